Background: an optimization exercise with open tools, aiming at small area, a short achievable clock period and few clock cycles per item. Do not read the settings as production practice. Function was checked by simulation only, so behaviour that the tests miss may differ from the original. The runs stand in the order in which they began. Some may have run side by side, so a run need not build on the results above it, and the first need not be the original design. Some runs may be left out. An edit can pass the tests and still lose a function that they never use. Power and IR drop assume default switching activity.

==> flow/design.v <==
`default_nettype none
package gdk_pkg;
  localparam int KEY_W  = 16;
  localparam int SITE_W = 31;
  localparam int END_W  = 32;
  localparam int SIZE_W = 9;
  localparam int FLANK_W = 16;
  localparam int THR_W  = 16;
  localparam int CFG_AW = 3;
  localparam int CFG_DW = 32;
  localparam logic [THR_W-1:0]   THR_RESET   = 16'd655;
  localparam logic [FLANK_W-1:0] FLANK_RESET = 16'd50;
  typedef enum logic [0:0] {
    REG_SHARE_THRESHOLD = 1'b0,
    REG_FLANK_LENGTH    = 1'b1
  } gdk_reg_t;
  typedef struct packed {
    logic [THR_W-1:0]   share_threshold;
    logic [FLANK_W-1:0] flank_length;
  } gdk_cfg_t;
endpackage
`default_nettype wire
`default_nettype none
module gdk_cfg_regs
(
  input  wire logic              clk,
  input  wire logic              rst_n,
  input  wire logic              psel,
  input  wire logic              penable,
  input  wire logic              pwrite,
  input  wire logic [gdk_pkg::CFG_AW-1:0] paddr,
  input  wire logic [gdk_pkg::CFG_DW-1:0] pwdata,
  output logic      [gdk_pkg::CFG_DW-1:0] prdata,
  output logic                   pready,
  output gdk_pkg::gdk_cfg_t               cfg
);
  gdk_pkg::gdk_cfg_t cfg_r;
  gdk_pkg::gdk_cfg_t cfg_nxt;
  gdk_pkg::gdk_reg_t reg_sel;
  logic     wr_en;
  assign reg_sel = gdk_pkg::gdk_reg_t'(paddr[2]);
  assign wr_en   = psel && penable && pwrite;
  assign pready  = 1'b1;
  assign cfg     = cfg_r;
  always_comb begin
    cfg_nxt = cfg_r;
    if (wr_en) begin
      case (reg_sel)
        gdk_pkg::REG_SHARE_THRESHOLD: cfg_nxt.share_threshold = pwdata[gdk_pkg::THR_W-1:0];
        gdk_pkg::REG_FLANK_LENGTH:    cfg_nxt.flank_length    = pwdata[gdk_pkg::FLANK_W-1:0];
        default: ;
      endcase
    end
  end
  always_comb begin
    case (reg_sel)
      gdk_pkg::REG_SHARE_THRESHOLD: prdata = gdk_pkg::CFG_DW'(cfg_r.share_threshold);
      gdk_pkg::REG_FLANK_LENGTH:    prdata = gdk_pkg::CFG_DW'(cfg_r.flank_length);
      default:             prdata = '0;
    endcase
  end
  always_ff @(posedge clk) begin
    if (!rst_n) begin
      cfg_r.share_threshold <= gdk_pkg::THR_RESET;
      cfg_r.flank_length    <= gdk_pkg::FLANK_RESET;
    end else begin
      cfg_r <= cfg_nxt;
    end
  end
endmodule
`default_nettype wire
`default_nettype none
module gdk_entry_mem #(
  parameter int DEPTH = 64,
  parameter int WIDTH = 25
) (
  input  wire logic                     clk,
  input  wire logic                     we,
  input  wire logic [$clog2(DEPTH)-1:0] waddr,
  input  wire logic [WIDTH-1:0]         wdata,
  input  wire logic                     re,
  input  wire logic [$clog2(DEPTH)-1:0] raddr,
  output logic      [WIDTH-1:0]         rdata
);
  logic [WIDTH-1:0] mem [DEPTH];
  logic [WIDTH-1:0] rdata_r;
  assign rdata = rdata_r;
  always_ff @(posedge clk) begin
    if (we) begin
      mem[waddr] <= wdata;
    end
    if (re) begin
      rdata_r <= mem[raddr];
    end
  end
endmodule
`default_nettype wire
`default_nettype none
module group_dominant_key_detect
#(
  parameter int MAX_KEYS  = 64,
  parameter int MAX_GROUP = 256,
  parameter int KEY_BITS  = 16
) (
  input  wire logic              clk,
  input  wire logic              rst_n,
  input  wire logic               in_valid,
  output logic                    in_ready,
  input  wire logic [gdk_pkg::KEY_W-1:0]   in_target_key,
  input  wire logic [gdk_pkg::SITE_W-1:0]  in_site_position,
  input  wire logic               in_group_end,
  output logic                    out_valid,
  input  wire logic               out_ready,
  output logic                    out_assigned,
  output logic      [gdk_pkg::KEY_W-1:0]   out_dominant_key,
  output logic      [gdk_pkg::SITE_W-1:0]  out_window_start,
  output logic      [gdk_pkg::END_W-1:0]   out_window_end,
  output logic      [gdk_pkg::SIZE_W-1:0]  out_group_size,
  output logic                    out_overflow,
  input  wire logic              psel,
  input  wire logic              penable,
  input  wire logic              pwrite,
  input  wire logic [gdk_pkg::CFG_AW-1:0] paddr,
  input  wire logic [gdk_pkg::CFG_DW-1:0] pwdata,
  output logic      [gdk_pkg::CFG_DW-1:0] prdata,
  output logic                   pready
);
  localparam int KW = (KEY_BITS < gdk_pkg::KEY_W) ? KEY_BITS : gdk_pkg::KEY_W;
  localparam int IW = $clog2(MAX_KEYS);
  localparam int NW = $clog2(MAX_KEYS + 1);
  localparam int CW = $clog2(MAX_GROUP + 1);
  localparam int EW = KW + CW;
  localparam int PW = gdk_pkg::THR_W + CW;
  localparam logic [CW-1:0] GROUP_LIMIT = CW'(MAX_GROUP);
  localparam logic [NW-1:0] KEY_LIMIT   = NW'(MAX_KEYS);
  typedef enum logic [4:0] {
    S_IDLE = 5'b00001,
    S_SCAN = 5'b00010,
    S_MUL  = 5'b00100,
    S_EVAL = 5'b01000,
    S_OUT  = 5'b10000
  } state_t;
  gdk_pkg::gdk_cfg_t cfg;
  state_t          state_r, state_nxt;
  logic            in_group_r, in_group_nxt;
  logic            ovf_r, ovf_nxt;
  logic [NW-1:0]   distinct_r, distinct_nxt;
  logic [CW-1:0]   total_r, total_nxt;
  logic [gdk_pkg::SITE_W-1:0] site_r, site_nxt;
  logic [KW-1:0]   key_r, key_nxt;
  logic            last_r, last_nxt;
  logic [NW-1:0]   idx_r, idx_nxt;
  logic            pend_r, pend_nxt;
  logic [IW-1:0]   pend_idx_r, pend_idx_nxt;
  logic [PW-1:0]   prod_r, prod_nxt;
  logic [1:0]      n_above_r, n_above_nxt;
  logic [KW-1:0]   winner_r, winner_nxt;
  logic              out_valid_r, out_valid_nxt;
  logic              res_assigned_r, res_assigned_nxt;
  logic [gdk_pkg::KEY_W-1:0]  res_key_r, res_key_nxt;
  logic [gdk_pkg::SITE_W-1:0] res_start_r, res_start_nxt;
  logic [gdk_pkg::END_W-1:0]  res_end_r, res_end_nxt;
  logic [gdk_pkg::SIZE_W-1:0] res_size_r, res_size_nxt;
  logic              res_ovf_r, res_ovf_nxt;
  logic            mem_we, mem_re;
  logic [IW-1:0]   mem_waddr, mem_raddr;
  logic [EW-1:0]   mem_wdata, mem_rdata;
  logic [KW-1:0]   rd_key;
  logic [CW-1:0]   rd_cnt;
  logic            issue;
  logic            accept;
  gdk_cfg_regs u_cfg (
    .clk     (clk),
    .rst_n   (rst_n),
    .psel    (psel),
    .penable (penable),
    .pwrite  (pwrite),
    .paddr   (paddr),
    .pwdata  (pwdata),
    .prdata  (prdata),
    .pready  (pready),
    .cfg     (cfg)
  );
  gdk_entry_mem #(
    .DEPTH (MAX_KEYS),
    .WIDTH (EW)
  ) u_mem (
    .clk   (clk),
    .we    (mem_we),
    .waddr (mem_waddr),
    .wdata (mem_wdata),
    .re    (mem_re),
    .raddr (mem_raddr),
    .rdata (mem_rdata)
  );
  assign rd_key = mem_rdata[EW-1:CW];
  assign rd_cnt = mem_rdata[CW-1:0];
  assign in_ready = (state_r == S_IDLE);
  assign accept      = in_valid && (state_r == S_IDLE);
  assign issue     = (idx_r < distinct_r);
  assign mem_raddr = idx_r[IW-1:0];
  assign out_valid        = out_valid_r;
  assign out_assigned     = res_assigned_r;
  assign out_dominant_key = res_key_r;
  assign out_window_start = res_start_r;
  assign out_window_end   = res_end_r;
  assign out_group_size   = res_size_r;
  assign out_overflow     = res_ovf_r;
  always_comb begin
    state_nxt    = state_r;
    in_group_nxt = in_group_r;
    ovf_nxt      = ovf_r;
    distinct_nxt = distinct_r;
    total_nxt    = total_r;
    site_nxt     = site_r;
    key_nxt      = key_r;
    last_nxt     = last_r;
    idx_nxt      = idx_r;
    pend_nxt     = pend_r;
    pend_idx_nxt = pend_idx_r;
    prod_nxt     = prod_r;
    n_above_nxt  = n_above_r;
    winner_nxt   = winner_r;
    out_valid_nxt    = out_valid_r && !out_ready;
    res_assigned_nxt = res_assigned_r;
    res_key_nxt      = res_key_r;
    res_start_nxt    = res_start_r;
    res_end_nxt      = res_end_r;
    res_size_nxt     = res_size_r;
    res_ovf_nxt      = res_ovf_r;
    mem_we    = 1'b0;
    mem_waddr = '0;
    mem_wdata = '0;
    mem_re    = 1'b0;
    case (state_r)
      S_IDLE: begin
        if (accept) begin
          key_nxt  = in_target_key[KW-1:0];
          last_nxt = in_group_end;
          idx_nxt  = '0;
          pend_nxt = 1'b0;
          if (!in_group_r) begin
            distinct_nxt = '0;
            total_nxt    = '0;
            ovf_nxt      = 1'b0;
            site_nxt     = in_site_position;
            in_group_nxt = 1'b1;
          end
          state_nxt = S_SCAN;
        end
      end
      S_SCAN: begin
        if (total_r >= GROUP_LIMIT) begin
          ovf_nxt   = 1'b1;
          state_nxt = last_r ? S_MUL : S_IDLE;
        end else if (pend_r && rd_key == key_r) begin
          mem_we    = 1'b1;
          mem_waddr = pend_idx_r;
          mem_wdata = {key_r, rd_cnt + CW'(1)};
          total_nxt = total_r + CW'(1);
          state_nxt = last_r ? S_MUL : S_IDLE;
        end else if (issue) begin
          mem_re       = 1'b1;
          idx_nxt      = idx_r + NW'(1);
          pend_nxt     = 1'b1;
          pend_idx_nxt = idx_r[IW-1:0];
        end else begin
          if (distinct_r < KEY_LIMIT) begin
            mem_we       = 1'b1;
            mem_waddr    = distinct_r[IW-1:0];
            mem_wdata    = {key_r, CW'(1)};
            distinct_nxt = distinct_r + NW'(1);
            total_nxt    = total_r + CW'(1);
          end else begin
            ovf_nxt = 1'b1;
          end
          state_nxt = last_r ? S_MUL : S_IDLE;
        end
      end
      S_MUL: begin
        prod_nxt    = PW'(cfg.share_threshold) * PW'(total_r);
        n_above_nxt = '0;
        winner_nxt  = '0;
        idx_nxt     = '0;
        pend_nxt    = 1'b0;
        state_nxt   = S_EVAL;
      end
      S_EVAL: begin
        if (pend_r && ({rd_cnt, gdk_pkg::THR_W'(0)} > prod_r)) begin
          winner_nxt = rd_key;
          if (n_above_r != 2'd2) begin
            n_above_nxt = n_above_r + 2'd1;
          end
        end
        if (issue) begin
          mem_re   = 1'b1;
          idx_nxt  = idx_r + NW'(1);
          pend_nxt = 1'b1;
        end else begin
          pend_nxt  = 1'b0;
          state_nxt = S_OUT;
        end
      end
      S_OUT: begin
        if (!out_valid_r || out_ready) begin
          out_valid_nxt    = 1'b1;
          res_assigned_nxt = (n_above_r == 2'd1) && !ovf_r;
          res_key_nxt      = ((n_above_r == 2'd1) && !ovf_r) ? gdk_pkg::KEY_W'(winner_r) : '0;
          res_start_nxt    = (site_r > gdk_pkg::SITE_W'(cfg.flank_length))
                             ? site_r - gdk_pkg::SITE_W'(cfg.flank_length) : '0;
          res_end_nxt      = gdk_pkg::END_W'(site_r) + gdk_pkg::END_W'(cfg.flank_length);
          res_size_nxt     = gdk_pkg::SIZE_W'(total_r);
          res_ovf_nxt      = ovf_r;
          in_group_nxt     = 1'b0;
          state_nxt        = S_IDLE;
        end
      end
      default: begin
        state_nxt = S_IDLE;
      end
    endcase
  end
  always_ff @(posedge clk) begin
    if (!rst_n) begin
      state_r     <= S_IDLE;
      in_group_r  <= 1'b0;
      ovf_r       <= 1'b0;
      distinct_r  <= '0;
      total_r     <= '0;
      site_r      <= '0;
      idx_r       <= '0;
      pend_r      <= 1'b0;
      n_above_r   <= '0;
      out_valid_r <= 1'b0;
    end else begin
      state_r     <= state_nxt;
      in_group_r  <= in_group_nxt;
      ovf_r       <= ovf_nxt;
      distinct_r  <= distinct_nxt;
      total_r     <= total_nxt;
      site_r      <= site_nxt;
      idx_r       <= idx_nxt;
      pend_r      <= pend_nxt;
      n_above_r   <= n_above_nxt;
      out_valid_r <= out_valid_nxt;
    end
  end
  always_ff @(posedge clk) begin
    key_r          <= key_nxt;
    last_r         <= last_nxt;
    pend_idx_r     <= pend_idx_nxt;
    prod_r         <= prod_nxt;
    winner_r       <= winner_nxt;
    res_assigned_r <= res_assigned_nxt;
    res_key_r      <= res_key_nxt;
    res_start_r    <= res_start_nxt;
    res_end_r      <= res_end_nxt;
    res_size_r     <= res_size_nxt;
    res_ovf_r      <= res_ovf_nxt;
  end
endmodule
`default_nettype wire
==> flow/run.sh <==
#!/bin/bash
# synth_recipe.tcl (not shown) runs the flow's synth.tcl, then flattens the netlist and writes it again
# the make line also repeats each setting of config.mk as NAME=value (left out here)
make -C /OpenROAD-flow-scripts/flow DESIGN_CONFIG=/design/flow/config.mk WORK_HOME=/design/flow/orfs CLKGATE_MAP_FILE= SYNTH_SCRIPT=/design/flow/synth_recipe.tcl finish
==> flow/config.mk <==
export PLATFORM = sky130hd
export DESIGN_NAME = group_dominant_key_detect
export DESIGN_NICKNAME = group_dominant_key_detect
export VERILOG_FILES = /design/flow/design.v
export SDC_FILE = /design/flow/constraint.sdc
export NUM_CORES = 4
export LEC_CHECK = 0
export CAP_MARGIN = 20
export CORE_MARGIN = 2
export CORE_UTILIZATION = 40
export SLEW_MARGIN = 20
==> flow/constraint.sdc <==
create_clock -name core_clock -period 6.5 [get_ports {clk}]
set_input_delay 1.3000 -clock core_clock [delete_from_list [all_inputs] [get_ports {clk}]]
set_output_delay 1.3000 -clock core_clock [all_outputs]
set_load 0.01 [all_outputs]
==> results.toml, run 1 <==
[run_status]
status = "finished clean"

[grt]
grt_overflow_total = 0
gr-usage-all-layers = 0.200
grt_max_degree = 125
antenna_found_initial = 12
first_global_vias = 40900
grt_pass1_wl_um = 292000

[synth]
synth-edff-count = 1779
synthCells = 4211
synth_area_per_cell_um2 = 18.8
yosys.area.top_type = "edfxtp_1"
synth-seq-area-share = 0.700
synth_top_area_share = 0.676
synthArstFlopShare = 0
synthTopCellsByArea = "edfxtp_1 68%, mux4_2 15%, fa_1 2.6%"
synth-seq-cells = 1876
yosys.cell_types.count = 80
yosysWarningCount = 3
syn-cell-area_mm2 = 0.0791
ys.flop_type = "edfxtp_1"

[worst_setup_path]
path_class = "reg -> reg"
path_max_fanout = 22
cp.arrival_ns = 5.93
crit_path_end_kind = "flop"
start_kind = "flop"
cp.required_ns = 7.01

[clocking]
clkSinkCount = 1876
clockBufferDepth = 3
cts_made_buffers = 186
cts_tree = "done"
clkLatencyLatePin_ns = 0.82
post_cts_buffers = 0
clk_pin_slew_worst_paths_ns = 0.06
ctsHtreeMaxLevel = 4
cts-root-buf = "clkbuf_16"
cts_resized = 0
ctsHoldBuffers = 0

[routing]
drc = 0
wl_per_cell_um = 27.7
vias = 40500
drtIter0Drc = 3772
ant_nets = 0
routed_wl_um = 202000
dr.pass1.iters = 7
via_per_inst = 5.56

[floorplanning]
core_mm2 = 0.197
num_rows = 163
die-area_mm2 = 0.201
start_util = 0.402
die_h_um = 449
pin_count = 215
die_w_um = 449

[final_layout]
multi_input_area_mm2 = 0.0225
drive_gt1_frac = 0.231
regArea_mm2 = 0.0554
fin_nets = 4776
n_fill_cell = 16600
syn_to_final_growth_pct = 15.1
finish.utilization = 0.462

[power]
combPwrFrac = 0.030
pwr-share-clk = 0.428
p_per_area_mw_per_mm2 = 268
ir_drop_mv = 0.268
total_power_mw = 24.4
switching_share = 0.209
intPower_mw = 19.3
power.leakage_nw = 27.0
switchingPower_mw = 5.11
seq_power_share = 0.542

[timing]
rsz0062_at_grt = "false"
setup_viol = 0
clock.fmax_mhz = 185
relSlewSlack = 0.269
worst_clock_skew_ns = 0.0623
period_needed_ns = 5.42
setup_tns_ns = 0
worst_pin_slew_ns = 1.10
drv_slew = 0
finalCritPeriodShare = 0.833
hold_viol = 0

[placement]
gp_congestion = 0.862
hpwl_um = 122000
place.port_buffers = 179

[job]
maxCapViolCount = 0

[hold_path]
hp-class = "reg -> reg"
-- metrics by stage --
| stage | instance area, um2 | hold slack, ns | std cells | worst slack [ns] |
|---|---|---|---|---|
| 4_1_cts | 91000 | 0.475 | 7279 | 1.06 |
| 5_1_grt | 91000 | 0.494 | 7288 | 0.845 |
| 2_1_floorplan | 79100 | 0.406 | 4226 | 0.497 |
| 6_report | 91000 | 0.480 | 7293 | 1.08 |
| 3_3_place_gp | 84800 | 0.458 | 6926 | 1.12 |
| 3_5_place_dp | 85000 | 0.460 | 6937 | 1.09 |
-- layer usage --
layer  global-route usage  wire length, um  part of all wire  up-vias
met5                    0               34           0.00017        -
met4               0.0621             6200             0.031        6
met3               0.0351            12800             0.063      259
met2                0.323            98500              0.49     1367
met1                0.276            84900              0.42    21700
li1                     -                -                 -    17200
-- worst max-delay path, cell delays in order (launching register included) --
cell	delay, ns
dfxtp_1	0.85
nand2_1	0.18
fa_1	0.58
inv_1	0.06
fa_1	0.48
fa_1	0.55
inv_1	0.05
fa_1	0.50
inv_1	0.05
ha_1	0.32
a21o_1	0.18
a21o_1	0.21
a311o_1	0.40
o21ai_0	0.25
nand2_1	0.11
a41oi_1	0.26
xnor2_1	0.11
-- power groups by stage --
stage | sequential (mW) | combinational (mW) | clock (mW)
floorplan | 13.4 | 0.511 | 0
global placement | 13.5 | 0.723 | 0
detailed placement | 13.5 | 0.731 | 0
CTS | 13.2 | 0.733 | 10.7
global route | 13.2 | 0.809 | 11.1
finish | 13.2 | 0.734 | 10.5
-- cells in the mapped netlist, types with 6 or more instances --
| cell type | n |
|---|---|
| nand4_1 | 21 |
| fa_1 | 101 |
| buf_1 | 7 |
| xor2_1 | 37 |
| nand2b_1 | 19 |
| or3_1 | 12 |
| o22ai_1 | 8 |
| dfxtp_1 | 97 |
| o21ai_0 | 42 |
| mux4_2 | 525 |
| o21a_1 | 9 |
| a21o_1 | 20 |
| edfxtp_1 | 1779 |
| and3_1 | 37 |
| mux2i_1 | 7 |
| nand4b_1 | 7 |
| o211ai_1 | 11 |
| nor2b_1 | 16 |
| nor3b_1 | 6 |
| a21oi_1 | 115 |
| xnor2_1 | 53 |
| nor3_1 | 31 |
| nand3b_1 | 7 |
| nand2_1 | 241 |
| inv_1 | 189 |
| o31a_1 | 6 |
| a31oi_1 | 14 |
| and2_1 | 131 |
| o31ai_1 | 9 |
| o21bai_1 | 14 |
| nor4_1 | 16 |
| buf_2 | 48 |
| mux2_2 | 26 |
| nor2_1 | 143 |
| buf_4 | 21 |
| clkbuf_1 | 165 |
| ha_1 | 99 |
| nand3_1 | 46 |
-- final timing paths --
check	from	end	slack, ns	cells after the start
max	total_r[0]	prod_r[24]	1.08	16
max reg2reg	total_r[0]	prod_r[24]	1.08	16
min reg2reg	site_r[13]	site_r[13]	0.48	2
min	site_r[13]	site_r[13]	0.48	2
-- area by class of cell --
class                   count  share of cell area
clock buffers             236              0.0541
multi-input cells        1917               0.248
inverters                 189             0.00779
clock inverters           106              0.0108
diodes                     13            0.000357
flip-flops and latches   1876               0.608
repair buffers            316              0.0346
well taps                2640              0.0363
-- registers in the layout, indices dropped and copies added, names as in the netlist, 2 cells and up --
signal	flops
distinct_r	7
u_mem.rdata_r	25
res_start_r	31
total_r	9
winner_r	16
site_r	31
pend_idx_r	6
res_end_r	32
res_size_r	9
res_key_r	16
idx_r	7
u_mem.mem	1600
prod_r	25
n_above_r	2
u_cfg.cfg_r	32
key_r	16
state_r	5
-- cell families after synthesis --
kind of cell | synth area share
flip-flops | 0.700
AND/OR/NAND/NOR | 0.0489
multiplexers | 0.154
buffers and inverters | 0.0226
AO/OA/AOI/OAI | 0.0225
adder cells (fa/ha/maj) | 0.0412
XOR/XNOR | 0.00997
other | 0.0000950
-- cell usage in the layout (no fill, tap or decap), types with 99 or more instances in the layout --
cell type,netlist,final
clkbuf_16,0,190
edfxtp_1,1779,1779
a21oi_1,115,115
and2_1,131,131
mux4_2,525,525
buf_4,21,115
ha_1,99,99
nand2_1,241,241
clkdlybuf4s50_1,0,179
inv_1,189,188
fa_1,101,101
Testbench counts, summed over its fixed seeds: cycles 167,998, items 32,211.
==> inputs of run 2 (changes only) <==
==> flow/design.v (replaced) <==
`default_nettype none
package gdk_pkg;
  localparam int KEY_W  = 16;
  localparam int SITE_W = 31;
  localparam int END_W  = 32;
  localparam int SIZE_W = 9;
  localparam int FLANK_W = 16;
  localparam int THR_W  = 16;
  localparam int CFG_AW = 3;
  localparam int CFG_DW = 32;
  localparam logic [THR_W-1:0]   THR_RESET   = 16'd655;
  localparam logic [FLANK_W-1:0] FLANK_RESET = 16'd50;
  typedef enum logic [0:0] {
    REG_SHARE_THRESHOLD = 1'b0,
    REG_FLANK_LENGTH    = 1'b1
  } gdk_reg_t;
  typedef struct packed {
    logic [THR_W-1:0]   share_threshold;
    logic [FLANK_W-1:0] flank_length;
  } gdk_cfg_t;
endpackage
`default_nettype wire
`default_nettype none
module gdk_cfg_regs
(
  input  wire logic              clk,
  input  wire logic              rst_n,
  input  wire logic              psel,
  input  wire logic              penable,
  input  wire logic              pwrite,
  input  wire logic [gdk_pkg::CFG_AW-1:0] paddr,
  input  wire logic [gdk_pkg::CFG_DW-1:0] pwdata,
  output logic      [gdk_pkg::CFG_DW-1:0] prdata,
  output logic                   pready,
  output gdk_pkg::gdk_cfg_t               cfg
);
  gdk_pkg::gdk_cfg_t cfg_r;
  logic [15:0]       rd_r;
  logic              wr_en;
  assign wr_en   = psel && penable && pwrite;
  assign pready  = 1'b1;
  assign cfg     = cfg_r;
  assign prdata  = {16'd0, rd_r};
  always_ff @(posedge clk) begin
    if (!rst_n) begin
      cfg_r.share_threshold <= gdk_pkg::THR_RESET;
      cfg_r.flank_length    <= gdk_pkg::FLANK_RESET;
    end else if (wr_en) begin
      if (paddr[2]) cfg_r.flank_length    <= pwdata[gdk_pkg::FLANK_W-1:0];
      else          cfg_r.share_threshold <= pwdata[gdk_pkg::THR_W-1:0];
    end
  end
  always_ff @(posedge clk) begin
    rd_r <= paddr[2] ? cfg_r.flank_length : cfg_r.share_threshold;
  end
endmodule
`default_nettype wire
`default_nettype none
module gdk_entry_mem #(
  parameter int DEPTH = 64,
  parameter int KW    = 16,
  parameter int CW    = 8
) (
  input  wire logic             clk,
  input  wire logic [KW-1:0]    srch_key,
  output logic      [DEPTH-1:0] srch_hit,
  input  wire logic [DEPTH-1:0] rd_sel,
  output logic      [CW-1:0]    rd_cnt,
  input  wire logic             init,
  output logic      [DEPTH-1:0] free_sel,
  output logic                  full,
  input  wire logic             alloc,
  input  wire logic             bump,
  input  wire logic [KW-1:0]    wr_key,
  input  wire logic [CW-1:0]    wr_cnt
);
  logic [KW-1:0]    key_q [DEPTH];
  logic [CW-1:0]    cnt_q [DEPTH];
  logic [DEPTH-1:0] val_q;
  assign full = val_q[DEPTH-1];
  always_comb begin
    rd_cnt = '0;
    for (int i = 0; i < DEPTH; i++) begin
      rd_cnt = rd_cnt | (cnt_q[i] & {CW{rd_sel[i]}});
    end
  end
  for (genvar i = 0; i < DEPTH; i++) begin : g_ent
    if (i == 0) begin : g_f0
      assign free_sel[i] = init || !val_q[0];
    end else begin : g_fi
      assign free_sel[i] = !init && val_q[i-1] && !val_q[i];
    end
    assign srch_hit[i] = val_q[i] && (key_q[i] == srch_key);
    always_ff @(posedge clk) begin
      if (alloc && free_sel[i]) begin
        key_q[i] <= wr_key;
      end
      if ((alloc && free_sel[i]) || (bump && rd_sel[i])) begin
        cnt_q[i] <= wr_cnt;
      end
      if (init) begin
        val_q[i] <= (i == 0);
      end else if (alloc && free_sel[i]) begin
        val_q[i] <= 1'b1;
      end
    end
  end
endmodule
`default_nettype wire
`default_nettype none
module group_dominant_key_detect
#(
  parameter int MAX_KEYS  = 64,
  parameter int MAX_GROUP = 256,
  parameter int KEY_BITS  = 16
) (
  input  wire logic              clk,
  input  wire logic              rst_n,
  input  wire logic               in_valid,
  output logic                    in_ready,
  input  wire logic [gdk_pkg::KEY_W-1:0]   in_target_key,
  input  wire logic [gdk_pkg::SITE_W-1:0]  in_site_position,
  input  wire logic               in_group_end,
  output logic                    out_valid,
  input  wire logic               out_ready,
  output logic                    out_assigned,
  output logic      [gdk_pkg::KEY_W-1:0]   out_dominant_key,
  output logic      [gdk_pkg::SITE_W-1:0]  out_window_start,
  output logic      [gdk_pkg::END_W-1:0]   out_window_end,
  output logic      [gdk_pkg::SIZE_W-1:0]  out_group_size,
  output logic                    out_overflow,
  input  wire logic              psel,
  input  wire logic              penable,
  input  wire logic              pwrite,
  input  wire logic [gdk_pkg::CFG_AW-1:0] paddr,
  input  wire logic [gdk_pkg::CFG_DW-1:0] pwdata,
  output logic      [gdk_pkg::CFG_DW-1:0] prdata,
  output logic                   pready
);
  localparam int N   = MAX_KEYS;
  localparam int KW  = gdk_pkg::KEY_W;
  localparam int SW  = gdk_pkg::SITE_W;
  localparam int CW  = 8;                  
  localparam int TW  = 9;                  
  localparam int PW  = gdk_pkg::THR_W + 8;  
  gdk_pkg::gdk_cfg_t cfg;
  gdk_cfg_regs u_cfg (
    .clk     (clk),
    .rst_n   (rst_n),
    .psel    (psel),
    .penable (penable),
    .pwrite  (pwrite),
    .paddr   (paddr),
    .pwdata  (pwdata),
    .prdata  (prdata),
    .pready  (pready),
    .cfg     (cfg)
  );
  logic          open_r;                  
  logic          a_v, a_first, a_last;
  logic [KW-1:0] a_key;
  logic [SW-1:0] a_site;
  logic          b_v, b_first, b_last;
  logic [KW-1:0] b_key;
  logic [SW-1:0] b_site;
  logic [N-1:0]  b_match;
  logic          g_pend;                  
  logic [TW-1:0] g_max1;
  logic [7:0]    g_max2;
  logic [KW-1:0] g_top;
  logic [TW-1:0] g_total;
  logic [PW-1:0] g_prod;
  logic          g_ovf;
  logic [SW-1:0] g_site;
  logic          o_v;
  logic          o_assigned;
  logic [KW-1:0] o_key;
  logic [SW-1:0] o_start;
  logic [gdk_pkg::END_W-1:0] o_end;
  logic [TW-1:0] o_size;
  logic          o_ovf;
  logic [N-1:0]  t_hit, t_free;
  logic          t_full;
  logic [CW-1:0] t_cnt;
  logic          b_hit, drop, cnt_ok, alloc, init;
  logic [CW-1:0] cnt_inc;
  assign b_hit   = |b_match;
  assign init    = b_v && b_first;
  assign drop    = !b_first && (g_total[TW-1] || (!b_hit && t_full));
  assign cnt_ok  = b_v && !drop;
  assign alloc   = cnt_ok && !b_hit;
  assign cnt_inc = t_cnt + CW'(1);
  gdk_entry_mem #(
    .DEPTH (N),
    .KW    (KW),
    .CW    (CW)
  ) u_mem (
    .clk      (clk),
    .srch_key (a_key),
    .srch_hit (t_hit),
    .rd_sel   (b_match),
    .rd_cnt   (t_cnt),
    .init     (init),
    .free_sel (t_free),
    .full     (t_full),
    .alloc    (alloc),
    .bump     (cnt_ok),
    .wr_key   (b_key),
    .wr_cnt   (cnt_inc)
  );
  logic stall_b, xfer;
  logic same_prev;
  logic [N-1:0] match_nxt;
  assign xfer    = g_pend && (!o_v || out_ready);
  assign stall_b = b_v && b_first && g_pend && !xfer;
  assign in_ready = !(a_v && b_v && b_first && g_pend && o_v);
  assign same_prev = b_v && (b_key == a_key);
  always_comb begin
    if (a_first) begin
      match_nxt = '0;
    end else if (same_prev) begin
      match_nxt = b_hit ? b_match : t_free;
    end else if (b_v && b_first) begin
      match_nxt = '0;
    end else begin
      match_nxt = t_hit;
    end
  end
  always_ff @(posedge clk) begin
    if (!rst_n) begin
      a_v    <= 1'b0;
      open_r <= 1'b0;
    end else begin
      a_v <= in_ready ? in_valid : (a_v && stall_b);
      if (in_valid && in_ready) open_r <= !in_group_end;
    end
  end
  always_ff @(posedge clk) begin
    if (in_ready) begin
      a_key   <= in_target_key;
      a_site  <= in_site_position;
      a_last  <= in_group_end;
      a_first <= !open_r;
    end
  end
  always_ff @(posedge clk) begin
    if (!rst_n) begin
      b_v <= 1'b0;
    end else begin
      b_v <= stall_b || a_v;
    end
  end
  always_ff @(posedge clk) begin
    if (!stall_b) begin
      b_match <= match_nxt;
      b_key   <= a_key;
      b_site  <= a_site;
      b_first <= a_first;
      b_last  <= a_last;
    end
  end
  always_ff @(posedge clk) begin
    if (!rst_n) begin
      g_pend <= 1'b0;
    end else begin
      g_pend <= (b_v && b_last && !stall_b) || (g_pend && !xfer);
    end
  end
  always_ff @(posedge clk) begin
    if (b_v && !stall_b) begin
      if (b_first) begin
        g_max1  <= TW'(1);
        g_max2  <= '0;
        g_top   <= b_key;
        g_total <= TW'(1);
        g_prod  <= PW'(cfg.share_threshold);
        g_ovf   <= 1'b0;
        g_site  <= b_site;
      end else if (drop) begin
        g_ovf   <= 1'b1;
      end else begin
        g_total <= g_total + TW'(1);
        g_prod  <= g_prod + PW'(cfg.share_threshold);
        if (b_key == g_top) begin
          g_max1 <= g_max1 + TW'(1);
        end else if (TW'(t_cnt) == g_max1) begin
          g_max1 <= g_max1 + TW'(1);
          g_max2 <= g_max1[7:0];
          g_top  <= b_key;
        end else if (t_cnt == g_max2) begin
          g_max2 <= g_max2 + 8'd1;
        end
      end
    end
  end
  logic          res_assigned;
  logic [7:0]    res_lim;
  logic [SW:0]   res_diff;
  assign res_lim      = g_prod[PW-1:PW-8];
  assign res_assigned = !g_ovf && (g_max1 > TW'(res_lim)) && !(g_max2 > res_lim);
  assign res_diff     = {1'b0, g_site} - (SW+1)'(cfg.flank_length);
  always_ff @(posedge clk) begin
    if (!rst_n) begin
      o_v <= 1'b0;
    end else begin
      o_v <= xfer || (o_v && !out_ready);
    end
  end
  always_ff @(posedge clk) begin
    if (xfer) begin
      o_assigned <= res_assigned;
      o_key      <= res_assigned ? g_top : '0;
      o_start    <= res_diff[SW] ? '0 : res_diff[SW-1:0];
      o_end      <= gdk_pkg::END_W'(g_site) + gdk_pkg::END_W'(cfg.flank_length);
      o_size     <= g_total;
      o_ovf      <= g_ovf;
    end
  end
  assign out_valid        = o_v;
  assign out_assigned     = o_assigned;
  assign out_dominant_key = o_key;
  assign out_window_start = o_start;
  assign out_window_end   = o_end;
  assign out_group_size   = o_size;
  assign out_overflow     = o_ovf;
endmodule
`default_nettype wire
==> run 2 against run 1 <==
Compared with the run above: final area rose by 3.3%; synthesized area increased by 3.9%; non-clock buffer count grew 24; via count increased by 18%; clock power increased by 8%; count of clock-buffer cells in the layout rose by 40; critical path depth is 8 lower; first-iteration DRC count is 46% higher; maximum frequency increased by 7.2%; clock skew down 0.012 ns; flip-flop and latch count increased by 126.
==> results.toml, run 2 <==
[timing]
period_needed_ns = 5.05
finalCritPeriodShare = 0.777
drv_slew = 0
worst_pin_slew_ns = 1.19
setup_viol = 0
relSlewSlack = 0.202
clock.fmax_mhz = 198
rsz0062_at_grt = "false"
hold_viol = 0
worst_clock_skew_ns = 0.0500
setup_tns_ns = 0

[worst_setup_path]
cp-endpoint = "g_max1[3]"
crit_path_end_kind = "flop"
rrSetupSlack_ns = 1.45
crit_path_cell_trace = "a22o_1, a221oi_1, nand4_1, or4_1, xor2_1, nor4_2, nand3_2, a31oi_1"
slowest_delay_ns = 0.95
path_max_fanout = 16
regToRegStartpoint = "b_match[17]"
cp.required_ns = 6.94
startpoint = "b_match[17]"
start_kind = "flop"
reg2regPathDepth = 8
cp_num_buf_inv = 0
cp.arrival_ns = 5.49
crit_family = "compound AO/OA/AOI/OAI gates"
path_class = "reg -> reg"
rr_endpoint = "g_max1[3]"
cpMaxStageDelayCell = "a31oi_1"
crit_cells = 8

[grt]
grt_pass1_wl_um = 341000
first_global_vias = 46400
grt_max_degree = 68
gr-usage-all-layers = 0.226
grt_overflow_total = 0
antenna_found_initial = 7

[final_layout]
stdcell_count = 8499
drive_gt1_frac = 0.0895
mostFrequentLayoutCell = "edfxtp_1"
largestRegisters = "u_mem.key_q x1024, u_mem.cnt_q x512, b_match x64"
regMostFlops = "u_mem.key_q"
mostFrequentLayoutCells = "1886 x edfxtp_1, 936 x xor2_1, 286 x nand2_1, 208 x xnor2_1"
fin_nets = 5794
largest_reg_flops = 1024
syn_to_final_growth_pct = 14.4
n_fill_cell = 17900

[clocking]
ctsHoldBuffers = 0
clockBufferDepth = 3
post_cts_buffers = 0
cts_made_buffers = 201
clkSinkCount = 2002
clkLatencyLatePin_ns = 0.86
ctsHtreeMaxLevel = 4
cts-root-buf = "clkbuf_16"
cts_resized = 0
clk_pin_slew_worst_paths_ns = 0.06
cts_tree = "done"

[placement]
hpwl_um = 139000
dp.cells = 8118
place.port_buffers = 179
gp_congestion = 0.930

[synth]
synth_area_per_cell_um2 = 15.3
yosys.cell_types.count = 65
yosysWarningCount = 5
yosys-top-cells-count = "1886 x edfxtp_1, 939 x xor2_1, 287 x nand2_1"
synth-edff-count = 1886
synth-seq-cells = 2002
synth_most_common_cell = "edfxtp_1"
synthCells = 5358
ys.flop_type = "edfxtp_1"
synth-seq-area-share = 0.718
synthTopCellsByArea = "edfxtp_1 69%, xor2_1 10%, dfxtp_1 2.8%"
synthArstFlopShare = 0
yosys.area.top_type = "edfxtp_1"
syn-cell-area_mm2 = 0.0822
synth_top_area_share = 0.689

[routing]
routed_wl_um = 241000
via_per_inst = 5.62
drtIter0Drc = 5505
ant_nets = 0
vias = 47800
drc = 0
dr.pass1.iters = 7
wl_per_cell_um = 28.3

[floorplanning]
die_w_um = 457
pin_count = 215
die-area_mm2 = 0.209
core_mm2 = 0.204
die_h_um = 457
num_rows = 166
start_util = 0.402

[power]
ir_drop_mv = 0.304
p_per_area_mw_per_mm2 = 283
total_power_mw = 26.6
power.leakage_nw = 31.3

[job]
maxCapViolCount = 0

[run_status]
status = "finished clean"

[hold_path]
hp-class = "reg -> reg"
run 2: cell count changes after synthesis, moves of 131 or more:
cell / previous run / this run
inv_1: 189 / 53
xnor2_1: 53 / 211
nor3_1: 31 / 191
mux4_2: 525 / 0
xor2_1: 37 / 939
nor4_1: 16 / 202
a22o_1: 0 / 131
run 2: worst min path at each step:
| stage | start | endpoint | slack (ns) | cells past startpoint |
|---|---|---|---|---|
| after floorplan | a_last | b_last | 0.40 | 0 |
| after global placement | b_site[4] | g_site[4] | 0.40 | 0 |
| after detailed placement | a_site[10] | b_site[10] | 0.40 | 0 |
| after CTS | a_site[12] | b_site[12] | 0.41 | 0 |
| after global routing | b_site[20] | g_site[20] | 0.42 | 0 |
| final | b_site[14] | g_site[14] | 0.42 | 0 |
run 2: per-stage QoR:
stage                     hold slack, ns  instance area, um2   util  worst slack [ns]
after global routing               0.421               94000  0.460              1.31
final                              0.415               94000  0.460              1.45
after CTS                          0.408               94000  0.460              1.49
after floorplan                    0.400               82200      -             0.582
after global placement             0.400               87600  0.429              1.57
after detailed placement           0.405               87600  0.429              1.52
run 2: layout make-up:
| class | count | area [um2] | share of cell area |
|---|---|---|---|
| tap | 2688 | 3360 | 0.0358 |
| antenna | 4 | 10.0 | 0.000107 |
| clock buffer | 276 | 5340 | 0.0568 |
| clock inverter | 101 | 1000 | 0.0107 |
| multi-input combinational | 3034 | 22000 | 0.234 |
| sequential | 2002 | 59000 | 0.627 |
| timing repair buffer | 340 | 3130 | 0.0333 |
| inverter | 54 | 204 | 0.00217 |
run 2: report_power, final:
group	internal (mW)	switching (mW)	leakage [nW]	total [mW]
Clock	6.30	5.02	3.05	11.3
Combinational	0.331	0.743	10.6	1.07
Sequential	14.1	0.0548	17.7	14.2
Total	20.7	5.82	31.3	26.6
run 2: cell families after synthesis:
kind of cell / after synthesis / share of synthesized area
flip-flops: 2002 / 0.718
AND/OR/NAND/NOR: 1183 / 0.0720
XOR/XNOR: 1150 / 0.123
AO/OA/AOI/OAI: 586 / 0.0545
buffers and inverters: 337 / 0.0184
adder cells (fa/ha/maj): 71 / 0.0111
multiplexers: 27 / 0.00369
other: 2 / 0.0000914
run 2: layer usage:
layer | vias up | track usage | part of all wire
met5 | - | 0 | 0.00015
met3 | 451 | 0.0431 | 0.081
met1 | 24600 | 0.304 | 0.41
li1 | 20600 | - | -
met4 | 8 | 0.0715 | 0.033
met2 | 2141 | 0.369 | 0.47
Testbench counts for the RTL of run 2, summed over its fixed seeds: cycles 32,382, items 32,211.
==> inputs of run 3 (changes only) <==
--- a/flow/config.mk
+++ b/flow/config.mk
@@ -6,6 +6,8 @@
 export NUM_CORES = 4
 export LEC_CHECK = 0
+export ABC_CLOCK_PERIOD_IN_PS = 3000
 export CAP_MARGIN = 20
 export CORE_MARGIN = 2
 export CORE_UTILIZATION = 40
+export SETUP_SLACK_MARGIN = 3.0
 export SLEW_MARGIN = 20
==> run 3 against run 2 <==
Compared with the run above: still clean; sequential power barely moved; flip-flop and latch count is the same; power grew 1.5%; largest cell class unchanged; largest power group unchanged; highest routed layer is now met4.
==> results.toml, run 3 <==
[final_layout]
regArea_mm2 = 0.0590
mostFrequentLayoutCells = "1886 x edfxtp_1, 934 x xor2_1, 284 x nand2_1, 256 x buf_4, 209 x clkbuf_16"
largest_reg_flops = 1024
largestRegisters = "u_mem.key_q x1024, u_mem.cnt_q x512, b_match x64"
finish.utilization = 0.480
mostFrequentLayoutCell = "edfxtp_1"
multi_input_area_mm2 = 0.0233
fin_nets = 6010
regMostFlops = "u_mem.key_q"
n_fill_cell = 17400
syn_to_final_growth_pct = 19.4
drive_gt1_frac = 0.163

[clocking]
ctsHtreeMaxLevel = 4
clkLatencyLatePin_ns = 0.86
cts-root-buf = "clkbuf_16"
clockBufferDepth = 3
clk_pin_slew_worst_paths_ns = 0.06
clkSinkCount = 2002
cts_made_buffers = 202
cts_tree = "done"

[synth]
muxShareOfSynthArea = 0.00369
synth-seq-cells = 2002
synth-simple-area-share = 0.0720
synth_comb_area_leader = "XOR/XNOR gates"
yosys-top-cells-count = "1886 x edfxtp_1, 939 x xor2_1, 287 x nand2_1"
synthCells = 5358
synth-adder-area-share = 0.0111
yosys.area_share.xor_xnor = 0.123
yosysWarningCount = 5
synth_most_common_cell = "edfxtp_1"
synth_top_area_share = 0.689
synthArstFlopShare = 0
syn-cell-area_mm2 = 0.0822
ys.flop_type = "edfxtp_1"
synthTopCellsByArea = "edfxtp_1 69%, xor2_1 10%, dfxtp_1 2.8%"
synth-seq-area-share = 0.718
synth-edff-count = 1886
synth_area_per_cell_um2 = 15.3
yosys.cell_types.count = 65
synth_compound_area_frac = 0.0545
yosys.area.top_type = "edfxtp_1"

[timing]
setup_tns_ns = 0
period_needed_ns = 3.76
worst_pin_slew_ns = 1.03
relSlewSlack = 0.311
drv_slew = 0
finalCritPeriodShare = 0.578
clock.fmax_mhz = 266
rsz0062_at_grt = "true"
setup_viol = 0
hold_viol = 0
worst_clock_skew_ns = 0.0829

[worst_setup_path]
start_kind = "flop"
cpMaxStageDelayCell = "or4_4"
path_class = "reg -> reg"
crit_path_cell_trace = "buf_6, a22o_1, a221oi_4, nand4_1, or4_4, xor2_2, nor3_4, and3_4, nand2_1, a21oi_4, buf_12, clkbuf_16"
crit_path_end_kind = "flop"
cp.arrival_ns = 4.31
path_max_fanout = 8
slowest_delay_ns = 0.68
cp.required_ns = 7.05

[job]
maxCapViolCount = 0

[grt]
antenna_found_initial = 3
grt_pass1_wl_um = 354000
first_global_vias = 47900
grt_overflow_total = 0
grt_max_degree = 67
gr-usage-all-layers = 0.235

[floorplanning]
num_rows = 166
pin_count = 215
start_util = 0.402
core_mm2 = 0.204
die_w_um = 457
die-area_mm2 = 0.209
die_h_um = 457

[placement]
place.port_buffers = 179
gp_congestion = 0.947
hpwl_um = 138000

[run_status]
status = "finished clean"

[routing]
routed_wl_um = 255000
wl_per_cell_um = 29.3
vias = 49800
ant_nets = 0
drtIter0Drc = 6312
dr.pass1.iters = 6
drc = 0
via_per_inst = 5.71

[hold_path]
hp-class = "reg -> reg"

[power]
ir_drop_mv = 0.237
p_per_area_mw_per_mm2 = 275
power.leakage_nw = 32.9
run 3: cell counts after synthesis:
No cell type changed its count.
run 3: through the flow:
stage | area (um2) | hold WS (ns) | setup slack (ns) | cells | power (mW)
after floorplan | 82500 | 0.400 | 2.33 | 5373 | 15.0
after global placement | 87800 | 0.401 | 1.44 | 8114 | 15.5
after detailed placement | 87800 | 0.405 | 1.46 | 8114 | 15.5
after CTS | 97100 | 0.415 | 2.86 | 8665 | 27.0
after global routing | 98100 | 0.420 | 2.79 | 8711 | 27.6
final | 98100 | 0.416 | 2.74 | 8714 | 27.0
run 3: critical path, delay by kind of cell (launching register included):
kind / cells / cell delay [ns]
compound gates: 3 / 0.74
flops: 1 / 0.47
xor+xnor: 1 / 0.19
buf+inv: 3 / 0.48
simple gates: 5 / 1.58
run 3: cell type report:
type / count / share of cell area
Antenna cell: 5 / 0.000128
Clock buffer: 271 / 0.0561
Clock inverter: 105 / 0.0110
Inverter: 54 / 0.00224
Multi-Input combinational cell: 3037 / 0.237
Sequential cell: 2002 / 0.601
Tap cell: 2688 / 0.0343
Timing Repair Buffer: 551 / 0.0583
Timing Repair inverter: 1 / 0.0000765
run 3: path summary, 6_finish.rpt:
kind                             startpoint    endpoint  slack (ns)  cells after the start
worst max-delay path            b_match[29]   g_top[14]        2.74                     12
worst min-delay path             b_site[23]  g_site[23]        0.42                      0
worst max register to register  b_match[29]   g_top[14]        2.74                     12
worst min register to register   b_site[23]  g_site[23]        0.42                      0
run 3: routing by layer:
metal / wire [um] / share of wire / GRT usage / up-vias
met4: 9570 / 0.038 / 0.0804 / 0
met5: 0 / 0 / 0 / -
met3: 23000 / 0.090 / 0.0419 / 514
met1: 103000 / 0.41 / 0.321 / 25700
met2: 119000 / 0.47 / 0.378 / 2558
li1: - / - / - / 21100
run 3: power breakdown:
group	internal, mW	total (mW)	switching [mW]
Clock	6.56	11.6	5.07
Sequential	14.1	14.2	0.0493
Combinational	0.359	1.16	0.805
Total	21.0	27.0	5.93
run 3: kinds of logic (layout without fill, tap and decap cells):
kind of cell,after synthesis,after routing
AO/OA/AOI/OAI,586,586
AND/OR/NAND/NOR,1183,1185
adder cells (fa/ha/maj),71,71
other,2,22
flip-flops,2002,2002
XOR/XNOR,1150,1151
multiplexers,27,27
buffers and inverters,337,982
run 3: timing repair:
| item | CTS | global route |
|---|---|---|
| pin swaps | 32 | 35 |
| gates cloned | 7 | 11 |
| resized for setup | 206 | 121 |
| setup buffers | 168 | 33 |
| setup endpoints to repair | 2253 | 1001 |
| hold buffers | 0 | 0 |
==> inputs of run 4 (changes only) <==
--- a/flow/design.v
+++ b/flow/design.v
@@ -60,5 +60,5 @@
   parameter int DEPTH = 64,
   parameter int KW    = 16,
-  parameter int CW    = 8
+  parameter int CW    = 7
 ) (
   input  wire logic             clk,
@@ -141,6 +141,6 @@
   localparam int KW  = gdk_pkg::KEY_W;
   localparam int SW  = gdk_pkg::SITE_W;
-  localparam int CW  = 8;                  
-  localparam int TW  = 9;                  
+  localparam int CW  = 7;                   
+  localparam int TW  = 9;                   
   localparam int PW  = gdk_pkg::THR_W + 8;  
   gdk_pkg::gdk_cfg_t cfg;
@@ -158,4 +158,5 @@
   );
   logic          open_r;                  
+  logic          rdy_r;                   
   logic          a_v, a_first, a_last;
   logic [KW-1:0] a_key;
@@ -165,4 +166,11 @@
   logic [SW-1:0] b_site;
   logic [N-1:0]  b_match;
+  logic [TW-1:0] b_total;                 
+  logic          b_ovf;
+  logic          c_v, c_first, c_last, c_cnt_ok, c_ovf;
+  logic [KW-1:0] c_key;
+  logic [SW-1:0] c_site;
+  logic [CW-1:0] c_cnt;
+  logic [TW-1:0] c_total;
   logic          g_pend;                  
   logic [TW-1:0] g_max1;
@@ -180,15 +188,18 @@
   logic [TW-1:0] o_size;
   logic          o_ovf;
+  logic xfer, stall, go;
+  logic a_v_n, c_v_n, c_first_n, g_pend_n, o_v_n;
+  assign xfer  = g_pend && (!o_v || out_ready);
+  assign stall = c_v && c_first && g_pend && !xfer;
+  assign go    = !stall;
   logic [N-1:0]  t_hit, t_free;
   logic          t_full;
   logic [CW-1:0] t_cnt;
   logic          b_hit, drop, cnt_ok, alloc, init;
-  logic [CW-1:0] cnt_inc;
-  assign b_hit   = |b_match;
-  assign init    = b_v && b_first;
-  assign drop    = !b_first && (g_total[TW-1] || (!b_hit && t_full));
-  assign cnt_ok  = b_v && !drop;
-  assign alloc   = cnt_ok && !b_hit;
-  assign cnt_inc = t_cnt + CW'(1);
+  assign b_hit  = |b_match;
+  assign init   = b_v && b_first && go;
+  assign drop   = !b_first && (b_total[TW-1] || (!b_hit && t_full));
+  assign cnt_ok = b_v && !drop && go;
+  assign alloc  = cnt_ok && !b_hit;
   gdk_entry_mem #(
     .DEPTH (N),
@@ -207,12 +218,8 @@
     .bump     (cnt_ok),
     .wr_key   (b_key),
-    .wr_cnt   (cnt_inc)
+    .wr_cnt   (t_cnt + CW'(1))
   );
-  logic stall_b, xfer;
-  logic same_prev;
-  logic [N-1:0] match_nxt;
-  assign xfer    = g_pend && (!o_v || out_ready);
-  assign stall_b = b_v && b_first && g_pend && !xfer;
-  assign in_ready = !(a_v && b_v && b_first && g_pend && o_v);
+  logic          same_prev;
+  logic [N-1:0]  match_nxt;
   assign same_prev = b_v && (b_key == a_key);
   always_comb begin
@@ -227,4 +234,5 @@
     end
   end
+  assign a_v_n = rdy_r ? in_valid : (a_v && stall);
   always_ff @(posedge clk) begin
     if (!rst_n) begin
@@ -232,10 +240,10 @@
       open_r <= 1'b0;
     end else begin
-      a_v <= in_ready ? in_valid : (a_v && stall_b);
-      if (in_valid && in_ready) open_r <= !in_group_end;
+      a_v <= a_v_n;
+      if (in_valid && rdy_r) open_r <= !in_group_end;
     end
   end
   always_ff @(posedge clk) begin
-    if (in_ready) begin
+    if (rdy_r) begin
       a_key   <= in_target_key;
       a_site  <= in_site_position;
@@ -247,10 +255,10 @@
     if (!rst_n) begin
       b_v <= 1'b0;
-    end else begin
-      b_v <= stall_b || a_v;
+    end else if (go) begin
+      b_v <= a_v;
     end
   end
   always_ff @(posedge clk) begin
-    if (!stall_b) begin
+    if (go) begin
       b_match <= match_nxt;
       b_key   <= a_key;
@@ -261,32 +269,63 @@
   end
   always_ff @(posedge clk) begin
+    if (b_v && go) begin
+      if (b_first) begin
+        b_total <= TW'(1);
+        b_ovf   <= 1'b0;
+      end else if (drop) begin
+        b_ovf   <= 1'b1;
+      end else begin
+        b_total <= b_total + TW'(1);
+      end
+    end
+  end
+  assign c_v_n     = go ? b_v : c_v;
+  assign c_first_n = go ? b_first : c_first;
+  always_ff @(posedge clk) begin
+    if (!rst_n) begin
+      c_v <= 1'b0;
+    end else begin
+      c_v <= c_v_n;
+    end
+  end
+  always_ff @(posedge clk) begin
+    if (go) begin
+      c_first  <= b_first;
+      c_last   <= b_last;
+      c_cnt_ok <= !drop;
+      c_key    <= b_key;
+      c_site   <= b_site;
+      c_cnt    <= t_cnt;
+      c_total  <= b_first ? TW'(1) : (b_total + TW'(!drop));
+      c_ovf    <= !b_first && (b_ovf || drop);
+    end
+  end
+  assign g_pend_n = (c_v && c_last && go) || (g_pend && !xfer);
+  always_ff @(posedge clk) begin
     if (!rst_n) begin
       g_pend <= 1'b0;
     end else begin
-      g_pend <= (b_v && b_last && !stall_b) || (g_pend && !xfer);
+      g_pend <= g_pend_n;
     end
   end
   always_ff @(posedge clk) begin
-    if (b_v && !stall_b) begin
-      if (b_first) begin
-        g_max1  <= TW'(1);
-        g_max2  <= '0;
-        g_top   <= b_key;
-        g_total <= TW'(1);
-        g_prod  <= PW'(cfg.share_threshold);
-        g_ovf   <= 1'b0;
-        g_site  <= b_site;
-      end else if (drop) begin
-        g_ovf   <= 1'b1;
-      end else begin
-        g_total <= g_total + TW'(1);
-        g_prod  <= g_prod + PW'(cfg.share_threshold);
-        if (b_key == g_top) begin
+    if (c_v && go) begin
+      g_total <= c_total;
+      g_ovf   <= c_ovf;
+      if (c_first) begin
+        g_max1 <= TW'(1);
+        g_max2 <= '0;
+        g_top  <= c_key;
+        g_prod <= PW'(cfg.share_threshold);
+        g_site <= c_site;
+      end else if (c_cnt_ok) begin
+        g_prod <= g_prod + PW'(cfg.share_threshold);
+        if (c_key == g_top) begin
           g_max1 <= g_max1 + TW'(1);
-        end else if (TW'(t_cnt) == g_max1) begin
+        end else if (TW'(c_cnt) == g_max1) begin
           g_max1 <= g_max1 + TW'(1);
           g_max2 <= g_max1[7:0];
-          g_top  <= b_key;
-        end else if (t_cnt == g_max2) begin
+          g_top  <= c_key;
+        end else if (8'(c_cnt) == g_max2) begin
           g_max2 <= g_max2 + 8'd1;
         end
@@ -300,9 +339,10 @@
   assign res_assigned = !g_ovf && (g_max1 > TW'(res_lim)) && !(g_max2 > res_lim);
   assign res_diff     = {1'b0, g_site} - (SW+1)'(cfg.flank_length);
+  assign o_v_n = xfer || (o_v && !out_ready);
   always_ff @(posedge clk) begin
     if (!rst_n) begin
       o_v <= 1'b0;
     end else begin
-      o_v <= xfer || (o_v && !out_ready);
+      o_v <= o_v_n;
     end
   end
@@ -317,4 +357,12 @@
     end
   end
+  always_ff @(posedge clk) begin
+    if (!rst_n) begin
+      rdy_r <= 1'b1;
+    end else begin
+      rdy_r <= !(a_v_n && c_v_n && c_first_n && g_pend_n && o_v_n);
+    end
+  end
+  assign in_ready         = rdy_r;
   assign out_valid        = o_v;
   assign out_assigned     = o_assigned;
==> run 4 against run 3 <==
Compared with the run above: still clean on timing, DRC and antenna; final cell count shrank 2.2%; count of clock-buffer cells in the layout is 8 higher; clock skew shrank 0.044 ns; non-clock buffer count down 105; flip-flop and latch count increased by 15; sequential power about the same; synthesized area barely moved; power down 0.18%; combinational power is essentially flat; maximum frequency increased by 5.4%; via count shrank 3.4%; worst hold slack lost 0.0024 ns; critical path type unchanged; critical endpoint is now u_mem.cnt_q[48][5].
==> results.toml, run 4 <==
[clocking]
ctsHoldBuffers = 0
clkSinkCount = 2017
clk_pin_slew_worst_paths_ns = 0.06
cts-root-buf = "clkbuf_16"
clockBufferDepth = 3
clkLatencyLatePin_ns = 0.86
ctsHtreeMaxLevel = 4
cts_made_buffers = 199
cts_tree = "done"

[routing]
vias = 48100
drtIter0Drc = 6188
routed_wl_um = 246000
wl_per_cell_um = 28.8
ant_nets = 0
drc = 0
via_per_inst = 5.64
dr.pass1.iters = 5

[synth]
yosys.area.top_type = "edfxtp_1"
ys.flop_type = "edfxtp_1"
synth_area_per_cell_um2 = 15.5
synthTopCellsByArea = "edfxtp_1 69%, xnor2_1 12%, dfxtp_1 2.9%"
synth_top_area_share = 0.694
synth-seq-area-share = 0.723
yosys.cell_types.count = 70
synth_most_common_cell = "edfxtp_1"
synth-edff-count = 1898
yosysWarningCount = 5
synthArstFlopShare = 0
yosys-top-cells-count = "1898 x edfxtp_1, 1094 x xnor2_1, 303 x nand4_1"
synthCells = 5285
synth-seq-cells = 2017
syn-cell-area_mm2 = 0.0821

[final_layout]
finish.utilization = 0.471
fin_nets = 5831
largestRegisters = "u_mem.key_q x1024, u_mem.cnt_q x448, b_match x64"
syn_to_final_growth_pct = 17.1
largest_reg_flops = 1024
mostFrequentLayoutCells = "1898 x edfxtp_1, 1093 x xnor2_1, 303 x nand4_1, 232 x buf_4, 208 x clkbuf_16"
design_area_mm2 = 0.0962
drive_gt1_frac = 0.127
n_fill_cell = 17500
stdcell_count = 8525
regMostFlops = "u_mem.key_q"
mostFrequentLayoutCell = "edfxtp_1"

[worst_setup_path]
slowest_delay_ns = 0.71
path_max_fanout = 32
path_class = "reg -> reg"
cpMaxStageDelayCell = "or4_4"
reg2regPathDepth = 9
rr_endpoint = "u_mem.cnt_q[48][5]"
cp.required_ns = 7.07
regToRegStartpoint = "b_match[20]"
start_kind = "flop"
cp.arrival_ns = 4.14
crit_path_end_kind = "flop"
crit_path_cell_trace = "buf_4, a22o_1, a221oi_1, nand4_1, or4_4, and3_1, xor2_4, buf_4, buf_16"
cp_common_cell = "buf_4"
rrSetupSlack_ns = 2.93

[power]
p_per_area_mw_per_mm2 = 280
power.leakage_nw = 31.7
combPwrFrac = 0.044
ir_drop_mv = 0.249
switchingPower_mw = 5.76
switching_share = 0.214
intPower_mw = 21.1
total_power_mw = 26.9
seq_power_share = 0.531
pwr-share-clk = 0.425

[grt]
gr-usage-all-layers = 0.231
grt_pass1_wl_um = 348000
grt_max_degree = 66
met3_usage = 0.0376
grt_util_met2 = 0.366
antenna_found_initial = 11
grt_overflow_total = 0
first_global_vias = 46700
use_met1 = 0.326
top_usage_layer = "met2"

[hold_path]
min-delay-start = "b_site[13]"
whs_endpoint = "c_site[13]"
hp-class = "reg -> reg"
holdPathStages = 0

[timing]
clock.fmax_mhz = 280
worst_clock_skew_ns = 0.0384
holdWs_ns = 0.413
rsz0062_at_grt = "true"
drv_slew = 0
worst_slack_ns = 2.93
worst_pin_slew_ns = 1.18
setup_viol = 0
hold_viol = 0
relSlewSlack = 0.210
period_needed_ns = 3.57
finalCritPeriodShare = 0.549
setup_tns_ns = 0

[placement]
place.port_buffers = 179
gp_congestion = 0.997
dp.cells = 8047
placed_cell_area_mm2 = 0.0883
place_ws_ns = 1.33
hpwl_um = 145000

[floorplanning]
die_w_um = 457
core_mm2 = 0.204
die-area_mm2 = 0.209
num_rows = 166
pin_count = 215
start_util = 0.402
die_h_um = 457

[run_status]
status = "finished clean"

[job]
maxCapViolCount = 0
==> run 4: cell count changes after synthesis, moves of 76 or more <==
cell,before,now
nor2_1,213,137
nor4_1,202,93
nand4_1,133,303
xnor2_1,211,1094
nand2_1,287,161
nor3_1,191,70
xor2_1,939,58
==> run 4: area by class of cell <==
class                      count  area (um2)  area share
antenna                        3        7.51   0.0000780
clock buffer                 279        5560      0.0578
clock inverter                88         852     0.00886
inverter                     117         468     0.00487
multi-input combinational   2887       22400       0.233
sequential                  2017       59400       0.617
tap                         2688        3360      0.0350
timing repair buffer         446        4150      0.0431
==> run 4: critical path: cells and delay by family (launching register included) <==
family | cells | cell delay, ns
AOI/OAI and AO/OA | 2 | 0.83
DFF | 1 | 0.43
xor gates and xnor gates | 1 | 0.16
buffers and inverters | 3 | 0.58
and+or+nand+nor | 3 | 1.25
==> run 4: worst max path at each step <==
stage,slack (ns),start,cells after the start,to
after floorplan,2.29,b_match[8],9,u_mem.cnt_q[0][6]
after CTS,2.99,b_match[47],10,u_mem.cnt_q[58][3]
after detailed placement,1.33,out_ready,10,u_mem.cnt_q[19][3]
final,2.93,b_match[20],9,u_mem.cnt_q[48][5]
after global placement,0.83,out_ready,9,u_mem.cnt_q[19][5]
after global routing,3.00,b_match[22],10,u_mem.cnt_q[57][5]
==> run 4: logic make-up (layout without fill, tap and decap cells) <==
kind of cell | Yosys count | in the layout | synth area share
and+or+nand+nor | 967 | 968 | 0.0627
adders and majority gates | 73 | 73 | 0.0114
other | 2 | 20 | 0.0000915
buffers and inverters | 397 | 930 | 0.0192
AOI/OAI and AO/OA | 650 | 650 | 0.0570
xor gates and xnor gates | 1152 | 1152 | 0.123
DFF | 2017 | 2017 | 0.723
muxes | 27 | 27 | 0.00367
==> run 4: what timing repair did <==
item	4_1_cts	5_1_grt
resized for setup	78	38
gates cloned	1	4
setup buffers	80	23
pin swaps	63	9
setup endpoints to repair	2110	1308
==> run 4: power by group through the flow <==
stage               Sequential, mW  Clock (mW)  Combinational, mW
finish                        14.3        11.4               1.17
global route                  14.3        12.1               1.25
CTS                           14.3        11.6               1.17
detailed placement            14.6           0               1.16
global placement              14.6           0               1.15
floorplan                     14.6           0              0.635
==> run 4: routing by layer <==
| layer | vias to the layer above | part of all wire |
|---|---|---|
| met5 | - | 0.00035 |
| met4 | 12 | 0.031 |
| met3 | 384 | 0.078 |
| met2 | 2201 | 0.46 |
| met1 | 24800 | 0.43 |
| li1 | 20700 | - |
Testbench counts for the RTL of run 4, summed over its fixed seeds: cycles 32,390, items 32,211.
==> inputs of run 5 (changes only) <==
--- a/flow/design.v
+++ b/flow/design.v
@@ -70,4 +70,5 @@
   output logic      [DEPTH-1:0] free_sel,
   output logic                  full,
+  input  wire logic             wr,
   input  wire logic             alloc,
   input  wire logic             bump,
@@ -93,8 +94,8 @@
     assign srch_hit[i] = val_q[i] && (key_q[i] == srch_key);
     always_ff @(posedge clk) begin
-      if (alloc && free_sel[i]) begin
+      if (wr && free_sel[i]) begin
         key_q[i] <= wr_key;
       end
-      if ((alloc && free_sel[i]) || (bump && rd_sel[i])) begin
+      if (wr && (free_sel[i] || (bump && rd_sel[i]))) begin
         cnt_q[i] <= wr_cnt;
       end
@@ -196,5 +197,5 @@
   logic          t_full;
   logic [CW-1:0] t_cnt;
-  logic          b_hit, drop, cnt_ok, alloc, init;
+  logic          b_hit, drop, cnt_ok, alloc, init, t_wr, t_bump;
   assign b_hit  = |b_match;
   assign init   = b_v && b_first && go;
@@ -202,4 +203,6 @@
   assign cnt_ok = b_v && !drop && go;
   assign alloc  = cnt_ok && !b_hit;
+  assign t_wr   = b_v && go;
+  assign t_bump = !b_total[TW-1];
   gdk_entry_mem #(
     .DEPTH (N),
@@ -215,6 +218,7 @@
     .free_sel (t_free),
     .full     (t_full),
+    .wr       (t_wr),
     .alloc    (alloc),
-    .bump     (cnt_ok),
+    .bump     (t_bump),
     .wr_key   (b_key),
     .wr_cnt   (t_cnt + CW'(1))
--- a/flow/config.mk
+++ b/flow/config.mk
@@ -6,8 +6,8 @@
 export NUM_CORES = 4
 export LEC_CHECK = 0
-export ABC_CLOCK_PERIOD_IN_PS = 3000
+export ABC_CLOCK_PERIOD_IN_PS = 2500
 export CAP_MARGIN = 20
 export CORE_MARGIN = 2
 export CORE_UTILIZATION = 40
-export SETUP_SLACK_MARGIN = 3.0
+export SETUP_SLACK_MARGIN = 4.0
 export SLEW_MARGIN = 20
==> run 5 against run 4 <==
Compared with the run above: routed wire length grew 11%; power grew 1.6%; clock skew grew 0.024 ns; sequential share of layout area shrank 4.8 points; via count grew 7.1%; highest routed layer unchanged.
==> results.toml, run 5 <==
[run_status]
status = "finished clean"

[clocking]
cts_made_buffers = 202
clockBufferDepth = 3
cts_tree = "done"
clkSinkCount = 2017
cts-root-buf = "clkbuf_16"
ctsHtreeMaxLevel = 4
clk_pin_slew_worst_paths_ns = 0.06
clkLatencyLatePin_ns = 0.86
ctsHoldBuffers = 0

[worst_setup_path]
cp-endpoint = "u_mem.cnt_q[56][4]"
rr_endpoint = "u_mem.cnt_q[56][4]"
cp.required_ns = 7.13
cp.arrival_ns = 4.08
slowest_delay_ns = 0.54
cp_num_buf_inv = 3
regToRegStartpoint = "b_match[36]"
path_max_fanout = 32
crit_family = "simple AND/OR/NAND/NOR gates"
cpMaxStageDelayCell = "or4_4"
rrSetupSlack_ns = 3.05
crit_path_cell_trace = "buf_4, a22o_1, a221oi_2, nand4_1, or4_4, ha_4, buf_6, nand2_4, xnor2_4, buf_12"
start_kind = "flop"
reg2regPathDepth = 10
path_class = "reg -> reg"
startpoint = "b_match[36]"
crit_cells = 10
crit_path_end_kind = "flop"

[final_layout]
mostFrequentLayoutCell = "edfxtp_1"
syn_to_final_growth_pct = 26.9
regMostFlops = "u_mem.key_q"
n_fill_cell = 16600
largest_reg_flops = 1024
drive_gt1_frac = 0.257
largestRegisters = "u_mem.key_q x1024, u_mem.cnt_q x448, b_match x64"
mostFrequentLayoutCells = "1898 x edfxtp_1, 1076 x xnor2_1, 347 x buf_4, 243 x nand4_1, 222 x clkbuf_16"
multi_input_area_mm2 = 0.0256
fin_nets = 6210
regArea_mm2 = 0.0594
stdcell_count = 8917

[routing]
wl_per_cell_um = 30.5
drtIter0Drc = 6993
routed_wl_um = 272000
dr.pass1.iters = 6
vias = 51500
drc = 0
via_per_inst = 5.77
ant_nets = 0

[placement]
place.port_buffers = 179
gp_congestion = 0.976
place_ws_ns = 1.48
hpwl_um = 140000
dp.cells = 8023

[hold_path]
holdPathStages = 0
hp-class = "reg -> reg"

[grt]
grt_overflow_total = 0
grt_max_degree = 75
gr-usage-all-layers = 0.248
grt_pass1_wl_um = 369000
antenna_found_initial = 16
first_global_vias = 48500

[synth]
ys.flop_type = "edfxtp_1"
yosys-top-cells-count = "1898 x edfxtp_1, 1091 x xnor2_1, 243 x nand4_1"
synthArstFlopShare = 0
synth_most_common_cell = "edfxtp_1"
synth-seq-cells = 2017
synth-edff-count = 1898
yosysWarningCount = 5
yosys.cell_types.count = 71
synth_top_area_share = 0.692
synthTopCellsByArea = "edfxtp_1 69%, xnor2_1 12%, dfxtp_1 2.9%"
synth-seq-area-share = 0.721
syn-cell-area_mm2 = 0.0823
yosys.area.top_type = "edfxtp_1"
synthCells = 5320
synth_area_per_cell_um2 = 15.5

[floorplanning]
die_w_um = 458
pin_count = 215
start_util = 0.402
die-area_mm2 = 0.209
num_rows = 166
die_h_um = 458
core_mm2 = 0.205

[timing]
drv_slew = 0
setup_tns_ns = 0
finalCritPeriodShare = 0.531
worst_clock_skew_ns = 0.0627
hold_viol = 0
rsz0062_at_grt = "true"
worst_slack_ns = 3.05
clock.fmax_mhz = 290
period_needed_ns = 3.45
worst_pin_slew_ns = 1.23
relSlewSlack = 0.180
setup_viol = 0

[job]
maxCapViolCount = 0

[power]
power.leakage_nw = 34.5
p_per_area_mw_per_mm2 = 262
ir_drop_mv = 0.253
run 5: cell count changes in the layout (fill, tap and decap cells not counted), moves of 60 or more:
| cell | change |
|---|---|
| a21oi_2 | +69 |
| buf_12 | +71 |
| buf_2 | +88 |
| buf_4 | +115 |
| buf_6 | +83 |
| clkdlybuf4s50_1 | -110 |
| nand4_1 | -60 |
run 5: routing by layer:
metal  wire length, um  vias up  track usage
met4             14900       18        0.107
met2            123000     2857        0.387
li1                  -    21600            -
met5               116        -            0
met1            106000    26300        0.334
met3             27900      705       0.0532
run 5: worst min-delay path by stage:
stage	start	endpoint	slack, ns
2_1_floorplan	a_last	b_last	0.40
3_3_place_gp	a_site[18]	b_site[18]	0.40
3_5_place_dp	b_site[14]	c_site[14]	0.40
4_1_cts	c_site[14]	g_site[14]	0.41
5_1_grt	b_site[24]	c_site[24]	0.42
6_report	b_site[7]	c_site[7]	0.40
run 5: cells by family (layout without fill, tap and decap cells):
logic type	after synthesis	in the layout	synth area share
adder cells (fa/ha/maj)	73	73	0.0114
other	2	22	0.0000912
flip-flops	2017	2017	0.721
multiplexers	22	22	0.00296
buffers and inverters	406	1290	0.0194
AO/OA/AOI/OAI	641	644	0.0585
AND/OR/NAND/NOR	1009	1011	0.0640
XOR/XNOR	1150	1150	0.122
run 5: report_power, final:
part / switching, mW / internal [mW] / total (mW)
Sequential: 0.0956 / 14.2 / 14.3
Combinational: 0.884 / 0.508 / 1.39
Clock: 5.06 / 6.54 / 11.6
Total: 6.04 / 21.3 / 27.3
run 5: stage by stage:
| step | area [um2] | hold WS [ns] | util | power (mW) |
|---|---|---|---|---|
| 2_1_floorplan | 83300 | 0.400 | - | 15.3 |
| 6_report | 104000 | 0.403 | 0.510 | 27.3 |
| 4_1_cts | 101000 | 0.413 | 0.495 | 27.4 |
| 3_3_place_gp | 88200 | 0.401 | 0.431 | 15.8 |
| 5_1_grt | 104000 | 0.417 | 0.510 | 28.0 |
| 3_5_place_dp | 88200 | 0.405 | 0.431 | 15.8 |
run 5: cell type report:
type	instances	area share
Sequential cell	2017	0.569
Clock inverter	116	0.0110
Clock buffer	265	0.0514
Timing Repair Buffer	784	0.0860
Antenna cell	5	0.000120
Multi-Input combinational cell	2917	0.245
Tap cell	2688	0.0322
Inverter	123	0.00468
Timing Repair inverter	2	0.000312
run 5: timing repair:
action | 4_1_cts | 5_1_grt
pin swaps | 202 | 162
cloned | 62 | 24
setup buffers | 346 | 76
endpoints found under the setup margin | 2570 | 1723
gates resized for setup | 1026 | 388
hold endpoints to repair | 0 | 0
Testbench counts for the RTL of run 5, summed over its fixed seeds: cycles 32,390, items 32,211.
==> inputs of run 6 (changes only) <==
--- a/flow/design.v
+++ b/flow/design.v
@@ -67,4 +67,5 @@
   input  wire logic [DEPTH-1:0] rd_sel,
   output logic      [CW-1:0]    rd_cnt,
+  input  wire logic             new_grp,
   input  wire logic             init,
   output logic      [DEPTH-1:0] free_sel,
@@ -72,6 +73,7 @@
   input  wire logic             wr,
   input  wire logic             alloc,
-  input  wire logic             bump,
   input  wire logic [KW-1:0]    wr_key,
+  input  wire logic             cnt_we,
+  input  wire logic [DEPTH-1:0] cnt_sel,
   input  wire logic [CW-1:0]    wr_cnt
 );
@@ -88,7 +90,7 @@
   for (genvar i = 0; i < DEPTH; i++) begin : g_ent
     if (i == 0) begin : g_f0
-      assign free_sel[i] = init || !val_q[0];
+      assign free_sel[i] = new_grp || !val_q[0];
     end else begin : g_fi
-      assign free_sel[i] = !init && val_q[i-1] && !val_q[i];
+      assign free_sel[i] = !new_grp && val_q[i-1] && !val_q[i];
     end
     assign srch_hit[i] = val_q[i] && (key_q[i] == srch_key);
@@ -97,5 +99,5 @@
         key_q[i] <= wr_key;
       end
-      if (wr && (free_sel[i] || (bump && rd_sel[i]))) begin
+      if (cnt_we && cnt_sel[i]) begin
         cnt_q[i] <= wr_cnt;
       end
@@ -173,4 +175,6 @@
   logic [SW-1:0] c_site;
   logic [CW-1:0] c_cnt;
+  logic [N-1:0]  c_tgt;                   
+  logic          b_fwd;                   
   logic [TW-1:0] c_total;
   logic          g_pend;                  
@@ -197,5 +201,5 @@
   logic          t_full;
   logic [CW-1:0] t_cnt;
-  logic          b_hit, drop, cnt_ok, alloc, init, t_wr, t_bump;
+  logic          b_hit, drop, cnt_ok, alloc, init, t_wr;
   assign b_hit  = |b_match;
   assign init   = b_v && b_first && go;
@@ -204,5 +208,4 @@
   assign alloc  = cnt_ok && !b_hit;
   assign t_wr   = b_v && go;
-  assign t_bump = !b_total[TW-1];
   gdk_entry_mem #(
     .DEPTH (N),
@@ -215,4 +218,5 @@
     .rd_sel   (b_match),
     .rd_cnt   (t_cnt),
+    .new_grp  (b_v && b_first),
     .init     (init),
     .free_sel (t_free),
@@ -220,7 +224,8 @@
     .wr       (t_wr),
     .alloc    (alloc),
-    .bump     (t_bump),
     .wr_key   (b_key),
-    .wr_cnt   (t_cnt + CW'(1))
+    .cnt_we   (c_v && c_cnt_ok && go),
+    .cnt_sel  (c_tgt),
+    .wr_cnt   (c_cnt + CW'(1))
   );
   logic          same_prev;
@@ -266,4 +271,5 @@
     if (go) begin
       b_match <= match_nxt;
+      b_fwd   <= same_prev && !a_first;
       b_key   <= a_key;
       b_site  <= a_site;
@@ -300,5 +306,6 @@
       c_key    <= b_key;
       c_site   <= b_site;
-      c_cnt    <= t_cnt;
+      c_cnt    <= b_fwd ? (c_cnt + CW'(1)) : t_cnt;
+      c_tgt    <= b_hit ? b_match : t_free;
       c_total  <= b_first ? TW'(1) : (b_total + TW'(!drop));
       c_ovf    <= !b_first && (b_ovf || drop);
--- a/flow/config.mk
+++ b/flow/config.mk
@@ -9,5 +9,5 @@
 export CAP_MARGIN = 20
 export CORE_MARGIN = 2
-export CORE_UTILIZATION = 40
-export SETUP_SLACK_MARGIN = 4.0
+export CORE_UTILIZATION = 60
+export SETUP_SLACK_MARGIN = 3.5
 export SLEW_MARGIN = 20
==> run 6 against run 5 <==
Compared with the run above: worst hold slack improved by 0.0082 ns; global-route usage rose by 10 points; power rose by 2.0%; non-clock buffer count fell by 423; sequential share of layout area rose by 5.8 points; synthesized area rose by 3.9%; utilization rose by 18 points; setup slack improved by 0.38 ns; flip-flop and latch count rose by 65; critical endpoint is now c_cnt[5].
==> results.toml, run 6 <==
[worst_setup_path]
regToRegStartpoint = "b_match[10]"
cp.required_ns = 7.04
cp.arrival_ns = 3.61
startpoint = "b_match[10]"
path_max_fanout = 9
path_class = "reg -> reg"
start_kind = "flop"
crit_path_end_kind = "flop"

[synth]
synth_most_common_cell = "edfxtp_1"
synth-seq-cells = 2082
yosys.area.top_type = "edfxtp_1"
synth-seq-area-share = 0.717
yosys-top-cells-count = "1963 x edfxtp_1, 893 x xnor2_1, 322 x nand4_1"
syn-cell-area_mm2 = 0.0855
synth_area_per_cell_um2 = 15.1
synthCells = 5663
yosys.cell_types.count = 72
synthTopCellsByArea = "edfxtp_1 69%, xnor2_1 9.1%, dfxtp_1 2.8%"
synth_top_area_share = 0.689
synthArstFlopShare = 0
yosysWarningCount = 5
ys.flop_type = "edfxtp_1"
synth-edff-count = 1963

[power]
ir_drop_mv = 0.255
total_power_mw = 27.9
p_per_area_mw_per_mm2 = 285
power.leakage_nw = 31.5

[final_layout]
n_fill_cell = 9662
largestRegisters = "u_mem.key_q x1024, u_mem.cnt_q x448"
syn_to_final_growth_pct = 14.4
multi_input_area_mm2 = 0.0236
drive_gt1_frac = 0.121
mostFrequentLayoutCell = "edfxtp_1"
regMostFlops = "u_mem.key_q"
mostFrequentLayoutCells = "1963 x edfxtp_1, 889 x xnor2_1, 322 x nand4_1, 254 x xor2_1, 241 x nor2_1"
finish.utilization = 0.691
fin_nets = 6111
largest_reg_flops = 1024
design_area_mm2 = 0.0978
regArea_mm2 = 0.0613

[routing]
drc = 0
drtIter0Drc = 7099
wl_per_cell_um = 31.7
ant_nets = 0
dr.pass1.iters = 6
via_per_inst = 6.40
vias = 51300
routed_wl_um = 254000

[placement]
placed_cell_area_mm2 = 0.0899
gp_congestion = 0.891
place.port_buffers = 179
place_ws_ns = 1.43
hpwl_um = 143000

[grt]
antenna_found_initial = 14
first_global_vias = 48400
grt_overflow_total = 0
grt_max_degree = 80
grt_pass1_wl_um = 357000
gr-usage-all-layers = 0.348

[hold_path]
min-delay-start = "a_site[13]"
hp-class = "reg -> reg"

[clocking]
clockBufferDepth = 3
cts-root-buf = "clkbuf_16"
cts_tree = "done"
clk_pin_slew_worst_paths_ns = 0.07
ctsHtreeMaxLevel = 4
clkSinkCount = 2082
ctsHoldBuffers = 0
cts_made_buffers = 205
clkLatencyLatePin_ns = 0.85

[floorplanning]
die_h_um = 381
die-area_mm2 = 0.146
core_mm2 = 0.141
start_util = 0.605
die_w_um = 381
num_rows = 138
pin_count = 215

[timing]
relSlewSlack = 0.220
period_needed_ns = 3.07
finalCritPeriodShare = 0.473
setup_viol = 0
worst_slack_ns = 3.43
worst_clock_skew_ns = 0.0355
setup_tns_ns = 0
rsz0062_at_grt = "true"
hold_viol = 0
clock.fmax_mhz = 325
worst_pin_slew_ns = 1.16
drv_slew = 0

[run_status]
status = "finished clean"

[job]
maxCapViolCount = 0
run 6: layer usage:
layer | wire length (um) | GRT usage | vias to the layer above
li1 | - | - | 21700
met1 | 98300 | 0.484 | 26100
met2 | 118000 | 0.551 | 2978
met3 | 27500 | 0.0669 | 539
met4 | 10200 | 0.126 | 4
met5 | 25 | 0 | -
run 6: what timing repair did:
action / CTS / global route
resized for setup: 201 / 65
pin swaps: 18 / 15
setup buffers: 31 / 11
cloned: 8 / 1
endpoints found under the setup margin: 1596 / 410
hold endpoints to repair: 0 / 0
run 6: cell type report:
class / count / share of cell area
Inverter: 72 / 0.00307
Tap cell: 1890 / 0.0242
Timing Repair Buffer: 361 / 0.0344
Clock buffer: 269 / 0.0584
Clock inverter: 117 / 0.0109
Multi-Input combinational cell: 3223 / 0.241
Sequential cell: 2082 / 0.627
Timing Repair inverter: 3 / 0.000409
Antenna cell: 3 / 0.0000768
run 6: worst max-delay path, stage by stage (launching register included):
cell and delay, ns:
edfxtp_1 0.40, buf_4 0.25, a22oi_1 0.21, nand2_1 0.07
a221oi_1 0.80, nand4_1 0.27, nor4_1 0.50, a21oi_1 0.24
run 6: path summary, 6_finish.rpt:
path / endpoint / slack [ns] / depth (start not counted)
worst max-delay path: c_cnt[5] / 3.43 / 7
worst min-delay path: b_site[13] / 0.41 / 0
worst max register to register: c_cnt[5] / 3.43 / 7
worst min register to register: b_site[13] / 0.41 / 0
run 6: stage by stage:
stage / hold slack (ns) / std cells
5_1_grt: 0.420 / 8020
6_report: 0.411 / 8020
3_5_place_dp: 0.405 / 7580
2_1_floorplan: 0.400 / 5678
3_3_place_gp: 0.401 / 7580
4_1_cts: 0.408 / 8005
run 6: logic make-up after synthesis:
family / after synthesis / synth area share
buffers and inverters: 378 / 0.0186
adder cells (fa/ha/maj): 73 / 0.0109
other: 2 / 0.0000878
AO/OA/AOI/OAI: 608 / 0.0472
flip-flops: 2082 / 0.717
XOR/XNOR: 1149 / 0.118
AND/OR/NAND/NOR: 1343 / 0.0844
multiplexers: 28 / 0.00364
run 6: power breakdown:
| part | internal, mW | switching (mW) |
|---|---|---|
| sequential | 14.7 | 0.0696 |
| clock | 6.82 | 5.09 |
| combinational | 0.395 | 0.812 |
| total | 21.9 | 5.97 |
Testbench counts for the RTL of run 6, summed over its fixed seeds: cycles 32,390, items 32,211.
==> inputs of run 7 (changes only) <==
--- a/flow/design.v
+++ b/flow/design.v
@@ -177,5 +177,4 @@
   logic [N-1:0]  c_tgt;                   
   logic          b_fwd;                   
-  logic [TW-1:0] c_total;
   logic          g_pend;                  
   logic [TW-1:0] g_max1;
@@ -193,9 +192,9 @@
   logic [TW-1:0] o_size;
   logic          o_ovf;
-  logic xfer, stall, go;
+  logic xfer, stall, stall_n, go;
   logic a_v_n, c_v_n, c_first_n, g_pend_n, o_v_n;
-  assign xfer  = g_pend && (!o_v || out_ready);
-  assign stall = c_v && c_first && g_pend && !xfer;
-  assign go    = !stall;
+  assign xfer    = g_pend && (!o_v || out_ready);
+  assign go      = !stall;
+  assign stall_n = c_v_n && c_first_n && g_pend_n && o_v_n;
   logic [N-1:0]  t_hit, t_free;
   logic          t_full;
@@ -236,5 +235,5 @@
       match_nxt = '0;
     end else if (same_prev) begin
-      match_nxt = b_hit ? b_match : t_free;
+      match_nxt = b_match | t_free;
     end else if (b_v && b_first) begin
       match_nxt = '0;
@@ -307,6 +306,5 @@
       c_site   <= b_site;
       c_cnt    <= b_fwd ? (c_cnt + CW'(1)) : t_cnt;
-      c_tgt    <= b_hit ? b_match : t_free;
-      c_total  <= b_first ? TW'(1) : (b_total + TW'(!drop));
+      c_tgt    <= b_match | t_free;
       c_ovf    <= !b_first && (b_ovf || drop);
     end
@@ -322,7 +320,7 @@
   always_ff @(posedge clk) begin
     if (c_v && go) begin
-      g_total <= c_total;
       g_ovf   <= c_ovf;
       if (c_first) begin
+        g_total <= TW'(1);
         g_max1 <= TW'(1);
         g_max2 <= '0;
@@ -331,5 +329,6 @@
         g_site <= c_site;
       end else if (c_cnt_ok) begin
-        g_prod <= g_prod + PW'(cfg.share_threshold);
+        g_total <= g_total + TW'(1);
+        g_prod  <= g_prod + PW'(cfg.share_threshold);
         if (c_key == g_top) begin
           g_max1 <= g_max1 + TW'(1);
@@ -371,6 +370,8 @@
     if (!rst_n) begin
       rdy_r <= 1'b1;
+      stall <= 1'b0;
     end else begin
-      rdy_r <= !(a_v_n && c_v_n && c_first_n && g_pend_n && o_v_n);
+      rdy_r <= !(a_v_n && stall_n);
+      stall <= stall_n;
     end
   end
==> run 7 against run 6 <==
Compared with the run above: register-to-register slack barely moved; highest routed layer is now met4; maximum frequency fell by 0.47%; first-iteration DRC count fell by 3.1%; setup slack got worse by 0.014 ns; synthesized area fell by 0.82%; flip-flop and latch count fell by 8; final area barely moved; utilization rose by 0.72 points; largest cell class unchanged; die area fell by 0.81%; count of clock-buffer cells in the layout rose by 29; global-route usage rose by 0.67 points; power fell by 0.75%.
==> results.toml, run 7 <==
[run_status]
status = "finished clean"

[grt]
grt_util_met2 = 0.566
first_global_vias = 49400
grt_overflow_total = 0
use_met1 = 0.482
top_usage_layer = "met2"
antenna_found_initial = 5
gr-usage-all-layers = 0.354
met3_usage = 0.0691
grt_pass1_wl_um = 363000
grt_max_degree = 81

[synth]
ys.flop_type = "edfxtp_1"
yosys-top-cells-count = "1954 x edfxtp_1, 892 x xnor2_1, 258 x xor2_1"
synthArstFlopShare = 0
muxShareOfSynthArea = 0.00353
synth_top_area_share = 0.692
yosys.cell_types.count = 71
synth_comb_area_leader = "XOR/XNOR gates"
synth-seq-cells = 2074
yosys.area.top_type = "edfxtp_1"
synth-adder-area-share = 0.0110
synth_most_common_cell = "edfxtp_1"
synth-seq-area-share = 0.720
yosysWarningCount = 5
synth_compound_area_frac = 0.0520
syn-cell-area_mm2 = 0.0848
synthCells = 5618
synth-edff-count = 1954
synthTopCellsByArea = "edfxtp_1 69%, xnor2_1 9.2%, dfxtp_1 2.8%"
synth-simple-area-share = 0.0746
yosys.area_share.xor_xnor = 0.119
synth_area_per_cell_um2 = 15.1

[clocking]
clkSinkCount = 2074
ctsHoldBuffers = 0
clockBufferDepth = 3
clkLatencyLatePin_ns = 0.83
ctsHtreeMaxLevel = 4
cts_tree = "done"
cts_made_buffers = 203
cts-root-buf = "clkbuf_16"
clk_pin_slew_worst_paths_ns = 0.06

[worst_setup_path]
regToRegStartpoint = "b_match[54]"
path_class = "reg -> reg"
path_max_fanout = 9
start_kind = "flop"
rrSetupSlack_ns = 3.41
rr_endpoint = "c_cnt[2]"
cp.required_ns = 7.01
cp.arrival_ns = 3.60
reg2regPathDepth = 5
crit_path_end_kind = "flop"

[routing]
ant_nets = 0
drc = 0
wl_per_cell_um = 32.4
drtIter0Drc = 6879
via_per_inst = 6.48
dr.pass1.iters = 6
routed_wl_um = 259000
vias = 51700

[timing]
worst_clock_skew_ns = 0.0277
hold_viol = 0
setup_viol = 0
setup_tns_ns = 0
relSlewSlack = 0.299
finalCritPeriodShare = 0.475
period_needed_ns = 3.09
rsz0062_at_grt = "true"
clock.fmax_mhz = 324
worst_pin_slew_ns = 1.05
drv_slew = 0

[hold_path]
min-delay-start = "c_site[20]"
hp-class = "reg -> reg"
holdPathStages = 0
whs_endpoint = "g_site[20]"

[final_layout]
fin_nets = 6095
syn_to_final_growth_pct = 15.2
largest_reg_flops = 1024
regMostFlops = "u_mem.key_q"
drive_gt1_frac = 0.117
mostFrequentLayoutCells = "1954 x edfxtp_1, 889 x xnor2_1, 256 x xor2_1, 253 x nand4_1, 214 x a21oi_1"
n_fill_cell = 9539
stdcell_count = 7983
mostFrequentLayoutCell = "edfxtp_1"
largestRegisters = "u_mem.key_q x1024, u_mem.cnt_q x448"

[placement]
dp.cells = 7542
hpwl_um = 144000
place.port_buffers = 179
gp_congestion = 0.958

[floorplanning]
start_util = 0.606
core_mm2 = 0.140
pin_count = 215
die_w_um = 380
die-area_mm2 = 0.144
num_rows = 137
die_h_um = 380

[power]
power.leakage_nw = 30.9
ir_drop_mv = 0.326
p_per_area_mw_per_mm2 = 283
total_power_mw = 27.7

[job]
maxCapViolCount = 0
==> run 7: cell families after synthesis <==
kind of cell    after synthesis
compound gates              650
simple gates               1217
mux                          27
flops                      2074
fa+ha+maj                    73
other cells                   2
xor+xnor                   1150
buf+inv                     425
==> run 7: repair_timing <==
action | in CTS | in global routing
setup endpoints to repair | 916 | 715
setup buffers | 13 | 37
gates cloned | 11 | 1
pin swaps | 3 | 28
resized for setup | 152 | 55
==> run 7: where the power goes <==
| group | internal [mW] | total [mW] | switching (mW) | leakage (nW) |
|---|---|---|---|---|
| Sequential | 14.6 | 14.7 | 0.0593 | 18.4 |
| Combinational | 0.405 | 1.27 | 0.862 | 9.34 |
| Clock | 6.72 | 11.7 | 5.00 | 3.22 |
| Total | 21.7 | 27.7 | 5.92 | 30.9 |
==> run 7: how the worst max path moves through the flow <==
stage	depth (start not counted)	from	slack (ns)	to
2_1_floorplan	5	stall	1.87	u_mem.key_q[0][0]
3_3_place_gp	7	b_match[19]	2.71	u_mem.val_q[27]
3_5_place_dp	7	b_match[19]	2.68	u_mem.val_q[16]
4_1_cts	4	b_v	3.37	u_mem.key_q[36][1]
5_1_grt	10	u_cfg.cfg_r[0]	3.40	o_start[28]
6_report	5	b_match[54]	3.41	c_cnt[2]
==> run 7: metrics by stage <==
step | hold WS [ns] | instance area [um2] | util | worst slack [ns]
detailed placement | 0.405 | 89700 | 0.641 | 2.68
floorplan | 0.400 | 84900 | - | 1.87
finish | 0.407 | 97700 | 0.699 | 3.41
CTS | 0.414 | 96800 | 0.692 | 3.37
global route | 0.413 | 97700 | 0.699 | 3.40
global placement | 0.400 | 89500 | 0.640 | 2.71
==> run 7: critical path, cell delays in order, from the launching register on <==
cell	delay (ns)
edfxtp_1	0.70
a22o_1	0.35
a221oi_2	0.44
nand4_1	0.26
nor4_1	0.78
a21oi_1	0.22
==> run 7: layout make-up <==
type	instances	area, um2	area share
Clock buffer	298	5790	0.0593
Clock inverter	79	781	0.00799
Multi-Input combinational cell	3135	23100	0.237
Sequential cell	2074	61100	0.625
Timing Repair inverter	2	10.0	0.000102
Inverter	126	480	0.00492
Timing Repair Buffer	391	4070	0.0417
Tap cell	1876	2350	0.0240
Antenna cell	2	5.00	0.0000512
==> run 7: metal layers <==
layer | share of wire | wire (um)
met2 | 0.47 | 122000
met1 | 0.38 | 97600
met5 | 0 | 0
met3 | 0.11 | 27600
met4 | 0.046 | 12000
Testbench counts for the RTL of run 7, summed over its fixed seeds: cycles 32,391, items 32,211.
==> inputs of run 8 (changes only) <==
--- a/flow/config.mk
+++ b/flow/config.mk
@@ -9,5 +9,5 @@
 export CAP_MARGIN = 20
 export CORE_MARGIN = 2
-export CORE_UTILIZATION = 60
-export SETUP_SLACK_MARGIN = 3.5
+export CORE_UTILIZATION = 65
+export SETUP_SLACK_MARGIN = 3.9
 export SLEW_MARGIN = 20
==> run 8 against run 7 <==
Compared with the run above: still clean; clock power about the same; sequential share of layout area down 2.4 points; via count up 5.4%; global-route usage up 6.4 points; critical endpoint is now u_mem.val_q[49]; largest power group unchanged.
==> results.toml, run 8 <==
[power]
total_power_mw = 27.5
power.leakage_nw = 32.4
p_per_area_mw_per_mm2 = 271
ir_drop_mv = 0.285

[timing]
worst_slack_ns = 3.47
finalCritPeriodShare = 0.466
rsz0062_at_grt = "true"
period_needed_ns = 3.03
worst_pin_slew_ns = 1.10
drv_slew = 0
setup_tns_ns = 0
holdWs_ns = 0.392
worst_clock_skew_ns = 0.0404
clock.fmax_mhz = 330
hold_viol = 0
setup_viol = 0
relSlewSlack = 0.265

[routing]
drtIter0Drc = 9038
drc = 0
dr.pass1.iters = 7
ant_nets = 0
via_per_inst = 6.80
met2_length_um = 124000
wl_met3_um = 40700
highest_layer = "met5"
wl_met1_um = 96700
vias = 54500
wl_per_cell_um = 35.2
routed_wl_um = 282000

[placement]
gp_congestion = 0.972
hpwl_um = 140000
place_ws_ns = 2.65
dp.cells = 7393
place.port_buffers = 179

[grt]
grt_pass1_wl_um = 383000
grt_overflow_total = 0
antenna_found_initial = 17
first_global_vias = 50900
gr-usage-all-layers = 0.419
grt_max_degree = 169

[floorplanning]
pin_count = 215
core_mm2 = 0.129
num_rows = 132
start_util = 0.655
die_w_um = 365
die_h_um = 365
die-area_mm2 = 0.133

[synth]
synth-seq-cells = 2074
synth_most_common_cell = "edfxtp_1"
synth_area_per_cell_um2 = 15.1
synth-seq-area-share = 0.720
yosysWarningCount = 5
synthTopCellsByArea = "edfxtp_1 69%, xnor2_1 9.2%, dfxtp_1 2.8%"
synthCells = 5618
synthArstFlopShare = 0
yosys.cell_types.count = 71
ys.flop_type = "edfxtp_1"
synth-edff-count = 1954
yosys-top-cells-count = "1954 x edfxtp_1, 892 x xnor2_1, 258 x xor2_1"
syn-cell-area_mm2 = 0.0848
synth_top_area_share = 0.692
yosys.area.top_type = "edfxtp_1"

[final_layout]
mostFrequentLayoutCells = "1954 x edfxtp_1, 885 x xnor2_1, 255 x xor2_1, 253 x nand4_1, 222 x buf_4"
regMostFlops = "u_mem.key_q"
mostFrequentLayoutCell = "edfxtp_1"
syn_to_final_growth_pct = 19.9
drive_gt1_frac = 0.204
stdcell_count = 8017
largest_reg_flops = 1024
fin_nets = 6262
largestRegisters = "u_mem.key_q x1024, u_mem.cnt_q x448"

[clocking]
ctsHtreeMaxLevel = 4
cts-root-buf = "clkbuf_16"
cts_made_buffers = 200
clkLatencyLatePin_ns = 0.85
clockBufferDepth = 3
cts_tree = "done"
clk_pin_slew_worst_paths_ns = 0.07
clkSinkCount = 2074

[worst_setup_path]
crit_cells = 10
cp.required_ns = 7.26
cp_num_buf_inv = 4
reg2regPathDepth = 10
rr_endpoint = "u_mem.val_q[49]"
path_class = "reg -> reg"
slowest_delay_ns = 0.45
crit_family = "simple AND/OR/NAND/NOR gates"
cp-endpoint = "u_mem.val_q[49]"
rrSetupSlack_ns = 3.47
start_kind = "flop"
path_max_fanout = 8
crit_path_cell_trace = "buf_12, nor4_4, nand4_1, nor4_4, nor4b_4, buf_6, buf_6, buf_16, a21oi_2, nor2_1"
cp.arrival_ns = 3.79
startpoint = "b_match[31]"
cpMaxStageDelayCell = "edfxtp_1"
regToRegStartpoint = "b_match[31]"
crit_path_end_kind = "flop"

[job]
maxCapViolCount = 0

[hold_path]
holdPathStages = 0
hp-class = "reg -> reg"

[run_status]
status = "finished clean"
run 8: worst reg2reg max path, delay by kind of cell, from the launching register on:
family                 cells  cell delay (ns)
flip-flops                 1             0.45
buffers and inverters      4             0.68
AO/OA/AOI/OAI              1             0.13
AND/OR/NAND/NOR            5             1.70
run 8: power by group:
| part | total, mW | leakage [nW] | internal [mW] | switching (mW) |
|---|---|---|---|---|
| Clock | 11.4 | 3.09 | 6.42 | 4.97 |
| Combinational | 1.42 | 10.9 | 0.485 | 0.940 |
| Sequential | 14.7 | 18.4 | 14.6 | 0.0685 |
| Total | 27.5 | 32.4 | 21.5 | 5.98 |
run 8: worst min-delay path by stage:
stage,slack (ns),to,start
finish,0.39,b_site[15],a_site[15]
global route,0.41,b_site[15],a_site[15]
CTS,0.40,c_site[13],b_site[13]
detailed placement,0.40,b_site[17],a_site[17]
global placement,0.40,c_site[17],b_site[17]
floorplan,0.40,b_last,a_last
run 8: area by class of cell:
cell class	instances	area [um2]
antenna	6	15.0
clock buffer	295	5700
clock inverter	76	651
fill	7445	27800
inverter	126	483
multi-input combinational	3138	25000
sequential	2074	61100
tap	1742	2180
timing repair buffer	560	6450
run 8: cells by family after synthesis:
| kind of cell | after synthesis | synth area share |
|---|---|---|
| DFF | 2074 | 0.720 |
| and+or+nand+nor | 1217 | 0.0746 |
| xor gates and xnor gates | 1150 | 0.119 |
| AOI/OAI and AO/OA | 650 | 0.0520 |
| buffers and inverters | 425 | 0.0197 |
| adders and majority gates | 73 | 0.0110 |
| muxes | 27 | 0.00353 |
| other | 2 | 0.0000886 |
run 8: per-stage QoR:
step / util / area (um2)
after detailed placement: 0.690 / 89400
after CTS: 0.771 / 99900
after floorplan: - / 84900
after global routing: 0.785 / 102000
final: 0.785 / 102000
after global placement: 0.690 / 89300
run 8: what timing repair did:
action	in CTS	in global routing
setup buffers	160	43
endpoints found under the setup margin	1483	825
gates cloned	38	6
pin swaps	149	93
gates resized for setup	820	264
hold buffers	0	0
run 8: layer usage:
| layer | up-vias | GRT usage |
|---|---|---|
| li1 | 22000 | - |
| met1 | 27200 | 0.553 |
| met2 | 4276 | 0.617 |
| met3 | 1017 | 0.122 |
| met4 | 20 | 0.262 |
| met5 | - | 0 |
==> inputs of run 9 (changes only) <==
--- a/flow/design.v
+++ b/flow/design.v
@@ -163,4 +163,5 @@
   logic          rdy_r;                   
   logic          a_v, a_first, a_last;
+  logic          a_same;                  
   logic [KW-1:0] a_key;
   logic [SW-1:0] a_site;
@@ -230,5 +231,5 @@
   logic          same_prev;
   logic [N-1:0]  match_nxt;
-  assign same_prev = b_v && (b_key == a_key);
+  assign same_prev = a_same;
   always_comb begin
     if (a_first) begin
@@ -258,4 +259,5 @@
       a_last  <= in_group_end;
       a_first <= !open_r;
+      a_same  <= a_v ? (in_target_key == a_key) : (stall && b_v && (in_target_key == b_key));
     end
   end
--- a/flow/config.mk
+++ b/flow/config.mk
@@ -9,5 +9,6 @@
 export CAP_MARGIN = 20
 export CORE_MARGIN = 2
-export CORE_UTILIZATION = 65
-export SETUP_SLACK_MARGIN = 3.9
+export CORE_UTILIZATION = 60
+export CTS_BUF_LIST = sky130_fd_sc_hd__clkbuf_4 sky130_fd_sc_hd__clkbuf_8
+export SETUP_SLACK_MARGIN = 3.5
 export SLEW_MARGIN = 20
==> run 9 against run 8 <==
Compared with the run above: via count decreased by 5.7%; synthesized cell count is 0.91% lower; critical path type unchanged; first-iteration DRC count shrank 26%; clock skew rose by 0.017 ns; non-clock buffer count is 191 lower.
==> results.toml, run 9 <==
[grt]
met3_usage = 0.0725
antenna_found_initial = 20
first_global_vias = 49400
top_usage_layer = "met2"
grt_util_met2 = 0.521
use_met1 = 0.485
grt_overflow_total = 0
grt_pass1_wl_um = 351000
gr-usage-all-layers = 0.341
grt_max_degree = 78

[final_layout]
fin_nets = 6168
regMostFlops = "u_mem.key_q"
largestRegisters = "u_mem.key_q x1024, u_mem.cnt_q x448"
syn_to_final_growth_pct = 13.8
mostFrequentLayoutCell = "edfxtp_1"
mostFrequentLayoutCells = "1955 x edfxtp_1, 1009 x xor2_1, 362 x clkbuf_8, 274 x nor4_1, 190 x nand2_1"
stdcell_count = 8136
largest_reg_flops = 1024
drive_gt1_frac = 0.136
finish.utilization = 0.690
design_area_mm2 = 0.0965

[synth]
yosys.area_share.xor_xnor = 0.121
yosys.area.top_type = "edfxtp_1"
yosys.cell_types.count = 70
yosys-top-cells-count = "1955 x edfxtp_1, 1012 x xor2_1, 285 x nor4_1"
synth-adder-area-share = 0.0110
synth-edff-count = 1955
synth-seq-cells = 2075
syn-cell-area_mm2 = 0.0848
synth_area_per_cell_um2 = 15.2
synthArstFlopShare = 0
synth_compound_area_frac = 0.0498
synth_top_area_share = 0.692
synth-seq-area-share = 0.721
muxShareOfSynthArea = 0.00342
synthTopCellsByArea = "edfxtp_1 69%, xor2_1 10%, dfxtp_1 2.8%"
synth_most_common_cell = "edfxtp_1"
synthCells = 5567
synth_comb_area_leader = "XOR/XNOR gates"
yosysWarningCount = 5
synth-simple-area-share = 0.0776
ys.flop_type = "edfxtp_1"

[routing]
ant_nets = 0
vias = 51400
wl_per_cell_um = 30.6
drc = 0
drtIter0Drc = 6679
via_per_inst = 6.32
routed_wl_um = 249000
dr.pass1.iters = 14

[clocking]
cts-root-buf = "clkbuf_8"
clkLatencyLatePin_ns = 1.00
clockBufferDepth = 4
clk_pin_slew_worst_paths_ns = 0.06
ctsHtreeMaxLevel = 5
cts_tree = "done"
clkSinkCount = 2075
cts_made_buffers = 347
ctsHoldBuffers = 0

[power]
combPwrFrac = 0.043
total_power_mw = 26.8
switching_share = 0.221
pwr-share-clk = 0.409
power.leakage_nw = 33.9
seq_power_share = 0.549
ir_drop_mv = 0.221
intPower_mw = 20.9
switchingPower_mw = 5.93
p_per_area_mw_per_mm2 = 278

[worst_setup_path]
start_kind = "flop"
crit_family = "simple AND/OR/NAND/NOR gates"
cpMaxStageDelayCell = "nor4_1"
crit_path_cell_trace = "buf_4, a21oi_1, nand2_1, a221oi_1, nand4_1, nor4_1, a21oi_1"
crit_path_end_kind = "flop"
slowest_delay_ns = 1.07
cp.arrival_ns = 3.72
path_class = "reg -> reg"
cp_num_buf_inv = 1
cp_common_cell = "a21oi_1"
path_max_fanout = 8
cp.required_ns = 7.16

[timing]
period_needed_ns = 3.06
hold_viol = 0
finalCritPeriodShare = 0.471
holdWs_ns = 0.399
worst_pin_slew_ns = 1.24
worst_clock_skew_ns = 0.0578
relSlewSlack = 0.165
setup_tns_ns = 0
rsz0062_at_grt = "false"
worst_slack_ns = 3.44
drv_slew = 0
clock.fmax_mhz = 326
setup_viol = 0

[floorplanning]
die_h_um = 380
core_mm2 = 0.140
pin_count = 215
start_util = 0.606
die-area_mm2 = 0.144
num_rows = 137
die_w_um = 380

[placement]
gp_congestion = 0.967
hpwl_um = 143000
place.port_buffers = 179
placed_cell_area_mm2 = 0.0893
dp.cells = 7488
place_ws_ns = 2.49

[job]
maxCapViolCount = 0

[run_status]
status = "finished clean"

[hold_path]
hp-class = "reg -> reg"
==> run 9: cell types whose count changed after synthesis, moves of 64 or more <==
cell / change
inv_1: -64
nand4_1: -183
nor3_1: -113
nor4_1: +183
xnor2_1: -737
xor2_1: +754
==> run 9: power groups by stage <==
stage	clock network [mW]	logic, mW	registers (mW)
floorplan	0	0.589	15.0
global placement	0	1.11	15.0
detailed placement	0	1.12	15.0
CTS	11.1	1.12	14.7
global route	11.6	1.20	14.7
finish	11.0	1.14	14.7
==> run 9: worst paths after layout <==
check | startpoint | to | slack [ns] | cells past startpoint
worst max register to register | b_match[10] | c_cnt[4] | 3.44 | 7
worst max-delay path | b_match[10] | c_cnt[4] | 3.44 | 7
worst min register to register | c_site[20] | g_site[20] | 0.40 | 0
worst min-delay path | c_site[20] | g_site[20] | 0.40 | 0
==> run 9: kinds of logic after synthesis <==
family                     Yosys count
muxes                               26
adders and majority gates           73
xor gates and xnor gates          1167
AOI/OAI and AO/OA                  632
DFF                               2075
buffers and inverters              357
and+or+nand+nor                   1235
other                                2
==> run 9: layout make-up <==
class | instances | area [um2]
fillers | 9869 | 43400
repair buffers | 369 | 3460
flip-flops and latches | 2075 | 61100
multi-input cells | 3151 | 22900
diodes | 11 | 27.5
inverters | 61 | 233
clock buffers | 488 | 5930
clock inverters | 104 | 495
repair inverters | 1 | 5.00
well taps | 1876 | 2350
==> run 9: per-layer routing <==
| layer | part of all wire | vias up |
|---|---|---|
| li1 | - | 21700 |
| met2 | 0.46 | 3057 |
| met5 | 0.00023 | - |
| met4 | 0.038 | 4 |
| met3 | 0.11 | 586 |
| met1 | 0.40 | 26100 |
==> run 9: timing repair <==
item,4_1_cts,5_1_grt
setup buffers,21,20
gates cloned,2,2
endpoints found under the setup margin,541,334
pin swaps,7,15
gates resized for setup,269,43
endpoints found under the hold margin,0,0
Testbench counts for the RTL of run 9, summed over its fixed seeds: cycles 32,391, items 32,211.
==> inputs of run 10 (changes only) <==
--- a/flow/config.mk
+++ b/flow/config.mk
@@ -13,2 +13,3 @@
 export SETUP_SLACK_MARGIN = 3.5
 export SLEW_MARGIN = 20
+export TNS_END_PERCENT = 5
==> run 10 against run 9 <==
Compared with the run above: highest routed layer unchanged; final area barely moved; critical endpoint is now c_cnt[3]; critical path depth fell by 1; count of clock-buffer cells in the layout rose by 7; routed wire length fell by 0.12%.
==> results.toml, run 10 <==
[synth]
synth_top_area_share = 0.692
yosys.area_share.xor_xnor = 0.121
syn-cell-area_mm2 = 0.0848
yosysWarningCount = 5
synthTopCellsByArea = "edfxtp_1 69%, xor2_1 10%, dfxtp_1 2.8%"
synth-adder-area-share = 0.0110
synth-edff-count = 1955
synth_area_per_cell_um2 = 15.2
synth-simple-area-share = 0.0776
ys.flop_type = "edfxtp_1"
synth_compound_area_frac = 0.0498
yosys.cell_types.count = 70
synthArstFlopShare = 0
yosys-top-cells-count = "1955 x edfxtp_1, 1012 x xor2_1, 285 x nor4_1"
muxShareOfSynthArea = 0.00342
synth_comb_area_leader = "XOR/XNOR gates"
synth-seq-cells = 2075
synth-seq-area-share = 0.721
synthCells = 5567
synth_most_common_cell = "edfxtp_1"
yosys.area.top_type = "edfxtp_1"

[clocking]
clkSinkCount = 2075
cts-root-buf = "clkbuf_8"
cts_made_buffers = 344
cts_tree = "done"
ctsHtreeMaxLevel = 5
ctsHoldBuffers = 0
clkLatencyLatePin_ns = 1.02
clk_pin_slew_worst_paths_ns = 0.06
clockBufferDepth = 4

[final_layout]
regMostFlops = "u_mem.key_q"
syn_to_final_growth_pct = 13.7
drive_gt1_frac = 0.129
mostFrequentLayoutCell = "edfxtp_1"
largest_reg_flops = 1024
mostFrequentLayoutCells = "1955 x edfxtp_1, 1008 x xor2_1, 385 x clkbuf_8, 281 x nor4_1, 190 x nand2_1"
stdcell_count = 8120
fin_nets = 6148
largestRegisters = "u_mem.key_q x1024, u_mem.cnt_q x448"

[grt]
grt_overflow_total = 0
grt_pass1_wl_um = 350000
grt_max_degree = 141
gr-usage-all-layers = 0.340
antenna_found_initial = 12
first_global_vias = 49200

[timing]
hold_viol = 0
setup_viol = 0
holdWs_ns = 0.394
clock.fmax_mhz = 313
rsz0062_at_grt = "true"
setup_tns_ns = 0
worst_clock_skew_ns = 0.0500
finalCritPeriodShare = 0.491
worst_pin_slew_ns = 1.13
period_needed_ns = 3.19
drv_slew = 0
relSlewSlack = 0.247
worst_slack_ns = 3.31

[power]
switchingPower_mw = 5.97
seq_power_share = 0.544
switching_share = 0.221
ir_drop_mv = 0.220
combPwrFrac = 0.043
p_per_area_mw_per_mm2 = 281
intPower_mw = 21.1
power.leakage_nw = 34.0
pwr-share-clk = 0.413

[hold_path]
hp-class = "reg -> reg"
holdPathStages = 0

[worst_setup_path]
path_max_fanout = 9
start_kind = "flop"
cp.arrival_ns = 3.91
cp.required_ns = 7.22
reg2regPathDepth = 6
crit_path_end_kind = "flop"
path_class = "reg -> reg"

[floorplanning]
die_h_um = 380
die-area_mm2 = 0.144
core_mm2 = 0.140
start_util = 0.606
num_rows = 137
die_w_um = 380
pin_count = 215

[placement]
hpwl_um = 146000
place_ws_ns = 2.48
gp_congestion = 0.991
place.port_buffers = 179
dp.cells = 7489

[job]
maxCapViolCount = 0

[routing]
routed_wl_um = 248000
wl_per_cell_um = 30.6
drtIter0Drc = 6841
dr.pass1.iters = 6
vias = 51300
via_per_inst = 6.32
drc = 0
ant_nets = 0

[run_status]
status = "finished clean"
## run 10: cell counts after synthesis
No cell type changed its count.
## run 10: through the flow
| stage | cell area, um2 | utilization | power, mW |
|---|---|---|---|
| after floorplan | 84900 | - | 15.6 |
| after global placement | 89200 | 0.638 | 16.1 |
| final | 96400 | 0.689 | 27.1 |
| after global routing | 96400 | 0.689 | 27.8 |
| after detailed placement | 89300 | 0.638 | 16.1 |
| after CTS | 96000 | 0.686 | 27.1 |
## run 10: layout make-up
class,count,area (um2)
sequential,2075,61100
fill,9743,43500
multi-input combinational,3151,22700
clock buffer,495,6120
timing repair buffer,352,3360
tap,1876,2350
clock inverter,99,483
inverter,61,233
antenna,10,25.0
timing repair inverter,1,5.00
## run 10: power groups by stage
stage	clock network [mW]	registers (mW)	logic [mW]
after global placement	0	15.0	1.12
after global routing	11.9	14.7	1.21
after CTS	11.3	14.7	1.14
final	11.2	14.7	1.16
after floorplan	0	15.0	0.588
after detailed placement	0	15.0	1.13
## run 10: critical path, cell delays in order, from the launching register on
cell	delay, ns
edfxtp_1	0.70
a21oi_1	0.26
nand2_1	0.13
a221oi_1	0.50
nand4_1	0.25
nor4_1	0.82
a21oi_1	0.22
## run 10: metal layers
| layer | up-vias | track usage | wire (um) |
|---|---|---|---|
| li1 | 21700 | - | - |
| met1 | 26200 | 0.489 | 99800 |
| met2 | 2948 | 0.522 | 114000 |
| met3 | 503 | 0.0702 | 25800 |
| met4 | 2 | 0.118 | 8340 |
| met5 | - | 0 | 13 |
## run 10: logic make-up (layout without fill, tap and decap cells)
| family | after synthesis | in the layout |
|---|---|---|
| DFF | 2075 | 2075 |
| and+or+nand+nor | 1235 | 1235 |
| xor gates and xnor gates | 1167 | 1167 |
| AOI/OAI and AO/OA | 632 | 633 |
| buffers and inverters | 357 | 1008 |
| adders and majority gates | 73 | 73 |
| muxes | 26 | 26 |
| other | 2 | 27 |
## run 10: repair_timing
action,CTS,global route
gates cloned,3,1
setup endpoints to repair,635,716
setup buffers,6,17
gates resized for setup,60,50
pin swaps,2,7
## run 10: worst paths after layout
check	start	to	slack, ns
min reg2reg	b_site[17]	c_site[17]	0.39
max	b_match[11]	c_cnt[3]	3.31
max reg2reg	b_match[11]	c_cnt[3]	3.31
min	b_site[17]	c_site[17]	0.39
==> inputs of run 11 (changes only) <==
--- a/flow/design.v
+++ b/flow/design.v
@@ -161,9 +161,5 @@
   );
   logic          open_r;                  
-  logic          rdy_r;                   
-  logic          a_v, a_first, a_last;
-  logic          a_same;                  
-  logic [KW-1:0] a_key;
-  logic [SW-1:0] a_site;
+  logic          in_first;                
   logic          b_v, b_first, b_last;
   logic [KW-1:0] b_key;
@@ -194,5 +190,5 @@
   logic          o_ovf;
   logic xfer, stall, stall_n, go;
-  logic a_v_n, c_v_n, c_first_n, g_pend_n, o_v_n;
+  logic c_v_n, c_first_n, g_pend_n, o_v_n;
   assign xfer    = g_pend && (!o_v || out_ready);
   assign go      = !stall;
@@ -214,5 +210,5 @@
   ) u_mem (
     .clk      (clk),
-    .srch_key (a_key),
+    .srch_key (in_target_key),
     .srch_hit (t_hit),
     .rd_sel   (b_match),
@@ -231,7 +227,8 @@
   logic          same_prev;
   logic [N-1:0]  match_nxt;
-  assign same_prev = a_same;
+  assign in_first  = !open_r;
+  assign same_prev = b_v && (in_target_key == b_key);
   always_comb begin
-    if (a_first) begin
+    if (in_first) begin
       match_nxt = '0;
     end else if (same_prev) begin
@@ -243,28 +240,11 @@
     end
   end
-  assign a_v_n = rdy_r ? in_valid : (a_v && stall);
   always_ff @(posedge clk) begin
     if (!rst_n) begin
-      a_v    <= 1'b0;
+      b_v    <= 1'b0;
       open_r <= 1'b0;
-    end else begin
-      a_v <= a_v_n;
-      if (in_valid && rdy_r) open_r <= !in_group_end;
-    end
-  end
-  always_ff @(posedge clk) begin
-    if (rdy_r) begin
-      a_key   <= in_target_key;
-      a_site  <= in_site_position;
-      a_last  <= in_group_end;
-      a_first <= !open_r;
-      a_same  <= a_v ? (in_target_key == a_key) : (stall && b_v && (in_target_key == b_key));
-    end
-  end
-  always_ff @(posedge clk) begin
-    if (!rst_n) begin
-      b_v <= 1'b0;
     end else if (go) begin
-      b_v <= a_v;
+      b_v <= in_valid;
+      if (in_valid) open_r <= !in_group_end;
     end
   end
@@ -272,9 +252,9 @@
     if (go) begin
       b_match <= match_nxt;
-      b_fwd   <= same_prev && !a_first;
-      b_key   <= a_key;
-      b_site  <= a_site;
-      b_first <= a_first;
-      b_last  <= a_last;
+      b_fwd   <= same_prev && !in_first;
+      b_key   <= in_target_key;
+      b_site  <= in_site_position;
+      b_first <= in_first;
+      b_last  <= in_group_end;
     end
   end
@@ -371,12 +351,10 @@
   always_ff @(posedge clk) begin
     if (!rst_n) begin
-      rdy_r <= 1'b1;
       stall <= 1'b0;
     end else begin
-      rdy_r <= !(a_v_n && stall_n);
       stall <= stall_n;
     end
   end
-  assign in_ready         = rdy_r;
+  assign in_ready         = go;
   assign out_valid        = o_v;
   assign out_assigned     = o_assigned;
--- a/flow/config.mk
+++ b/flow/config.mk
@@ -13,3 +13,2 @@
 export SETUP_SLACK_MARGIN = 3.5
 export SLEW_MARGIN = 20
-export TNS_END_PERCENT = 5
==> run 11 against run 10 <==
Compared with the run above: still clean on timing, DRC and antenna; clock power hardly changed; utilization is 0.19 points lower; via count hardly changed; setup slack better by 0.14 ns; synthesized cell count is 0.95% lower; combinational power is 16% higher; flip-flop and latch count is 52 lower; largest cell class unchanged; non-clock buffer count is 28 higher; worst hold slack better by 0.0027 ns; maximum frequency is 4.6% higher.
==> results.toml, run 11 <==
[synth]
yosys-top-cells-count = "1905 x edfxtp_1, 856 x xnor2_1, 284 x xor2_1"
synth-adder-area-share = 0.0110
synth_comb_area_leader = "XOR/XNOR gates"
synthTopCellsByArea = "edfxtp_1 68%, xnor2_1 8.9%, xor2_1 3.0%"
synth-seq-area-share = 0.707
synth-edff-count = 1905
yosys.area_share.xor_xnor = 0.118
muxShareOfSynthArea = 0.0104
ys.flop_type = "edfxtp_1"
synth-simple-area-share = 0.0788
synth_compound_area_frac = 0.0538
synth_top_area_share = 0.679
synth_area_per_cell_um2 = 15.3
synth-seq-cells = 2023
yosys.area.top_type = "edfxtp_1"
synthCells = 5514
yosys.cell_types.count = 82
syn-cell-area_mm2 = 0.0843
yosysWarningCount = 5
synthArstFlopShare = 0
synth_most_common_cell = "edfxtp_1"

[routing]
via_per_inst = 6.35
vias = 51400
drtIter0Drc = 6601
drc = 0
ant_nets = 0
met2_length_um = 119000
routed_wl_um = 255000
wl_met1_um = 99000
dr.pass1.iters = 8
wl_per_cell_um = 31.5
wl_met3_um = 25600
highest_layer = "met5"

[timing]
hold_viol = 0
relSlewSlack = 0.186
finalCritPeriodShare = 0.469
clock.fmax_mhz = 328
period_needed_ns = 3.05
worst_clock_skew_ns = 0.0809
setup_tns_ns = 0
worst_slack_ns = 3.45
rsz0062_at_grt = "true"
setup_viol = 0
drv_slew = 0
worst_pin_slew_ns = 1.22

[worst_setup_path]
reg2regPathDepth = 7
cp.arrival_ns = 3.72
crit_path_end_kind = "flop"
rr_endpoint = "c_cnt[2]"
rrSetupSlack_ns = 3.45
startpoint = "b_match[60]"
cp-endpoint = "c_cnt[2]"
regToRegStartpoint = "b_match[60]"
start_kind = "flop"
path_class = "reg -> reg"
cp.required_ns = 7.17
path_max_fanout = 5

[floorplanning]
die_w_um = 379
core_mm2 = 0.140
die_h_um = 379
die-area_mm2 = 0.143
start_util = 0.604
num_rows = 137
pin_count = 215

[hold_path]
hp-class = "reg -> reg"

[final_layout]
mostFrequentLayoutCells = "1905 x edfxtp_1, 852 x xnor2_1, 372 x clkbuf_8, 283 x xor2_1, 240 x nand4_1"
largestRegisters = "u_mem.key_q x1024, u_mem.cnt_q x448"
mostFrequentLayoutCell = "edfxtp_1"
fin_nets = 6112
syn_to_final_growth_pct = 13.8
largest_reg_flops = 1024
regMostFlops = "u_mem.key_q"
n_fill_cell = 9879
drive_gt1_frac = 0.152

[grt]
antenna_found_initial = 14
grt_max_degree = 81
grt_pass1_wl_um = 356000
first_global_vias = 49000
grt_overflow_total = 0
gr-usage-all-layers = 0.355

[clocking]
clk_pin_slew_worst_paths_ns = 0.06
clkLatencyLatePin_ns = 1.02
cts_tree = "done"
cts-root-buf = "clkbuf_8"
cts_made_buffers = 341
ctsHtreeMaxLevel = 5
clockBufferDepth = 4
clkSinkCount = 2023

[placement]
place_ws_ns = 2.00
hpwl_um = 149000
place.port_buffers = 179
gp_congestion = 0.901

[power]
ir_drop_mv = 0.212
power.leakage_nw = 32.4
p_per_area_mw_per_mm2 = 279

[job]
maxCapViolCount = 0

[run_status]
status = "finished clean"
[run 11: cell types whose count changed after synthesis, sizes merged, moves of 63 or more]
cell | previous run | this run
nor4 | 285 | 107
nand4 | 70 | 240
clkbuf | 230 | 125
xor2 | 1012 | 284
nand2 | 193 | 130
xnor2 | 155 | 856
buf | 66 | 181
[run 11: final cells by class]
type                    count  area, um2  share of cell area
flip-flops and latches   2023      59600               0.621
multi-input cells        3139      23600               0.246
clock buffers             498       6070              0.0633
repair buffers            380       3560              0.0371
well taps                1876       2350              0.0245
clock inverters            94        474             0.00495
inverters                  65        248             0.00258
diodes                     10       25.0            0.000261
[run 11: stage by stage]
| stage | hold WS [ns] | total power, mW | instances | util | area [um2] |
|---|---|---|---|---|---|
| 3_3_place_gp | 0.401 | 16.0 | 7431 | 0.633 | 88300 |
| 5_1_grt | 0.403 | 27.5 | 8081 | 0.687 | 95900 |
| 6_report | 0.397 | 26.8 | 8085 | 0.687 | 95900 |
| 2_1_floorplan | 0.400 | 15.4 | 5529 | - | 84400 |
| 4_1_cts | 0.394 | 26.9 | 8058 | 0.685 | 95500 |
| 3_5_place_dp | 0.405 | 16.0 | 7432 | 0.633 | 88400 |
[run 11: kinds of logic after synthesis]
| logic type | count (synthesis) |
|---|---|
| compound gates | 618 |
| xor+xnor | 1140 |
| fa+ha+maj | 72 |
| buf+inv | 371 |
| flops | 2023 |
| mux | 85 |
| other cells | 2 |
| simple gates | 1203 |
[run 11: worst max-delay path: stages, from the launching register on]
cell and delay [ns]:
edfxtp_1 0.47, buf_4 0.20, buf_4 0.16, a22oi_1 0.50
nand4_1 0.19, nor4_1 0.45, nand4_1 0.28, o32a_1 0.48
[run 11: power breakdown]
group          switching, mW  total [mW]  internal, mW  leakage (nW)
registers             0.0868        14.4          14.3          18.7
clock network           5.01        11.0          6.03          3.50
logic                  0.916        1.35         0.433          10.2
[run 11: layer usage]
metal / global-route usage / vias to the layer above
met2: 0.560 / 2922
met5: 0 / -
met4: 0.153 / 4
li1: - / 21600
met3: 0.0734 / 651
met1: 0.482 / 26200
[run 11: timing repair]
| action | 4_1_cts | 5_1_grt |
|---|---|---|
| resized for setup | 273 | 92 |
| endpoints found under the setup margin | 1106 | 908 |
| pin swaps | 11 | 12 |
| cloned | 6 | 0 |
| hold buffers | 0 | 0 |
| setup buffers | 28 | 17 |
[run 11: worst min-delay path by stage]
stage,startpoint,to,slack (ns),cells after the start
finish,b_site[4],c_site[4],0.40,0
floorplan,b_last,c_last,0.40,0
CTS,b_site[4],c_site[4],0.39,0
detailed placement,b_site[25],c_site[25],0.40,0
global route,b_site[4],c_site[4],0.40,0
global placement,b_site[12],c_site[12],0.40,0
Testbench counts for the RTL of run 11, summed over its fixed seeds: cycles 32,383, items 32,211.
==> inputs of run 12 (changes only) <==
--- a/flow/design.v
+++ b/flow/design.v
@@ -58,13 +58,15 @@
 `default_nettype none
 module gdk_entry_mem #(
-  parameter int DEPTH = 64,
-  parameter int KW    = 16,
-  parameter int CW    = 7
+  parameter int DEPTH    = 64,
+  parameter int KW       = 16,
+  parameter int CW       = 7,
+  parameter int RD_PARTS = 4
 ) (
   input  wire logic             clk,
+  input  wire logic             rst_n,
   input  wire logic [KW-1:0]    srch_key,
   output logic      [DEPTH-1:0] srch_hit,
   input  wire logic [DEPTH-1:0] rd_sel,
-  output logic      [CW-1:0]    rd_cnt,
+  output logic      [RD_PARTS*CW-1:0] rd_cnt,
   input  wire logic             new_grp,
   input  wire logic             init,
@@ -78,21 +80,32 @@
   input  wire logic [CW-1:0]    wr_cnt
 );
+  localparam int UW = $clog2(DEPTH + 1);
+  localparam int PD = DEPTH / RD_PARTS;
   logic [KW-1:0]    key_q [DEPTH];
   logic [CW-1:0]    cnt_q [DEPTH];
-  logic [DEPTH-1:0] val_q;
-  assign full = val_q[DEPTH-1];
+  logic [UW-1:0]    n_used;
+  assign full = n_used[UW-1];
+  always_ff @(posedge clk) begin
+    if (!rst_n) begin
+      n_used <= '0;
+    end else if (init) begin
+      n_used <= UW'(1);
+    end else if (alloc) begin
+      n_used <= n_used + UW'(1);
+    end
+  end
   always_comb begin
     rd_cnt = '0;
     for (int i = 0; i < DEPTH; i++) begin
-      rd_cnt = rd_cnt | (cnt_q[i] & {CW{rd_sel[i]}});
+      rd_cnt[(i/PD)*CW +: CW] = rd_cnt[(i/PD)*CW +: CW] | (cnt_q[i] & {CW{rd_sel[i]}});
     end
   end
   for (genvar i = 0; i < DEPTH; i++) begin : g_ent
     if (i == 0) begin : g_f0
-      assign free_sel[i] = new_grp || !val_q[0];
+      assign free_sel[i] = new_grp || (n_used == '0);
     end else begin : g_fi
-      assign free_sel[i] = !new_grp && val_q[i-1] && !val_q[i];
+      assign free_sel[i] = !new_grp && (n_used == UW'(i));
     end
-    assign srch_hit[i] = val_q[i] && (key_q[i] == srch_key);
+    assign srch_hit[i] = (n_used > UW'(i)) && (key_q[i] == srch_key);
     always_ff @(posedge clk) begin
       if (wr && free_sel[i]) begin
@@ -102,9 +115,4 @@
         cnt_q[i] <= wr_cnt;
       end
-      if (init) begin
-        val_q[i] <= (i == 0);
-      end else if (alloc && free_sel[i]) begin
-        val_q[i] <= 1'b1;
-      end
     end
   end
@@ -171,4 +179,5 @@
   logic [KW-1:0] c_key;
   logic [SW-1:0] c_site;
+  logic [4*CW-1:0] c_part;                
   logic [CW-1:0] c_cnt;
   logic [N-1:0]  c_tgt;                   
@@ -196,5 +205,5 @@
   logic [N-1:0]  t_hit, t_free;
   logic          t_full;
-  logic [CW-1:0] t_cnt;
+  logic [4*CW-1:0] t_cnt;
   logic          b_hit, drop, cnt_ok, alloc, init, t_wr;
   assign b_hit  = |b_match;
@@ -205,9 +214,11 @@
   assign t_wr   = b_v && go;
   gdk_entry_mem #(
-    .DEPTH (N),
+    .DEPTH    (N),
+    .RD_PARTS (4),
     .KW    (KW),
     .CW    (CW)
   ) u_mem (
     .clk      (clk),
+    .rst_n    (rst_n),
     .srch_key (in_target_key),
     .srch_hit (t_hit),
@@ -287,9 +298,10 @@
       c_key    <= b_key;
       c_site   <= b_site;
-      c_cnt    <= b_fwd ? (c_cnt + CW'(1)) : t_cnt;
+      c_part   <= b_fwd ? {{(3*CW){1'b0}}, c_cnt + CW'(1)} : t_cnt;
       c_tgt    <= b_match | t_free;
       c_ovf    <= !b_first && (b_ovf || drop);
     end
   end
+  assign c_cnt = c_part[0 +: CW] | c_part[CW +: CW] | c_part[2*CW +: CW] | c_part[3*CW +: CW];
   assign g_pend_n = (c_v && c_last && go) || (g_pend && !xfer);
   always_ff @(posedge clk) begin
==> run 12 against run 11 <==
Compared with the run above: sequential power about the same; critical path depth down 3; register-to-register slack about the same.
==> results.toml, run 12 <==
[worst_setup_path]
rrSetupSlack_ns = 3.45
cp-endpoint = "in_ready"
crit_family = "buffers and inverters"
path_max_fanout = 7
slowest_delay_ns = 0.32
startpoint = "stall"
path_class = "reg -> out"
cp_common_cell = "buf_6"
cp_num_buf_inv = 4
cp.arrival_ns = 1.85
rr_endpoint = "b_match[13]"
regToRegStartpoint = "u_mem.n_used[0]"
start_kind = "flop"
reg2regPathDepth = 6
cp.required_ns = 5.20
crit_path_end_kind = "output port"
crit_path_cell_trace = "buf_6, clkinvlp_4, buf_12, buf_6"
crit_cells = 4
cpMaxStageDelayCell = "dfxtp_2"

[power]
switchingPower_mw = 5.71
p_per_area_mw_per_mm2 = 275
combPwrFrac = 0.048
intPower_mw = 20.2
pwr-share-clk = 0.405
ir_drop_mv = 0.203
switching_share = 0.220
seq_power_share = 0.547
power.leakage_nw = 31.8

[synth]
yosys.cell_types.count = 71
ys.flop_type = "edfxtp_1"
yosys.area.top_type = "edfxtp_1"
synth_area_per_cell_um2 = 15.4
synth-edff-count = 1926
synth_top_area_share = 0.699
yosys-top-cells-count = "1926 x edfxtp_1, 588 x xnor2_1, 565 x xor2_1"
syn-cell-area_mm2 = 0.0828
synthArstFlopShare = 0
synth_most_common_cell = "edfxtp_1"
yosysWarningCount = 5
synth-seq-cells = 1988
synthCells = 5390
synth-seq-area-share = 0.714
synthTopCellsByArea = "edfxtp_1 70%, xnor2_1 6.2%, xor2_1 6.0%"

[clocking]
cts-root-buf = "clkbuf_8"
cts_made_buffers = 333
ctsHtreeMaxLevel = 5
clkLatencyLatePin_ns = 1.02
cts_tree = "done"
ctsHoldBuffers = 0
clkSinkCount = 1988
clk_pin_slew_worst_paths_ns = 0.06
clockBufferDepth = 4

[final_layout]
design_area_mm2 = 0.0943
syn_to_final_growth_pct = 13.9
n_fill_cell = 9481
regMostFlops = "u_mem.key_q"
largestRegisters = "u_mem.key_q x1024, u_mem.cnt_q x448"
mostFrequentLayoutCells = "1926 x edfxtp_1, 584 x xnor2_1, 564 x xor2_1, 340 x clkbuf_8, 178 x nand4_1"
finish.utilization = 0.688
stdcell_count = 7825
mostFrequentLayoutCell = "edfxtp_1"
regArea_mm2 = 0.0591
fin_nets = 5961
drive_gt1_frac = 0.150
multi_input_area_mm2 = 0.0230
largest_reg_flops = 1024

[grt]
grt_overflow_total = 0
grt_max_degree = 69
first_global_vias = 47200
met3_usage = 0.0611
gr-usage-all-layers = 0.322
top_usage_layer = "met2"
grt_util_met2 = 0.510
antenna_found_initial = 6
use_met1 = 0.454
grt_pass1_wl_um = 326000

[timing]
drv_slew = 0
worst_pin_slew_ns = 1.29
finalCritPeriodShare = 0.485
setup_viol = 0
holdWs_ns = 0.390
relSlewSlack = 0.136
hold_viol = 0
worst_clock_skew_ns = 0.0534
setup_tns_ns = 0
rsz0062_at_grt = "true"
clock.fmax_mhz = 318
period_needed_ns = 3.15

[hold_path]
hp-class = "reg -> reg"

[routing]
via_per_inst = 6.21
routed_wl_um = 228000
ant_nets = 0
dr.pass1.iters = 6
drtIter0Drc = 5557
vias = 48600
wl_per_cell_um = 29.2
drc = 0

[placement]
placed_cell_area_mm2 = 0.0870
dp.cells = 7196
gp_congestion = 0.906
place.port_buffers = 179
hpwl_um = 132000

[floorplanning]
die-area_mm2 = 0.141
pin_count = 215
die_w_um = 375
num_rows = 136
core_mm2 = 0.137
die_h_um = 375
start_util = 0.604

[job]
maxCapViolCount = 0

[run_status]
status = "finished clean"
## run 12: cell types whose count changed after synthesis, sizes merged, moves of 62 or more
| cell | change |
|---|---|
| clkbuf | +102 |
| nand4 | -62 |
| xnor2 | -268 |
| buf | -106 |
| xor2 | +281 |
| nor4 | +63 |
## run 12: area by class of cell
cell class                 instances  share of cell area
clock buffer                     470              0.0600
clock inverter                    94             0.00535
antenna                            7            0.000186
multi-input combinational       3057               0.244
timing repair buffer             354              0.0371
tap                             1794              0.0238
inverter                          60             0.00248
timing repair inverter             1           0.0000531
sequential                      1988               0.627
## run 12: logic make-up after synthesis
family | synth area share
flops | 0.714
xor+xnor | 0.122
simple gates | 0.0683
compound gates | 0.0624
buf+inv | 0.0172
fa+ha+maj | 0.0118
mux | 0.00443
other cells | 0.0000907
## run 12: power groups by stage
stage          sequential [mW]  clock (mW)  combinational, mW
3_5_place_dp              14.4           0               1.21
5_1_grt                   14.2        11.2               1.31
4_1_cts                   14.2        10.6               1.23
3_3_place_gp              14.4           0               1.20
6_report                  14.2        10.5               1.24
2_1_floorplan             14.5           0              0.675
## run 12: worst min-delay path by stage
| stage | start | endpoint | slack (ns) | depth (start not counted) |
|---|---|---|---|---|
| floorplan | b_last | c_last | 0.40 | 0 |
| global placement | b_site[15] | c_site[15] | 0.40 | 0 |
| detailed placement | b_site[10] | c_site[10] | 0.40 | 0 |
| CTS | c_site[18] | g_site[18] | 0.39 | 0 |
| global route | b_site[27] | c_site[27] | 0.38 | 0 |
| finish | c_site[18] | g_site[18] | 0.39 | 0 |
## run 12: metrics by stage
stage	power [mW]	worst slack, ns
floorplan	15.1	1.04
global placement	15.6	1.93
detailed placement	15.7	1.94
CTS	26.0	3.09
global route	26.7	3.26
finish	25.9	3.35
## run 12: what timing repair did
item | in CTS | in global routing
setup endpoints to repair | 1060 | 443
gates cloned | 3 | 2
endpoints found under the hold margin | 0 | 0
setup buffers | 31 | 22
pin swaps | 24 | 14
gates resized for setup | 327 | 40
## run 12: worst register-to-register path: stages, from the launching register on
cell,delay [ns]
dfxtp_1,0.31
buf_4,0.37
ha_1,0.25
buf_4,0.34
nand2_1,0.54
o211ai_1,0.86
o2bb2ai_1,0.11
## run 12: per-layer routing
metal	wire (um)	vias up
li1	-	21200
met1	93500	24600
met2	108000	2382
met3	19800	428
met4	7400	0
met5	0	-
Testbench counts for the RTL of run 12, summed over its fixed seeds: cycles 32,383, items 32,211.
==> inputs of run 13 (changes only) <==
--- a/flow/design.v
+++ b/flow/design.v
@@ -73,5 +73,4 @@
   output logic      [DEPTH-1:0] free_sel,
   output logic                  full,
-  input  wire logic             wr,
   input  wire logic             alloc,
   input  wire logic [KW-1:0]    wr_key,
@@ -109,5 +108,5 @@
     assign srch_hit[i] = (n_used > UW'(i)) && (key_q[i] == srch_key);
     always_ff @(posedge clk) begin
-      if (wr && free_sel[i]) begin
+      if (free_sel[i]) begin
         key_q[i] <= wr_key;
       end
@@ -199,4 +198,5 @@
   logic          o_ovf;
   logic xfer, stall, stall_n, go;
+  logic rdy_r;                            
   logic c_v_n, c_first_n, g_pend_n, o_v_n;
   assign xfer    = g_pend && (!o_v || out_ready);
@@ -206,5 +206,5 @@
   logic          t_full;
   logic [4*CW-1:0] t_cnt;
-  logic          b_hit, drop, cnt_ok, alloc, init, t_wr;
+  logic          b_hit, drop, cnt_ok, alloc, init;
   assign b_hit  = |b_match;
   assign init   = b_v && b_first && go;
@@ -212,5 +212,4 @@
   assign cnt_ok = b_v && !drop && go;
   assign alloc  = cnt_ok && !b_hit;
-  assign t_wr   = b_v && go;
   gdk_entry_mem #(
     .DEPTH    (N),
@@ -229,8 +228,7 @@
     .free_sel (t_free),
     .full     (t_full),
-    .wr       (t_wr),
     .alloc    (alloc),
     .wr_key   (b_key),
-    .cnt_we   (c_v && c_cnt_ok && go),
+    .cnt_we   (c_v && c_cnt_ok),           
     .cnt_sel  (c_tgt),
     .wr_cnt   (c_cnt + CW'(1))
@@ -364,9 +362,11 @@
     if (!rst_n) begin
       stall <= 1'b0;
+      rdy_r <= 1'b1;
     end else begin
       stall <= stall_n;
+      rdy_r <= !stall_n;
     end
   end
-  assign in_ready         = go;
+  assign in_ready         = rdy_r;
   assign out_valid        = o_v;
   assign out_assigned     = o_assigned;
==> run 13 against run 12 <==
Compared with the run above: critical endpoint is now b_match[48]; maximum frequency rose by 5.5%; setup slack improved by 0.16 ns; final cell count fell by 0.43%; combinational power barely moved; clock power barely moved; register-to-register slack improved by 0.07 ns; via count rose by 1.6%; still clean; largest power group unchanged; final area fell by 0.14%; highest routed layer is now met5.
==> results.toml, run 13 <==
[floorplanning]
die_h_um = 376
die-area_mm2 = 0.141
die_w_um = 376
pin_count = 215
core_mm2 = 0.137
start_util = 0.603
num_rows = 136

[final_layout]
largestRegisters = "u_mem.key_q x1024, u_mem.cnt_q x448"
regMostFlops = "u_mem.key_q"
syn_to_final_growth_pct = 13.7
design_area_mm2 = 0.0942
fin_nets = 5925
drive_gt1_frac = 0.155
mostFrequentLayoutCells = "1926 x edfxtp_1, 588 x xnor2_1, 568 x xor2_1, 346 x clkbuf_8, 181 x nand2_1"
largest_reg_flops = 1024
mostFrequentLayoutCell = "edfxtp_1"

[synth]
yosys.area.top_type = "edfxtp_1"
synth-seq-area-share = 0.713
ys.flop_type = "edfxtp_1"
synthTopCellsByArea = "edfxtp_1 70%, xnor2_1 6.3%, xor2_1 6.0%"
yosysWarningCount = 5
yosys-top-cells-count = "1926 x edfxtp_1, 592 x xnor2_1, 569 x xor2_1"
synth_top_area_share = 0.698
synth-seq-cells = 1989
synth_area_per_cell_um2 = 15.5
yosys.cell_types.count = 82
synthCells = 5340
synthArstFlopShare = 0
syn-cell-area_mm2 = 0.0829
synth-edff-count = 1926
synth_most_common_cell = "edfxtp_1"

[power]
power.leakage_nw = 31.6
ir_drop_mv = 0.220
p_per_area_mw_per_mm2 = 274

[timing]
drv_slew = 0
finalCritPeriodShare = 0.459
setup_viol = 0
setup_tns_ns = 0
period_needed_ns = 2.98
rsz0062_at_grt = "false"
clock.fmax_mhz = 335
relSlewSlack = 0.246
hold_viol = 0
worst_pin_slew_ns = 1.13
worst_clock_skew_ns = 0.0659

[placement]
placed_cell_area_mm2 = 0.0871
gp_congestion = 0.953
place.port_buffers = 179
hpwl_um = 139000

[run_status]
status = "finished clean"

[grt]
grt_max_degree = 180
gr-usage-all-layers = 0.332
first_global_vias = 47100
antenna_found_initial = 19
grt_pass1_wl_um = 333000
grt_overflow_total = 0

[routing]
drc = 0
drtIter0Drc = 6406
vias = 49400
via_per_inst = 6.34
ant_nets = 0
routed_wl_um = 237000
dr.pass1.iters = 7
wl_per_cell_um = 30.4

[clocking]
clkLatencyLatePin_ns = 1.02
clk_pin_slew_worst_paths_ns = 0.06
ctsHtreeMaxLevel = 5
ctsHoldBuffers = 0
clkSinkCount = 1989
cts_tree = "done"
clockBufferDepth = 4
cts_made_buffers = 334
cts-root-buf = "clkbuf_8"

[worst_setup_path]
cpMaxStageDelayCell = "nor2_1"
crit_family = "simple AND/OR/NAND/NOR gates"
path_class = "reg -> reg"
slowest_delay_ns = 0.45
path_max_fanout = 18
crit_path_cell_trace = "buf_4, and2_1, nor2_1, o31a_4, buf_4, nand2_1, a21o_1, o2bb2ai_1"
cp.required_ns = 7.34
crit_path_end_kind = "flop"
cp_common_cell = "buf_4"
cp_num_buf_inv = 2
start_kind = "flop"
cp.arrival_ns = 3.82

[hold_path]
hp-class = "reg -> reg"

[job]
maxCapViolCount = 0
[run 13: final timing paths]
check	slack [ns]	depth (start not counted)	end	start
worst max-delay path	3.52	8	b_match[48]	b_first
worst min-delay path	0.39	0	g_site[14]	c_site[14]
worst max register to register	3.52	8	b_match[48]	b_first
worst min register to register	0.39	0	g_site[14]	c_site[14]
[run 13: cell type report]
class	count	area [um2]
Sequential cell	1989	59100
Fill cell	9628	43200
Multi-Input combinational cell	3010	23000
Clock buffer	471	5700
Timing Repair Buffer	358	3440
Tap cell	1794	2240
Clock inverter	93	414
Inverter	66	280
Antenna cell	10	25.0
[run 13: stage by stage]
step / setup WS, ns / hold slack [ns] / std cells / utilization / total power [mW]
floorplan: 1.83 / 0.400 / 5355 / - / 15.1
global placement: 1.58 / 0.401 / 7181 / 0.634 / 15.6
detailed placement: 1.61 / 0.405 / 7182 / 0.634 / 15.6
CTS: 3.48 / 0.390 / 7759 / 0.682 / 25.9
global route: 3.50 / 0.401 / 7790 / 0.686 / 26.5
finish: 3.52 / 0.387 / 7791 / 0.686 / 25.8
[run 13: timing repair]
action / CTS / global route
cloned: 1 / 2
pin swaps: 6 / 6
resized for setup: 318 / 53
setup endpoints to repair: 765 / 258
setup buffers: 12 / 19
[run 13: power by group]
| part | internal (mW) | total (mW) | switching [mW] |
|---|---|---|---|
| combinational | 0.397 | 1.25 | 0.850 |
| clock | 5.64 | 10.4 | 4.78 |
| sequential | 14.1 | 14.2 | 0.0641 |
[run 13: logic make-up after synthesis]
group / count (synthesis) / share of synthesized area
AOI/OAI and AO/OA: 652 / 0.0586
xor gates and xnor gates: 1161 / 0.123
adders and majority gates: 76 / 0.0117
buffers and inverters: 357 / 0.0188
DFF: 1989 / 0.713
muxes: 29 / 0.00388
other: 2 / 0.0000906
and+or+nand+nor: 1074 / 0.0708
[run 13: per-layer routing]
| layer | part of all wire | GRT usage | up-vias | wire length [um] |
|---|---|---|---|---|
| met4 | 0.039 | 0.129 | 6 | 9280 |
| met3 | 0.088 | 0.0586 | 557 | 20900 |
| met1 | 0.40 | 0.466 | 25200 | 95600 |
| met5 | 0.00017 | 0 | - | 41 |
| li1 | - | - | 21100 | - |
| met2 | 0.47 | 0.523 | 2584 | 111000 |
Testbench counts for the RTL of run 13, summed over its fixed seeds: cycles 32,383, items 32,211.
==> inputs of run 14 (changes only) <==
--- a/flow/design.v
+++ b/flow/design.v
@@ -168,5 +168,9 @@
   );
   logic          open_r;                  
-  logic          in_first;                
+  logic          a_v, a_first, a_last;   
+  logic          a_same;                  
+  logic [KW-1:0] a_key;
+  logic [SW-1:0] a_site;
+  logic          a_v_n;
   logic          b_v, b_first, b_last;
   logic [KW-1:0] b_key;
@@ -220,5 +224,5 @@
     .clk      (clk),
     .rst_n    (rst_n),
-    .srch_key (in_target_key),
+    .srch_key (a_key),
     .srch_hit (t_hit),
     .rd_sel   (b_match),
@@ -236,8 +240,7 @@
   logic          same_prev;
   logic [N-1:0]  match_nxt;
-  assign in_first  = !open_r;
-  assign same_prev = b_v && (in_target_key == b_key);
+  assign same_prev = a_same;
   always_comb begin
-    if (in_first) begin
+    if (a_first) begin
       match_nxt = '0;
     end else if (same_prev) begin
@@ -249,11 +252,28 @@
     end
   end
+  assign a_v_n = rdy_r ? in_valid : (a_v && stall);
   always_ff @(posedge clk) begin
     if (!rst_n) begin
-      b_v    <= 1'b0;
+      a_v    <= 1'b0;
       open_r <= 1'b0;
+    end else begin
+      a_v <= a_v_n;
+      if (in_valid && rdy_r) open_r <= !in_group_end;
+    end
+  end
+  always_ff @(posedge clk) begin
+    if (rdy_r) begin
+      a_key   <= in_target_key;
+      a_site  <= in_site_position;
+      a_last  <= in_group_end;
+      a_first <= !open_r;
+      a_same  <= a_v ? (in_target_key == a_key) : (stall && b_v && (in_target_key == b_key));
+    end
+  end
+  always_ff @(posedge clk) begin
+    if (!rst_n) begin
+      b_v <= 1'b0;
     end else if (go) begin
-      b_v <= in_valid;
-      if (in_valid) open_r <= !in_group_end;
+      b_v <= a_v;
     end
   end
@@ -261,9 +281,9 @@
     if (go) begin
       b_match <= match_nxt;
-      b_fwd   <= same_prev && !in_first;
-      b_key   <= in_target_key;
-      b_site  <= in_site_position;
-      b_first <= in_first;
-      b_last  <= in_group_end;
+      b_fwd   <= same_prev && !a_first;
+      b_key   <= a_key;
+      b_site  <= a_site;
+      b_first <= a_first;
+      b_last  <= a_last;
     end
   end
@@ -365,5 +385,5 @@
     end else begin
       stall <= stall_n;
-      rdy_r <= !stall_n;
+      rdy_r <= !(a_v_n && stall_n);
     end
   end
==> run 14 against run 13 <==
Compared with the run above: die area increased by 2.2%; synthesized area increased by 2.2%; first-iteration DRC count decreased by 7.2%; worst hold slack improved by 0.0081 ns; largest power group unchanged.
==> results.toml, run 14 <==
[run_status]
status = "finished clean"

[synth]
yosysWarningCount = 5
synth-seq-cells = 2040
synth_top_area_share = 0.701
synth_most_common_cell = "edfxtp_1"
ys.flop_type = "edfxtp_1"
syn-cell-area_mm2 = 0.0847
yosys-top-cells-count = "1976 x edfxtp_1, 626 x xor2_1, 536 x xnor2_1"
synthArstFlopShare = 0
yosys.area.top_type = "edfxtp_1"
synth-edff-count = 1976
synthCells = 5499
synth-seq-area-share = 0.716
yosys.cell_types.count = 81
synthTopCellsByArea = "edfxtp_1 70%, xor2_1 6.5%, xnor2_1 5.5%"
synth_area_per_cell_um2 = 15.4

[timing]
relSlewSlack = 0.249
setup_tns_ns = 0
setup_viol = 0
holdWs_ns = 0.395
rsz0062_at_grt = "true"
clock.fmax_mhz = 335
hold_viol = 0
period_needed_ns = 2.98
drv_slew = 0
worst_clock_skew_ns = 0.0762
finalCritPeriodShare = 0.459
worst_pin_slew_ns = 1.13

[clocking]
cts_made_buffers = 340
ctsHtreeMaxLevel = 5
cts-root-buf = "clkbuf_8"
clk_pin_slew_worst_paths_ns = 0.06
cts_tree = "done"
clockBufferDepth = 4
clkLatencyLatePin_ns = 1.04
clkSinkCount = 2040

[routing]
wl_per_cell_um = 29.7
via_per_inst = 6.24
routed_wl_um = 239000
drtIter0Drc = 5945
vias = 50100
dr.pass1.iters = 5
drc = 0
ant_nets = 0

[worst_setup_path]
reg2regPathDepth = 6
regToRegStartpoint = "a_key[12]"
rr_endpoint = "b_match[17]"
start_kind = "flop"
rrSetupSlack_ns = 3.52
path_max_fanout = 25
cp.arrival_ns = 3.85
crit_path_cell_trace = "buf_4, buf_4, xnor2_1, nand4_1, nor4_1, a22o_1"
slowest_delay_ns = 0.78
crit_path_end_kind = "flop"
cpMaxStageDelayCell = "nor4_1"
path_class = "reg -> reg"
cp.required_ns = 7.37
cp_common_cell = "buf_4"

[power]
seq_power_share = 0.554
p_per_area_mw_per_mm2 = 274
switchingPower_mw = 5.77
total_power_mw = 26.2
pwr-share-clk = 0.403
ir_drop_mv = 0.219
combPwrFrac = 0.043
switching_share = 0.220
intPower_mw = 20.4
power.leakage_nw = 32.3

[placement]
gp_congestion = 0.912
dp.cells = 7429
place.port_buffers = 179
hpwl_um = 141000

[final_layout]
largest_reg_flops = 1024
largestRegisters = "u_mem.key_q x1024, u_mem.cnt_q x448"
mostFrequentLayoutCells = "1976 x edfxtp_1, 625 x xor2_1, 532 x xnor2_1, 351 x clkbuf_8, 198 x nand2_1"
mostFrequentLayoutCell = "edfxtp_1"
fin_nets = 6087
n_fill_cell = 9737
syn_to_final_growth_pct = 13.2
regMostFlops = "u_mem.key_q"
drive_gt1_frac = 0.146
stdcell_count = 8034
finish.utilization = 0.686

[floorplanning]
pin_count = 215
die-area_mm2 = 0.144
num_rows = 137
die_w_um = 380
die_h_um = 380
core_mm2 = 0.140
start_util = 0.606

[grt]
first_global_vias = 48000
antenna_found_initial = 16
gr-usage-all-layers = 0.326
grt_pass1_wl_um = 338000
grt_max_degree = 160
grt_overflow_total = 0

[hold_path]
hp-class = "reg -> reg"
whs_endpoint = "g_site[13]"
min-delay-start = "c_site[13]"
holdPathStages = 0

[job]
maxCapViolCount = 0
==> run 14: cell types whose count changed in the layout (fill, tap and decap cells not counted), moves of 17 or more <==
cell and change:
clkdlybuf4s15_1 -19, and2_1 +25, nand2_1 +17, dlygate4sd2_1 +17
o211ai_1 -22, nand3_1 +37, clkbuf_4 -22, xnor2_1 -56
edfxtp_1 +50, a21oi_1 +37, o2bb2ai_1 -33, nor3_1 +26
xor2_1 +57
==> run 14: power by group through the flow <==
| stage | sequential [mW] | clock [mW] | combinational, mW |
|---|---|---|---|
| finish | 14.5 | 10.6 | 1.13 |
| CTS | 14.5 | 10.7 | 1.11 |
| detailed placement | 14.8 | 0 | 1.10 |
| floorplan | 14.8 | 0 | 0.609 |
| global route | 14.5 | 11.2 | 1.19 |
| global placement | 14.8 | 0 | 1.08 |
==> run 14: layout make-up <==
cell class              instances  area, um2  share of cell area
flip-flops and latches       2040      60600               0.633
multi-input cells            3102      23000               0.240
clock buffers                 454       5600              0.0585
repair buffers                368       3390              0.0354
well taps                    1876       2350              0.0245
clock inverters               116        548             0.00572
inverters                      68        267             0.00278
diodes                          8       20.0            0.000209
repair inverters                2       10.0            0.000104
==> run 14: repair_timing <==
action                     4_1_cts  5_1_grt
hold endpoints to repair         0        0
gates resized for setup        271       34
pin swaps                        5        5
setup endpoints to repair      676      301
hold buffers                     0        0
setup buffers                   12       10
cloned                           2        1
==> run 14: worst max path at each step <==
stage | end | slack (ns) | startpoint | cells after the start
after floorplan | b_first | 1.83 | stall | 2
after global placement | g_top[10] | 2.51 | c_part[7] | 7
after detailed placement | g_top[7] | 2.46 | c_part[7] | 7
after CTS | out_dominant_key[15] | 3.48 | o_key[15] | 1
after global routing | g_prod[22] | 3.42 | u_cfg.cfg_r[16] | 10
final | b_match[17] | 3.52 | a_key[12] | 6
==> run 14: critical path: cells and delay by family (launching register included) <==
family / cells / cell delay [ns]
buffers and inverters: 2 / 1.13
and+or+nand+nor: 2 / 0.88
xor gates and xnor gates: 1 / 0.19
AOI/OAI and AO/OA: 1 / 0.24
DFF: 1 / 0.35
==> run 14: layer usage <==
layer	share of wire	up-vias	routed length, um	track usage
met5	0.00033	-	78	0
met1	0.40	25400	96600	0.462
li1	-	21600	-	-
met2	0.47	2614	113000	0.518
met3	0.087	534	20800	0.0540
met4	0.035	12	8270	0.113
==> run 14: kinds of logic after synthesis <==
| family | synth area share |
|---|---|
| adders and majority gates | 0.0113 |
| other | 0.0000887 |
| AOI/OAI and AO/OA | 0.0562 |
| muxes | 0.00445 |
| and+or+nand+nor | 0.0739 |
| xor gates and xnor gates | 0.120 |
| buffers and inverters | 0.0179 |
| DFF | 0.716 |
==> run 14: through the flow <==
stage,instance area [um2],setup WS [ns]
2_1_floorplan,84800,1.83
3_3_place_gp,89200,2.51
3_5_place_dp,89200,2.46
4_1_cts,95600,3.48
5_1_grt,95800,3.42
6_report,95800,3.52
Testbench counts for the RTL of run 14, summed over its fixed seeds: cycles 32,391, items 32,211.
==> inputs of run 15 (changes only) <==
--- a/flow/design.v
+++ b/flow/design.v
@@ -168,9 +168,5 @@
   );
   logic          open_r;                  
-  logic          a_v, a_first, a_last;   
-  logic          a_same;                  
-  logic [KW-1:0] a_key;
-  logic [SW-1:0] a_site;
-  logic          a_v_n;
+  logic          in_first;                
   logic          b_v, b_first, b_last;
   logic [KW-1:0] b_key;
@@ -224,5 +220,5 @@
     .clk      (clk),
     .rst_n    (rst_n),
-    .srch_key (a_key),
+    .srch_key (in_target_key),
     .srch_hit (t_hit),
     .rd_sel   (b_match),
@@ -240,7 +236,8 @@
   logic          same_prev;
   logic [N-1:0]  match_nxt;
-  assign same_prev = a_same;
+  assign in_first  = !open_r;
+  assign same_prev = b_v && (in_target_key == b_key);
   always_comb begin
-    if (a_first) begin
+    if (in_first) begin
       match_nxt = '0;
     end else if (same_prev) begin
@@ -252,28 +249,11 @@
     end
   end
-  assign a_v_n = rdy_r ? in_valid : (a_v && stall);
   always_ff @(posedge clk) begin
     if (!rst_n) begin
-      a_v    <= 1'b0;
+      b_v    <= 1'b0;
       open_r <= 1'b0;
-    end else begin
-      a_v <= a_v_n;
-      if (in_valid && rdy_r) open_r <= !in_group_end;
-    end
-  end
-  always_ff @(posedge clk) begin
-    if (rdy_r) begin
-      a_key   <= in_target_key;
-      a_site  <= in_site_position;
-      a_last  <= in_group_end;
-      a_first <= !open_r;
-      a_same  <= a_v ? (in_target_key == a_key) : (stall && b_v && (in_target_key == b_key));
-    end
-  end
-  always_ff @(posedge clk) begin
-    if (!rst_n) begin
-      b_v <= 1'b0;
     end else if (go) begin
-      b_v <= a_v;
+      b_v <= in_valid;
+      if (in_valid) open_r <= !in_group_end;
     end
   end
@@ -281,9 +261,9 @@
     if (go) begin
       b_match <= match_nxt;
-      b_fwd   <= same_prev && !a_first;
-      b_key   <= a_key;
-      b_site  <= a_site;
-      b_first <= a_first;
-      b_last  <= a_last;
+      b_fwd   <= same_prev && !in_first;
+      b_key   <= in_target_key;
+      b_site  <= in_site_position;
+      b_first <= in_first;
+      b_last  <= in_group_end;
     end
   end
@@ -385,5 +365,5 @@
     end else begin
       stall <= stall_n;
-      rdy_r <= !(a_v_n && stall_n);
+      rdy_r <= !stall_n;
     end
   end
--- a/flow/config.mk
+++ b/flow/config.mk
@@ -11,4 +11,4 @@
 export CORE_UTILIZATION = 60
 export CTS_BUF_LIST = sky130_fd_sc_hd__clkbuf_4 sky130_fd_sc_hd__clkbuf_8
-export SETUP_SLACK_MARGIN = 3.5
+export SETUP_SLACK_MARGIN = 3.8
 export SLEW_MARGIN = 20
==> run 15 against run 14 <==
Compared with the run above: via count increased by 0.69%; first-iteration DRC count grew 14%; count of clock-buffer cells in the layout grew 12; non-clock buffer count is 72 higher; sequential share of layout area fell by 1.4 points; register-to-register slack gained 0.21 ns; highest routed layer unchanged; critical path type is now reg -> out; clock skew is 0.031 ns lower; flip-flop and latch count shrank 51; largest cell class unchanged; global-route usage grew 1.3 points; still clean.
==> results.toml, run 15 <==
[final_layout]
largestRegisters = "u_mem.key_q x1024, u_mem.cnt_q x448"
stdcell_count = 7883
largest_reg_flops = 1024
mostFrequentLayoutCell = "edfxtp_1"
fin_nets = 6014
drive_gt1_frac = 0.205
syn_to_final_growth_pct = 15.4
mostFrequentLayoutCells = "1926 x edfxtp_1, 588 x xnor2_1, 568 x xor2_1, 347 x clkbuf_8, 219 x buf_4"
regMostFlops = "u_mem.key_q"

[clocking]
clockBufferDepth = 4
cts_tree = "done"
ctsHoldBuffers = 0
clk_pin_slew_worst_paths_ns = 0.06
clkLatencyLatePin_ns = 1.02
clkSinkCount = 1989
cts_made_buffers = 334
ctsHtreeMaxLevel = 5
cts-root-buf = "clkbuf_8"

[synth]
synth-seq-cells = 1989
synth_area_per_cell_um2 = 15.5
synthArstFlopShare = 0
synthTopCellsByArea = "edfxtp_1 70%, xnor2_1 6.3%, xor2_1 6.0%"
synth_top_area_share = 0.698
synth_most_common_cell = "edfxtp_1"
yosys-top-cells-count = "1926 x edfxtp_1, 592 x xnor2_1, 569 x xor2_1"
synth-seq-area-share = 0.713
synth-edff-count = 1926
synthCells = 5340
yosys.cell_types.count = 82
yosys.area.top_type = "edfxtp_1"
yosysWarningCount = 5
ys.flop_type = "edfxtp_1"
syn-cell-area_mm2 = 0.0829

[hold_path]
hp-class = "reg -> reg"
holdPathStages = 0

[routing]
wl_met3_um = 24400
drc = 0
wl_per_cell_um = 30.8
wl_met1_um = 97000
met2_length_um = 113000
ant_nets = 0
dr.pass1.iters = 7
drtIter0Drc = 6760
routed_wl_um = 243000
via_per_inst = 6.40
highest_layer = "met5"
vias = 50500

[grt]
gr-usage-all-layers = 0.339
antenna_found_initial = 18
first_global_vias = 47800
grt_overflow_total = 0
grt_max_degree = 134
grt_pass1_wl_um = 340000

[timing]
rsz0062_at_grt = "true"
setup_tns_ns = 0
relSlewSlack = 0.216
drv_slew = 0
worst_slack_ns = 3.62
finalCritPeriodShare = 0.443
worst_clock_skew_ns = 0.0449
clock.fmax_mhz = 348
worst_pin_slew_ns = 1.18
hold_viol = 0
setup_viol = 0
holdWs_ns = 0.406
period_needed_ns = 2.88

[worst_setup_path]
cpMaxStageDelayCell = "edfxtp_1"
reg2regPathDepth = 6
crit_family = "flip-flops"
crit_path_cell_trace = "buf_2"
cp.required_ns = 5.20
crit_cells = 1
cp.arrival_ns = 1.58
path_max_fanout = 1
crit_path_end_kind = "output port"
slowest_delay_ns = 0.40
path_class = "reg -> out"
start_kind = "flop"
rrSetupSlack_ns = 3.73
cp_num_buf_inv = 1

[placement]
dp.cells = 7193
place_ws_ns = 1.96
place.port_buffers = 179
hpwl_um = 140000
gp_congestion = 0.931

[floorplanning]
die_h_um = 376
die_w_um = 376
core_mm2 = 0.137
start_util = 0.603
die-area_mm2 = 0.141
pin_count = 215
num_rows = 136

[power]
seq_power_share = 0.540
switching_share = 0.222
pwr-share-clk = 0.409
p_per_area_mw_per_mm2 = 274
ir_drop_mv = 0.216
switchingPower_mw = 5.81
power.leakage_nw = 32.5
intPower_mw = 20.4
combPwrFrac = 0.050

[run_status]
status = "finished clean"

[job]
maxCapViolCount = 0
run 15: cell types whose count changed in the layout (fill, tap and decap cells not counted), moves of 29 or more:
cell | previous run | this run
a21oi_1 | 100 | 57
buf_2 | 15 | 90
buf_4 | 166 | 219
buf_6 | 2 | 40
clkdlybuf4s15_1 | 51 | 0
edfxtp_1 | 1976 | 1926
nand2_1 | 198 | 169
nand3_1 | 82 | 44
nor3_1 | 60 | 28
o2bb2ai_2 | 0 | 43
xnor2_1 | 532 | 588
xor2_1 | 625 | 568
run 15: per-layer routing:
layer / up-vias / track usage
met5: - / 0
met4: 14 / 0.133
met3: 507 / 0.0682
met2: 2965 / 0.522
met1: 25700 / 0.481
li1: 21200 / -
run 15: final timing paths:
kind	from	endpoint
setup / recovery	o_end[28]	out_window_end[28]
hold reg to reg	b_site[21]	c_site[21]
setup reg to reg	u_mem.n_used[3]	u_mem.key_q[9][5]
hold / removal	b_site[21]	c_site[21]
run 15: cells by family after synthesis:
group           Yosys count  share of synthesized area
flops                  1989                      0.713
compound gates          652                     0.0586
xor+xnor               1161                      0.123
buf+inv                 357                     0.0188
fa+ha+maj                76                     0.0117
other cells               2                  0.0000906
simple gates           1074                     0.0708
mux                      29                    0.00388
run 15: final cells by class:
cell class	instances	area, um2
clock buffers	466	5670
multi-input cells	3015	23800
diodes	7	17.5
repair buffers	440	3880
inverters	66	275
well taps	1794	2240
repair inverters	2	13.8
flip-flops and latches	1989	59100
fillers	9296	41700
clock inverters	104	636
run 15: what timing repair did:
| action | 4_1_cts | 5_1_grt |
|---|---|---|
| cloned | 9 | 5 |
| setup buffers | 37 | 62 |
| setup endpoints to repair | 1256 | 336 |
| resized for setup | 648 | 108 |
| pin swaps | 24 | 39 |
run 15: power groups by stage:
stage               sequential (mW)  clock (mW)  combinational (mW)
finish                         14.2        10.7                1.32
CTS                            14.2        10.8                1.26
detailed placement             14.4           0                1.20
floorplan                      14.5           0               0.668
global route                   14.2        11.4                1.38
global placement               14.4           0                1.19
run 15: metrics by stage:
stage                util  power (mW)  cell area [um2]
floorplan               -        15.1            83500
global placement    0.637        15.6            87500
detailed placement  0.637        15.6            87500
CTS                 0.689        26.3            94600
global route        0.696        27.0            95600
finish              0.696        26.2            95600
Testbench counts for the RTL of run 15, summed over its fixed seeds: cycles 32,383, items 32,211.
==> inputs of run 16 (changes only) <==
--- a/flow/config.mk
+++ b/flow/config.mk
@@ -10,5 +10,7 @@
 export CORE_MARGIN = 2
 export CORE_UTILIZATION = 60
-export CTS_BUF_LIST = sky130_fd_sc_hd__clkbuf_4 sky130_fd_sc_hd__clkbuf_8
-export SETUP_SLACK_MARGIN = 3.8
+export CTS_BUF_LIST = sky130_fd_sc_hd__clkbuf_8 sky130_fd_sc_hd__clkbuf_16
+export CTS_CLUSTER_DIAMETER = 45
+export CTS_CLUSTER_SIZE = 18
+export SETUP_SLACK_MARGIN = 3.5
 export SLEW_MARGIN = 20
==> run 16 against run 15 <==
Compared with the run above: maximum frequency is 4.3% lower; non-clock buffer count is 82 lower; sequential power hardly changed; combinational power is 6% lower; clock skew is 0.0035 ns lower; flip-flop and latch count stayed put; first-iteration DRC count is 7.3% lower; setup slack worse by 0.13 ns; largest cell class unchanged; utilization is 0.86 points lower; critical endpoint is now u_mem.n_used[6]; power is 2.7% higher.
==> results.toml, run 16 <==
[run_status]
status = "finished clean"

[timing]
rsz0062_at_grt = "true"
worst_clock_skew_ns = 0.0414
period_needed_ns = 3.01
setup_tns_ns = 0
relSlewSlack = 0.219
worst_slack_ns = 3.49
hold_viol = 0
clock.fmax_mhz = 333
finalCritPeriodShare = 0.463
drv_slew = 0
setup_viol = 0
worst_pin_slew_ns = 1.17

[clocking]
clkSinkCount = 1989
ctsHtreeMaxLevel = 4
clk_pin_slew_worst_paths_ns = 0.07
clockBufferDepth = 3
cts-root-buf = "clkbuf_16"
cts_tree = "done"
clkLatencyLatePin_ns = 0.84
cts_made_buffers = 187

[power]
power.leakage_nw = 31.7
p_per_area_mw_per_mm2 = 285
ir_drop_mv = 0.354

[hold_path]
hp-class = "reg -> reg"
holdPathStages = 0

[placement]
hpwl_um = 139000
place.port_buffers = 179
place_ws_ns = 1.61
gp_congestion = 0.953

[routing]
drtIter0Drc = 6268
ant_nets = 0
drc = 0
dr.pass1.iters = 6
via_per_inst = 6.41
wl_per_cell_um = 30.9
routed_wl_um = 234000
vias = 48600

[synth]
synthCells = 5340
synthTopCellsByArea = "edfxtp_1 70%, xnor2_1 6.3%, xor2_1 6.0%"
synthArstFlopShare = 0
synth-seq-cells = 1989
yosysWarningCount = 5
yosys.cell_types.count = 82
synth_top_area_share = 0.698
syn-cell-area_mm2 = 0.0829
synth_most_common_cell = "edfxtp_1"
yosys.area.top_type = "edfxtp_1"
ys.flop_type = "edfxtp_1"
synth-edff-count = 1926
synth_area_per_cell_um2 = 15.5
synth-seq-area-share = 0.713
yosys-top-cells-count = "1926 x edfxtp_1, 592 x xnor2_1, 569 x xor2_1"

[worst_setup_path]
reg2regPathDepth = 7
cp.arrival_ns = 3.72
cp.required_ns = 7.21
path_max_fanout = 9
path_class = "reg -> reg"
start_kind = "flop"
crit_path_end_kind = "flop"

[floorplanning]
die-area_mm2 = 0.141
start_util = 0.603
core_mm2 = 0.137
num_rows = 136
pin_count = 215
die_w_um = 376
die_h_um = 376

[final_layout]
largestRegisters = "u_mem.key_q x1024, u_mem.cnt_q x448"
regArea_mm2 = 0.0591
drive_gt1_frac = 0.127
multi_input_area_mm2 = 0.0229
syn_to_final_growth_pct = 14.0
n_fill_cell = 9442
mostFrequentLayoutCell = "edfxtp_1"
mostFrequentLayoutCells = "1926 x edfxtp_1, 588 x xnor2_1, 567 x xor2_1, 188 x clkbuf_16, 182 x nand2_1"
regMostFlops = "u_mem.key_q"
fin_nets = 5778
largest_reg_flops = 1024

[grt]
grt_overflow_total = 0
first_global_vias = 46200
use_met1 = 0.469
grt_max_degree = 180
grt_pass1_wl_um = 331000
met3_usage = 0.0525
grt_util_met2 = 0.528
gr-usage-all-layers = 0.331
top_usage_layer = "met2"
antenna_found_initial = 18

[job]
maxCapViolCount = 0
run 16: layer usage:
| layer | vias to the layer above | part of all wire |
|---|---|---|
| met5 | - | 0.000098 |
| met4 | 4 | 0.037 |
| met3 | 498 | 0.091 |
| met2 | 2543 | 0.47 |
| met1 | 24700 | 0.40 |
| li1 | 20800 | - |
run 16: critical path, stage by stage (launching register included):
cell,delay [ns]
edfxtp_1,0.64
nor4_1,0.49
nand4_1,0.32
nor4_4,0.43
o211a_1,0.56
nand4_1,0.19
xnor2_1,0.19
nor2_1,0.05
run 16: final cells by class:
class / count / area share
antenna: 5 / 0.000132
clock buffer: 190 / 0.0501
clock inverter: 158 / 0.0193
inverter: 66 / 0.00301
multi-input combinational: 3010 / 0.243
sequential: 1989 / 0.626
tap: 1794 / 0.0238
timing repair buffer: 358 / 0.0352
run 16: what timing repair did:
action / 4_1_cts / 5_1_grt
pin swaps: 7 / 5
hold buffers: 0 / 0
endpoints found under the setup margin: 689 / 268
cloned: 2 / 0
resized for setup: 189 / 55
setup buffers: 15 / 17
run 16: through the flow:
stage	cells	power, mW	hold slack (ns)	cell area [um2]	utilization
CTS	7547	27.0	0.408	94100	0.685
finish	7570	26.9	0.407	94500	0.688
floorplan	5355	15.1	0.400	83100	-
global route	7569	27.6	0.423	94500	0.688
global placement	7181	15.6	0.401	87100	0.634
detailed placement	7182	15.6	0.405	87100	0.634
run 16: path summary, 6_finish.rpt:
kind	from	end	slack (ns)
worst min-delay path	c_site[17]	g_site[17]	0.41
worst max-delay path	b_match[41]	u_mem.n_used[6]	3.49
worst min register to register	c_site[17]	g_site[17]	0.41
worst max register to register	b_match[41]	u_mem.n_used[6]	3.49
run 16: report_power, final:
part / leakage (nW) / switching (mW) / total, mW / internal [mW]
clock network: 3.22 / 5.20 / 11.5 / 6.32
logic: 9.92 / 0.848 / 1.24 / 0.396
registers: 18.5 / 0.0648 / 14.2 / 14.1
run 16: logic make-up after synthesis:
logic type / after synthesis / share of synthesized area
multiplexers: 29 / 0.00388
buffers and inverters: 357 / 0.0188
adder cells (fa/ha/maj): 76 / 0.0117
flip-flops: 1989 / 0.713
AND/OR/NAND/NOR: 1074 / 0.0708
other: 2 / 0.0000906
XOR/XNOR: 1161 / 0.123
AO/OA/AOI/OAI: 652 / 0.0586
==> inputs of run 17 (changes only) <==
--- a/flow/config.mk
+++ b/flow/config.mk
@@ -10,7 +10,5 @@
 export CORE_MARGIN = 2
 export CORE_UTILIZATION = 60
-export CTS_BUF_LIST = sky130_fd_sc_hd__clkbuf_8 sky130_fd_sc_hd__clkbuf_16
-export CTS_CLUSTER_DIAMETER = 45
-export CTS_CLUSTER_SIZE = 18
-export SETUP_SLACK_MARGIN = 3.5
+export CTS_BUF_LIST = sky130_fd_sc_hd__clkbuf_4 sky130_fd_sc_hd__clkbuf_8
+export SETUP_SLACK_MARGIN = 4.1
 export SLEW_MARGIN = 20
==> run 17 against run 16 <==
Compared with the run above: still clean; clock power fell by 8%; final cell count up 6.9%; critical path depth is 6 lower; setup slack gained 0.074 ns; via count grew 6.0%; power shrank 2.3%; clock skew rose by 0.027 ns; final area rose by 6.1%; maximum frequency rose by 2.5%; first-iteration DRC count grew 2.9%; sequential power hardly changed; largest cell class unchanged.
==> results.toml, run 17 <==
[worst_setup_path]
slowest_delay_ns = 0.45
regToRegStartpoint = "g_site[10]"
cp_num_buf_inv = 1
path_class = "reg -> out"
cp.arrival_ns = 1.63
crit_path_end_kind = "output port"
crit_family = "flip-flops"
startpoint = "o_key[3]"
crit_path_cell_trace = "buf_2"
path_max_fanout = 1
cp.required_ns = 5.20
start_kind = "flop"
cpMaxStageDelayCell = "edfxtp_1"

[synth]
synthArstFlopShare = 0
ys.flop_type = "edfxtp_1"
yosysWarningCount = 5
synth_area_per_cell_um2 = 15.5
syn-cell-area_mm2 = 0.0829
yosys.cell_types.count = 82
yosys.area.top_type = "edfxtp_1"
synth_most_common_cell = "edfxtp_1"
synth-seq-cells = 1989
synth_top_area_share = 0.698
synthCells = 5340
synth-seq-area-share = 0.713
synthTopCellsByArea = "edfxtp_1 70%, xnor2_1 6.3%, xor2_1 6.0%"
yosys-top-cells-count = "1926 x edfxtp_1, 592 x xnor2_1, 569 x xor2_1"
synth-edff-count = 1926

[hold_path]
hp-class = "reg -> reg"
min-delay-start = "b_site[11]"

[clocking]
clkLatencyLatePin_ns = 1.03
cts_tree = "done"
clockBufferDepth = 4
ctsHtreeMaxLevel = 5
clk_pin_slew_worst_paths_ns = 0.06
ctsHoldBuffers = 0
cts-root-buf = "clkbuf_8"
cts_made_buffers = 333
clkSinkCount = 1989

[timing]
setup_viol = 0
worst_clock_skew_ns = 0.0688
setup_tns_ns = 0
finalCritPeriodShare = 0.451
relSlewSlack = 0.177
period_needed_ns = 2.93
drv_slew = 0
hold_viol = 0
worst_pin_slew_ns = 1.23
rsz0062_at_grt = "true"
holdWs_ns = 0.402
clock.fmax_mhz = 341

[floorplanning]
core_mm2 = 0.137
die_h_um = 376
start_util = 0.603
die-area_mm2 = 0.141
pin_count = 215
num_rows = 136
die_w_um = 376

[final_layout]
syn_to_final_growth_pct = 20.9
regMostFlops = "u_mem.key_q"
largestRegisters = "u_mem.key_q x1024, u_mem.cnt_q x448"
mostFrequentLayoutCells = "1926 x edfxtp_1, 582 x xnor2_1, 567 x xor2_1, 346 x clkbuf_8, 282 x buf_4"
finish.utilization = 0.730
drive_gt1_frac = 0.259
fin_nets = 6203
stdcell_count = 8090
mostFrequentLayoutCell = "edfxtp_1"
largest_reg_flops = 1024

[placement]
dp.cells = 7186
place.port_buffers = 179
hpwl_um = 138000
gp_congestion = 0.962

[power]
ir_drop_mv = 0.203
total_power_mw = 26.3
p_per_area_mw_per_mm2 = 263
power.leakage_nw = 34.3

[routing]
vias = 51400
via_per_inst = 6.36
routed_wl_um = 253000
wl_per_cell_um = 31.3
drc = 0
drtIter0Drc = 6448
ant_nets = 0
dr.pass1.iters = 6

[job]
maxCapViolCount = 0

[grt]
grt_max_degree = 159
grt_pass1_wl_um = 351000
first_global_vias = 48800
antenna_found_initial = 16
gr-usage-all-layers = 0.351
grt_overflow_total = 0

[run_status]
status = "finished clean"
-- run 17: changes by cell type in the layout (fill, tap and decap cells not counted), sizes merged, moves of 15 or more --
| cell | previous run | this run |
|---|---|---|
| clkinv | 56 | 110 |
| dlygate4sd2 | 108 | 0 |
| inv | 130 | 65 |
| buf | 194 | 548 |
| bufinv | 20 | 5 |
| clkbuf | 191 | 479 |
-- run 17: cells by family (layout without fill, tap and decap cells) --
family	Yosys count	after routing	synth area share
buf+inv	357	1278	0.0188
compound gates	652	654	0.0586
mux	29	29	0.00388
fa+ha+maj	76	76	0.0117
other cells	2	34	0.0000906
simple gates	1074	1075	0.0708
flops	1989	1989	0.713
xor+xnor	1161	1161	0.123
-- run 17: timing repair --
action | CTS | global route
setup endpoints to repair | 1894 | 775
endpoints found under the hold margin | 0 | 0
cloned | 34 | 14
resized for setup | 933 | 248
pin swaps | 116 | 121
setup buffers | 155 | 107
-- run 17: metrics by stage --
| step | worst slack (ns) | instance area (um2) |
|---|---|---|
| after floorplan | 1.83 | 83800 |
| after global placement | 1.58 | 87600 |
| after detailed placement | 1.59 | 87600 |
| after CTS | 3.51 | 97800 |
| after global routing | 3.53 | 100000 |
| final | 3.57 | 100000 |
-- run 17: final timing paths --
kind / slack, ns / end / cells past startpoint
worst max-delay path: 3.57 / out_dominant_key[3] / 1
worst min-delay path: 0.40 / c_site[11] / 0
worst max register to register: 3.81 / o_start[2] / 11
worst min register to register: 0.40 / c_site[11] / 0
-- run 17: final cells by class --
type / instances / area [um2]
sequential: 1989 / 59200
fill: 8687 / 37100
multi-input combinational: 3012 / 25400
timing repair buffer: 628 / 6730
clock buffer: 464 / 5650
tap: 1794 / 2240
clock inverter: 113 / 603
inverter: 66 / 288
timing repair inverter: 7 / 63.8
antenna: 17 / 42.5
-- run 17: routing by layer --
metal / part of all wire / GRT usage
met4: 0.045 / 0.150
met5: 0.000047 / 0
met3: 0.098 / 0.0616
met2: 0.47 / 0.551
met1: 0.39 / 0.489
-- run 17: report_power, final --
part / internal [mW] / switching, mW / leakage [nW]
clock: 5.77 / 4.82 / 3.34
combinational: 0.572 / 0.967 / 12.5
sequential: 14.1 / 0.0733 / 18.5
total: 20.5 / 5.86 / 34.3
==> inputs of run 18 (changes only) <==
--- a/flow/config.mk
+++ b/flow/config.mk
@@ -9,6 +9,6 @@
 export CAP_MARGIN = 20
 export CORE_MARGIN = 2
-export CORE_UTILIZATION = 60
+export CORE_UTILIZATION = 68
 export CTS_BUF_LIST = sky130_fd_sc_hd__clkbuf_4 sky130_fd_sc_hd__clkbuf_8
-export SETUP_SLACK_MARGIN = 4.1
+export SETUP_SLACK_MARGIN = 3.9
 export SLEW_MARGIN = 20
==> run 18 against run 17 <==
Compared with the run above: setup slack gained 0.055 ns; final area shrank 4.5%; combinational power shrank 14%; clock power shrank 4%; final cell count shrank 4.9%; worst hold slack lost 0.030 ns; synthesized area is the same; via count shrank 1.3%; still clean on timing, DRC and antenna; global-route usage grew 2.0 points; flip-flop and latch count is the same; count of clock-buffer cells in the layout shrank 23.
==> results.toml, run 18 <==
[run_status]
status = "finished clean"

[timing]
rsz0062_at_grt = "true"
clock.fmax_mhz = 347
holdWs_ns = 0.372
setup_tns_ns = 0
hold_viol = 0
finalCritPeriodShare = 0.443
relSlewSlack = 0.292
drv_slew = 0
setup_viol = 0
period_needed_ns = 2.88
worst_clock_skew_ns = 0.0589
worst_pin_slew_ns = 1.06

[hold_path]
hp-class = "reg -> reg"

[clocking]
cts-root-buf = "clkbuf_8"
clockBufferDepth = 4
clkLatencyLatePin_ns = 1.01
ctsHoldBuffers = 0
ctsHtreeMaxLevel = 5
clkSinkCount = 1989
clk_pin_slew_worst_paths_ns = 0.06
cts_tree = "done"
cts_made_buffers = 325

[grt]
grt_pass1_wl_um = 331000
gr-usage-all-layers = 0.371
antenna_found_initial = 15
grt_max_degree = 83
first_global_vias = 48400
grt_overflow_total = 0

[final_layout]
fin_nets = 6007
mostFrequentLayoutCell = "edfxtp_1"
drive_gt1_frac = 0.212
largestRegisters = "u_mem.key_q x1024, u_mem.cnt_q x448"
mostFrequentLayoutCells = "1926 x edfxtp_1, 587 x xnor2_1, 567 x xor2_1, 334 x clkbuf_8, 211 x buf_4"
largest_reg_flops = 1024
syn_to_final_growth_pct = 15.5
regMostFlops = "u_mem.key_q"

[routing]
highest_layer = "met5"
wl_met3_um = 27600
dr.pass1.iters = 6
vias = 50800
wl_per_cell_um = 30.6
drc = 0
ant_nets = 0
drtIter0Drc = 7092
wl_met1_um = 87700
routed_wl_um = 236000
via_per_inst = 6.60
met2_length_um = 109000

[job]
maxCapViolCount = 0

[power]
power.leakage_nw = 32.4
ir_drop_mv = 0.309
p_per_area_mw_per_mm2 = 269

[synth]
synth_most_common_cell = "edfxtp_1"
yosysWarningCount = 5
synth_top_area_share = 0.698
synthTopCellsByArea = "edfxtp_1 70%, xnor2_1 6.3%, xor2_1 6.0%"
synth-seq-cells = 1989
synth_area_per_cell_um2 = 15.5
synth-edff-count = 1926
syn-cell-area_mm2 = 0.0829
ys.flop_type = "edfxtp_1"
synthArstFlopShare = 0
synthCells = 5340
yosys-top-cells-count = "1926 x edfxtp_1, 592 x xnor2_1, 569 x xor2_1"
synth-seq-area-share = 0.713
yosys.cell_types.count = 82
yosys.area.top_type = "edfxtp_1"

[worst_setup_path]
start_kind = "flop"
slowest_delay_ns = 0.41
crit_path_cell_trace = "buf_2"
path_max_fanout = 1
crit_family = "flip-flops"
path_class = "reg -> out"
cp.arrival_ns = 1.58
crit_path_end_kind = "output port"
cp_num_buf_inv = 1
cpMaxStageDelayCell = "edfxtp_1"
cp.required_ns = 5.20

[placement]
hpwl_um = 135000
gp_congestion = 0.923
place.port_buffers = 179

[floorplanning]
pin_count = 215
num_rows = 128
core_mm2 = 0.121
die_h_um = 353
die_w_um = 353
start_util = 0.682
die-area_mm2 = 0.125
==> run 18: changes by cell type in the layout (fill, tap and decap cells not counted), moves of 19 or more <==
cell / previous run / this run
buf_4: 282 / 211
buf_16: 28 / 9
buf_6: 80 / 49
nor2_1: 129 / 151
nor4_1: 144 / 163
buf_12: 55 / 17
==> run 18: layout make-up <==
type                            count  area [um2]
Clock buffer                      441        5380
Fill cell                        6999       25700
Sequential cell                  1989       59200
Multi-Input combinational cell   3015       24200
Antenna cell                       13        32.5
Tap cell                         1625        2030
Timing Repair inverter              2        17.5
Timing Repair Buffer              442        4010
Clock inverter                    101         564
Inverter                           66         292
==> run 18: cell families (layout without fill, tap and decap cells) <==
kind of cell	Yosys count	in the layout	synth area share
xor+xnor	1161	1161	0.123
mux	29	29	0.00388
compound gates	652	657	0.0586
flops	1989	1989	0.713
buf+inv	357	1052	0.0188
simple gates	1074	1075	0.0708
fa+ha+maj	76	76	0.0117
other cells	2	30	0.0000906
==> run 18: where the power goes <==
group | switching (mW) | internal, mW
Clock | 4.73 | 5.52
Combinational | 0.879 | 0.449
Sequential | 0.0725 | 14.1
==> run 18: layer usage <==
layer	up-vias	GRT usage
met5	-	0
met4	2	0.170
met3	678	0.0773
met2	3511	0.570
met1	25400	0.520
li1	21200	-
==> run 18: path summary, 6_finish.rpt <==
path,cells after the start,slack (ns),from,end
max,1,3.62,o_end[21],out_window_end[21]
min,0,0.37,c_site[27],g_site[27]
max reg2reg,7,3.71,b_match[16],b_total[5]
min reg2reg,0,0.37,c_site[27],g_site[27]
==> run 18: repair_timing <==
action,4_1_cts,5_1_grt
gates cloned,10,6
gates resized for setup,703,180
pin swaps,49,70
endpoints found under the setup margin,1421,462
setup buffers,61,55
==> run 18: through the flow <==
| stage | power, mW | cell area (um2) | utilization | setup WS [ns] | std cells |
|---|---|---|---|---|---|
| final | 25.7 | 95700 | 0.788 | 3.62 | 7694 |
| after global routing | 26.4 | 95700 | 0.788 | 3.58 | 7688 |
| after CTS | 25.7 | 94300 | 0.777 | 3.56 | 7620 |
| after detailed placement | 15.6 | 87200 | 0.718 | 1.81 | 7007 |
| after global placement | 15.6 | 87200 | 0.718 | 1.81 | 7006 |
| after floorplan | 15.1 | 83600 | - | 1.83 | 5355 |

==> afterwards: timing with drivers on the ports <==
Ports are ideal in the flow. The routed layouts listed here were re-timed in OpenROAD. Step 1 sets driving cells, clkbuf_16 on the clock port and buf_2 on the other inputs (assumed; they add their load-dependent delay and slew). Step 2, shift: input delay + t, output delay - t, t = (earliest + latest rising clock arrival at the registers) / 2. This alone moves slack from input paths to output paths. Slacks: no drivers / after step 1 / after step 2; pairs: no drivers / after step 1.
run	t (ns)	setup slack, ns	worst setup path after step 2	clock arrival spread, ns	cell pins on the clock port's net
run 1	0.879	1.084 / 1.084 / 1.084	register to register	0.073 / 0.073	1
run 2	0.917	1.450 / 1.450 / 1.450	register to register	0.052 / 0.052	1
run 3	0.914	2.740 / 2.740 / 2.699	input to register	0.083 / 0.083	1
run 4	0.924	2.932 / 2.932 / 2.382	input to register	0.047 / 0.047	1
run 5	0.917	3.048 / 3.048 / 2.754	input to register	0.072 / 0.072	1
run 6	0.922	3.426 / 3.426 / 2.628	input to register	0.037 / 0.037	1
run 7	0.906	3.411 / 3.411 / 2.805	input to register	0.028 / 0.028	1
run 8	0.915	3.474 / 3.474 / 3.166	input to register	0.042 / 0.041	1
run 9	1.049	3.435 / 3.435 / 2.666	input to register	0.062 / 0.062	1
run 10	1.081	3.309 / 3.250 / 2.694	input to register	0.056 / 0.056	1
run 11	1.062	3.449 / 3.420 / 2.451	input to register	0.083 / 0.083	1
run 12	1.091	3.350 / 3.256 / 2.430	input to register	0.058 / 0.057	1
run 13	1.064	3.515 / 3.491 / 2.509	input to register	0.072 / 0.072	1
run 14	1.081	3.518 / 3.471 / 2.806	input to register	0.084 / 0.084	1
run 15	1.078	3.623 / 3.544 / 2.650	input to register	0.048 / 0.048	1
run 16	0.907	3.493 / 3.493 / 2.629	input to register	0.044 / 0.043	1
run 17	1.079	3.567 / 3.486 / 2.894	input to register	0.069 / 0.069	1
run 18	1.066	3.621 / 3.544 / 2.746	input to register	0.074 / 0.074	1
After both steps every run listed still meets setup and hold. The setup slack of run 13, which loses most, moves by -0.024 ns with the drivers and by -1.006 ns with both steps.
